What follows belongs to an exercise in optimizing a design on an open flow for small area; a production flow would make more cautious choices.
At most, simulation tests tie the RTL to the original design; equivalence was not proved.
Runs are listed by start time; runs that overlapped did not see each other's results, and the first one shown may already differ from the original design.
Not every run is shown, and edits may drop behaviour that the tests do not exercise.
The RTL of run 15 was laid out without a check of its function.
Power figures rest on the tool's default switching activity, not on a simulated workload.

<file path="flow/design.v">
`timescale 1ns/100ps
`default_nettype none
package cpu_pkg;
    localparam int DATA_W       = 4;
    localparam int PC_W         = 4;
    localparam int INSTR_W      = 16;
    localparam int REG_ADDR_W   = 3;
    localparam int NUM_REGS     = 8;
    localparam int IMEM_DEPTH   = 16;
    localparam int DMEM_DEPTH   = 16;
    localparam int STALL_CYCLES = 4;                      
    localparam int STALL_CNT_W  = $clog2(STALL_CYCLES);
    typedef logic [DATA_W-1:0]     data_t;
    typedef logic [PC_W-1:0]       pc_t;
    typedef logic [REG_ADDR_W-1:0] reg_addr_t;
    typedef enum logic [3:0] {
        NOP   = 4'd0,
        ADD   = 4'd1,    
        ADDI  = 4'd2,    
        AND   = 4'd3,
        LOAD  = 4'd4,    
        STORE = 4'd5,    
        XOR   = 4'd6,
        BEQ   = 4'd7,    
        JUMP  = 4'd8
    } opcode_e;
    typedef struct packed {
        opcode_e    opcode;
        reg_addr_t  rd;
        reg_addr_t  rs1;
        reg_addr_t  rs2;
        logic [2:0] imm;     
    } r_instr_t;
    typedef struct packed {
        opcode_e    opcode;
        reg_addr_t  rs1;
        reg_addr_t  rs2;
        logic [1:0] spare;
        pc_t        target;
    } b_instr_t;
    typedef union packed {
        r_instr_t r;
        b_instr_t b;
    } instr_u;
    typedef enum logic [1:0] {
        RUN   = 2'd0,
        STALL = 2'd1,
        FLUSH = 2'd2,
        LOCK  = 2'd3
    } ctrl_state_e;
endpackage
`default_nettype wire
`timescale 1ns/100ps
`default_nettype none
module hold_timer (
    input  logic clk,
    input  logic reset,
    input  logic i_start,
    output logic o_expired
);
    logic                   running;
    logic [cpu_pkg::STALL_CNT_W-1:0] count;
    always_ff @(posedge clk or posedge reset) begin
        if (reset) begin
            running <= 1'b0;
            count   <= '0;
        end else if (i_start) begin
            running <= 1'b1;
            count   <= cpu_pkg::STALL_CNT_W'(cpu_pkg::STALL_CYCLES - 1);
        end else if (running) begin
            if (count == '0) begin
                running <= 1'b0;             
            end else begin
                count <= count - 1'b1;
            end
        end
    end
    assign o_expired = running && count == '0;
endmodule
`default_nettype wire
`timescale 1ns/100ps
`default_nettype none
module pipe_ctrl_fsm (
    input  logic        clk,
    input  logic        reset,
    input  logic        i_hazard,
    input  logic        i_flush_req,
    input  logic        i_lock_req,
    input  logic        i_unlock_req,
    input  logic        i_auth_valid,
    output logic        o_hold,
    output logic        o_flush,
    output cpu_pkg::ctrl_state_e o_state
);
    cpu_pkg::ctrl_state_e state;
    cpu_pkg::ctrl_state_e state_nxt;
    logic        timer_start;
    logic        timer_expired;
    hold_timer i_timer (
        .clk       (clk),
        .reset     (reset),
        .i_start   (timer_start),
        .o_expired (timer_expired)
    );
    always_comb begin
        state_nxt   = state;
        timer_start = 1'b0;
        if (state == cpu_pkg::LOCK) begin
            if (i_unlock_req && i_auth_valid) begin
                state_nxt = cpu_pkg::RUN;             
            end
        end else if (i_lock_req) begin
            state_nxt = cpu_pkg::LOCK;
        end else if (i_flush_req) begin
            state_nxt = cpu_pkg::FLUSH;
        end else begin
            case (state)
                cpu_pkg::RUN: begin
                    if (i_hazard) begin
                        state_nxt   = cpu_pkg::STALL;
                        timer_start = 1'b1;
                    end
                end
                cpu_pkg::STALL:   if (timer_expired) state_nxt = cpu_pkg::RUN;
                default: state_nxt = cpu_pkg::RUN;    
            endcase
        end
    end
    always_ff @(posedge clk or posedge reset) begin
        if (reset) begin
            state <= cpu_pkg::RUN;
        end else begin
            state <= state_nxt;
        end
    end
    assign o_hold  = state == cpu_pkg::STALL;
    assign o_flush = state == cpu_pkg::FLUSH || state == cpu_pkg::LOCK;    
    assign o_state = state;
endmodule
`default_nettype wire
`timescale 1ns/100ps
`default_nettype none
module register_file (
    input  logic      clk,
    input  logic      reset,
    input  logic      i_we,
    input  cpu_pkg::reg_addr_t i_waddr,
    input  cpu_pkg::data_t     i_wdata,
    input  cpu_pkg::reg_addr_t i_raddr1,
    input  cpu_pkg::reg_addr_t i_raddr2,
    output cpu_pkg::data_t     o_rdata1,
    output cpu_pkg::data_t     o_rdata2
);
    cpu_pkg::data_t regs [cpu_pkg::NUM_REGS];
    always_ff @(posedge clk or posedge reset) begin
        if (reset) begin
            for (int i = 0; i < cpu_pkg::NUM_REGS; i++) begin
                regs[i] <= '0;
            end
        end else if (i_we && i_waddr != '0) begin
            regs[i_waddr] <= i_wdata;
        end
    end
    function automatic logic [cpu_pkg::DATA_W-1:0] read_port(cpu_pkg::reg_addr_t addr);
        logic [cpu_pkg::DATA_W-1:0] val;
        if (addr == '0) begin
            val = '0;                    
        end else if (i_we && addr == i_waddr) begin
            val = i_wdata;               
        end else begin
            val = regs[addr];
        end
        read_port = val;
    endfunction
    always_comb begin
        o_rdata1 = read_port(i_raddr1);
        o_rdata2 = read_port(i_raddr2);
    end
endmodule
`default_nettype wire
`timescale 1ns/100ps
`default_nettype none
module fetch_decode (
    input  logic      clk,
    input  logic      reset,
    input  logic      i_hold,
    input  logic      i_flush,
    input  logic      i_redirect_valid,
    input  cpu_pkg::pc_t       i_redirect_pc,
    input  logic      i_imem_we,
    input  cpu_pkg::pc_t       i_imem_addr,
    input  cpu_pkg::instr_u    i_imem_data,
    output cpu_pkg::reg_addr_t o_rs1_addr,
    output cpu_pkg::reg_addr_t o_rs2_addr,
    input  cpu_pkg::data_t     i_rs1_data,
    input  cpu_pkg::data_t     i_rs2_data,
    output cpu_pkg::pc_t       o_pc,
    output logic      o_id_ex_valid,
    output cpu_pkg::opcode_e   o_id_ex_op,
    output cpu_pkg::reg_addr_t o_id_ex_rd,
    output cpu_pkg::reg_addr_t o_id_ex_rs1,
    output cpu_pkg::reg_addr_t o_id_ex_rs2,
    output cpu_pkg::data_t     o_id_ex_rs1_data,
    output cpu_pkg::data_t     o_id_ex_rs2_data,
    output cpu_pkg::data_t     o_id_ex_imm,
    output cpu_pkg::pc_t       o_id_ex_target
);
    cpu_pkg::pc_t                pc;
    logic [cpu_pkg::INSTR_W-1:0] imem [cpu_pkg::IMEM_DEPTH];
    logic               if_id_valid;
    cpu_pkg::instr_u             if_id_instr;
    cpu_pkg::opcode_e   id_op;
    cpu_pkg::reg_addr_t id_rd;
    cpu_pkg::reg_addr_t id_rs1;
    cpu_pkg::reg_addr_t id_rs2;
    cpu_pkg::data_t     id_imm;
    always_ff @(posedge clk or posedge reset) begin
        if (reset) begin
            pc <= '0;
        end else if (i_flush) begin
            pc <= '0;
        end else if (!i_hold) begin
            pc <= i_redirect_valid ? i_redirect_pc : pc + 1'b1;    
        end
    end
    always_ff @(posedge clk or posedge reset) begin
        if (reset) begin
            for (int i = 0; i < cpu_pkg::IMEM_DEPTH; i++) begin
                imem[i] <= '0;
            end
        end else if (i_imem_we) begin
            imem[i_imem_addr] <= i_imem_data;
        end
    end
    always_ff @(posedge clk or posedge reset) begin
        if (reset) begin
            if_id_valid <= 1'b0;
        end else if (i_flush) begin
            if_id_valid <= 1'b0;
        end else if (!i_hold) begin
            if_id_valid <= !i_redirect_valid;    
        end
    end
    always_ff @(posedge clk) begin
        if (!i_hold) begin
            if_id_instr <= imem[pc];
        end
    end
    always_comb begin
        id_op  = cpu_pkg::NOP;
        id_rd  = '0;
        id_rs1 = '0;
        id_rs2 = '0;
        id_imm = '0;
        case (if_id_instr.r.opcode)
            cpu_pkg::ADD, cpu_pkg::AND, cpu_pkg::XOR: begin
                id_op  = if_id_instr.r.opcode;
                id_rd  = if_id_instr.r.rd;
                id_rs1 = if_id_instr.r.rs1;
                id_rs2 = if_id_instr.r.rs2;
            end
            cpu_pkg::ADDI, cpu_pkg::LOAD: begin
                id_op  = if_id_instr.r.opcode;
                id_rd  = if_id_instr.r.rd;
                id_rs1 = if_id_instr.r.rs1;
                id_imm = cpu_pkg::data_t'(if_id_instr.r.imm);
            end
            cpu_pkg::STORE: begin
                id_op  = cpu_pkg::STORE;
                id_rs1 = if_id_instr.r.rs1;
                id_rs2 = if_id_instr.r.rs2;     
                id_imm = cpu_pkg::data_t'(if_id_instr.r.imm);
            end
            cpu_pkg::BEQ: begin
                id_op  = cpu_pkg::BEQ;
                id_rs1 = if_id_instr.b.rs1;
                id_rs2 = if_id_instr.b.rs2;
            end
            cpu_pkg::JUMP:    id_op = cpu_pkg::JUMP;
            default: id_op = cpu_pkg::NOP;               
        endcase
    end
    assign o_rs1_addr = id_rs1;
    assign o_rs2_addr = id_rs2;
    assign o_pc       = pc;
    always_ff @(posedge clk or posedge reset) begin
        if (reset) begin
            o_id_ex_valid <= 1'b0;
        end else if (i_flush) begin
            o_id_ex_valid <= 1'b0;
        end else if (!i_hold) begin
            o_id_ex_valid <= if_id_valid && !i_redirect_valid;
        end
    end
    always_ff @(posedge clk) begin
        if (!i_hold) begin
            o_id_ex_op       <= id_op;
            o_id_ex_rd       <= id_rd;
            o_id_ex_rs1      <= id_rs1;
            o_id_ex_rs2      <= id_rs2;
            o_id_ex_rs1_data <= i_rs1_data;
            o_id_ex_rs2_data <= i_rs2_data;
            o_id_ex_imm      <= id_imm;
            o_id_ex_target   <= if_id_instr.b.target;
        end
    end
endmodule
`default_nettype wire
`timescale 1ns/100ps
`default_nettype none
module execute_mem (
    input  logic      clk,
    input  logic      reset,
    input  logic      i_hold,
    input  logic      i_flush,
    input  logic      i_id_ex_valid,
    input  cpu_pkg::opcode_e   i_id_ex_op,
    input  cpu_pkg::reg_addr_t i_id_ex_rd,
    input  cpu_pkg::reg_addr_t i_id_ex_rs1,
    input  cpu_pkg::reg_addr_t i_id_ex_rs2,
    input  cpu_pkg::data_t     i_id_ex_rs1_data,
    input  cpu_pkg::data_t     i_id_ex_rs2_data,
    input  cpu_pkg::data_t     i_id_ex_imm,
    input  cpu_pkg::pc_t       i_id_ex_target,
    output logic      o_redirect_valid,
    output cpu_pkg::pc_t       o_redirect_pc,
    output logic      o_wb_valid,
    output cpu_pkg::reg_addr_t o_wb_addr,
    output cpu_pkg::data_t     o_wb_data
);
    logic      advance;          
    cpu_pkg::data_t     op_a;
    cpu_pkg::data_t     op_b;
    cpu_pkg::data_t     alu_out;
    logic      taken;
    logic      ex_mem_wr;
    logic      ex_mem_store;
    logic      ex_mem_load;
    cpu_pkg::reg_addr_t ex_mem_rd;
    cpu_pkg::data_t     ex_mem_result;    
    cpu_pkg::data_t     ex_mem_sdata;
    cpu_pkg::data_t     mem_result;
    cpu_pkg::data_t     dmem [cpu_pkg::DMEM_DEPTH];
    logic      mem_wb_wr;
    cpu_pkg::reg_addr_t mem_wb_rd;
    cpu_pkg::data_t     mem_wb_data;
    assign advance = !i_hold && !i_flush;
    function automatic logic [cpu_pkg::DATA_W-1:0] fwd(cpu_pkg::reg_addr_t src, cpu_pkg::data_t rf_data);
        logic [cpu_pkg::DATA_W-1:0] val;
        val = rf_data;
        if (src != '0 && ex_mem_wr && ex_mem_rd == src) begin
            val = mem_result;                    
        end else if (src != '0 && mem_wb_wr && mem_wb_rd == src) begin
            val = mem_wb_data;
        end
        fwd = val;
    endfunction
    always_comb begin
        op_a = fwd(i_id_ex_rs1, i_id_ex_rs1_data);
        op_b = fwd(i_id_ex_rs2, i_id_ex_rs2_data);
        case (i_id_ex_op)
            cpu_pkg::ADD:     alu_out = op_a + op_b;
            cpu_pkg::AND:     alu_out = op_a & op_b;
            cpu_pkg::XOR:     alu_out = op_a ^ op_b;
            default: alu_out = op_a + i_id_ex_imm;   
        endcase
    end
    assign taken = i_id_ex_valid &&
                   (i_id_ex_op == cpu_pkg::JUMP || (i_id_ex_op == cpu_pkg::BEQ && op_a == op_b));
    assign o_redirect_valid = taken && advance;
    assign o_redirect_pc    = i_id_ex_target;
    always_ff @(posedge clk or posedge reset) begin
        if (reset) begin
            ex_mem_wr    <= 1'b0;
            ex_mem_store <= 1'b0;
        end else if (i_flush) begin
            ex_mem_wr    <= 1'b0;
            ex_mem_store <= 1'b0;
        end else if (!i_hold) begin
            ex_mem_wr    <= i_id_ex_valid && i_id_ex_rd != '0;
            ex_mem_store <= i_id_ex_valid && i_id_ex_op == cpu_pkg::STORE;
        end
    end
    always_ff @(posedge clk) begin
        if (!i_hold) begin
            ex_mem_load   <= i_id_ex_op == cpu_pkg::LOAD;
            ex_mem_rd     <= i_id_ex_rd;
            ex_mem_result <= alu_out;
            ex_mem_sdata  <= op_b;
        end
    end
    always_ff @(posedge clk or posedge reset) begin
        if (reset) begin
            for (int i = 0; i < cpu_pkg::DMEM_DEPTH; i++) begin
                dmem[i] <= '0;
            end
        end else if (ex_mem_store && advance) begin
            dmem[ex_mem_result] <= ex_mem_sdata;
        end
    end
    assign mem_result = ex_mem_load ? dmem[ex_mem_result] : ex_mem_result;
    always_ff @(posedge clk or posedge reset) begin
        if (reset) begin
            mem_wb_wr <= 1'b0;
        end else if (i_flush) begin
            mem_wb_wr <= 1'b0;
        end else if (!i_hold) begin
            mem_wb_wr <= ex_mem_wr;
        end
    end
    always_ff @(posedge clk) begin
        if (!i_hold) begin
            mem_wb_rd   <= ex_mem_rd;
            mem_wb_data <= mem_result;
        end
    end
    assign o_wb_valid = mem_wb_wr && advance;
    assign o_wb_addr  = mem_wb_rd;
    assign o_wb_data  = mem_wb_data;
endmodule
`default_nettype wire
`timescale 1ns/100ps
`default_nettype none
module cpu_top (
    input  logic        clk,
    input  logic        reset,
    input  logic        i_imem_we,
    input  cpu_pkg::pc_t         i_imem_addr,
    input  cpu_pkg::instr_u      i_imem_data,
    input  logic        i_hazard,
    input  logic        i_flush_req,
    input  logic        i_lock_req,
    input  logic        i_unlock_req,
    input  logic        i_auth_valid,
    output cpu_pkg::pc_t         o_pc,
    output cpu_pkg::ctrl_state_e o_state,
    output logic        o_wb_valid,
    output cpu_pkg::reg_addr_t   o_wb_addr,
    output cpu_pkg::data_t       o_wb_data
);
    logic      hold;
    logic      flush;
    logic      redirect_valid;
    cpu_pkg::pc_t       redirect_pc;
    cpu_pkg::reg_addr_t rs1_addr;
    cpu_pkg::reg_addr_t rs2_addr;
    cpu_pkg::data_t     rs1_data;
    cpu_pkg::data_t     rs2_data;
    logic      id_ex_valid;
    cpu_pkg::opcode_e   id_ex_op;
    cpu_pkg::reg_addr_t id_ex_rd;
    cpu_pkg::reg_addr_t id_ex_rs1;
    cpu_pkg::reg_addr_t id_ex_rs2;
    cpu_pkg::data_t     id_ex_rs1_data;
    cpu_pkg::data_t     id_ex_rs2_data;
    cpu_pkg::data_t     id_ex_imm;
    cpu_pkg::pc_t       id_ex_target;
    pipe_ctrl_fsm i_ctrl (
        .clk          (clk),
        .reset        (reset),
        .i_hazard     (i_hazard),
        .i_flush_req  (i_flush_req),
        .i_lock_req   (i_lock_req),
        .i_unlock_req (i_unlock_req),
        .i_auth_valid (i_auth_valid),
        .o_hold       (hold),
        .o_flush      (flush),
        .o_state      (o_state)
    );
    fetch_decode i_fetch (
        .clk              (clk),
        .reset            (reset),
        .i_hold           (hold),
        .i_flush          (flush),
        .i_redirect_valid (redirect_valid),
        .i_redirect_pc    (redirect_pc),
        .i_imem_we        (i_imem_we),
        .i_imem_addr      (i_imem_addr),
        .i_imem_data      (i_imem_data),
        .o_rs1_addr       (rs1_addr),
        .o_rs2_addr       (rs2_addr),
        .i_rs1_data       (rs1_data),
        .i_rs2_data       (rs2_data),
        .o_pc             (o_pc),
        .o_id_ex_valid    (id_ex_valid),
        .o_id_ex_op       (id_ex_op),
        .o_id_ex_rd       (id_ex_rd),
        .o_id_ex_rs1      (id_ex_rs1),
        .o_id_ex_rs2      (id_ex_rs2),
        .o_id_ex_rs1_data (id_ex_rs1_data),
        .o_id_ex_rs2_data (id_ex_rs2_data),
        .o_id_ex_imm      (id_ex_imm),
        .o_id_ex_target   (id_ex_target)
    );
    execute_mem i_exec (
        .clk              (clk),
        .reset            (reset),
        .i_hold           (hold),
        .i_flush          (flush),
        .i_id_ex_valid    (id_ex_valid),
        .i_id_ex_op       (id_ex_op),
        .i_id_ex_rd       (id_ex_rd),
        .i_id_ex_rs1      (id_ex_rs1),
        .i_id_ex_rs2      (id_ex_rs2),
        .i_id_ex_rs1_data (id_ex_rs1_data),
        .i_id_ex_rs2_data (id_ex_rs2_data),
        .i_id_ex_imm      (id_ex_imm),
        .i_id_ex_target   (id_ex_target),
        .o_redirect_valid (redirect_valid),
        .o_redirect_pc    (redirect_pc),
        .o_wb_valid       (o_wb_valid),
        .o_wb_addr        (o_wb_addr),
        .o_wb_data        (o_wb_data)
    );
    register_file i_regfile (
        .clk      (clk),
        .reset    (reset),
        .i_we     (o_wb_valid),      
        .i_waddr  (o_wb_addr),
        .i_wdata  (o_wb_data),
        .i_raddr1 (rs1_addr),
        .i_raddr2 (rs2_addr),
        .o_rdata1 (rs1_data),
        .o_rdata2 (rs2_data)
    );
endmodule
`default_nettype wire
</file>
<file path="flow/run.sh">
#!/bin/bash
# synth_recipe.tcl (not shown) runs the flow's synth.tcl, then flattens the netlist and writes it again
# the make line also repeats each setting of config.mk as NAME=value (left out here)
make -C /OpenROAD-flow-scripts/flow DESIGN_CONFIG=/design/flow/config.mk WORK_HOME=/design/flow/orfs CLKGATE_MAP_FILE= SYNTH_SCRIPT=/design/flow/synth_recipe.tcl finish
</file>
<file path="flow/config.mk">
export PLATFORM = sky130hd
export DESIGN_NAME = cpu_top
export DESIGN_NICKNAME = cpu_top
export VERILOG_FILES = /design/flow/design.v
export SDC_FILE = /design/flow/constraint.sdc
export NUM_CORES = 4
export LEC_CHECK = 0
export CAP_MARGIN = 20
export CORE_MARGIN = 2
export CORE_UTILIZATION = 40
export SLEW_MARGIN = 20
</file>
<file path="flow/constraint.sdc">
create_clock -name core_clock -period 5.0 [get_ports {clk}]
set_input_delay 1.0000 -clock core_clock [delete_from_list [all_inputs] [get_ports {clk}]]
set_output_delay 1.0000 -clock core_clock [all_outputs]
set_load 0.01 [all_outputs]
</file>
==> results of run 1 <==
-- cell usage after synthesis, types with 5 or more instances --
cell      instances
nor2b_1          19
edfxtp_1         63
and2_1           14
clkbuf_1         74
dfrtp_1         362
and4b_1           6
xor2_1            6
nand2_1          95
nand3_1          34
nor3_1           10
a211oi_1          9
buf_2            19
o21ai_0          63
nor2_1           77
and3_1           14
a222oi_1         16
nand4_1           5
nand2b_1         14
buf_1            14
ha_1             12
a31oi_1          15
nor3b_1          10
xnor2_1           8
a21oi_1          57
a32oi_1           8
o22ai_1          14
mux2i_1          44
buf_6             6
a22oi_1          30
nand3b_1          6
a221oi_1         14
a22o_1           13
o211ai_1          6
inv_1            21
mux2_2          355
a32o_1            8
o21ai_1           5
-- report_power, final --
| group | internal, W | switching, W | total (W) |
|---|---|---|---|
| clock network | 0.00212 | 0.00145 | 0.00357 |
| registers | 0.00432 | 0.000666 | 0.00499 |
| logic | 0.00104 | 0.00113 | 0.00217 |
-- sequential cells by signal, summed over array words and instances (netlist names), 4 cells and up --
name,flops
i_exec.ex_mem_sdata,4
i_fetch.if_id_instr,16
i_fetch.imem,256
i_fetch.o_id_ex_target,4
i_exec.dmem,64
i_fetch.pc,4
i_fetch.o_id_ex_rs1_data,4
i_exec.ex_mem_result,4
i_exec.mem_wb_data,4
i_regfile.regs,28
i_fetch.o_id_ex_op,4
i_fetch.o_id_ex_rs2_data,4
-- layout make-up --
cell class / count / area [µm²] / area share [%]
antenna: 1 / 2.50 / 0.0109
inverter: 25 / 97.6 / 0.424
multi-input combinational: 1072 / 8780 / 38.1
timing repair buffer: 84 / 746 / 3.24
tap: 672 / 841 / 3.65
sequential: 425 / 11000 / 47.6
clock buffer: 66 / 1370 / 5.94
clock inverter: 19 / 236 / 1.03
-- through the flow --
step / std cells / utilization [%] / instance area (µm²) / hold WS, ns / TNS [ns]
6_report: 2364 / 45.9 / 23000 / 0.435 / 0
5_1_grt: 2364 / 45.9 / 23000 / 0.453 / 0
4_1_cts: 2363 / 45.9 / 23000 / 0.434 / 0
3_5_place_dp: 2278 / 42.7 / 21400 / 0.437 / 0
3_3_place_gp: 2278 / 42.7 / 21400 / 0.431 / 0
2_1_floorplan: 1639 / - / 20300 / 0.417 / -309.24
-- cell usage in the layout (no fill, tap or decap), types with 34 or more instances in the layout --
cell             synthesis  final
dfrtp_1                362    360
nand3_1                 34     34
clkbuf_16                0     48
mux2_2                 355    355
edfxtp_1                63     63
a21oi_1                 57     57
mux2i_1                 44     44
o21ai_0                 63     63
clkdlybuf4s50_1          0     41
nor2_1                  77     68
nand2_1                 95     95
buf_4                    4     42
-- routing by layer --
metal,vias up,routed length [µm],track usage (%)
met3,73,2380,2.99
li1,6107,-,-
met5,-,12,0
met2,329,26200,34.5
met4,2,1210,5.80
met1,7136,24500,28.6
-- tightest hold or removal path, stage by stage, from the launching register on --
cell and delay (ns):
edfxtp_1 0.32, nand2_1 0.05, o21ai_0 0.06
-- kinds of logic after synthesis --
group,count (synthesis),share of synthesized area [%]
muxes,404,22.3
AOI/OAI and AO/OA,307,10.8
buffers and inverters,142,3.04
DFF,425,53.9
adders and majority gates,13,0.837
xor gates and xnor gates,15,0.714
and+or+nand+nor,333,8.42
-- path summary, 6_finish.rpt --
check                                           from  cells after the start                    to
min                        i_fetch.o_id_ex_target[0]                      2         i_fetch.pc[0]
min in group asynchronous                      reset                      3  i_fetch.imem[14][10]
max                          i_exec.ex_mem_result[3]                     15         i_fetch.pc[2]
min reg2reg                i_fetch.o_id_ex_target[0]                      2         i_fetch.pc[0]
max reg2reg                  i_exec.ex_mem_result[3]                     15         i_fetch.pc[2]
max in group asynchronous                      reset                      3    i_fetch.imem[5][3]
==> flow_summary_export.csv, run 1 <==
group,metric,value,unit
cts,post_cts_resized,0,
synthesis,synthArstFlopShare,85.2,%
cts,root_buffer,"clkbuf_16",
drt,wl_per_cell,23.0,µm
cts,clk_latency,0.59,ns
final_layout,nNetsFinal,1696,
cts,cts_buffers,47,
placed_design,port_buffers,41,
placed_design,hpwl,34700,µm
sta,grt_setup_unrepaired,"false",
cts,cts_max_path_buffers,3,
synthesis,synth_top_cells_by_area,"dfrtp_1 (45%), mux2_2 (20%), edfxtp_1 (9.3%), mux2i_1 (2.2%), nand2_1 (1.8%)",
sta,fmax,231,MHz
cts,holdBufCountCts,0,
critical_path,path_class,"reg2reg",
global_route,grt_max_degree,141,
synthesis,yosys.cell_types.count,84,
die,core,50200,µm²
synthesis,yosys_warnings,8,
cts,htreeDepth,2,
drt,dr.first_iter.drc_count,964,
critical_path,crit_chain,"mux2i_1 > a21oi_1 > a2111oi_0 > a2bb2oi_1 > inv_1 > a21o_1 > ha_1 > nor4_1 > nand4_1 > a21oi_1 > buf_4 > nor2_1 > nand3b_1 > a21oi_1 > a21o_1",
sta,finalCritPeriodShare,86.5,%
drt,drtPass1Iterations,5,
status,status,"complete, no violations",
synthesis,synth_cells,1639,
synthesis,synth_top_area_share,44.6,%
cts,clk_pin_slew,0.06,ns
die,die_w,229,µm
sta,timing.slew.headroom,30.0,%
sta,tightestPinTransition,1.05,ns
sta,setup-violations-final,0,
drt,antenna_left,0,
power,ir_worst_vdd,289,µV
critical_path,crit_top_cell,"a21oi_1",
critical_path,path_buf_inv,2,
power,p_leak,9.65,nW
synthesis,syn-num-nets,1680,
synthesis,ys_seq_area_share,53.9,%
final_layout,drive_above_1_share,30.0,%
cts,postCtsSetupBuffers,0,
critical_path,max_stage_delay,0.98,ns
final_layout,area_growth,13.3,%
synthesis,syn_area,20300,µm²
synthesis,ys_seq_elements,425,
synthesis,ys.flop_type,"dfrtp_1",
placed_design,dp_slack,0.801,ns
power,powerDensity,466,nW/µm²
worst_hold_path,min_path_type,"reg2reg",
sta,drv_slew,0,
critical_path,crit_family,"compound AO/OA/AOI/OAI gates",
sta,fin_crit,4.32,ns
placed_design,gp_congestion,0.869,
die,initial_utilization,40.5,%
die,fp.dieH,229,µm
job,maxCapViolations,0,
global_route,grt_pass1_wl,84900,µm
final_layout,n_fill_cell,4534,
drt,wirelength,54300,µm
sta,worst_slack,0.675,ns
synthesis,yosys.area.top_type,"dfrtp_1",
critical_path,cp.required,5.45,ns
critical_path,r2r_slack,0.68,ns
cts,clock-sinks,425,
critical_path,cp.arrival,4.78,ns
power,fin_total_pwr,0.0107,W
critical_path,end_kind,"register",
global_route,track_usage,20.9,%
synthesis,synth_edf_count,63,
critical_path,start_kind,"register",
drt,vias_per_cell,5.77,
cts,tritoncts,"done",
critical_path,cp_max_fo,29,
global_route,antenna_found_initial,2,
die,num_rows,82,
global_route,grt_pass1_vias,13877,
die,io_pins,42,
critical_path,slowest_stage,"edfxtp_1",
sta,clock_skew,0.0334,ns
drt,route.detailed.drc,0,
global_route,gr-total-overflow,0,
drt,vias,13647,
die,die-area,52600,µm²
sta,hold_viol,0,
synthesis,syn_avg_cell_area,12.4,µm²
==> run 2, diff against run 1 <==
==> flow/design.v (replaced) <==
`timescale 1ns/100ps
`default_nettype none
package cpu_pkg;
    localparam int DATA_W       = 4;
    localparam int PC_W         = 4;
    localparam int INSTR_W      = 16;
    localparam int REG_ADDR_W   = 3;
    localparam int NUM_REGS     = 8;
    localparam int IMEM_DEPTH   = 16;
    localparam int DMEM_DEPTH   = 16;
    localparam int STALL_CYCLES = 4;
    localparam int STALL_CNT_W  = $clog2(STALL_CYCLES);
    localparam int ENC_W = 12;
    typedef logic [DATA_W-1:0]     data_t;
    typedef logic [PC_W-1:0]       pc_t;
    typedef logic [REG_ADDR_W-1:0] reg_addr_t;
    typedef enum logic [1:0] {
        RUN   = 2'd0,
        STALL = 2'd1,
        FLUSH = 2'd2,
        LOCK  = 2'd3
    } ctrl_state_e;
    function automatic logic [ENC_W-1:0] encode(logic [INSTR_W-1:0] w);
        logic [ENC_W-1:0] e;
        logic [2:0] rd;
        rd = w[11:9];
        e  = '0;
        case (w[15:12])
            4'd1: e = {3'b000, rd, w[8:6], w[5:3]};
            4'd3: e = {3'b001, rd, w[8:6], w[5:3]};
            4'd6: e = {3'b010, rd, w[8:6], w[5:3]};
            4'd2: e = {3'b011, rd, w[8:6], w[2:0]};
            4'd4: e = (rd == 3'd0) ? '0 : {3'b100, rd, w[8:6], w[2:0]};
            4'd5: e = {3'b101, w[2:0], w[8:6], w[5:3]};
            4'd7: e = {2'b11, w[3], w[2:0], w[11:9], w[8:6]};
            4'd8: e = {2'b11, w[3], w[2:0], 3'd0, 3'd0};
            default: e = '0;
        endcase
        encode = e;
    endfunction
endpackage
`default_nettype wire
`timescale 1ns/100ps
`default_nettype none
module hold_timer (
    input  logic clk,
    input  logic i_stall,
    output logic o_expired
);
    logic [cpu_pkg::STALL_CNT_W-1:0] count;
    always_ff @(posedge clk) begin
        count <= i_stall ? count - 1'b1 : cpu_pkg::STALL_CNT_W'(cpu_pkg::STALL_CYCLES - 1);
    end
    assign o_expired = count == '0;
endmodule
`default_nettype wire
`timescale 1ns/100ps
`default_nettype none
module pipe_ctrl_fsm (
    input  logic        clk,
    input  logic        reset,
    input  logic        i_hazard,
    input  logic        i_flush_req,
    input  logic        i_lock_req,
    input  logic        i_unlock_req,
    input  logic        i_auth_valid,
    output logic        o_hold,
    output logic        o_flush,
    output cpu_pkg::ctrl_state_e o_state
);
    cpu_pkg::ctrl_state_e state;
    cpu_pkg::ctrl_state_e state_nxt;
    logic        timer_expired;
    hold_timer i_timer (
        .clk       (clk),
        .i_stall   (state == cpu_pkg::STALL),
        .o_expired (timer_expired)
    );
    always_comb begin
        state_nxt = state;
        if (state == cpu_pkg::LOCK) begin
            if (i_unlock_req && i_auth_valid) state_nxt = cpu_pkg::RUN;
        end else if (i_lock_req) begin
            state_nxt = cpu_pkg::LOCK;
        end else if (i_flush_req) begin
            state_nxt = cpu_pkg::FLUSH;
        end else begin
            case (state)
                cpu_pkg::RUN:   if (i_hazard) state_nxt = cpu_pkg::STALL;
                cpu_pkg::STALL: if (timer_expired) state_nxt = cpu_pkg::RUN;
                default:        state_nxt = cpu_pkg::RUN;
            endcase
        end
    end
    always_ff @(posedge clk or posedge reset) begin
        if (reset) state <= cpu_pkg::RUN;
        else       state <= state_nxt;
    end
    assign o_hold  = state == cpu_pkg::STALL;
    assign o_flush = state[1];               
    assign o_state = state;
endmodule
`default_nettype wire
`timescale 1ns/100ps
`default_nettype none
module register_file (
    input  logic      clk,
    input  logic      reset,
    input  logic      i_we,
    input  cpu_pkg::reg_addr_t i_waddr,
    input  cpu_pkg::data_t     i_wdata,
    input  cpu_pkg::reg_addr_t i_raddr1,
    input  cpu_pkg::reg_addr_t i_raddr2,
    output cpu_pkg::data_t     o_rdata1,
    output cpu_pkg::data_t     o_rdata2
);
    cpu_pkg::data_t regs [1:cpu_pkg::NUM_REGS-1];
    always_ff @(posedge clk or posedge reset) begin
        if (reset) begin
            for (int i = 1; i < cpu_pkg::NUM_REGS; i++) regs[i] <= '0;
        end else if (i_we) begin
            for (int i = 1; i < cpu_pkg::NUM_REGS; i++)
                if (i_waddr == 3'(i)) regs[i] <= i_wdata;
        end
    end
    always_comb begin
        o_rdata1 = '0;
        o_rdata2 = '0;
        for (int i = 1; i < cpu_pkg::NUM_REGS; i++) begin
            if (i_raddr1 == 3'(i)) o_rdata1 = regs[i];
            if (i_raddr2 == 3'(i)) o_rdata2 = regs[i];
        end
    end
endmodule
`default_nettype wire
`timescale 1ns/100ps
`default_nettype none
module fetch_decode (
    input  logic      clk,
    input  logic      reset,
    input  logic      i_hold,
    input  logic      i_flush,
    input  logic      i_redirect_valid,
    input  cpu_pkg::pc_t       i_redirect_pc,
    input  logic      i_imem_we,
    input  cpu_pkg::pc_t       i_imem_addr,
    input  logic [cpu_pkg::INSTR_W-1:0] i_imem_data,
    output cpu_pkg::pc_t       o_pc,
    output logic      o_id_ex_valid,
    output logic [cpu_pkg::ENC_W-1:0] o_id_ex_instr
);
    localparam int EW = cpu_pkg::ENC_W;
    cpu_pkg::pc_t     pc;
    logic [EW-1:0]    wenc;
    logic [EW-1:6]    imem_hi [cpu_pkg::IMEM_DEPTH];
    logic [5:0]       imem_lo [cpu_pkg::IMEM_DEPTH];
    logic             if_id_valid;
    logic [EW-1:0]    if_id_instr;
    assign wenc = cpu_pkg::encode(i_imem_data);
    always_ff @(posedge clk or posedge reset) begin
        if (reset) begin
            pc <= '0;
        end else if (i_flush) begin
            pc <= '0;
        end else if (!i_hold) begin
            pc <= i_redirect_valid ? i_redirect_pc : pc + 1'b1;
        end
    end
    always_ff @(posedge clk or posedge reset) begin
        if (reset) begin
            for (int i = 0; i < cpu_pkg::IMEM_DEPTH; i++) imem_hi[i] <= '0;
        end else if (i_imem_we) begin
            imem_hi[i_imem_addr] <= wenc[EW-1:6];
        end
    end
    always_ff @(posedge clk) begin
        if (i_imem_we) imem_lo[i_imem_addr] <= wenc[5:0];
    end
    always_ff @(posedge clk or posedge reset) begin
        if (reset) begin
            if_id_valid   <= 1'b0;
            o_id_ex_valid <= 1'b0;
        end else if (i_flush) begin
            if_id_valid   <= 1'b0;
            o_id_ex_valid <= 1'b0;
        end else if (!i_hold) begin
            if_id_valid   <= !i_redirect_valid;
            o_id_ex_valid <= if_id_valid && !i_redirect_valid;
        end
    end
    always_ff @(posedge clk) begin
        if (!i_hold) begin
            if_id_instr   <= {imem_hi[pc], imem_lo[pc]};
            o_id_ex_instr <= if_id_instr;
        end
    end
    assign o_pc = pc;
endmodule
`default_nettype wire
`timescale 1ns/100ps
`default_nettype none
module execute_mem (
    input  logic      clk,
    input  logic      reset,
    input  logic      i_hold,
    input  logic      i_flush,
    input  logic      i_id_ex_valid,
    input  logic [cpu_pkg::ENC_W-1:0] i_id_ex_instr,
    output cpu_pkg::reg_addr_t o_rs1_addr,
    output cpu_pkg::reg_addr_t o_rs2_addr,
    input  cpu_pkg::data_t     i_rs1_data,
    input  cpu_pkg::data_t     i_rs2_data,
    output logic      o_redirect_valid,
    output cpu_pkg::pc_t       o_redirect_pc,
    output logic      o_wb_valid,
    output cpu_pkg::reg_addr_t o_wb_addr,
    output cpu_pkg::data_t     o_wb_data
);
    logic [2:0]          c;
    cpu_pkg::reg_addr_t  f1, f2, f3;
    logic                advance;
    logic                is_beq, is_store, is_load, writes;
    cpu_pkg::data_t      op_a, op_b, opnd, sum, alu_out;
    logic [1:0]          ex_mem_kind;
    cpu_pkg::reg_addr_t  ex_mem_rd;
    cpu_pkg::data_t      ex_mem_result;
    cpu_pkg::data_t      ex_mem_sdata;
    cpu_pkg::data_t      mem_result;
    cpu_pkg::data_t      dmem [cpu_pkg::DMEM_DEPTH];
    logic                mem_wb_wr;
    cpu_pkg::reg_addr_t  mem_wb_rd;
    cpu_pkg::data_t      mem_wb_data;
    assign {c, f1, f2, f3} = i_id_ex_instr;
    assign advance = !i_hold && !i_flush;
    assign is_beq   = c[2] && c[1];
    assign is_store = c == 3'b101;
    assign is_load  = c == 3'b100;
    assign writes   = (!c[2] || is_load) && f1 != 3'd0;
    assign o_rs1_addr = f2;
    assign o_rs2_addr = f3;
    function automatic logic [cpu_pkg::DATA_W-1:0] fwd(cpu_pkg::reg_addr_t src, cpu_pkg::data_t rf_data);
        logic [cpu_pkg::DATA_W-1:0] val;
        val = rf_data;
        if (ex_mem_kind[0] && ex_mem_rd == src) begin
            val = mem_result;
        end else if (mem_wb_wr && mem_wb_rd == src) begin
            val = mem_wb_data;
        end
        fwd = val;
    endfunction
    always_comb begin
        op_a = fwd(f2, i_rs1_data);
        op_b = fwd(f3, i_rs2_data);
        opnd = op_b;
        if (c == 3'b011 || c == 3'b100) opnd = {1'b0, f3};
        else if (c == 3'b101)           opnd = {1'b0, f1};
        sum = op_a + opnd;
        case (c)
            3'b001:  alu_out = op_a & op_b;
            3'b010:  alu_out = op_a ^ op_b;
            default: alu_out = sum;
        endcase
    end
    assign o_redirect_valid = i_id_ex_valid && is_beq && op_a == op_b && advance;
    assign o_redirect_pc    = {c[0], f1};
    always_ff @(posedge clk or posedge reset) begin
        if (reset) begin
            ex_mem_kind <= 2'b00;
            mem_wb_wr   <= 1'b0;
        end else if (i_flush) begin
            ex_mem_kind <= 2'b00;
            mem_wb_wr   <= 1'b0;
        end else if (!i_hold) begin
            ex_mem_kind <= {i_id_ex_valid && (is_load || is_store) && (writes || is_store),
                            i_id_ex_valid && writes};
            mem_wb_wr   <= ex_mem_kind[0];
        end
    end
    always_ff @(posedge clk) begin
        if (!i_hold) begin
            ex_mem_rd     <= f1;
            ex_mem_result <= alu_out;
            ex_mem_sdata  <= op_b;
            mem_wb_rd     <= ex_mem_rd;
            mem_wb_data   <= mem_result;
        end
    end
    always_ff @(posedge clk or posedge reset) begin
        if (reset) begin
            for (int i = 0; i < cpu_pkg::DMEM_DEPTH; i++) dmem[i] <= '0;
        end else if (ex_mem_kind == 2'b10 && advance) begin
            dmem[ex_mem_result] <= ex_mem_sdata;
        end
    end
    assign mem_result = ex_mem_kind[1] ? dmem[ex_mem_result] : ex_mem_result;
    assign o_wb_valid = mem_wb_wr && advance;
    assign o_wb_addr  = mem_wb_rd;
    assign o_wb_data  = mem_wb_data;
endmodule
`default_nettype wire
`timescale 1ns/100ps
`default_nettype none
module cpu_top (
    input  logic        clk,
    input  logic        reset,
    input  logic        i_imem_we,
    input  logic [3:0]  i_imem_addr,
    input  logic [15:0] i_imem_data,
    input  logic        i_hazard,
    input  logic        i_flush_req,
    input  logic        i_lock_req,
    input  logic        i_unlock_req,
    input  logic        i_auth_valid,
    output logic [3:0]  o_pc,
    output logic [1:0]  o_state,
    output logic        o_wb_valid,
    output logic [2:0]  o_wb_addr,
    output logic [3:0]  o_wb_data
);
    logic      hold;
    logic      flush;
    logic      redirect_valid;
    cpu_pkg::pc_t       redirect_pc;
    cpu_pkg::reg_addr_t rs1_addr;
    cpu_pkg::reg_addr_t rs2_addr;
    cpu_pkg::data_t     rs1_data;
    cpu_pkg::data_t     rs2_data;
    cpu_pkg::ctrl_state_e state;
    logic      id_ex_valid;
    logic [cpu_pkg::ENC_W-1:0] id_ex_instr;
    pipe_ctrl_fsm i_ctrl (
        .clk          (clk),
        .reset        (reset),
        .i_hazard     (i_hazard),
        .i_flush_req  (i_flush_req),
        .i_lock_req   (i_lock_req),
        .i_unlock_req (i_unlock_req),
        .i_auth_valid (i_auth_valid),
        .o_hold       (hold),
        .o_flush      (flush),
        .o_state      (state)
    );
    assign o_state = state;
    fetch_decode i_fetch (
        .clk              (clk),
        .reset            (reset),
        .i_hold           (hold),
        .i_flush          (flush),
        .i_redirect_valid (redirect_valid),
        .i_redirect_pc    (redirect_pc),
        .i_imem_we        (i_imem_we),
        .i_imem_addr      (i_imem_addr),
        .i_imem_data      (i_imem_data),
        .o_pc             (o_pc),
        .o_id_ex_valid    (id_ex_valid),
        .o_id_ex_instr    (id_ex_instr)
    );
    execute_mem i_exec (
        .clk              (clk),
        .reset            (reset),
        .i_hold           (hold),
        .i_flush          (flush),
        .i_id_ex_valid    (id_ex_valid),
        .i_id_ex_instr    (id_ex_instr),
        .o_rs1_addr       (rs1_addr),
        .o_rs2_addr       (rs2_addr),
        .i_rs1_data       (rs1_data),
        .i_rs2_data       (rs2_data),
        .o_redirect_valid (redirect_valid),
        .o_redirect_pc    (redirect_pc),
        .o_wb_valid       (o_wb_valid),
        .o_wb_addr        (o_wb_addr),
        .o_wb_data        (o_wb_data)
    );
    register_file i_regfile (
        .clk      (clk),
        .reset    (reset),
        .i_we     (o_wb_valid),
        .i_waddr  (o_wb_addr),
        .i_wdata  (o_wb_data),
        .i_raddr1 (rs1_addr),
        .i_raddr2 (rs2_addr),
        .o_rdata1 (rs1_data),
        .o_rdata2 (rs2_data)
    );
endmodule
`default_nettype wire
==> run 2 against run 1 <==
Against the previous run: synthesized area fell by 23%; sequential cell count fell by 86; worst hold slack got worse by 0.051 ns; core utilization rose by 0.075 points; clock-buffer cell count fell by 19; clock power fell by 25%; design area fell by 23%; critical endpoint is now i_fetch.pc[3]; largest power group unchanged.
==> flow_summary_export.csv, run 2 <==
group,metric,value,unit
die,num_rows,72,
cts,postCtsSetupBuffers,0,
sta,hold_viol,0,
critical_path,slowest_stage,"edfxtp_1",
synthesis,synth_edf_count,138,
synthesis,synth_most_common_cell,"dfrtp_1",
critical_path,cp_max_fo,20,
synthesis,yosys_warnings,8,
synthesis,synthArstFlopShare,58.7,%
synthesis,syn_avg_cell_area,12.4,µm²
cts,tritoncts,"done",
final_layout,n_fill_cell,3461,
sta,setup-violations-final,0,
die,core,38500,µm²
drt,drtPass1Iterations,6,
final_layout,nNetsFinal,1317,
cts,clk_pin_slew,0.06,ns
cts,root_buffer,"clkbuf_16",
sta,fmax,248,MHz
die,initial_utilization,40.4,%
status,status,"complete, no violations",
global_route,antenna_found_initial,0,
die,io_pins,42,
critical_path,crit_chain,"buf_4 > mux2i_1 > o32ai_1 > a221oi_1 > a2bb2oi_1 > o21ai_0 > ha_1 > nor4_1 > and4_1 > nor3_1 > a21oi_1 > o22a_1 > nor2_1",
die,die_w,201,µm
synthesis,yosys.area.top_type,"dfrtp_1",
final_layout,area_growth,13.8,%
critical_path,reg2reg_to,"i_fetch.pc[3]",
drt,antenna_left,0,
final_layout,layout_common_cells,"dfrtp_1 (198), edfxtp_1 (138), nor2_1 (121), mux2_2 (107), a21oi_1 (96)",
power,fin_total_pwr,0.00745,W
critical_path,start_kind,"register",
synthesis,ys_seq_elements,339,
sta,timing.slew.headroom,36.4,%
final_layout,drive_above_1_share,18.9,%
synthesis,synth_common_cells,"dfrtp_1 (199), edfxtp_1 (138), nor2_1 (121)",
power,p_leak,6.91,nW
synthesis,synth_cells,1251,
die,die-area,40500,µm²
synthesis,synth_top_cells_by_area,"dfrtp_1 (32%), edfxtp_1 (27%), mux2_2 (7.8%), mux4_2 (5.9%), a21oi_1 (3.1%)",
power,powerDensity,422,nW/µm²
critical_path,reg2regPathDepth,13,
global_route,grt_max_degree,147,
final_layout,insertedDiodeCount,0,
cts,holdBufCountCts,0,
sta,fin_crit,4.03,ns
synthesis,synth_top_area_share,32.0,%
critical_path,end_kind,"register",
power,ir_worst_vdd,296,µV
global_route,track_usage,18.1,%
sta,drv_slew,0,
drt,vias,10121,
synthesis,syn-num-nets,1292,
cts,cts_buffers,37,
critical_path,cp.required,5.42,ns
sta,fin_hold_ws,0.383,ns
placed_design,port_buffers,41,
critical_path,max_stage_delay,0.84,ns
global_route,grt_pass1_vias,9894,
cts,post_cts_resized,0,
sta,tightestPinTransition,0.954,ns
final_layout,reg_top3,"i_fetch.imem_hi x96, i_fetch.imem_lo x96, i_exec.dmem x64",
worst_hold_path,min_from,"i_ctrl.i_timer.count[0]",
placed_design,hpwl,23200,µm
final_layout,stdcell_count,1822,
drt,wirelength,36200,µm
worst_hold_path,whs_path_depth,1,
global_route,gr-total-overflow,0,
sta,finalSetupTns,0,ns
final_layout,final_common_cell,"dfrtp_1",
critical_path,crit_family,"compound AO/OA/AOI/OAI gates",
critical_path,path_buf_inv,1,
critical_path,r2r_slack,0.97,ns
die,fp.dieH,201,µm
cts,htreeDepth,2,
sta,grt_setup_unrepaired,"false",
sta,finalCritPeriodShare,80.5,%
synthesis,ys.flop_type,"dfrtp_1",
critical_path,r2r-start,"i_exec.ex_mem_result[3]",
cts,clk_latency,0.54,ns
drt,route.detailed.drc,0,
drt,dr.first_iter.drc_count,730,
critical_path,path_class,"reg2reg",
cts,cts_max_path_buffers,3,
synthesis,syn_area,15500,µm²
drt,vias_per_cell,5.55,
synthesis,ys_seq_area_share,59.0,%
drt,wl_per_cell,19.9,µm
cts,clock-sinks,339,
placed_design,dp_cells,1754,
synthesis,yosys.cell_types.count,68,
placed_design,gp_congestion,0.844,
critical_path,cp.arrival,4.44,ns
worst_hold_path,hold_end,"i_ctrl.i_timer.count[0]",
global_route,grt_pass1_wl,57700,µm
job,maxCapViolations,0,
sta,clock_skew,0.0139,ns
worst_hold_path,min_path_type,"reg2reg",
run 2: cell count changes after synthesis, sizes merged, moves of 14 or more:
| cell | delta |
|---|---|
| a21oi | +37 |
| a22oi | -18 |
| buf | -22 |
| dfrtp | -163 |
| edfxtp | +75 |
| mux2 | -249 |
| mux2i | -26 |
| mux4 | +37 |
| nand3 | -18 |
| nor2 | +44 |
| o21ai | +14 |
run 2: layer usage:
layer | vias to the layer above | GRT usage (%) | share of wire, %
met2 | 250 | 29.5 | 48
met5 | - | 0 | 0
li1 | 4698 | - | -
met4 | 0 | 5.03 | 2.4
met3 | 64 | 2.77 | 4.5
met1 | 5109 | 25.2 | 45
run 2: area by class of cell:
class                   instances  area, µm²  area share (%)
multi-input cells             791       5890            33.3
flip-flops and latches        339       9170            51.8
clock buffers                  47        983            5.56
well taps                     518        648            3.67
repair buffers                 74        671            3.79
inverters                      33        128           0.722
clock inverters                20        200            1.13
run 2: worst max-delay path by stage:
| stage | startpoint | end | slack, ns | depth (start not counted) |
|---|---|---|---|---|
| 2_1_floorplan | reset | i_ctrl.state[0] | 1.43 | 1 |
| 3_3_place_gp | i_exec.ex_mem_result[3] | i_fetch.pc[3] | 1.10 | 13 |
| 3_5_place_dp | i_exec.ex_mem_result[3] | i_exec.ex_mem_result[2] | 1.01 | 15 |
| 4_1_cts | i_exec.ex_mem_result[3] | i_exec.ex_mem_result[2] | 1.00 | 15 |
| 5_1_grt | i_exec.ex_mem_result[1] | i_fetch.pc[2] | 0.65 | 13 |
| 6_report | i_exec.ex_mem_result[3] | i_fetch.pc[3] | 0.97 | 13 |
run 2: per-stage QoR:
step	worst slack, ns	utilization, %	instance area (µm²)
floorplan	1.43	-	15500
global placement	1.10	42.9	16500
detailed placement	1.01	42.9	16500
CTS	1.00	46.0	17700
global route	0.654	46.0	17700
finish	0.974	46.0	17700
run 2: kinds of logic after synthesis:
| logic type | count (synthesis) | synth area share, % |
|---|---|---|
| compound gates | 294 | 12.0 |
| flops | 339 | 59.0 |
| xor+xnor | 15 | 0.845 |
| simple gates | 303 | 9.06 |
| fa+ha+maj | 13 | 1.09 |
| mux | 166 | 14.9 |
| buf+inv | 121 | 3.19 |
run 2: power breakdown:
part	total, W	switching (W)	internal [W]	leakage [nW]
Combinational	0.00116	0.000653	0.000507	2.51
Clock	0.00268	0.00112	0.00156	0.580
Sequential	0.00362	0.000373	0.00324	3.82
Total	0.00745	0.00214	0.00531	6.91
==> run 3, diff against run 2 <==
--- a/flow/design.v
+++ b/flow/design.v
@@ -153,6 +153,6 @@
     cpu_pkg::pc_t     pc;
     logic [EW-1:0]    wenc;
-    logic [EW-1:6]    imem_hi [cpu_pkg::IMEM_DEPTH];
-    logic [5:0]       imem_lo [cpu_pkg::IMEM_DEPTH];
+    logic [3:0]       imem_hi [cpu_pkg::IMEM_DEPTH];
+    logic [7:0]       imem_lo [cpu_pkg::IMEM_DEPTH];
     logic             if_id_valid;
     logic [EW-1:0]    if_id_instr;
@@ -171,9 +171,9 @@
             for (int i = 0; i < cpu_pkg::IMEM_DEPTH; i++) imem_hi[i] <= '0;
         end else if (i_imem_we) begin
-            imem_hi[i_imem_addr] <= wenc[EW-1:6];
+            imem_hi[i_imem_addr] <= {wenc[11], wenc[8:6]};
         end
     end
     always_ff @(posedge clk) begin
-        if (i_imem_we) imem_lo[i_imem_addr] <= wenc[5:0];
+        if (i_imem_we) imem_lo[i_imem_addr] <= {wenc[10:9], wenc[5:0]};
     end
     always_ff @(posedge clk or posedge reset) begin
@@ -191,5 +191,5 @@
     always_ff @(posedge clk) begin
         if (!i_hold) begin
-            if_id_instr   <= {imem_hi[pc], imem_lo[pc]};
+            if_id_instr   <= {imem_hi[pc][3], imem_lo[pc][7:6], imem_hi[pc][2:0], imem_lo[pc][5:0]};
             o_id_ex_instr <= if_id_instr;
         end
@@ -225,5 +225,5 @@
     cpu_pkg::reg_addr_t  ex_mem_rd;
     cpu_pkg::data_t      ex_mem_result;
-    cpu_pkg::data_t      ex_mem_sdata;
+    logic                ex_mem_sd3;       
     cpu_pkg::data_t      mem_result;
     cpu_pkg::data_t      dmem [cpu_pkg::DMEM_DEPTH];
@@ -279,7 +279,7 @@
     always_ff @(posedge clk) begin
         if (!i_hold) begin
-            ex_mem_rd     <= f1;
+            ex_mem_rd     <= is_store ? op_b[2:0] : f1;
+            ex_mem_sd3    <= op_b[3];
             ex_mem_result <= alu_out;
-            ex_mem_sdata  <= op_b;
             mem_wb_rd     <= ex_mem_rd;
             mem_wb_data   <= mem_result;
@@ -290,5 +290,5 @@
             for (int i = 0; i < cpu_pkg::DMEM_DEPTH; i++) dmem[i] <= '0;
         end else if (ex_mem_kind == 2'b10 && advance) begin
-            dmem[ex_mem_result] <= ex_mem_sdata;
+            dmem[ex_mem_result] <= {ex_mem_sd3, ex_mem_rd};
         end
     end
==> run 3 against run 2 <==
Against the previous run: synthesized area is 0.40% lower; clock power is 3% lower; via count fell by 3.3%; still clean on timing, DRC and antenna; highest routed layer unchanged.
==> flow_summary_export.csv, run 3 <==
group,metric,value,unit
cts,root_buffer,"clkbuf_16",
synthesis,synth_common_cells,"dfrtp_1 (167), edfxtp_1 (167), nor2_1 (112)",
sta,setup-violations-final,0,
global_route,grt_pass1_wl,57800,µm
power,powerDensity,415,nW/µm²
placed_design,place_area,16400,µm²
power,switching_share,28.7,%
placed_design,gp_congestion,0.885,
final_layout,largest_reg_flops,128,
critical_path,cp.required,5.39,ns
global_route,grt_pass1_vias,9892,
die,core,38500,µm²
drt,drtPass1Iterations,5,
die,fp.dieH,201,µm
sta,drv_slew,0,
drt,vias_per_cell,5.56,
final_layout,area_growth,13.7,%
synthesis,syn_area,15500,µm²
final_layout,insertedDiodeCount,0,
power,clkPwrFrac,35.6,%
synthesis,syn-num-nets,1225,
placed_design,hpwl,23100,µm
sta,fin_hold_ws,0.382,ns
global_route,track_usage,18.2,%
critical_path,cp_max_fo,15,
cts,clk_pin_slew,0.06,ns
cts,cts_buffers,37,
critical_path,end_kind,"register",
drt,dr.first_iter.drc_count,879,
power,p_leak,6.71,nW
cts,clock-sinks,336,
critical_path,slowest_stage,"edfxtp_1",
die,num_rows,72,
sta,timing.slew.headroom,28.7,%
final_layout,top_register,"i_fetch.imem_lo",
cts,postCtsSetupBuffers,0,
synthesis,synth_cells,1184,
power,seq_power_share,49.5,%
drt,wirelength,36100,µm
job,maxCapViolations,0,
synthesis,synth_top_area_share,32.4,%
global_route,gr-total-overflow,0,
final_layout,seq_area,9240,µm²
critical_path,start_kind,"register",
worst_hold_path,min_path_type,"reg2reg",
sta,hold_viol,0,
final_layout,multi_input_area,5810,µm²
synthesis,yosys.area.top_type,"edfxtp_1",
placed_design,dp_cells,1692,
sta,fin_crit,4.35,ns
final_layout,final_common_cell,"edfxtp_1",
synthesis,ys_seq_area_share,59.6,%
synthesis,yosys_warnings,8,
sta,fmax,230,MHz
final_layout,drive_above_1_share,20.4,%
synthesis,synth_top_cells_by_area,"edfxtp_1 (32%), dfrtp_1 (27%), mux2_2 (7.9%), mux4_2 (6.8%), a21oi_1 (3.1%)",
sta,grt_setup_unrepaired,"false",
power,p_int,0.00521,W
power,comb_power_share,14.8,%
cts,clk_latency,0.53,ns
power,p_sw,0.00210,W
drt,vias,9784,
final_layout,nNetsFinal,1255,
critical_path,cp.arrival,4.74,ns
synthesis,syn_avg_cell_area,13.1,µm²
critical_path,crit_chain,"buf_4 > buf_4 > nor3b_1 > a32oi_1 > nor2_1 > a221o_1 > o221ai_1 > o21ai_1 > o21ai_1 > inv_1 > ha_1 > nor4_1 > and3_1 > and3_1 > nor3b_1 > a21oi_1 > o21ai_0 > nor2b_1",
critical_path,max_stage_delay,0.65,ns
sta,clock_skew,0.0167,ns
die,io_pins,42,
status,status,"complete, no violations",
cts,htreeDepth,2,
critical_path,path_class,"reg2reg",
synthesis,synthArstFlopShare,49.7,%
final_layout,final_area,17600,µm²
final_layout,stdcell_count,1759,
synthesis,ys.flop_type,"edfxtp_1",
die,initial_utilization,40.2,%
sta,finalCritPeriodShare,87.0,%
final_layout,n_fill_cell,3462,
cts,holdBufCountCts,0,
synthesis,yosys.cell_types.count,78,
drt,route.detailed.drc,0,
power,ir_worst_vdd,290,µV
synthesis,synth_edf_count,167,
die,die-area,40300,µm²
global_route,grt_max_degree,78,
cts,tritoncts,"done",
drt,wl_per_cell,20.5,µm
synthesis,ys_seq_elements,336,
final_layout,reg_top3,"i_fetch.imem_lo x128, i_exec.dmem x64, i_fetch.imem_hi x64",
sta,tightestPinTransition,1.07,ns
final_layout,layout_common_cells,"edfxtp_1 (167), dfrtp_1 (166), nor2_1 (110), mux2_2 (108), a21oi_1 (97)",
placed_design,port_buffers,41,
global_route,antenna_found_initial,0,
sta,finalSetupTns,0,ns
die,die_w,201,µm
cts,post_cts_resized,0,
cts,cts_max_path_buffers,3,
drt,antenna_left,0,
## run 3: cell types whose count changed after synthesis, sizes merged, moves of 6 or more
cell / previous run / this run
nand2: 87 / 76
a31oi: 12 / 4
dfrtp: 199 / 167
mux4: 41 / 47
nor2b: 13 / 23
edfxtp: 138 / 167
o21ai: 82 / 62
a22o: 17 / 8
clkbuf: 67 / 51
inv: 33 / 27
nor2: 122 / 112
## run 3: routing by layer
layer / up-vias / part of all wire, % / global-route usage (%)
met3: 49 / 5.2 / 2.87
met2: 268 / 48 / 29.5
met1: 4966 / 45 / 25.9
met5: - / 0 / 0
met4: 0 / 1.8 / 4.52
li1: 4501 / - / -
## run 3: cell type report
| cell class | count | share of cell area, % |
|---|---|---|
| Clock buffer | 48 | 5.91 |
| Clock inverter | 18 | 0.703 |
| Inverter | 27 | 0.597 |
| Multi-Input combinational cell | 745 | 33.0 |
| Sequential cell | 336 | 52.4 |
| Tap cell | 518 | 3.68 |
| Timing Repair Buffer | 67 | 3.65 |
## run 3: per-stage QoR
step / total power, W / util (%) / setup slack (ns)
6_report: 0.00731 / 45.8 / 0.649
5_1_grt: 0.00768 / 45.8 / 0.279
4_1_cts: 0.00737 / 45.7 / 0.721
3_5_place_dp: 0.00475 / 42.7 / 0.741
3_3_place_gp: 0.00472 / 42.7 / 0.795
2_1_floorplan: 0.00436 / - / 1.52
## run 3: worst paths after layout
kind                                         start                 endpoint  slack (ns)  cells after the start
max                        i_exec.ex_mem_result[2]            i_fetch.pc[2]        0.65                     18
min                        i_ctrl.i_timer.count[0]  i_ctrl.i_timer.count[0]        0.38                      1
max reg2reg                i_exec.ex_mem_result[2]            i_fetch.pc[2]        0.65                     18
min reg2reg                i_ctrl.i_timer.count[0]  i_ctrl.i_timer.count[0]        0.38                      1
max in group asynchronous                    reset     i_regfile.regs[2][2]        3.44                      3
min in group asynchronous                    reset    i_fetch.imem_hi[5][0]        0.83                      2
## run 3: cell families after synthesis
group / share of synthesized area, %
xor+xnor: 0.897
compound gates: 10.3
flops: 59.6
simple gates: 8.82
mux: 16.4
buf+inv: 2.86
fa+ha+maj: 1.10
## run 3: worst max-delay path: cells and delay by family (launching register included)
family,cells,cell delay (ns)
compound gates,7,1.29
fa+ha+maj,1,0.32
buf+inv,3,0.64
flops,1,0.65
simple gates,7,1.30
## run 3: power groups by stage
stage                     clock (W)  combinational (W)  sequential [W]
after floorplan                   0           0.000985         0.00337
after global placement            0            0.00105         0.00367
after detailed placement          0            0.00107         0.00367
after CTS                   0.00267            0.00108         0.00362
after global routing        0.00280            0.00121         0.00368
final                       0.00261            0.00108         0.00362
==> run 4, diff against run 3 <==
--- a/flow/config.mk
+++ b/flow/config.mk
@@ -9,3 +9,4 @@
 export CORE_MARGIN = 2
 export CORE_UTILIZATION = 40
+export CTS_BUF_LIST = sky130_fd_sc_hd__clkbuf_4
 export SLEW_MARGIN = 20
==> run 4 against run 3 <==
Against the previous run: still clean; via count up 3.9%; combinational power about the same; clock-buffer cell count up 85; global-route usage up 0.41 points; clock skew up 0.055 ns; largest cell class unchanged; largest power group unchanged; highest routed layer unchanged.
==> flow_summary_export.csv, run 4 <==
group,metric,value,unit
drt,vias_per_cell,5.47,
die,die_w,201,µm
critical_path,reg2regPathDepth,18,
placed_design,dp_cells,1692,
status,status,"complete, no violations",
synthesis,yosys.area.top_type,"edfxtp_1",
final_layout,layout_common_cells,"edfxtp_1 (167), dfrtp_1 (166), clkbuf_4 (134), nor2_1 (110), mux2_2 (108)",
die,core,38500,µm²
worst_hold_path,min_path_type,"reg2reg",
synthesis,ys_seq_area_share,59.6,%
synthesis,synthArstFlopShare,49.7,%
cts,htreeDepth,3,
final_layout,stdcell_count,1857,
synthesis,ys_seq_elements,336,
sta,finalCritPeriodShare,87.8,%
synthesis,syn_area,15500,µm²
critical_path,cp_max_fo,15,
final_layout,reg_top3,"i_fetch.imem_lo x128, i_exec.dmem x64, i_fetch.imem_hi x64",
die,fp.dieH,201,µm
placed_design,port_buffers,41,
global_route,grt_pass1_vias,10295,
critical_path,r2r_slack,0.61,ns
drt,vias,10164,
cts,clk_pin_slew,0.07,ns
final_layout,n_fill_cell,3556,
synthesis,synth_common_cells,"dfrtp_1 (167), edfxtp_1 (167), nor2_1 (112)",
sta,worst_slack,0.610,ns
power,p_leak,6.82,nW
drt,wl_per_cell,19.7,µm
final_layout,drive_above_1_share,25.8,%
cts,cts_buffers,89,
critical_path,start_kind,"register",
placed_design,place_area,16400,µm²
global_route,grt_max_degree,78,
global_route,grt_pass1_wl,58700,µm
die,initial_utilization,40.2,%
sta,hold_viol,0,
critical_path,cp.required,5.60,ns
critical_path,max_stage_delay,0.65,ns
final_layout,top_register,"i_fetch.imem_lo",
synthesis,ys.flop_type,"edfxtp_1",
cts,cts_max_path_buffers,3,
synthesis,yosys.cell_types.count,78,
drt,wirelength,36500,µm
cts,root_buffer,"clkbuf_4",
sta,timing.slew.headroom,30.9,%
critical_path,end_kind,"register",
drt,dr.first_iter.drc_count,905,
sta,fmax,228,MHz
job,maxCapViolations,0,
synthesis,syn-num-nets,1225,
cts,post_cts_resized,0,
critical_path,critPathCapture,"i_fetch.pc[2]",
critical_path,path_class,"reg2reg",
final_layout,final_area,17600,µm²
sta,drv_slew,0,
synthesis,syn_avg_cell_area,13.1,µm²
cts,tritoncts,"done",
sta,tightestPinTransition,1.04,ns
synthesis,synth_cells,1184,
global_route,track_usage,18.6,%
critical_path,crit_chain,"buf_4 > buf_4 > nor3b_1 > a32oi_1 > nor2_1 > a221o_1 > o221ai_1 > o21ai_1 > o21ai_1 > inv_1 > ha_1 > nor4_1 > and3_1 > and3_1 > nor3b_1 > a21oi_1 > o21ai_0 > nor2b_1",
synthesis,yosys_warnings,8,
critical_path,slowest_stage,"edfxtp_1",
sta,clock_skew,0.0720,ns
drt,drtPass1Iterations,9,
die,io_pins,42,
sta,setup-violations-final,0,
cts,holdBufCountCts,0,
drt,antenna_left,0,
global_route,antenna_found_initial,1,
cts,clk_latency,0.78,ns
placed_design,hpwl,23100,µm
final_layout,final_common_cell,"edfxtp_1",
final_layout,area_growth,13.7,%
cts,postCtsSetupBuffers,0,
critical_path,crit_path_start,"i_exec.ex_mem_result[2]",
die,die-area,40300,µm²
power,powerDensity,404,nW/µm²
placed_design,gp_congestion,0.885,
die,num_rows,72,
final_layout,largest_reg_flops,128,
synthesis,synth_top_cells_by_area,"edfxtp_1 (32%), dfrtp_1 (27%), mux2_2 (7.9%), mux4_2 (6.8%), a21oi_1 (3.1%)",
sta,fin_hold_ws,0.381,ns
synthesis,synth_edf_count,167,
final_layout,nNetsFinal,1308,
critical_path,r2r-start,"i_exec.ex_mem_result[2]",
sta,finalSetupTns,0,ns
drt,route.detailed.drc,0,
placed_design,dp_slack,0.741,ns
critical_path,cp.arrival,4.99,ns
critical_path,reg2reg_to,"i_fetch.pc[2]",
power,ir_worst_vdd,187,µV
synthesis,synth_top_area_share,32.4,%
cts,clock-sinks,336,
sta,fin_crit,4.39,ns
sta,grt_setup_unrepaired,"false",
global_route,gr-total-overflow,0,
[run 4: power by group]
group / switching, W / internal (W)
clock: 0.00114 / 0.00127
combinational: 0.000580 / 0.000500
sequential: 0.000435 / 0.00319
total: 0.00215 / 0.00496
[run 4: kinds of logic after synthesis]
group | share of synthesized area (%)
and+or+nand+nor | 8.82
xor gates and xnor gates | 0.897
adders and majority gates | 1.10
buffers and inverters | 2.86
AOI/OAI and AO/OA | 10.3
DFF | 59.6
muxes | 16.4
[run 4: layout make-up]
type / count / area (µm²) / area share [%]
Sequential cell: 336 / 9240 / 52.5
Multi-Input combinational cell: 745 / 5810 / 33.0
Clock buffer: 133 / 998 / 5.67
Timing Repair Buffer: 68 / 651 / 3.70
Tap cell: 518 / 648 / 3.68
Clock inverter: 29 / 151 / 0.860
Inverter: 27 / 105 / 0.597
Antenna cell: 1 / 2.50 / 0.0142
[run 4: critical path: cells and delay by family (launching register included)]
family                     cells  cell delay [ns]
buffers and inverters          3             0.62
AOI/OAI and AO/OA              7             1.30
and+or+nand+nor                7             1.32
adders and majority gates      1             0.32
DFF                            1             0.65
[run 4: stage by stage]
step | total power (W) | util, %
2_1_floorplan | 0.00436 | -
3_3_place_gp | 0.00472 | 42.7
3_5_place_dp | 0.00475 | 42.7
4_1_cts | 0.00720 | 45.7
5_1_grt | 0.00755 | 45.8
6_report | 0.00712 | 45.8
[run 4: how the worst min path moves through the flow]
| stage | from | end | depth (start not counted) |
|---|---|---|---|
| floorplan | i_ctrl.i_timer.count[0] | i_ctrl.i_timer.count[0] | 1 |
| global placement | i_ctrl.i_timer.count[0] | i_ctrl.i_timer.count[0] | 1 |
| detailed placement | i_ctrl.i_timer.count[0] | i_ctrl.i_timer.count[0] | 1 |
| CTS | i_ctrl.i_timer.count[0] | i_ctrl.i_timer.count[0] | 1 |
| global route | i_ctrl.i_timer.count[0] | i_ctrl.i_timer.count[0] | 1 |
| finish | i_ctrl.i_timer.count[0] | i_ctrl.i_timer.count[0] | 1 |
[run 4: layer usage]
metal | vias to the layer above | global-route usage [%] | routed length [µm]
met3 | 58 | 3.91 | 2040
met4 | 0 | 6.11 | 689
met5 | - | 0 | 0
met2 | 339 | 29.5 | 17400
met1 | 5100 | 25.8 | 16400
li1 | 4667 | - | -
==> run 5, diff against run 4 <==
==> flow/flow/run.sh (new file) <==
#!/bin/bash
# The standard layout, with small port buffers and a clock tree of small
# buffers without dummy loads. Each tool's output goes to the ORFS logs under
# orfs/logs and the whole run's output to flow_run.log here.
set -euo pipefail
export BUFFER_PORTS_ARGS="-buffer_cell sky130_fd_sc_hd__buf_1"
export CTS_ARGS="-sink_clustering_enable -repair_clock_nets -dont_use_dummy_load -buf_list sky130_fd_sc_hd__clkbuf_4"
bash standard.sh > flow_run.log 2>&1
mkdir -p logs
cp -r orfs/logs/. logs/ 2>/dev/null || true
==> flow/standard.sh (new file) <==
#!/bin/bash
# synth_recipe.tcl (not shown) runs the flow's synth.tcl, then flattens the netlist and writes it again
# the make line also repeats each setting of config.mk as NAME=value (left out here)
make -C /OpenROAD-flow-scripts/flow DESIGN_CONFIG=/design/flow/config.mk WORK_HOME=/design/flow/orfs CLKGATE_MAP_FILE= SYNTH_SCRIPT=/design/flow/synth_recipe.tcl "${@:-finish}"
--- a/flow/config.mk
+++ b/flow/config.mk
@@ -9,4 +9,3 @@
 export CORE_MARGIN = 2
 export CORE_UTILIZATION = 40
-export CTS_BUF_LIST = sky130_fd_sc_hd__clkbuf_4
 export SLEW_MARGIN = 20
removed: flow/run.sh
==> run 5 against run 4 <==
Against the previous run: still clean; non-clock buffer count is 4 lower; global-route usage is 0.27 points lower; clock-buffer cell count is 44 lower; critical endpoint is now i_fetch.pc[1]; largest cell class unchanged; largest power group unchanged; highest routed layer unchanged.
==> flow_summary_export.csv, run 5 <==
group,metric,value,unit
synthesis,syn_avg_cell_area,13.1,µm²
critical_path,crit_family,"compound AO/OA/AOI/OAI gates",
synthesis,synth_top_area_share,32.4,%
critical_path,cp_max_fo,18,
global_route,antenna_found_initial,1,
critical_path,crit_top_cell,"nor2_1",
global_route,grt_pass1_vias,10270,
placed_design,hpwl,22700,µm
cts,cts_buffers,89,
placed_design,gp_congestion,0.872,
sta,fmax,236,MHz
synthesis,ys_seq_elements,336,
drt,drtPass1Iterations,5,
drt,wl_per_cell,20.2,µm
synthesis,synth_edf_count,167,
placed_design,dp_slack,0.872,ns
status,status,"complete, no violations",
drt,vias_per_cell,5.58,
sta,grt_setup_unrepaired,"false",
power,ir_worst_vdd,240,µV
critical_path,max_stage_delay,0.63,ns
cts,clock-sinks,336,
cts,postCtsSetupBuffers,0,
worst_hold_path,min_path_type,"reg2reg",
job,maxCapViolations,0,
synthesis,syn_area,15500,µm²
synthesis,synthArstFlopShare,49.7,%
synthesis,synth_common_cells,"dfrtp_1 (167), edfxtp_1 (167), nor2_1 (112)",
critical_path,path_buf_inv,2,
critical_path,r2r_slack,0.77,ns
die,initial_utilization,40.2,%
sta,hold_viol,0,
power,powerDensity,382,nW/µm²
critical_path,cp.arrival,4.77,ns
final_layout,reg_top3,"i_fetch.imem_lo x128, i_exec.dmem x64, i_fetch.imem_hi x64",
synthesis,ys_seq_area_share,59.6,%
final_layout,final_common_cell,"edfxtp_1",
die,fp.dieH,201,µm
placed_design,dp_cells,1690,
sta,finalSetupTns,0,ns
final_layout,final_area,16800,µm²
sta,clock_skew,0.114,ns
synthesis,yosys.area.top_type,"edfxtp_1",
die,die_w,201,µm
drt,wirelength,36000,µm
placed_design,place_area,16100,µm²
sta,worst_slack,0.772,ns
cts,clk_pin_slew,0.06,ns
cts,tritoncts,"done",
cts,clk_latency,0.77,ns
synthesis,synth_top_cells_by_area,"edfxtp_1 (32%), dfrtp_1 (27%), mux2_2 (7.9%), mux4_2 (6.8%), a21oi_1 (3.1%)",
synthesis,synth_compound_area_share,10.3,%
final_layout,drive_above_1_share,22.8,%
placed_design,port_buffers,41,
synthesis,synth_fa_ha_area_share,1.10,%
worst_hold_path,min_from,"i_fetch.if_id_instr[9]",
critical_path,start_kind,"register",
die,num_rows,72,
synthesis,synth_cells,1184,
synthesis,synthMuxAreaShare,16.4,%
final_layout,stdcell_count,1780,
synthesis,synthSimpleGateAreaFrac,8.82,%
final_layout,nNetsFinal,1304,
sta,drv_slew,0,
worst_hold_path,whs_path_depth,0,
final_layout,layout_common_cells,"edfxtp_1 (167), dfrtp_1 (166), nor2_1 (110), mux2_2 (108), a21oi_1 (97)",
sta,setup-violations-final,0,
critical_path,reg2regPathDepth,17,
critical_path,slowest_stage,"edfxtp_1",
drt,antenna_left,0,
sta,tightestPinTransition,1.10,ns
final_layout,top_register,"i_fetch.imem_lo",
final_layout,area_growth,8.57,%
synthesis,yosys.cell_types.count,78,
drt,vias,9931,
critical_path,crit_chain,"buf_4 > mux2i_1 > o21ai_0 > a211oi_1 > o221ai_1 > a31oi_1 > inv_1 > nor2_1 > a21oi_1 > ha_1 > nor4_1 > and3_1 > and3_1 > mux2i_1 > nor2_1 > a21oi_1 > nor2_1",
synthesis,syn-num-nets,1225,
cts,cts_max_path_buffers,3,
cts,htreeDepth,3,
sta,fin_hold_ws,0.346,ns
sta,timing.slew.headroom,26.3,%
die,core,38500,µm²
synthesis,yosys_warnings,8,
cts,root_buffer,"clkbuf_4",
die,io_pins,42,
worst_hold_path,hold_end,"i_fetch.o_id_ex_instr[9]",
global_route,grt_pass1_wl,57900,µm
drt,route.detailed.drc,0,
global_route,gr-total-overflow,0,
synthesis,synth_xor_area_share,0.897,%
critical_path,reg2reg_to,"i_fetch.pc[1]",
die,die-area,40300,µm²
critical_path,end_kind,"register",
cts,holdBufCountCts,0,
cts,post_cts_resized,0,
final_layout,largest_reg_flops,128,
power,p_leak,6.41,nW
global_route,grt_max_degree,168,
critical_path,r2r-start,"i_exec.ex_mem_result[2]",
synthesis,synth_comb_area_leader,"multiplexers",
critical_path,cp.required,5.54,ns
synthesis,ys.flop_type,"edfxtp_1",
global_route,track_usage,18.4,%
critical_path,path_class,"reg2reg",
sta,fin_crit,4.23,ns
sta,finalCritPeriodShare,84.6,%
critical_path,cp.depth,17,
drt,dr.first_iter.drc_count,676,
[run 5: cell counts after synthesis]
Identical to the previous run, type by type.
[run 5: cell families after synthesis]
family,after synthesis
and+or+nand+nor,289
muxes,179
DFF,336
xor gates and xnor gates,15
buffers and inverters,103
AOI/OAI and AO/OA,249
adders and majority gates,13
[run 5: metal layers]
metal / vias up / global-route usage [%] / part of all wire, %
met5: - / 0 / 0
met4: 0 / 6.51 / 2.0
met3: 53 / 3.54 / 5.1
met2: 304 / 28.9 / 47
met1: 4983 / 25.5 / 46
li1: 4591 / - / -
[run 5: metrics by stage]
stage,total power [W],util [%]
global placement,0.00467,41.9
global route,0.00681,43.7
CTS,0.00650,43.7
detailed placement,0.00470,42.0
finish,0.00642,43.7
floorplan,0.00436,-
[run 5: cell type report]
type / count / area, µm²
repair buffers: 64 / 339
flip-flops and latches: 336 / 9240
multi-input cells: 745 / 5810
clock buffers: 89 / 668
well taps: 518 / 648
inverters: 27 / 105
diodes: 1 / 2.50
fillers: 3607 / 21700
[run 5: power breakdown]
part	total [W]	switching, W	internal (W)
combinational	0.00104	0.000600	0.000443
clock	0.00177	0.000964	0.000803
sequential	0.00361	0.000418	0.00319
total	0.00642	0.00198	0.00444
[run 5: worst max-delay path by stage]
stage | start | slack, ns | to
after global routing | i_exec.ex_mem_result[2] | 0.33 | i_fetch.pc[1]
after CTS | i_exec.ex_mem_result[2] | 0.83 | i_fetch.pc[1]
after global placement | i_exec.ex_mem_result[2] | 0.91 | i_fetch.pc[1]
after floorplan | i_exec.ex_mem_result[2] | 1.52 | i_fetch.pc[1]
final | i_exec.ex_mem_result[2] | 0.77 | i_fetch.pc[1]
after detailed placement | i_exec.ex_mem_result[2] | 0.87 | i_fetch.pc[1]
==> run 6, diff against run 5 <==
--- a/flow/config.mk
+++ b/flow/config.mk
@@ -8,4 +8,5 @@
 export CAP_MARGIN = 20
 export CORE_MARGIN = 2
-export CORE_UTILIZATION = 40
+export CORE_UTILIZATION = 55
+export PLACE_DENSITY = 0.7
 export SLEW_MARGIN = 20
==> run 6 against run 5 <==
Against the previous run: synthesized area unchanged; critical path depth unchanged; clock-buffer cell count decreased by 1; cell count fell by 7.9%; core utilization up 16 points; still clean; clock skew up 0.025 ns.
==> flow_summary_export.csv, run 6 <==
group,metric,value,unit
status,status,"complete, no violations",
global_route,antenna_found_initial,1,
synthesis,synth_top_cells_by_area,"edfxtp_1 (32%), dfrtp_1 (27%), mux2_2 (7.9%), mux4_2 (6.8%), a21oi_1 (3.1%)",
sta,finalSetupTns,0,ns
synthesis,synth_edf_count,167,
power,powerDensity,383,nW/µm²
sta,drv_slew,0,
cts,cts_buffers,88,
sta,grt_setup_unrepaired,"false",
synthesis,syn-num-nets,1225,
cts,tritoncts,"done",
cts,root_buffer,"clkbuf_4",
cts,clock-sinks,336,
global_route,grt_pass1_vias,10133,
cts,clk_latency,0.74,ns
sta,finalCritPeriodShare,84.3,%
sta,timing.slew.headroom,34.2,%
cts,cts_max_path_buffers,3,
final_layout,top_register,"i_fetch.imem_lo",
sta,hold_viol,0,
final_layout,final_area,16600,µm²
synthesis,synth_top_area_share,32.4,%
cts,clk_pin_slew,0.06,ns
sta,clock_skew,0.139,ns
final_layout,reg_top3,"i_fetch.imem_lo x128, i_exec.dmem x64, i_fetch.imem_hi x64",
synthesis,synth_common_cells,"dfrtp_1 (167), edfxtp_1 (167), nor2_1 (112)",
die,num_rows,61,
synthesis,synth_cells,1184,
sta,fin_crit,4.21,ns
global_route,gr-total-overflow,0,
synthesis,syn_avg_cell_area,13.1,µm²
die,die_w,172,µm
cts,postCtsSetupBuffers,0,
synthesis,syn_area,15500,µm²
critical_path,end_kind,"register",
critical_path,cp.arrival,4.72,ns
drt,wl_per_cell,20.7,µm
drt,antenna_left,0,
synthesis,synthArstFlopShare,49.7,%
drt,vias,9945,
die,core,27800,µm²
job,maxCapViolations,0,
critical_path,path_class,"reg2reg",
global_route,track_usage,24.1,%
drt,wirelength,34000,µm
drt,route.detailed.drc,0,
placed_design,place_area,16000,µm²
sta,fmax,237,MHz
global_route,grt_max_degree,168,
final_layout,drive_above_1_share,22.7,%
final_layout,area_growth,7.50,%
placed_design,hpwl,21300,µm
placed_design,port_buffers,41,
die,die-area,29500,µm²
critical_path,cp_max_fo,24,
synthesis,yosys.area.top_type,"edfxtp_1",
critical_path,start_kind,"register",
synthesis,ys_seq_elements,336,
die,fp.dieH,172,µm
drt,drtPass1Iterations,9,
cts,holdBufCountCts,0,
final_layout,layout_common_cells,"edfxtp_1 (167), dfrtp_1 (166), nor2_1 (111), mux2_2 (108), a21oi_1 (97)",
die,initial_utilization,55.7,%
global_route,grt_pass1_wl,54700,µm
critical_path,cp.required,5.50,ns
synthesis,yosys_warnings,8,
final_layout,largest_reg_flops,128,
sta,setup-violations-final,0,
drt,dr.first_iter.drc_count,916,
power,ir_worst_vdd,182,µV
cts,htreeDepth,3,
cts,post_cts_resized,0,
synthesis,yosys.cell_types.count,78,
final_layout,final_common_cell,"edfxtp_1",
synthesis,ys.flop_type,"edfxtp_1",
sta,tightestPinTransition,0.985,ns
power,p_leak,6.41,nW
die,io_pins,42,
placed_design,gp_congestion,0.922,
worst_hold_path,min_path_type,"reg2reg",
drt,vias_per_cell,6.06,
synthesis,ys_seq_area_share,59.6,%
final_layout,nNetsFinal,1304,
==> run 6: cell counts after synthesis <==
Identical to the previous run, type by type.
==> run 6: power breakdown <==
| group | switching [W] | leakage (nW) | total, W | internal (W) |
|---|---|---|---|---|
| logic | 0.000595 | 2.37 | 0.00104 | 0.000450 |
| clock network | 0.000938 | 0.405 | 0.00173 | 0.000794 |
| registers | 0.000411 | 3.64 | 0.00360 | 0.00319 |
| total | 0.00194 | 6.41 | 0.00638 | 0.00444 |
==> run 6: final timing paths <==
kind | slack [ns] | to | startpoint | cells after the start
max | 0.79 | i_fetch.pc[1] | i_exec.ex_mem_result[2] | 17
min | 0.34 | i_fetch.o_id_ex_instr[2] | i_fetch.if_id_instr[2] | 0
max reg2reg | 0.79 | i_fetch.pc[1] | i_exec.ex_mem_result[2] | 17
min reg2reg | 0.34 | i_fetch.o_id_ex_instr[2] | i_fetch.if_id_instr[2] | 0
max in group asynchronous | 3.65 | i_regfile.regs[4][3] | reset | 3
min in group asynchronous | 0.52 | i_fetch.imem_hi[3][0] | reset | 3
==> run 6: layer usage <==
| metal | vias to the layer above | wire length (µm) | GRT usage (%) |
|---|---|---|---|
| met5 | - | 0 | 0 |
| met4 | 0 | 751 | 7.42 |
| met3 | 74 | 1870 | 4.60 |
| met2 | 343 | 16100 | 38.5 |
| met1 | 4947 | 15200 | 33.8 |
| li1 | 4581 | - | - |
==> run 6: cell families (layout without fill, tap and decap cells) <==
| logic type | after synthesis | count (layout) | share of synthesized area (%) |
|---|---|---|---|
| mux | 179 | 179 | 16.4 |
| buf+inv | 103 | 180 | 2.86 |
| simple gates | 289 | 289 | 8.82 |
| flops | 336 | 336 | 59.6 |
| compound gates | 249 | 249 | 10.3 |
| xor+xnor | 15 | 15 | 0.897 |
| other cells | 0 | 1 | 0 |
| fa+ha+maj | 13 | 13 | 1.10 |
==> run 6: worst max-delay path, stage by stage, from the launching register on <==
cell and delay (ns):
edfxtp_1 0.66, buf_12 0.28, nor2b_1 0.15, a22o_1 0.26, a221oi_1 0.30, a21oi_1 0.08
o221ai_1 0.19, o21ai_1 0.15, o21ai_1 0.25, inv_1 0.08, ha_1 0.31, nor4_1 0.28
and3_1 0.21, and3_1 0.39, mux2i_1 0.25, nor2_1 0.05, a21oi_1 0.14, nor2_1 0.05
==> run 6: area by class of cell <==
class,count,area (µm²)
fill,2223,11100
sequential,336,9240
clock buffer,88,661
antenna,1,2.50
tap,378,473
multi-input combinational,745,5810
inverter,27,105
timing repair buffer,65,359
==> run 6: metrics by stage <==
stage                     util, %  hold WS (ns)  instances  power (W)  worst slack [ns]
after floorplan                 -         0.358       1184    0.00436              1.52
after global placement       57.5         0.364       1551    0.00465             0.896
after detailed placement     57.5         0.375       1551    0.00469             0.840
after CTS                    59.9         0.350       1639    0.00644             0.827
after global routing         59.9         0.357       1640    0.00675             0.413
final                        59.9         0.338       1640    0.00638             0.787
==> run 7, diff against run 6 <==
--- a/flow/config.mk
+++ b/flow/config.mk
@@ -8,5 +8,5 @@
 export CAP_MARGIN = 20
 export CORE_MARGIN = 2
-export CORE_UTILIZATION = 55
-export PLACE_DENSITY = 0.7
+export CORE_UTILIZATION = 70
+export PLACE_DENSITY = 0.8
 export SLEW_MARGIN = 20
==> run 7 against run 6 <==
Against the previous run: still clean; design area down 1.2%; sequential share of layout area up 0.67 points; non-clock buffer count down 7; clock-buffer cell count down 6; maximum frequency down 2.6%; synthesized cell count unchanged; critical path depth down 1; critical path type unchanged; critical endpoint is now i_fetch.pc[2].
==> flow_summary_export.csv, run 7 <==
group,metric,value,unit
status,status,"complete, no violations",
synthesis,syn_area,15500,µm²
die,num_rows,54,
sta,tightestPinTransition,1.12,ns
critical_path,path_buf_inv,1,
drt,drtPass1Iterations,5,
sta,timing.slew.headroom,25.4,%
drt,dr.first_iter.drc_count,997,
worst_hold_path,min_from,"i_ctrl.i_timer.count[0]",
die,io_pins,42,
worst_hold_path,whs_path_depth,1,
synthesis,yosys.area.top_type,"edfxtp_1",
synthesis,ys.flop_type,"edfxtp_1",
final_layout,stdcell_count,1529,
final_layout,drive_above_1_share,22.6,%
critical_path,max_stage_delay,1.00,ns
critical_path,r2r_slack,0.67,ns
final_layout,top_register,"i_fetch.imem_lo",
die,fp.dieH,153,µm
synthesis,synth_cells,1184,
cts,clock-sinks,336,
die,core,21800,µm²
die,die-area,23300,µm²
final_layout,layout_common_cells,"edfxtp_1 (167), dfrtp_1 (166), mux2_2 (108), nor2_1 (105), a21oi_1 (95)",
synthesis,yosys.cell_types.count,78,
drt,vias,10179,
cts,htreeDepth,3,
critical_path,crit_chain,"nor2_1 > a21o_1 > a221oi_1 > a21oi_1 > o221ai_1 > o21ai_1 > o21ai_1 > inv_1 > ha_1 > nor4_1 > and3_1 > and3_1 > nor2_1 > o21ai_0 > o21ai_0 > nor2b_1",
power,ir_worst_vdd,278,µV
sta,fmax,231,MHz
die,initial_utilization,71.2,%
power,p_leak,6.35,nW
synthesis,synth_top_area_share,32.4,%
cts,post_cts_resized,0,
global_route,antenna_found_initial,1,
global_route,gr-total-overflow,0,
final_layout,final_common_cell,"edfxtp_1",
synthesis,synth_edf_count,167,
critical_path,path_class,"reg2reg",
synthesis,ys_seq_elements,336,
drt,wirelength,35300,µm
cts,holdBufCountCts,0,
critical_path,reg2reg_to,"i_fetch.pc[2]",
global_route,grt_pass1_wl,56100,µm
synthesis,synthArstFlopShare,49.7,%
placed_design,port_buffers,41,
synthesis,syn-num-nets,1225,
final_layout,nNetsFinal,1291,
critical_path,start_kind,"register",
sta,drv_slew,0,
sta,setup-violations-final,0,
sta,finalCritPeriodShare,86.5,%
cts,root_buffer,"clkbuf_4",
cts,postCtsSetupBuffers,0,
placed_design,dp_cells,1445,
critical_path,slowest_stage,"edfxtp_1",
sta,clock_skew,0.0484,ns
global_route,grt_max_degree,115,
placed_design,hpwl,22800,µm
global_route,grt_pass1_vias,10127,
synthesis,syn_avg_cell_area,13.1,µm²
cts,cts_max_path_buffers,3,
drt,route.detailed.drc,0,
critical_path,cp.required,5.51,ns
critical_path,r2r-start,"i_exec.ex_mem_result[0]",
job,maxCapViolations,0,
cts,cts_buffers,82,
worst_hold_path,min_path_type,"reg2reg",
final_layout,reg_top3,"i_fetch.imem_lo x128, i_exec.dmem x64, i_fetch.imem_hi x64",
placed_design,gp_congestion,0.908,
cts,clk_latency,0.69,ns
critical_path,end_kind,"register",
final_layout,postLayoutCoreUtil,75.6,%
final_layout,area_growth,6.22,%
cts,tritoncts,"done",
sta,grt_setup_unrepaired,"false",
synthesis,synth_common_cells,"dfrtp_1 (167), edfxtp_1 (167), nor2_1 (112)",
global_route,track_usage,31.1,%
cts,clk_pin_slew,0.07,ns
power,powerDensity,384,nW/µm²
drt,vias_per_cell,6.66,
die,die_w,153,µm
drt,antenna_left,0,
critical_path,cp_max_fo,28,
worst_hold_path,hold_end,"i_ctrl.i_timer.count[0]",
drt,wl_per_cell,23.1,µm
critical_path,cp.arrival,4.84,ns
synthesis,ys_seq_area_share,59.6,%
sta,fin_crit,4.33,ns
critical_path,crit_family,"compound AO/OA/AOI/OAI gates",
critical_path,crit_path_start,"i_exec.ex_mem_result[0]",
sta,hold_viol,0,
synthesis,synth_top_cells_by_area,"edfxtp_1 (32%), dfrtp_1 (27%), mux2_2 (7.9%), mux4_2 (6.8%), a21oi_1 (3.1%)",
final_layout,largest_reg_flops,128,
synthesis,yosys_warnings,8,
sta,finalSetupTns,0,ns
critical_path,reg2regPathDepth,16,
## run 7: through the flow
stage | hold WS [ns] | total power (W) | worst slack (ns) | area (µm²)
after floorplan | 0.358 | 0.00436 | 1.52 | 15500
after global placement | 0.365 | 0.00465 | 0.970 | 15800
after detailed placement | 0.380 | 0.00468 | 0.848 | 15800
after CTS | 0.393 | 0.00634 | 0.825 | 16400
after global routing | 0.422 | 0.00663 | 0.300 | 16400
final | 0.399 | 0.00632 | 0.673 | 16400
## run 7: layout make-up
cell class,count,area [µm²]
flip-flops and latches,336,9240
multi-input cells,745,5840
fillers,1418,5310
clock buffers,82,616
well taps,280,350
repair buffers,58,298
inverters,27,105
diodes,1,2.50
## run 7: worst max path at each step
stage	endpoint	slack, ns	cells after the start
2_1_floorplan	i_fetch.pc[1]	1.52	18
3_3_place_gp	i_fetch.pc[1]	0.97	16
3_5_place_dp	i_fetch.pc[2]	0.85	17
4_1_cts	i_fetch.pc[1]	0.83	16
5_1_grt	i_fetch.pc[2]	0.30	16
6_report	i_fetch.pc[2]	0.67	16
## run 7: logic make-up after synthesis
kind of cell	count (synthesis)	share of synthesized area (%)
DFF	336	59.6
xor gates and xnor gates	15	0.897
muxes	179	16.4
and+or+nand+nor	289	8.82
adders and majority gates	13	1.10
buffers and inverters	103	2.86
AOI/OAI and AO/OA	249	10.3
## run 7: where the power goes
part | switching, W | internal (W)
sequential | 0.000396 | 0.00319
combinational | 0.000633 | 0.000437
clock | 0.000918 | 0.000745
## run 7: routing by layer
layer / up-vias / track usage (%) / share of wire [%]
met4: 0 / 9.66 / 2.5
met2: 447 / 46.8 / 46
li1: 4542 / - / -
met5: - / 0 / 0
met1: 5112 / 47.5 / 44
met3: 78 / 5.60 / 7.2
==> run 8, diff against run 7 <==
==> flow/flow/run.sh (replaced) <==
#!/bin/bash
# The standard layout (standard.sh), with three changes:
#  - synthesis maps logic with an area-oriented abc script (flow/synth.tcl);
#  - ports are buffered with the smallest buffer;
#  - the clock tree uses small buffers and no dummy loads.
# The whole run's output goes to flow_run.log here, each tool's to orfs/logs.
set -euo pipefail
export FLOW_WORK_DIR=$PWD
export FLOW_FLOW_DIR=$PWD/flow
export BUFFER_PORTS_ARGS="-buffer_cell sky130_fd_sc_hd__buf_1"
export CTS_ARGS="-sink_clustering_enable -repair_clock_nets -dont_use_dummy_load -buf_list sky130_fd_sc_hd__clkbuf_4"
sed "s#SYNTH_SCRIPT=[^ ]*#SYNTH_SCRIPT=$PWD/flow/synth.tcl#" standard.sh > my_standard.sh
grep -q "SYNTH_SCRIPT=$PWD/flow/synth.tcl" my_standard.sh
bash my_standard.sh > flow_run.log 2>&1
mkdir -p logs
cp -r orfs/logs/. logs/ 2>/dev/null || true
==> flow/flow/area.abc (new file) <==
strash
&get -n
&synch2
&syn2
&synch2
&put
dch -f
amap
topo
==> flow/flow/synth.tcl (new file) <==
# The standard flow's synthesis script unchanged, with abc's mapping script replaced by
# an area-oriented one (flow/area.abc). abc maps only combinational logic.
proc abc {args} {
  set i [lsearch $args -script]
  if {$i >= 0} { lset args [expr {$i + 1}] $::env(FLOW_FLOW_DIR)/area.abc }
  yosys abc {*}$args
}
source $::env(FLOW_WORK_DIR)/synth_recipe.tcl
--- a/flow/config.mk
+++ b/flow/config.mk
@@ -8,5 +8,4 @@
 export CAP_MARGIN = 20
 export CORE_MARGIN = 2
-export CORE_UTILIZATION = 70
-export PLACE_DENSITY = 0.8
+export CORE_UTILIZATION = 40
 export SLEW_MARGIN = 20
==> run 8 against run 7 <==
Against the previous run: still clean on timing, DRC and antenna; via count rose by 7.7%; critical path depth fell by 3; largest power group unchanged; critical path type unchanged; routed wire length rose by 6.6%; die area rose by 61%.
==> flow_summary_export.csv, run 8 <==
group,metric,value,unit
status,status,"complete, no violations",
final_layout,drive_above_1_share,10.3,%
final_layout,layout_common_cells,"edfxtp_1 (167), dfrtp_1 (166), nor2_1 (162), clkinv_1 (130), a21oi_1 (112)",
sta,setup-violations-final,0,
placed_design,dp_cells,1748,
synthesis,syn-num-nets,1252,
placed_design,dp_slack,0.528,ns
cts,clk_latency,0.80,ns
final_layout,reg_top3,"i_fetch.imem_lo x128, i_exec.dmem x64, i_fetch.imem_hi x64",
final_layout,postLayoutCoreUtil,45.6,%
worst_hold_path,min_path_type,"in2async",
power,p_leak,5.73,nW
synthesis,synthArstFlopShare,49.7,%
cts,root_buffer,"clkbuf_4",
synthesis,yosys.area.top_type,"edfxtp_1",
sta,timing.slew.headroom,31.6,%
power,ir_worst_vdd,195,µV
cts,postCtsSetupBuffers,0,
cts,clock-sinks,336,
die,die_w,194,µm
critical_path,path_class,"reg2reg",
sta,fmax,225,MHz
sta,finalCritPeriodShare,88.9,%
cts,htreeDepth,3,
critical_path,crit_chain,"o22ai_1 > a2111oi_0 > clkinv_1 > nor2_1 > a21oi_1 > o22a_1 > ha_1 > or4_1 > nor4_1 > buf_4 > clkinv_1 > a221oi_1 > a211oi_1",
cts,holdBufCountCts,0,
drt,vias_per_cell,5.93,
drt,drtPass1Iterations,7,
synthesis,ys.flop_type,"edfxtp_1",
drt,route.detailed.drc,0,
power,fin_total_pwr,0.00770,W
critical_path,crit_top_cell,"clkinv_1",
synthesis,syn_area,14400,µm²
final_layout,nNetsFinal,1426,
drt,wirelength,37700,µm
synthesis,synth_edf_count,167,
synthesis,ys_seq_elements,336,
sta,finalSetupTns,0,ns
critical_path,start_kind,"register",
die,initial_utilization,40.5,%
cts,tritoncts,"done",
critical_path,cp_max_fo,17,
cts,post_cts_resized,0,
critical_path,crit_family,"compound AO/OA/AOI/OAI gates",
sta,tightestPinTransition,1.02,ns
synthesis,synth_top_cells_by_area,"edfxtp_1 (35%), dfrtp_1 (29%), o221ai_1 (4.4%), nor2_1 (4.3%), o22a_1 (4.1%)",
final_layout,final_common_cell,"edfxtp_1",
cts,cts_max_path_buffers,3,
final_layout,seq_area,9240,µm²
sta,hold_viol,0,
synthesis,ys_seq_area_share,64.2,%
sta,drv_slew,0,
global_route,grt_max_degree,89,
synthesis,synth_cells,1211,
drt,dr.first_iter.drc_count,828,
critical_path,r2r_slack,0.56,ns
placed_design,gp_congestion,0.924,
sta,clock_skew,0.114,ns
global_route,track_usage,20.2,%
die,num_rows,69,
synthesis,yosys_warnings,8,
synthesis,synth_common_cells,"dfrtp_1 (167), edfxtp_1 (167), nor2_1 (165)",
global_route,grt_pass1_vias,10779,
global_route,gr-total-overflow,0,
die,fp.dieH,194,µm
final_layout,n_fill_cell,3349,
die,core,35500,µm²
synthesis,yosys.cell_types.count,43,
global_route,grt_pass1_wl,60200,µm
die,io_pins,42,
critical_path,cp.required,5.64,ns
critical_path,slowest_stage,"a2111oi_0",
cts,clk_pin_slew,0.06,ns
placed_design,port_buffers,41,
die,die-area,37500,µm²
synthesis,syn_avg_cell_area,11.9,µm²
critical_path,path_buf_inv,3,
final_layout,area_growth,12.6,%
final_layout,multi_input_area,4690,µm²
final_layout,top_register,"i_fetch.imem_lo",
drt,wl_per_cell,20.4,µm
cts,cts_buffers,91,
sta,fin_crit,4.44,ns
critical_path,end_kind,"register",
critical_path,max_stage_delay,0.87,ns
global_route,antenna_found_initial,2,
drt,vias,10960,
final_layout,stdcell_count,1847,
placed_design,hpwl,25100,µm
critical_path,cp.arrival,5.08,ns
final_layout,largest_reg_flops,128,
sta,worst_slack,0.557,ns
job,maxCapViolations,0,
power,powerDensity,476,nW/µm²
synthesis,synth_top_area_share,34.9,%
sta,grt_setup_unrepaired,"false",
drt,antenna_left,0,
run 8: metal layers:
metal	vias up	routed length [µm]	GRT usage (%)	part of all wire, %
met3	77	2380	4.39	6.3
met1	5394	16700	27.6	44
li1	5107	-	-	-
met4	0	839	7.15	2.2
met2	382	17700	32.0	47
met5	-	0	0	0
run 8: final cells by class:
| type | instances | area share [%] |
|---|---|---|
| antenna | 3 | 0.0464 |
| tap | 461 | 3.56 |
| clock buffer | 91 | 4.22 |
| multi-input combinational | 743 | 29.0 |
| sequential | 336 | 57.1 |
| timing repair buffer | 82 | 3.04 |
| inverter | 131 | 3.07 |
run 8: kinds of logic (layout without fill, tap and decap cells):
group / count (synthesis) / in the layout / synth area share (%)
buf+inv: 132 / 304 / 3.47
xor+xnor: 1 / 1 / 0.0609
flops: 336 / 336 / 64.2
simple gates: 272 / 272 / 7.76
fa+ha+maj: 13 / 13 / 1.18
other cells: 0 / 3 / 0
compound gates: 457 / 457 / 23.3
run 8: path summary, 6_finish.rpt:
check | start | to | cells after the start
setup / recovery | i_fetch.o_id_ex_instr[4] | i_fetch.pc[3] | 13
hold / removal | reset | i_exec.ex_mem_kind[0] | 2
setup reg to reg | i_fetch.o_id_ex_instr[4] | i_fetch.pc[3] | 13
hold reg to reg | i_ctrl.i_timer.count[0] | i_ctrl.i_timer.count[0] | 1
max in group asynchronous | reset | i_exec.dmem[8][3] | 3
min in group core_clock | i_ctrl.i_timer.count[0] | i_ctrl.i_timer.count[0] | 1
run 8: through the flow:
step | instance area, µm² | hold WS (ns)
after floorplan | 14400 | 0.388
final | 16200 | 0.403
after global placement | 15400 | 0.396
after detailed placement | 15400 | 0.402
after CTS | 16100 | 0.365
after global routing | 16200 | 0.401
run 8: power by group:
group | switching, W | leakage (nW) | internal [W]
Sequential | 0.000421 | 3.57 | 0.00338
Combinational | 0.00136 | 1.74 | 0.000736
Clock | 0.000980 | 0.419 | 0.000820
Total | 0.00276 | 5.73 | 0.00494
==> run 9, diff against run 8 <==
--- a/flow/flow/run.sh
+++ b/flow/flow/run.sh
@@ -9,5 +9,5 @@
 export FLOW_FLOW_DIR=$PWD/flow
 export BUFFER_PORTS_ARGS="-buffer_cell sky130_fd_sc_hd__buf_1"
-export CTS_ARGS="-sink_clustering_enable -repair_clock_nets -dont_use_dummy_load -buf_list sky130_fd_sc_hd__clkbuf_4"
+export CTS_ARGS="-sink_clustering_enable -repair_clock_nets -dont_use_dummy_load -buf_list sky130_fd_sc_hd__clkbuf_4 -sink_clustering_size 8 -sink_clustering_max_diameter 50"
 sed "s#SYNTH_SCRIPT=[^ ]*#SYNTH_SCRIPT=$PWD/flow/synth.tcl#" standard.sh > my_standard.sh
 grep -q "SYNTH_SCRIPT=$PWD/flow/synth.tcl" my_standard.sh
--- a/flow/config.mk
+++ b/flow/config.mk
@@ -9,3 +9,4 @@
 export CORE_MARGIN = 2
 export CORE_UTILIZATION = 40
+export GPL_TIMING_DRIVEN = 0
 export SLEW_MARGIN = 20
==> run 9 against run 8 <==
Against the previous run: design area fell by 1.8%; via count fell by 1.7%; clock-buffer cell count fell by 42; setup slack got worse by 0.26 ns; non-clock buffer count fell by 17; register-to-register slack got worse by 0.26 ns; sequential cell count did not move; routed wire length fell by 3.2%; worst hold slack got worse by 0.19 ns; maximum frequency fell by 5.5%; highest routed layer unchanged; first-iteration DRC count rose by 7.1%; largest power group unchanged; clock power fell by 26%.
==> flow_summary_export.csv, run 9 <==
group,metric,value,unit
power,seq_power_share,52.0,%
placed_design,dp_slack,-0.488,ns
global_route,antenna_found_initial,1,
critical_path,path_class,"reg2reg",
final_layout,final_common_cell,"edfxtp_1",
critical_path,crit_chain,"buf_4 > clkinvlp_4 > nor2_1 > a222oi_1 > o22ai_1 > a211oi_1 > o221ai_1 > nand2_1 > o21ai_0 > o22ai_1 > clkinv_1 > ha_1 > or4_1 > nor4_4 > buf_4 > o21ai_0 > a221oi_1 > a211oi_1",
final_layout,seq_area,9240,µm²
synthesis,synth_edf_count,167,
cts,htreeDepth,2,
cts,clk_pin_slew,0.10,ns
critical_path,end_kind,"register",
cts,clk_latency,0.74,ns
synthesis,ys_seq_area_share,64.2,%
power,powerDensity,459,nW/µm²
synthesis,synth_compound_area_share,23.3,%
critical_path,path_buf_inv,4,
global_route,grt_pass1_wl,58400,µm
final_layout,stdcell_count,1786,
synthesis,synth_cells,1211,
sta,hold_viol,0,
power,clkPwrFrac,18.3,%
synthesis,synthArstFlopShare,49.7,%
power,p_int,0.00459,W
synthesis,syn-num-nets,1252,
power,switching_share,37.1,%
synthesis,syn_avg_cell_area,11.9,µm²
critical_path,slowest_stage,"a222oi_1",
drt,wirelength,36500,µm
final_layout,nNetsFinal,1367,
drt,wl_per_cell,20.4,µm
synthesis,yosys_warnings,8,
placed_design,dp_cells,1724,
sta,timing.slew.headroom,27.0,%
final_layout,n_fill_cell,3289,
power,p_sw,0.00270,W
die,io_pins,42,
critical_path,max_stage_delay,0.55,ns
synthesis,ys.flop_type,"edfxtp_1",
final_layout,layout_common_cells,"edfxtp_1 (167), dfrtp_1 (166), nor2_1 (155), clkinv_1 (126), a21oi_1 (112)",
drt,dr.first_iter.drc_count,887,
cts,root_buffer,"clkbuf_4",
status,status,"complete, no violations",
sta,finalSetupTns,0,ns
sta,drv_slew,0,
placed_design,port_buffers,41,
sta,finalCritPeriodShare,94.0,%
sta,fmax,213,MHz
drt,vias,10774,
die,die_w,194,µm
final_layout,top_register,"i_fetch.imem_lo",
synthesis,synth_xor_area_share,0.0609,%
sta,fin_crit,4.70,ns
global_route,grt_max_degree,78,
synthesis,yosys.cell_types.count,43,
critical_path,cp.arrival,5.28,ns
final_layout,largest_reg_flops,128,
synthesis,synth_comb_area_leader,"compound AO/OA/AOI/OAI gates",
critical_path,crit_family,"compound AO/OA/AOI/OAI gates",
drt,antenna_left,0,
final_layout,drive_above_1_share,7.70,%
synthesis,synth_fa_ha_area_share,1.18,%
synthesis,synthSimpleGateAreaFrac,7.76,%
synthesis,synth_common_cells,"dfrtp_1 (167), edfxtp_1 (167), nor2_1 (165)",
cts,clock-sinks,336,
global_route,gr-total-overflow,0,
power,p_leak,5.48,nW
drt,vias_per_cell,6.03,
cts,tritoncts,"done",
sta,grt_setup_unrepaired,"false",
global_route,grt_pass1_vias,10512,
cts,cts_buffers,49,
critical_path,start_kind,"register",
final_layout,area_growth,10.5,%
critical_path,cp_max_fo,12,
die,num_rows,69,
synthesis,synth_top_area_share,34.9,%
synthesis,synth_top_cells_by_area,"edfxtp_1 (35%), dfrtp_1 (29%), o221ai_1 (4.4%), nor2_1 (4.3%), o22a_1 (4.1%)",
sta,tightestPinTransition,1.09,ns
final_layout,multi_input_area,4760,µm²
job,maxCapViolations,0,
power,comb_power_share,29.6,%
synthesis,syn_area,14400,µm²
power,ir_worst_vdd,215,µV
placed_design,hpwl,24000,µm
drt,route.detailed.drc,0,
sta,setup-violations-final,0,
synthesis,yosys.area.top_type,"edfxtp_1",
synthesis,ys_seq_elements,336,
placed_design,gp_congestion,0.892,
die,fp.dieH,194,µm
die,die-area,37500,µm²
synthesis,synthMuxAreaShare,0,%
cts,holdBufCountCts,0,
die,core,35500,µm²
power,fin_total_pwr,0.00729,W
final_layout,reg_top3,"i_fetch.imem_lo x128, i_exec.dmem x64, i_fetch.imem_hi x64",
sta,worst_slack,0.300,ns
critical_path,cp.required,5.58,ns
worst_hold_path,min_path_type,"in2async",
die,initial_utilization,40.5,%
sta,clock_skew,0.101,ns
drt,drtPass1Iterations,5,
cts,cts_max_path_buffers,3,
global_route,track_usage,19.4,%
[run 9: cell counts after synthesis]
Identical to the previous run, type by type.
[run 9: layout make-up]
cell class / count / area share, %
timing repair buffer: 64 / 2.68
clock buffer: 49 / 2.32
buffer: 1 / 0.0473
multi-input combinational: 743 / 30.0
tap: 461 / 3.63
inverter: 131 / 3.19
sequential: 336 / 58.1
antenna: 1 / 0.0158
[run 9: power by group through the flow]
stage / Combinational (W) / Sequential [W] / Clock (W)
3_3_place_gp: 0.00190 / 0.00391 / 0
6_report: 0.00216 / 0.00380 / 0.00134
2_1_floorplan: 0.00136 / 0.00374 / 0
5_1_grt: 0.00240 / 0.00384 / 0.00150
3_5_place_dp: 0.00201 / 0.00389 / 0
4_1_cts: 0.00205 / 0.00383 / 0.00139
[run 9: cells by family after synthesis]
logic type               Yosys count
flip-flops                       336
AND/OR/NAND/NOR                  272
XOR/XNOR                           1
buffers and inverters            132
adder cells (fa/ha/maj)           13
AO/OA/AOI/OAI                    457
[run 9: path summary, 6_finish.rpt]
check | startpoint | end | slack, ns | cells past startpoint
hold reg to reg | i_ctrl.i_timer.count[0] | i_ctrl.i_timer.count[0] | 0.42 | 1
setup reg to reg | i_exec.ex_mem_result[0] | i_fetch.pc[3] | 0.30 | 18
setup / recovery | i_exec.ex_mem_result[0] | i_fetch.pc[3] | 0.30 | 18
min in group core_clock | i_ctrl.i_timer.count[0] | i_ctrl.i_timer.count[0] | 0.42 | 1
max in group asynchronous | reset | i_regfile.regs[1][2] | 3.68 | 4
hold / removal | reset | i_fetch.imem_hi[11][3] | 0.22 | 2
[run 9: worst reg2reg max path, cell delays in order (launching register included)]
cell and delay (ns):
edfxtp_1 0.37, buf_4 0.20, clkinvlp_4 0.21, nor2_1 0.15, a222oi_1 0.55, o22ai_1 0.15, a211oi_1 0.25, o221ai_1 0.21
nand2_1 0.10, o21ai_0 0.17, o22ai_1 0.35, clkinv_1 0.14, ha_1 0.32, or4_1 0.47, nor4_4 0.34, buf_4 0.19
o21ai_0 0.11, a221oi_1 0.22, a211oi_1 0.08
[run 9: what timing repair did]
action | CTS | global route
pin swaps | 0 | 1
setup buffers | 1 | 10
gates resized for setup | 3 | 4
endpoints found under the setup margin | 5 | 5
[run 9: through the flow]
stage | util [%] | instance area, µm² | hold slack, ns
2_1_floorplan | - | 14400 | 0.388
3_3_place_gp | 42.6 | 15100 | 0.396
3_5_place_dp | 43.3 | 15400 | 0.405
4_1_cts | 44.4 | 15800 | 0.167
5_1_grt | 44.8 | 15900 | 0.199
6_report | 44.8 | 15900 | 0.217
[run 9: layer usage]
| layer | share of wire [%] | track usage (%) | vias to the layer above | routed length (µm) |
|---|---|---|---|---|
| met5 | 0 | 0 | - | 0 |
| met4 | 1.7 | 5.32 | 0 | 609 |
| met3 | 6.6 | 3.63 | 56 | 2400 |
| met2 | 47 | 30.9 | 375 | 17300 |
| met1 | 44 | 27.2 | 5353 | 16200 |
| li1 | - | - | 4990 | - |
==> run 10, diff against run 9 <==
--- a/flow/config.mk
+++ b/flow/config.mk
@@ -9,4 +9,3 @@
 export CORE_MARGIN = 2
 export CORE_UTILIZATION = 40
-export GPL_TIMING_DRIVEN = 0
 export SLEW_MARGIN = 20
==> run 10 against run 9 <==
Against the previous run: synthesized cell count did not move; register-to-register slack improved by 0.25 ns; clock-buffer cell count fell by 1; highest routed layer unchanged; via count fell by 0.58%; non-clock buffer count rose by 16; routed wire length rose by 1.9%; sequential cell count did not move; largest cell class unchanged; sequential power barely moved; still clean on timing, DRC and antenna; clock skew fell by 0.038 ns.
==> flow_summary_export.csv, run 10 <==
group,metric,value,unit
status,status,"complete, no violations",
critical_path,crit_top_cell,"clkinv_1",
critical_path,crit_family,"compound AO/OA/AOI/OAI gates",
sta,timing.slew.headroom,32.5,%
synthesis,syn_avg_cell_area,11.9,µm²
cts,post_cts_resized,0,
critical_path,cp_max_fo,17,
cts,cts_buffers,48,
cts,holdBufCountCts,0,
placed_design,dp_cells,1748,
global_route,antenna_found_initial,1,
global_route,gr-total-overflow,0,
cts,clk_latency,0.72,ns
cts,cts_max_path_buffers,3,
die,num_rows,69,
die,initial_utilization,40.5,%
critical_path,r2r_slack,0.55,ns
critical_path,slowest_stage,"a2111oi_0",
die,fp.dieH,194,µm
final_layout,largest_reg_flops,128,
synthesis,yosys.area.top_type,"edfxtp_1",
worst_hold_path,hold_end,"i_ctrl.i_timer.count[0]",
cts,clock-sinks,336,
synthesis,syn_area,14400,µm²
critical_path,cp.required,5.57,ns
drt,route.detailed.drc,0,
power,ir_worst_vdd,192,µV
final_layout,seq_area,9240,µm²
global_route,grt_pass1_vias,10455,
sta,tightestPinTransition,1.01,ns
job,maxCapViolations,0,
power,p_leak,5.52,nW
die,core,35500,µm²
synthesis,synth_fa_ha_area_share,1.18,%
critical_path,cp.arrival,5.02,ns
worst_hold_path,whs_path_depth,1,
placed_design,gp_congestion,0.924,
die,die-area,37500,µm²
sta,setup-violations-final,0,
critical_path,path_class,"reg2reg",
die,io_pins,42,
worst_hold_path,min_path_type,"reg2reg",
drt,drtPass1Iterations,5,
die,die_w,194,µm
synthesis,synth_comb_area_leader,"compound AO/OA/AOI/OAI gates",
sta,hold_viol,0,
final_layout,reg_top3,"i_fetch.imem_lo x128, i_exec.dmem x64, i_fetch.imem_hi x64",
drt,vias,10711,
synthesis,yosys.cell_types.count,43,
cts,tritoncts,"done",
synthesis,synthArstFlopShare,49.7,%
critical_path,start_kind,"register",
synthesis,synth_cells,1211,
power,fin_total_pwr,0.00719,W
synthesis,synth_common_cells,"dfrtp_1 (167), edfxtp_1 (167), nor2_1 (165)",
sta,finalSetupTns,0,ns
drt,wirelength,37200,µm
sta,fin_hold_ws,0.422,ns
synthesis,synthMuxAreaShare,0,%
synthesis,ys_seq_area_share,64.2,%
synthesis,syn-num-nets,1252,
sta,clock_skew,0.0623,ns
synthesis,ys.flop_type,"edfxtp_1",
final_layout,multi_input_area,4690,µm²
sta,drv_slew,0,
critical_path,reg2regPathDepth,13,
placed_design,hpwl,25100,µm
final_layout,final_common_cell,"edfxtp_1",
final_layout,layout_common_cells,"edfxtp_1 (167), dfrtp_1 (166), nor2_1 (162), clkinv_1 (130), a21oi_1 (112)",
cts,clk_pin_slew,0.09,ns
synthesis,synth_top_cells_by_area,"edfxtp_1 (35%), dfrtp_1 (29%), o221ai_1 (4.4%), nor2_1 (4.3%), o22a_1 (4.1%)",
final_layout,area_growth,10.1,%
critical_path,crit_chain,"o22ai_1 > a2111oi_0 > clkinv_1 > nor2_1 > a21oi_1 > o22a_1 > ha_1 > or4_1 > nor4_1 > buf_4 > clkinv_1 > a221oi_1 > a211oi_1",
final_layout,nNetsFinal,1382,
sta,finalCritPeriodShare,88.9,%
global_route,track_usage,19.7,%
cts,htreeDepth,2,
synthesis,yosys_warnings,8,
worst_hold_path,min_from,"i_ctrl.i_timer.count[0]",
synthesis,synthSimpleGateAreaFrac,7.76,%
final_layout,top_register,"i_fetch.imem_lo",
critical_path,end_kind,"register",
synthesis,synth_xor_area_share,0.0609,%
final_layout,postLayoutCoreUtil,44.6,%
critical_path,path_buf_inv,3,
global_route,grt_max_degree,89,
synthesis,synth_compound_area_share,23.3,%
drt,vias_per_cell,5.95,
synthesis,ys_seq_elements,336,
global_route,grt_pass1_wl,59000,µm
final_layout,drive_above_1_share,7.32,%
final_layout,stdcell_count,1801,
drt,wl_per_cell,20.6,µm
sta,grt_setup_unrepaired,"false",
critical_path,r2r-start,"i_fetch.o_id_ex_instr[4]",
synthesis,synth_top_area_share,34.9,%
placed_design,port_buffers,41,
sta,fmax,225,MHz
final_layout,n_fill_cell,3354,
cts,root_buffer,"clkbuf_4",
synthesis,synth_edf_count,167,
sta,fin_crit,4.45,ns
critical_path,reg2reg_to,"i_fetch.pc[3]",
drt,antenna_left,0,
drt,dr.first_iter.drc_count,798,
power,powerDensity,454,nW/µm²
critical_path,max_stage_delay,0.88,ns
[run 10: cell counts after synthesis]
No cell type changed its count.
[run 10: how the worst max path moves through the flow]
stage | start | to | slack [ns] | cells past startpoint
3_5_place_dp | i_fetch.o_id_ex_instr[3] | i_fetch.pc[3] | 0.53 | 14
3_3_place_gp | i_fetch.o_id_ex_instr[3] | i_fetch.pc[3] | 0.69 | 14
4_1_cts | i_exec.ex_mem_result[1] | i_fetch.pc[3] | 0.51 | 18
5_1_grt | i_exec.ex_mem_result[2] | i_fetch.pc[3] | 0.07 | 16
2_1_floorplan | i_fetch.o_id_ex_instr[1] | i_fetch.pc[3] | 0.32 | 13
6_report | i_fetch.o_id_ex_instr[4] | i_fetch.pc[3] | 0.55 | 13
[run 10: per-stage QoR]
| step | setup WS (ns) | cell area (µm²) |
|---|---|---|
| after global routing | 0.0728 | 15800 |
| after floorplan | 0.324 | 14400 |
| after detailed placement | 0.528 | 15400 |
| after global placement | 0.692 | 15400 |
| after CTS | 0.508 | 15800 |
| final | 0.554 | 15800 |
[run 10: what timing repair did]
action | CTS | global route
endpoints found under the hold margin | 0 | 0
endpoints found under the setup margin | 0 | 1
setup buffers | 0 | 4
[run 10: cells by family (layout without fill, tap and decap cells)]
logic type,count (synthesis),after routing
flip-flops,336,336
buffers and inverters,132,260
AND/OR/NAND/NOR,272,272
XOR/XNOR,1,1
AO/OA/AOI/OAI,457,457
other,0,1
adder cells (fa/ha/maj),13,13
[run 10: layout make-up]
cell class	count	share of cell area [%]
Antenna cell	1	0.0158
Clock buffer	48	2.28
Tap cell	461	3.64
Multi-Input combinational cell	743	29.6
Sequential cell	336	58.3
Inverter	131	3.14
Timing Repair Buffer	81	2.95
[run 10: report_power, final]
part           total, W  switching, W  internal, W
logic           0.00209       0.00135     0.000735
registers       0.00379      0.000419      0.00337
clock network   0.00131      0.000872     0.000440
total           0.00719       0.00264      0.00455
[run 10: routing by layer]
layer / wire (µm) / vias up / track usage (%) / part of all wire [%]
met3: 2190 / 61 / 3.12 / 5.9
met5: 0 / - / 0 / 0
met2: 17700 / 340 / 31.8 / 48
met4: 817 / 0 / 5.74 / 2.2
li1: - / 5004 / - / -
met1: 16500 / 5306 / 27.8 / 44
[run 10: worst reg2reg max path, delay by kind of cell (launching register included)]
family | cells | cell delay, ns
AO/OA/AOI/OAI | 6 | 1.64
AND/OR/NAND/NOR | 3 | 1.00
flip-flops | 1 | 0.74
buffers and inverters | 3 | 0.71
adder cells (fa/ha/maj) | 1 | 0.29
==> run 11, diff against run 10 <==
--- a/flow/design.v
+++ b/flow/design.v
@@ -157,5 +157,11 @@
     logic             if_id_valid;
     logic [EW-1:0]    if_id_instr;
+    logic [EW-1:0]    fetched;
     assign wenc = cpu_pkg::encode(i_imem_data);
+    always_comb begin
+        fetched = '0;
+        for (int i = 0; i < cpu_pkg::IMEM_DEPTH; i++)
+            fetched |= {EW{pc == 4'(i)}} & {imem_hi[i][3], imem_lo[i][7:6], imem_hi[i][2:0], imem_lo[i][5:0]};
+    end
     always_ff @(posedge clk or posedge reset) begin
         if (reset) begin
@@ -191,5 +197,5 @@
     always_ff @(posedge clk) begin
         if (!i_hold) begin
-            if_id_instr   <= {imem_hi[pc][3], imem_lo[pc][7:6], imem_hi[pc][2:0], imem_lo[pc][5:0]};
+            if_id_instr   <= fetched;
             o_id_ex_instr <= if_id_instr;
         end
==> run 11 against run 10 <==
Against the previous run: sequential cell count stayed put; first-iteration DRC count up 37%; critical path depth rose by 3; combinational power down 3%; cell count increased by 0.50%; routed wire length grew 2.1%; clock power about the same; worst hold slack worse by 0.034 ns.
==> flow_summary_export.csv, run 11 <==
group,metric,value,unit
critical_path,cp_max_fo,13,
final_layout,largest_reg_flops,128,
global_route,grt_max_degree,95,
final_layout,area_growth,10.3,%
power,powerDensity,449,nW/µm²
sta,clock_skew,0.0480,ns
die,fp.dieH,193,µm
synthesis,synth_most_common_cell,"nor2_1",
synthesis,synth_top_area_share,35.1,%
synthesis,yosys.area.top_type,"edfxtp_1",
synthesis,synth_edf_count,167,
critical_path,path_buf_inv,5,
global_route,gr-total-overflow,0,
cts,cts_buffers,49,
die,core,35300,µm²
placed_design,hpwl,26200,µm
final_layout,final_common_cell,"nor2_1",
sta,finalCritPeriodShare,88.8,%
placed_design,gp_congestion,0.900,
sta,finalSetupTns,0,ns
worst_hold_path,min_path_type,"reg2reg",
sta,setup-violations-final,0,
power,seq_power_share,52.4,%
cts,clk_pin_slew,0.09,ns
sta,timing.slew.headroom,32.7,%
cts,holdBufCountCts,0,
synthesis,yosys_warnings,8,
critical_path,r2r-start,"i_exec.ex_mem_result[1]",
cts,root_buffer,"clkbuf_4",
critical_path,crit_path_start,"i_exec.ex_mem_result[1]",
power,comb_power_share,28.7,%
sta,worst_slack,0.558,ns
sta,tightestPinTransition,1.01,ns
cts,postCtsSetupBuffers,0,
synthesis,syn-num-nets,1258,
sta,fin_crit,4.44,ns
critical_path,crit_chain,"clkinv_1 > nor2_1 > clkinv_1 > o22a_1 > nand3_1 > o211ai_1 > o21ai_0 > o22ai_1 > clkinv_1 > ha_1 > or4_1 > nor4_1 > buf_4 > clkinv_1 > a221oi_1 > a211oi_1",
die,die_w,193,µm
drt,vias,10575,
critical_path,max_stage_delay,0.58,ns
sta,drv_slew,0,
power,switching_share,36.6,%
final_layout,layout_common_cells,"nor2_1 (170), dfrtp_1 (167), edfxtp_1 (167), clkinv_1 (152), a21oi_1 (87)",
cts,tritoncts,"done",
power,p_int,0.00448,W
synthesis,syn_avg_cell_area,11.7,µm²
status,status,"complete, no violations",
drt,vias_per_cell,5.84,
final_layout,drive_above_1_share,7.50,%
worst_hold_path,min_from,"i_fetch.if_id_instr[11]",
synthesis,syn_area,14300,µm²
critical_path,start_kind,"register",
critical_path,cp.arrival,5.04,ns
cts,htreeDepth,2,
placed_design,port_buffers,41,
synthesis,ys_seq_area_share,64.7,%
global_route,track_usage,21.1,%
die,num_rows,69,
final_layout,nNetsFinal,1390,
final_layout,top_register,"i_fetch.imem_lo",
sta,fmax,225,MHz
critical_path,crit_family,"simple AND/OR/NAND/NOR gates",
cts,clock-sinks,336,
global_route,grt_pass1_vias,10553,
placed_design,dp_slack,0.592,ns
power,p_leak,5.58,nW
drt,drtPass1Iterations,6,
cts,post_cts_resized,0,
drt,route.detailed.drc,0,
critical_path,end_kind,"register",
global_route,antenna_found_initial,1,
synthesis,synth_common_cells,"nor2_1 (171), dfrtp_1 (167), edfxtp_1 (167)",
drt,wl_per_cell,21.0,µm
power,ir_worst_vdd,220,µV
power,clkPwrFrac,18.9,%
critical_path,slowest_stage,"edfxtp_1",
cts,clk_latency,0.72,ns
drt,dr.first_iter.drc_count,1097,
synthesis,yosys.cell_types.count,42,
job,maxCapViolations,0,
synthesis,synth_cells,1217,
cts,cts_max_path_buffers,3,
synthesis,synthArstFlopShare,49.7,%
sta,grt_setup_unrepaired,"false",
drt,antenna_left,0,
die,die-area,37200,µm²
critical_path,cp.required,5.60,ns
critical_path,path_class,"reg2reg",
sta,hold_viol,0,
die,io_pins,42,
die,initial_utilization,40.4,%
drt,wirelength,37900,µm
global_route,grt_pass1_wl,59800,µm
synthesis,ys_seq_elements,336,
synthesis,ys.flop_type,"edfxtp_1",
synthesis,synth_top_cells_by_area,"edfxtp_1 (35%), dfrtp_1 (29%), nor2_1 (4.5%), clkinv_1 (4.0%), o22a_1 (3.9%)",
final_layout,n_fill_cell,3329,
power,p_sw,0.00259,W
critical_path,crit_top_cell,"clkinv_1",
final_layout,reg_top3,"i_fetch.imem_lo x128, i_exec.dmem x64, i_fetch.imem_hi x64",
==> run 11: cell types whose count changed after synthesis, moves of 7 or more <==
cell	previous run	this run
nor2b_1	1	9
a22oi_1	11	28
a32o_1	7	0
a32oi_1	15	6
a21oi_1	112	87
o22ai_1	49	68
clkinv_1	131	153
nand3_1	24	9
nor3_1	13	26
a222oi_1	12	39
o221ai_1	72	15
==> run 11: stage by stage <==
stage | std cells | hold WS, ns | total power [W] | utilization (%) | instance area [µm²]
detailed placement | 1759 | 0.403 | 0.00578 | 43.4 | 15300
finish | 1810 | 0.388 | 0.00707 | 44.6 | 15700
CTS | 1808 | 0.370 | 0.00711 | 44.5 | 15700
global placement | 1759 | 0.398 | 0.00575 | 43.4 | 15300
floorplan | 1217 | 0.388 | 0.00502 | - | 14300
global route | 1810 | 0.395 | 0.00751 | 44.6 | 15700
==> run 11: layout make-up <==
type                            count  area, µm²  share of cell area, %
Multi-Input combinational cell    727       4520                   28.7
Antenna cell                        2       5.00                 0.0318
Sequential cell                   336       9230                   58.7
Inverter                          153        579                   3.68
Clock buffer                       49        368                   2.34
Tap cell                          461        577                   3.66
Timing Repair Buffer               82        462                   2.93
==> run 11: logic make-up after synthesis <==
kind of cell | count (synthesis) | share of synthesized area (%)
buf+inv | 154 | 4.08
compound gates | 415 | 21.1
flops | 336 | 64.7
fa+ha+maj | 13 | 1.19
simple gates | 299 | 8.95
==> run 11: power groups by stage <==
stage	sequential [W]	clock (W)	combinational, W
2_1_floorplan	0.00367	0	0.00135
3_3_place_gp	0.00375	0	0.00200
3_5_place_dp	0.00376	0	0.00202
4_1_cts	0.00370	0.00138	0.00203
5_1_grt	0.00375	0.00150	0.00226
6_report	0.00370	0.00134	0.00203
==> run 11: layer usage <==
metal	vias to the layer above	track usage [%]	part of all wire, %	routed length [µm]
met1	5148	27.5	42	15900
met5	-	0	0	0
li1	4959	-	-	-
met4	0	8.84	4.0	1510
met2	368	35.2	49	18400
met3	100	3.18	5.6	2130
==> run 11: path summary, 6_finish.rpt <==
check / cells after the start / to / slack [ns]
worst max-delay path: 16 / i_fetch.pc[3] / 0.56
worst min-delay path: 0 / i_fetch.o_id_ex_instr[11] / 0.39
worst max register to register: 16 / i_fetch.pc[3] / 0.56
worst min register to register: 0 / i_fetch.o_id_ex_instr[11] / 0.39
max in group asynchronous: 3 / i_regfile.regs[5][0] / 3.48
min in group asynchronous: 2 / i_ctrl.state[0] / 0.46
==> run 12, diff against run 11 <==
==> flow/flow/area.abc (replaced) <==
strash
&get -n
&synch2
&syn2
&synch2
&put
dch -f
amap -F 3 -A 8
topo
--- a/flow/config.mk
+++ b/flow/config.mk
@@ -6,6 +6,6 @@
 export NUM_CORES = 4
 export LEC_CHECK = 0
-export CAP_MARGIN = 20
+export CAP_MARGIN = 0
 export CORE_MARGIN = 2
 export CORE_UTILIZATION = 40
-export SLEW_MARGIN = 20
+export SLEW_MARGIN = 0
==> run 12 against run 11 <==
Against the previous run: largest power group unchanged; setup slack got worse by 0.027 ns; worst hold slack improved by 0.016 ns; critical path type unchanged; synthesized area decreased by 0.85%; die area decreased by 0.83%; clock skew increased by 0.045 ns; still clean on timing, DRC and antenna; combinational power increased by 8%.
==> flow_summary_export.csv, run 12 <==
group,metric,value,unit
sta,fmax,224,MHz
synthesis,synth_top_cells_by_area,"edfxtp_1 (35%), dfrtp_1 (30%), nor2_1 (4.7%), o22a_1 (4.4%), a222oi_1 (3.9%)",
worst_hold_path,min_path_type,"reg2reg",
drt,wl_per_cell,21.8,µm
final_layout,reg_top3,"i_fetch.imem_lo x128, i_exec.dmem x64, i_fetch.imem_hi x64",
final_layout,final_common_cell,"nor2_1",
sta,tightestPinTransition,1.12,ns
final_layout,largest_reg_flops,128,
synthesis,ys_seq_area_share,65.3,%
sta,timing.slew.headroom,24.9,%
die,io_pins,42,
final_layout,stdcell_count,1763,
cts,holdBufCountCts,0,
global_route,grt_pass1_vias,10323,
synthesis,ys.flop_type,"edfxtp_1",
synthesis,synth_edf_count,167,
cts,cts_buffers,48,
synthesis,synth_common_cells,"nor2_1 (176), dfrtp_1 (167), edfxtp_1 (167)",
synthesis,yosys_warnings,8,
global_route,grt_max_degree,96,
worst_hold_path,min_from,"i_ctrl.i_timer.count[0]",
drt,topRoutingLayerUsed,"met4",
cts,clk_pin_slew,0.09,ns
drt,vias,10537,
global_route,track_usage,21.5,%
drt,wl_met3,2290,µm
synthesis,yosys.cell_types.count,46,
die,num_rows,68,
placed_design,gp_congestion,0.907,
final_layout,top_register,"i_fetch.imem_lo",
critical_path,crit_top_cell,"clkinv_1",
sta,grt_setup_unrepaired,"false",
sta,fin_crit,4.47,ns
placed_design,dp_slack,0.519,ns
final_layout,layout_common_cells,"nor2_1 (176), dfrtp_1 (167), edfxtp_1 (167), clkinv_1 (125), a21oi_1 (92)",
power,ir_worst_vdd,226,µV
critical_path,start_kind,"register",
cts,clk_latency,0.72,ns
synthesis,yosys.area.top_type,"edfxtp_1",
synthesis,synth_most_common_cell,"nor2_1",
placed_design,port_buffers,41,
synthesis,synth_cells,1173,
final_layout,nNetsFinal,1350,
critical_path,path_buf_inv,3,
final_layout,postLayoutCoreUtil,44.9,%
cts,tritoncts,"done",
sta,setup-violations-final,0,
die,fp.dieH,192,µm
die,initial_utilization,40.8,%
worst_hold_path,whs_path_depth,1,
sta,hold_viol,0,
cts,cts_max_path_buffers,3,
critical_path,max_stage_delay,0.46,ns
critical_path,cp_max_fo,13,
global_route,gr-total-overflow,0,
critical_path,reg2reg_to,"i_exec.ex_mem_result[2]",
synthesis,ys_seq_elements,336,
status,status,"complete, no violations",
drt,wirelength,38400,µm
critical_path,crit_chain,"clkinv_1 > nor2_1 > a222oi_1 > o22ai_1 > nor4_1 > a21oi_1 > o22ai_1 > clkinv_1 > a222oi_1 > clkinv_1 > ha_1 > fa_1 > o21ai_0 > nor2_1 > a2111oi_0 > a21oi_1",
synthesis,synth_top_area_share,35.5,%
drt,drtPass1Iterations,8,
placed_design,dp_cells,1711,
critical_path,cp.required,5.36,ns
critical_path,path_class,"reg2reg",
critical_path,cp.arrival,4.83,ns
sta,clock_skew,0.0931,ns
cts,root_buffer,"clkbuf_4",
global_route,grt_pass1_wl,60600,µm
final_layout,area_growth,10.2,%
synthesis,syn_area,14100,µm²
critical_path,reg2regPathDepth,16,
power,powerDensity,459,nW/µm²
cts,clock-sinks,336,
sta,finalCritPeriodShare,89.4,%
critical_path,end_kind,"register",
critical_path,slowest_stage,"a222oi_1",
synthesis,syn_avg_cell_area,12.1,µm²
cts,htreeDepth,2,
synthesis,syn-num-nets,1214,
die,die_w,192,µm
drt,met2WireLength,18700,µm
sta,finalSetupTns,0,ns
sta,worst_slack,0.532,ns
job,maxCapViolations,0,
global_route,antenna_found_initial,1,
critical_path,crit_family,"compound AO/OA/AOI/OAI gates",
sta,fin_hold_ws,0.404,ns
drt,wirelength_met1,16500,µm
drt,vias_per_cell,5.98,
power,p_leak,5.55,nW
critical_path,r2r_slack,0.53,ns
drt,dr.first_iter.drc_count,1135,
final_layout,n_fill_cell,3296,
synthesis,synthArstFlopShare,49.7,%
drt,antenna_left,0,
die,die-area,36900,µm²
drt,route.detailed.drc,0,
worst_hold_path,hold_end,"i_ctrl.i_timer.count[0]",
sta,drv_slew,0,
die,core,34700,µm²
final_layout,drive_above_1_share,7.57,%
placed_design,hpwl,26300,µm
critical_path,r2r-start,"i_exec.ex_mem_result[1]",
-- run 12: cell types whose count changed after synthesis, moves of 16 or more --
cell,previous run,this run
clkinv_1,153,128
a222oi_1,39,55
a22oi_1,28,44
nand2_1,54,38
-- run 12: metal layers --
layer,global-route usage (%),vias up
met1,29.3,5222
met3,3.42,64
met4,6.90,0
met2,35.1,376
li1,-,4875
met5,0,-
-- run 12: kinds of logic after synthesis --
logic type / Yosys count / synth area share [%]
simple gates: 269 / 8.05
flops: 336 / 65.3
buf+inv: 129 / 3.45
fa+ha+maj: 13 / 1.20
compound gates: 426 / 22.0
-- run 12: cell type report --
class | count | area [µm²] | area share [%]
antenna | 1 | 2.50 | 0.0161
clock buffer | 48 | 360 | 2.31
inverter | 128 | 489 | 3.14
multi-input combinational | 708 | 4430 | 28.4
sequential | 336 | 9230 | 59.2
tap | 455 | 569 | 3.65
timing repair buffer | 87 | 499 | 3.20
-- run 12: worst reg2reg max path: cells and delay by family (launching register included) --
family                   cells  cell delay (ns)
adder cells (fa/ha/maj)      2             0.62
AND/OR/NAND/NOR              3             0.50
AO/OA/AOI/OAI                8             2.14
flip-flops                   1             0.39
buffers and inverters        3             0.49
-- run 12: worst max path at each step --
| stage | start | to | slack (ns) | cells past startpoint |
|---|---|---|---|---|
| 2_1_floorplan | i_exec.ex_mem_result[0] | i_fetch.pc[2] | 0.50 | 16 |
| 3_3_place_gp | i_exec.ex_mem_result[1] | i_exec.ex_mem_result[2] | 0.68 | 16 |
| 3_5_place_dp | i_fetch.o_id_ex_instr[0] | i_exec.ex_mem_result[2] | 0.52 | 15 |
| 4_1_cts | i_fetch.o_id_ex_instr[0] | i_exec.ex_mem_result[2] | 0.47 | 15 |
| 5_1_grt | i_exec.ex_mem_result[3] | i_fetch.pc[2] | 0.05 | 18 |
| 6_report | i_exec.ex_mem_result[1] | i_exec.ex_mem_result[2] | 0.53 | 16 |
-- run 12: through the flow --
step / area, µm² / power [W]
finish: 15600 / 0.00715
global route: 15600 / 0.00761
CTS: 15600 / 0.00718
detailed placement: 15200 / 0.00587
global placement: 15200 / 0.00586
floorplan: 14100 / 0.00503
-- run 12: what timing repair did --
| action | in CTS | in global routing |
|---|---|---|
| resized for setup | 0 | 1 |
| setup buffers | 0 | 3 |
| setup endpoints to repair | 0 | 1 |
-- run 12: where the power goes --
part	total [W]	internal [W]	switching (W)
clock	0.00131	0.000440	0.000868
sequential	0.00364	0.00336	0.000287
combinational	0.00220	0.000737	0.00146
==> run 13, diff against run 12 <==
--- a/flow/flow/run.sh
+++ b/flow/flow/run.sh
@@ -8,4 +8,5 @@
 export FLOW_WORK_DIR=$PWD
 export FLOW_FLOW_DIR=$PWD/flow
+export GPL_KEEP_OVERFLOW=0
 export BUFFER_PORTS_ARGS="-buffer_cell sky130_fd_sc_hd__buf_1"
 export CTS_ARGS="-sink_clustering_enable -repair_clock_nets -dont_use_dummy_load -buf_list sky130_fd_sc_hd__clkbuf_4 -sink_clustering_size 8 -sink_clustering_max_diameter 50"
--- a/flow/config.mk
+++ b/flow/config.mk
@@ -6,6 +6,6 @@
 export NUM_CORES = 4
 export LEC_CHECK = 0
-export CAP_MARGIN = 0
+export CAP_MARGIN = 20
 export CORE_MARGIN = 2
 export CORE_UTILIZATION = 40
-export SLEW_MARGIN = 0
+export SLEW_MARGIN = 20
==> run 13 against run 12 <==
Against the previous run: setup slack worse by 0.11 ns; sequential power about the same; die area unchanged; synthesized area did not move; clock skew shrank 0.019 ns; core utilization barely moved; sequential cell count unchanged; routed wire length shrank 0.39%; clock-buffer cell count is 2 higher; cell count is 1.5% lower; critical path type unchanged; largest cell class unchanged; largest power group unchanged.
==> flow_summary_export.csv, run 13 <==
group,metric,value,unit
power,seq_power_share,50.8,%
sta,setup-violations-final,0,
synthesis,synth_common_cells,"nor2_1 (176), dfrtp_1 (167), edfxtp_1 (167)",
critical_path,reg2reg_to,"i_fetch.pc[2]",
critical_path,r2r_slack,0.42,ns
global_route,grt_max_degree,65,
drt,wirelength,38300,µm
synthesis,ys_seq_elements,336,
final_layout,area_growth,10.3,%
die,die-area,36900,µm²
global_route,grt_pass1_wl,59200,µm
sta,fin_hold_ws,0.320,ns
sta,drv_slew,0,
synthesis,synth_top_area_share,35.5,%
power,comb_power_share,30.7,%
power,ir_worst_vdd,223,µV
cts,clock-sinks,336,
power,p_int,0.00455,W
critical_path,crit_chain,"clkinvlp_4 > nand2_1 > nor2_1 > a2111oi_1 > o221ai_1 > o22ai_1 > clkinv_1 > o22ai_1 > clkinv_1 > ha_1 > or4_1 > nor4_4 > clkinv_1 > a22oi_1 > nor2_1 > a211oi_1",
final_layout,seq_area,9230,µm²
die,num_rows,68,
cts,holdBufCountCts,0,
global_route,antenna_found_initial,1,
cts,cts_buffers,50,
die,initial_utilization,40.8,%
placed_design,hpwl,26500,µm
critical_path,crit_top_cell,"clkinv_1",
sta,grt_setup_unrepaired,"false",
critical_path,max_stage_delay,0.55,ns
final_layout,drive_above_1_share,7.97,%
synthesis,ys.flop_type,"edfxtp_1",
sta,clock_skew,0.0737,ns
drt,antenna_left,0,
critical_path,start_kind,"register",
critical_path,end_kind,"register",
sta,finalCritPeriodShare,91.6,%
final_layout,largest_reg_flops,128,
critical_path,cp.required,5.61,ns
drt,route.detailed.drc,0,
power,powerDensity,463,nW/µm²
drt,wl_per_cell,22.1,µm
drt,vias,10477,
critical_path,r2r-start,"i_exec.ex_mem_result[2]",
cts,clk_pin_slew,0.10,ns
die,fp.dieH,192,µm
cts,htreeDepth,2,
final_layout,n_fill_cell,3232,
synthesis,synthArstFlopShare,49.7,%
final_layout,layout_common_cells,"dfrtp_1 (167), edfxtp_1 (167), nor2_1 (161), clkinv_1 (121), a21oi_1 (92)",
synthesis,yosys.area.top_type,"edfxtp_1",
power,clkPwrFrac,18.5,%
critical_path,cp.arrival,5.19,ns
placed_design,gp_congestion,0.899,
sta,worst_slack,0.418,ns
die,die_w,192,µm
final_layout,top_register,"i_fetch.imem_lo",
critical_path,reg2regPathDepth,16,
critical_path,slowest_stage,"or4_1",
placed_design,dp_slack,-0.722,ns
cts,clk_latency,0.74,ns
sta,timing.slew.headroom,27.5,%
cts,cts_max_path_buffers,3,
final_layout,nNetsFinal,1323,
sta,hold_viol,0,
power,p_sw,0.00267,W
drt,vias_per_cell,6.04,
synthesis,synth_cells,1173,
placed_design,port_buffers,41,
synthesis,ys_seq_area_share,65.3,%
drt,drtPass1Iterations,6,
synthesis,syn-num-nets,1214,
critical_path,cp_max_fo,12,
drt,dr.first_iter.drc_count,921,
synthesis,yosys_warnings,8,
global_route,grt_pass1_vias,10161,
power,switching_share,36.9,%
cts,tritoncts,"done",
die,core,34700,µm²
synthesis,synth_edf_count,167,
synthesis,synth_most_common_cell,"nor2_1",
die,io_pins,42,
sta,tightestPinTransition,1.08,ns
critical_path,path_class,"reg2reg",
job,maxCapViolations,0,
synthesis,synth_top_cells_by_area,"edfxtp_1 (35%), dfrtp_1 (30%), nor2_1 (4.7%), o22a_1 (4.4%), a222oi_1 (3.9%)",
cts,root_buffer,"clkbuf_4",
sta,fmax,218,MHz
status,status,"complete, no violations",
synthesis,syn_avg_cell_area,12.1,µm²
power,p_leak,5.46,nW
global_route,track_usage,21.1,%
final_layout,multi_input_area,4570,µm²
worst_hold_path,min_path_type,"in2async",
global_route,gr-total-overflow,0,
synthesis,yosys.cell_types.count,46,
final_layout,reg_top3,"i_fetch.imem_lo x128, i_exec.dmem x64, i_fetch.imem_hi x64",
sta,fin_crit,4.58,ns
synthesis,syn_area,14100,µm²
[run 13: cell counts after synthesis]
Identical to the previous run, type by type.
[run 13: worst max path at each step]
stage / to / start / cells past startpoint / slack (ns)
floorplan: i_fetch.pc[2] / i_exec.ex_mem_result[0] / 16 / 0.50
global placement: i_regfile.regs[5][0] / reset / 2 / -0.43
detailed placement: i_fetch.pc[2] / i_exec.ex_mem_result[0] / 16 / -0.72
CTS: i_fetch.pc[2] / i_exec.ex_mem_result[2] / 16 / 0.04
global route: i_fetch.pc[2] / i_exec.ex_mem_result[2] / 16 / 0.04
finish: i_fetch.pc[2] / i_exec.ex_mem_result[2] / 16 / 0.42
[run 13: what timing repair did]
item,in CTS,in global routing
setup buffers,1,8
setup endpoints to repair,7,9
resized for setup,4,4
[run 13: final cells by class]
class	count	share of cell area, %
multi-input combinational	708	29.3
timing repair buffer	58	2.29
tap	455	3.65
inverter	128	3.21
clock buffer	50	2.41
antenna	1	0.0160
sequential	336	59.2
[run 13: through the flow]
step	utilization, %	area, µm²	instances	power, W	setup TNS, ns
2_1_floorplan	-	14100	1173	0.00503	0
3_3_place_gp	42.8	14900	1668	0.00579	-69.07
3_5_place_dp	43.5	15100	1676	0.00584	-3.80
4_1_cts	44.7	15500	1727	0.00719	0
5_1_grt	45.0	15600	1736	0.00763	0
6_report	45.0	15600	1736	0.00722	0
[run 13: layer usage]
layer  vias up  track usage, %  wire, µm
met3       104            3.56      2160
met4         0            9.51      1640
li1       4806               -         -
met1      5213            27.4     16200
met2       354            34.7     18300
met5         -               0         0
[run 13: kinds of logic after synthesis]
| family | count (synthesis) | share of synthesized area, % |
|---|---|---|
| buffers and inverters | 129 | 3.45 |
| AO/OA/AOI/OAI | 426 | 22.0 |
| flip-flops | 336 | 65.3 |
| AND/OR/NAND/NOR | 269 | 8.05 |
| adder cells (fa/ha/maj) | 13 | 1.20 |
[run 13: power by group through the flow]
stage / Sequential [W] / Combinational (W) / Clock [W]
3_3_place_gp: 0.00378 / 0.00201 / 0
5_1_grt: 0.00371 / 0.00244 / 0.00149
2_1_floorplan: 0.00366 / 0.00136 / 0
6_report: 0.00367 / 0.00222 / 0.00134
3_5_place_dp: 0.00377 / 0.00207 / 0
4_1_cts: 0.00370 / 0.00211 / 0.00138
[run 13: worst max-delay path: cells and delay by family (launching register included)]
family	cells	cell delay [ns]
and+or+nand+nor	5	1.39
buffers and inverters	4	0.77
DFF	1	0.44
AOI/OAI and AO/OA	6	1.58
adders and majority gates	1	0.30
==> run 14, diff against run 13 <==
--- a/flow/flow/run.sh
+++ b/flow/flow/run.sh
@@ -8,5 +8,4 @@
 export FLOW_WORK_DIR=$PWD
 export FLOW_FLOW_DIR=$PWD/flow
-export GPL_KEEP_OVERFLOW=0
 export BUFFER_PORTS_ARGS="-buffer_cell sky130_fd_sc_hd__buf_1"
 export CTS_ARGS="-sink_clustering_enable -repair_clock_nets -dont_use_dummy_load -buf_list sky130_fd_sc_hd__clkbuf_4 -sink_clustering_size 8 -sink_clustering_max_diameter 50"
==> run 14 against run 13 <==
Against the previous run: register-to-register slack improved by 0.11 ns; core utilization about the same; total power decreased by 0.88%; synthesized cell count unchanged; worst hold slack improved by 0.087 ns; critical path type unchanged.
==> flow_summary_export.csv, run 14 <==
group,metric,value,unit
sta,drv_slew,0,
global_route,track_usage,21.5,%
synthesis,synth_fa_ha_area_share,1.20,%
synthesis,synthMuxAreaShare,0,%
placed_design,port_buffers,41,
drt,dr.first_iter.drc_count,1133,
sta,clock_skew,0.110,ns
critical_path,path_class,"reg2reg",
die,core,34700,µm²
synthesis,ys.flop_type,"edfxtp_1",
critical_path,crit_chain,"clkinv_1 > nor2_1 > a222oi_1 > o22ai_1 > nor4_1 > a21oi_1 > o22ai_1 > clkinv_1 > a222oi_1 > clkinv_1 > ha_1 > fa_1 > o21ai_0 > nor2_1 > a2111oi_0 > a21oi_1",
synthesis,yosys_warnings,8,
final_layout,largest_reg_flops,128,
synthesis,synthArstFlopShare,49.7,%
critical_path,r2r_slack,0.53,ns
sta,setup-violations-final,0,
sta,fin_hold_ws,0.407,ns
cts,root_buffer,"clkbuf_4",
drt,drtPass1Iterations,8,
global_route,grt_max_degree,96,
cts,cts_buffers,48,
placed_design,dp_cells,1711,
worst_hold_path,min_from,"i_ctrl.i_timer.count[0]",
synthesis,synth_most_common_cell,"nor2_1",
synthesis,synth_common_cells,"nor2_1 (176), dfrtp_1 (167), edfxtp_1 (167)",
cts,clk_latency,0.74,ns
critical_path,cp.required,5.36,ns
drt,antenna_left,0,
drt,route.detailed.drc,0,
worst_hold_path,whs_path_depth,1,
drt,wirelength,38500,µm
synthesis,synth_xor_area_share,0,%
sta,finalCritPeriodShare,89.4,%
power,seq_power_share,50.9,%
placed_design,hpwl,26300,µm
drt,vias,10577,
die,die_w,192,µm
power,switching_share,36.6,%
sta,grt_setup_unrepaired,"false",
cts,tritoncts,"done",
synthesis,synth_compound_area_share,22.0,%
sta,hold_viol,0,
power,powerDensity,459,nW/µm²
global_route,antenna_found_initial,1,
critical_path,cp.arrival,4.83,ns
critical_path,start_kind,"register",
sta,timing.slew.headroom,26.8,%
cts,clk_pin_slew,0.09,ns
die,initial_utilization,40.8,%
final_layout,reg_top3,"i_fetch.imem_lo x128, i_exec.dmem x64, i_fetch.imem_hi x64",
power,p_int,0.00453,W
final_layout,n_fill_cell,3295,
cts,clock-sinks,336,
drt,vias_per_cell,6.00,
sta,fin_crit,4.47,ns
synthesis,ys_seq_area_share,65.3,%
synthesis,synth_top_area_share,35.5,%
final_layout,top_register,"i_fetch.imem_lo",
critical_path,reg2reg_to,"i_exec.ex_mem_result[2]",
drt,wl_per_cell,21.8,µm
cts,htreeDepth,2,
cts,cts_max_path_buffers,3,
final_layout,final_common_cell,"nor2_1",
synthesis,synth_edf_count,167,
power,ir_worst_vdd,226,µV
final_layout,area_growth,10.2,%
final_layout,stdcell_count,1763,
synthesis,syn_area,14100,µm²
synthesis,yosys.area.top_type,"edfxtp_1",
sta,fmax,224,MHz
critical_path,crit_top_cell,"clkinv_1",
worst_hold_path,hold_end,"i_ctrl.i_timer.count[0]",
final_layout,nNetsFinal,1350,
power,p_sw,0.00262,W
synthesis,synth_comb_area_leader,"compound AO/OA/AOI/OAI gates",
global_route,gr-total-overflow,0,
critical_path,end_kind,"register",
final_layout,layout_common_cells,"nor2_1 (175), dfrtp_1 (167), edfxtp_1 (167), clkinv_1 (125), a21oi_1 (92)",
synthesis,synthSimpleGateAreaFrac,8.05,%
global_route,grt_pass1_wl,60600,µm
synthesis,syn_avg_cell_area,12.1,µm²
die,fp.dieH,192,µm
final_layout,drive_above_1_share,7.65,%
sta,tightestPinTransition,1.09,ns
status,status,"complete, no violations",
worst_hold_path,min_path_type,"reg2reg",
final_layout,multi_input_area,4440,µm²
global_route,grt_pass1_vias,10323,
power,clkPwrFrac,18.3,%
final_layout,seq_area,9230,µm²
die,die-area,36900,µm²
critical_path,max_stage_delay,0.46,ns
cts,holdBufCountCts,0,
job,maxCapViolations,0,
synthesis,syn-num-nets,1214,
synthesis,synth_cells,1173,
power,p_leak,5.55,nW
sta,finalSetupTns,0,ns
placed_design,gp_congestion,0.907,
critical_path,slowest_stage,"a222oi_1",
synthesis,yosys.cell_types.count,46,
die,io_pins,42,
power,comb_power_share,30.8,%
synthesis,synth_top_cells_by_area,"edfxtp_1 (35%), dfrtp_1 (30%), nor2_1 (4.7%), o22a_1 (4.4%), a222oi_1 (3.9%)",
critical_path,cp_max_fo,13,
critical_path,reg2regPathDepth,16,
die,num_rows,68,
critical_path,r2r-start,"i_exec.ex_mem_result[1]",
synthesis,ys_seq_elements,336,
[run 14: cell counts after synthesis]
No cell type changed its count.
[run 14: final cells by class]
type / count / area share, %
flip-flops and latches: 336 / 59.2
repair buffers: 87 / 3.20
inverters: 128 / 3.14
well taps: 455 / 3.65
clock buffers: 48 / 2.31
diodes: 1 / 0.0161
multi-input cells: 708 / 28.5
[run 14: worst max-delay path by stage]
stage	slack (ns)	end	start
2_1_floorplan	0.50	i_fetch.pc[2]	i_exec.ex_mem_result[0]
3_3_place_gp	0.68	i_exec.ex_mem_result[2]	i_exec.ex_mem_result[1]
3_5_place_dp	0.52	i_exec.ex_mem_result[2]	i_fetch.o_id_ex_instr[0]
4_1_cts	0.47	i_exec.ex_mem_result[2]	i_fetch.o_id_ex_instr[0]
5_1_grt	0.05	i_fetch.pc[2]	i_exec.ex_mem_result[3]
6_report	0.53	i_exec.ex_mem_result[2]	i_exec.ex_mem_result[1]
[run 14: what timing repair did]
action | in CTS | in global routing
gates resized for setup | 0 | 1
setup buffers | 0 | 3
endpoints found under the setup margin | 0 | 1
[run 14: logic make-up (layout without fill, tap and decap cells)]
kind of cell,after synthesis,in the layout
buf+inv,129,263
other cells,0,1
compound gates,426,426
fa+ha+maj,13,13
flops,336,336
simple gates,269,269
[run 14: worst max-delay path, delay by kind of cell, from the launching register on]
family	cells	cell delay (ns)
flops	1	0.39
simple gates	3	0.49
fa+ha+maj	2	0.62
compound gates	8	2.14
buf+inv	3	0.49
[run 14: power by group through the flow]
stage	Combinational [W]	Sequential [W]	Clock [W]
2_1_floorplan	0.00136	0.00366	0
3_3_place_gp	0.00215	0.00371	0
3_5_place_dp	0.00215	0.00372	0
4_1_cts	0.00216	0.00366	0.00135
5_1_grt	0.00244	0.00369	0.00148
6_report	0.00220	0.00365	0.00131
[run 14: routing by layer]
layer	GRT usage, %	routed length [µm]
met1	29.3	16500
met2	35.1	18600
met3	3.42	2320
met4	6.90	1090
met5	0	0
[run 14: stage by stage]
step / setup slack [ns] / total power [W] / util [%] / area, µm²
final: 0.530 / 0.00716 / 44.9 / 15600
after global routing: 0.0528 / 0.00761 / 44.9 / 15600
after floorplan: 0.500 / 0.00503 / - / 14100
after detailed placement: 0.519 / 0.00587 / 43.8 / 15200
after CTS: 0.475 / 0.00718 / 44.8 / 15600
after global placement: 0.679 / 0.00586 / 43.8 / 15200
==> run 15, diff against run 14 <==
--- a/flow/design.v
+++ b/flow/design.v
@@ -22,20 +22,20 @@
     } ctrl_state_e;
     function automatic logic [ENC_W-1:0] encode(logic [INSTR_W-1:0] w);
-        logic [ENC_W-1:0] e;
-        logic [2:0] rd;
-        rd = w[11:9];
-        e  = '0;
+        logic [2:0] c, f1, f2, f3;
+        f1 = w[11:9];
+        f2 = w[8:6];
+        f3 = w[5:3];
         case (w[15:12])
-            4'd1: e = {3'b000, rd, w[8:6], w[5:3]};
-            4'd3: e = {3'b001, rd, w[8:6], w[5:3]};
-            4'd6: e = {3'b010, rd, w[8:6], w[5:3]};
-            4'd2: e = {3'b011, rd, w[8:6], w[2:0]};
-            4'd4: e = (rd == 3'd0) ? '0 : {3'b100, rd, w[8:6], w[2:0]};
-            4'd5: e = {3'b101, w[2:0], w[8:6], w[5:3]};
-            4'd7: e = {2'b11, w[3], w[2:0], w[11:9], w[8:6]};
-            4'd8: e = {2'b11, w[3], w[2:0], 3'd0, 3'd0};
-            default: e = '0;
+            4'd1:    c = 3'b000;
+            4'd3:    c = 3'b001;
+            4'd6:    c = 3'b010;
+            4'd2:    begin c = 3'b011; f3 = w[2:0]; end
+            4'd4:    begin c = 3'b100; f3 = w[2:0]; end
+            4'd5:    begin c = 3'b101; f1 = w[2:0]; end
+            4'd7:    begin c = {2'b11, w[3]}; f1 = w[2:0]; f2 = w[11:9]; f3 = w[8:6]; end
+            4'd8:    begin c = {2'b11, w[3]}; f1 = w[2:0]; f3 = w[8:6]; end
+            default: begin c = 3'b000; f1 = 3'd0; end
         endcase
-        encode = e;
+        encode = {c, f1, f2, f3};
     endfunction
 endpackage
@@ -227,5 +227,5 @@
     logic                advance;
     logic                is_beq, is_store, is_load, writes;
-    cpu_pkg::data_t      op_a, op_b, opnd, sum, alu_out;
+    cpu_pkg::data_t      op_a, op_b, opnd, diff, sum, alu_out;
     logic [1:0]          ex_mem_kind;
     cpu_pkg::reg_addr_t  ex_mem_rd;
@@ -261,12 +261,13 @@
         if (c == 3'b011 || c == 3'b100) opnd = {1'b0, f3};
         else if (c == 3'b101)           opnd = {1'b0, f1};
-        sum = op_a + opnd;
+        diff = op_a ^ opnd;
+        sum  = op_a + opnd;
         case (c)
-            3'b001:  alu_out = op_a & op_b;
-            3'b010:  alu_out = op_a ^ op_b;
+            3'b001:  alu_out = op_a & opnd;
+            3'b010:  alu_out = diff;
             default: alu_out = sum;
         endcase
     end
-    assign o_redirect_valid = i_id_ex_valid && is_beq && op_a == op_b && advance;
+    assign o_redirect_valid = i_id_ex_valid && is_beq && diff == '0 && advance;
     assign o_redirect_pc    = {c[0], f1};
     always_ff @(posedge clk or posedge reset) begin
==> run 15 against run 14 <==
Against the previous run: critical endpoint is now i_fetch.pc[2]; highest routed layer unchanged; still clean; cell count decreased by 1.6%; first-iteration DRC count shrank 16%; global-route usage is 0.20 points higher.
==> flow_summary_export.csv, run 15 <==
group,metric,value,unit
status,status,"complete, no violations",
die,die-area,36800,µm²
cts,cts_buffers,50,
power,powerDensity,461,nW/µm²
critical_path,start_kind,"register",
drt,topRoutingLayerUsed,"met4",
drt,vias,10476,
critical_path,end_kind,"register",
global_route,grt_pass1_vias,10343,
placed_design,hpwl,26400,µm
final_layout,reg_top3,"i_fetch.imem_lo x128, i_exec.dmem x64, i_fetch.imem_hi x64",
final_layout,top_register,"i_fetch.imem_lo",
global_route,gr-total-overflow,0,
cts,clock-sinks,336,
critical_path,max_stage_delay,0.64,ns
placed_design,place_area,15200,µm²
synthesis,yosys.area.top_type,"edfxtp_1",
sta,fin_crit,4.25,ns
worst_hold_path,min_path_type,"reg2reg",
sta,fin_hold_ws,0.397,ns
critical_path,cp.arrival,4.85,ns
cts,htreeDepth,2,
die,io_pins,42,
cts,postCtsSetupBuffers,0,
final_layout,nNetsFinal,1318,
sta,finalCritPeriodShare,85.0,%
synthesis,synthArstFlopShare,49.7,%
power,fin_total_pwr,0.00717,W
cts,clk_latency,0.72,ns
die,core,34600,µm²
drt,wirelength,38800,µm
power,p_leak,5.64,nW
die,fp.dieH,192,µm
synthesis,synth_common_cells,"dfrtp_1 (167), edfxtp_1 (167), nor2_1 (149)",
sta,clock_skew,0.0762,ns
drt,dr.first_iter.drc_count,956,
sta,timing.slew.headroom,26.2,%
global_route,grt_max_degree,104,
cts,root_buffer,"clkbuf_4",
drt,met2WireLength,18300,µm
final_layout,stdcell_count,1734,
placed_design,dp_cells,1683,
power,ir_worst_vdd,194,µV
synthesis,syn-num-nets,1182,
final_layout,drive_above_1_share,7.82,%
synthesis,ys_seq_area_share,65.5,%
synthesis,syn_avg_cell_area,12.3,µm²
synthesis,yosys_warnings,8,
cts,holdBufCountCts,0,
synthesis,yosys.cell_types.count,46,
global_route,grt_pass1_wl,60600,µm
cts,cts_max_path_buffers,3,
final_layout,area_growth,10.3,%
critical_path,crit_chain,"clkinv_1 > nor2_1 > o221ai_1 > o22ai_1 > a21oi_1 > o221a_1 > o22ai_1 > clkinv_1 > o22ai_1 > nor2b_1 > ha_1 > or4_1 > nor3_1 > buf_4 > clkinv_1 > o32a_1 > o221a_1",
drt,vias_per_cell,6.04,
drt,wl_per_cell,22.4,µm
sta,fmax,235,MHz
synthesis,synth_cells,1144,
global_route,antenna_found_initial,2,
drt,drtPass1Iterations,6,
synthesis,syn_area,14100,µm²
cts,clk_pin_slew,0.10,ns
synthesis,synth_top_area_share,35.6,%
synthesis,ys.flop_type,"edfxtp_1",
sta,drv_slew,0,
final_layout,largest_reg_flops,128,
final_layout,layout_common_cells,"dfrtp_1 (167), edfxtp_1 (167), nor2_1 (147), clkinv_1 (124), o22a_1 (90)",
drt,route.detailed.drc,0,
drt,wl_met3,2470,µm
synthesis,synth_edf_count,167,
critical_path,cp.required,5.60,ns
drt,antenna_left,0,
sta,setup-violations-final,0,
sta,grt_setup_unrepaired,"false",
critical_path,path_class,"reg2reg",
job,maxCapViolations,0,
final_layout,final_area,15600,µm²
synthesis,ys_seq_elements,336,
sta,tightestPinTransition,1.10,ns
drt,wirelength_met1,17200,µm
cts,post_cts_resized,0,
synthesis,synth_top_cells_by_area,"edfxtp_1 (36%), dfrtp_1 (30%), o22a_1 (5.6%), nor2_1 (4.0%), clkinv_1 (3.3%)",
die,die_w,192,µm
placed_design,gp_congestion,0.874,
global_route,track_usage,21.7,%
critical_path,slowest_stage,"edfxtp_1",
sta,finalSetupTns,0,ns
sta,hold_viol,0,
die,num_rows,68,
cts,tritoncts,"done",
die,initial_utilization,40.7,%
critical_path,cp_max_fo,15,
placed_design,port_buffers,41,
[run 15: changes by cell type after synthesis, moves of 9 or more]
cell / before / now
o22ai_1: 62 / 52
nor2_1: 176 / 149
a21oi_1: 92 / 71
a222oi_1: 55 / 46
o22a_1: 71 / 90
nand2_1: 38 / 48
[run 15: worst max-delay path, delay by kind of cell, from the launching register on]
kind	cells	cell delay (ns)
buf+inv	4	0.77
flops	1	0.64
fa+ha+maj	1	0.26
simple gates	4	1.10
compound gates	8	1.37
[run 15: kinds of logic (layout without fill, tap and decap cells)]
group                      after synthesis  after routing  synth area share, %
adders and majority gates               10             10                0.940
buffers and inverters                  126            260                 3.38
other                                    0              1                    0
DFF                                    336            336                 65.5
AOI/OAI and AO/OA                      421            421                 22.7
and+or+nand+nor                        251            251                 7.54
[run 15: through the flow]
stage | util [%] | setup WS (ns)
3_5_place_dp | 43.8 | 0.829
2_1_floorplan | - | 0.647
5_1_grt | 44.9 | 0.398
4_1_cts | 44.9 | 0.817
3_3_place_gp | 43.8 | 0.865
6_report | 44.9 | 0.748
[run 15: cell type report]
| class | instances | area (µm²) |
|---|---|---|
| well taps | 455 | 569 |
| flip-flops and latches | 336 | 9230 |
| clock buffers | 50 | 375 |
| inverters | 125 | 474 |
| fillers | 3185 | 19100 |
| repair buffers | 85 | 484 |
| diodes | 1 | 2.50 |
| multi-input cells | 682 | 4420 |
[run 15: final timing paths]
| check | from | to | slack [ns] | cells past startpoint |
|---|---|---|---|---|
| setup / recovery | i_exec.ex_mem_result[2] | i_fetch.pc[2] | 0.75 | 17 |
| hold / removal | i_ctrl.i_timer.count[0] | i_ctrl.i_timer.count[0] | 0.40 | 1 |
| setup reg to reg | i_exec.ex_mem_result[2] | i_fetch.pc[2] | 0.75 | 17 |
| hold reg to reg | i_ctrl.i_timer.count[0] | i_ctrl.i_timer.count[0] | 0.40 | 1 |
| max in group asynchronous | reset | i_fetch.imem_hi[0][2] | 3.42 | 3 |
| min in group asynchronous | reset | i_exec.dmem[2][0] | 0.47 | 2 |
[run 15: per-layer routing]
metal  global-route usage, %  vias up
li1                        -     4813
met1                    30.3     5234
met2                    34.9      362
met3                    3.33       67
met4                    6.72        0
met5                       0        -
[run 15: report_power, final]
| part | total [W] | leakage [nW] | internal (W) | switching (W) |
|---|---|---|---|---|
| sequential | 0.00377 | 3.72 | 0.00337 | 0.000399 |
| clock | 0.00135 | 0.230 | 0.000457 | 0.000896 |
| combinational | 0.00205 | 1.69 | 0.000698 | 0.00135 |
| total | 0.00717 | 5.64 | 0.00453 | 0.00265 |
==> run 16, diff against run 15 <==
--- a/flow/design.v
+++ b/flow/design.v
@@ -300,5 +300,11 @@
         end
     end
-    assign mem_result = ex_mem_kind[1] ? dmem[ex_mem_result] : ex_mem_result;
+    cpu_pkg::data_t      dmem_rd;
+    always_comb begin
+        dmem_rd = '0;
+        for (int i = 0; i < cpu_pkg::DMEM_DEPTH; i++)
+            dmem_rd |= {cpu_pkg::DATA_W{ex_mem_result == 4'(i)}} & dmem[i];
+    end
+    assign mem_result = ex_mem_kind[1] ? dmem_rd : ex_mem_result;
     assign o_wb_valid = mem_wb_wr && advance;
     assign o_wb_addr  = mem_wb_rd;
==> run 16 against run 15 <==
Against the previous run: cell count decreased by 1.2%; combinational power decreased by 7%; still clean; via count decreased by 1.3%; register-to-register slack got worse by 0.36 ns; sequential cell count unchanged; synthesized cell count decreased by 0.70%; sequential power about the same; first-iteration DRC count increased by 8.5%; clock-buffer cell count decreased by 1; non-clock buffer count decreased by 11; critical endpoint is now i_fetch.pc[3]; sequential share of layout area increased by 0.64 points; global-route usage decreased by 1.2 points.
==> flow_summary_export.csv, run 16 <==
group,metric,value,unit
final_layout,layout_common_cells,"dfrtp_1 (167), edfxtp_1 (167), nor2_1 (141), clkinv_1 (136), o22a_1 (93)",
die,fp.dieH,191,µm
final_layout,reg_top3,"i_fetch.imem_lo x128, i_exec.dmem x64, i_fetch.imem_hi x64",
drt,met2WireLength,17000,µm
job,maxCapViolations,0,
critical_path,start_kind,"register",
drt,dr.first_iter.drc_count,1037,
sta,clock_skew,0.0791,ns
sta,finalCritPeriodShare,92.3,%
die,num_rows,68,
die,core,34500,µm²
synthesis,synth_compound_area_share,22.1,%
synthesis,synth_comb_area_leader,"compound AO/OA/AOI/OAI gates",
synthesis,ys.flop_type,"edfxtp_1",
die,die_w,191,µm
final_layout,largest_reg_flops,128,
global_route,gr-total-overflow,0,
cts,cts_buffers,49,
drt,wirelength_met1,15600,µm
cts,tritoncts,"done",
final_layout,nNetsFinal,1298,
final_layout,drive_above_1_share,6.92,%
drt,drtPass1Iterations,7,
synthesis,ys_seq_elements,336,
sta,timing.slew.headroom,25.9,%
sta,tightestPinTransition,1.11,ns
synthesis,yosys.area.top_type,"edfxtp_1",
sta,fin_hold_ws,0.370,ns
cts,holdBufCountCts,0,
drt,wl_per_cell,21.3,µm
synthesis,synth_cells,1136,
placed_design,hpwl,24600,µm
critical_path,path_class,"reg2reg",
power,p_leak,5.53,nW
critical_path,cp.required,5.52,ns
sta,fin_crit,4.61,ns
cts,clk_latency,0.72,ns
global_route,grt_pass1_wl,57400,µm
synthesis,syn-num-nets,1174,
placed_design,dp_cells,1664,
critical_path,cp.arrival,5.13,ns
critical_path,cp_max_fo,19,
synthesis,synth_xor_area_share,0,%
synthesis,syn_avg_cell_area,12.3,µm²
die,initial_utilization,40.6,%
cts,root_buffer,"clkbuf_4",
global_route,grt_pass1_vias,10077,
sta,hold_viol,0,
drt,vias,10335,
final_layout,area_growth,9.73,%
power,ir_worst_vdd,256,µV
synthesis,ys_seq_area_share,65.8,%
final_layout,top_register,"i_fetch.imem_lo",
sta,setup-violations-final,0,
sta,fmax,217,MHz
synthesis,synth_fa_ha_area_share,0.946,%
synthesis,synth_edf_count,167,
drt,route.detailed.drc,0,
die,io_pins,42,
synthesis,syn_area,14000,µm²
synthesis,yosys_warnings,8,
final_layout,stdcell_count,1714,
synthesis,synthMuxAreaShare,0,%
cts,htreeDepth,2,
sta,drv_slew,0,
final_layout,postLayoutCoreUtil,44.6,%
sta,finalSetupTns,0,ns
sta,grt_setup_unrepaired,"false",
placed_design,gp_congestion,0.901,
drt,wirelength,36400,µm
drt,topRoutingLayerUsed,"met4",
drt,vias_per_cell,6.03,
global_route,antenna_found_initial,1,
global_route,track_usage,20.4,%
drt,wl_met3,2830,µm
synthesis,yosys.cell_types.count,41,
cts,clk_pin_slew,0.09,ns
synthesis,synth_top_cells_by_area,"edfxtp_1 (36%), dfrtp_1 (30%), o22a_1 (5.8%), a222oi_1 (4.2%), nor2_1 (3.8%)",
cts,clock-sinks,336,
critical_path,end_kind,"register",
die,die-area,36600,µm²
placed_design,port_buffers,41,
drt,antenna_left,0,
cts,cts_max_path_buffers,3,
synthesis,synth_top_area_share,35.8,%
synthesis,synthArstFlopShare,49.7,%
worst_hold_path,min_path_type,"reg2reg",
global_route,grt_max_degree,78,
synthesis,synth_common_cells,"dfrtp_1 (167), edfxtp_1 (167), nor2_1 (142)",
synthesis,synthSimpleGateAreaFrac,7.39,%
sta,worst_slack,0.386,ns
placed_design,dp_slack,0.367,ns
status,status,"complete, no violations",
power,powerDensity,453,nW/µm²
-- run 16: cell count changes in the layout (fill, tap and decap cells not counted), sizes merged, moves of 8 or more --
cell and change:
a221oi +9, or3 +8, buf -11, a222oi +13, a31oi +15, a22oi -27, a21oi -13, o32a -8
clkinv +12, o21ai +14
-- run 16: final timing paths --
kind	from	to	slack, ns	depth (start not counted)
max	i_exec.ex_mem_result[0]	i_fetch.pc[3]	0.39	17
min	i_fetch.if_id_instr[10]	i_fetch.o_id_ex_instr[10]	0.37	0
max reg2reg	i_exec.ex_mem_result[0]	i_fetch.pc[3]	0.39	17
min reg2reg	i_fetch.if_id_instr[10]	i_fetch.o_id_ex_instr[10]	0.37	0
max in group asynchronous	reset	i_fetch.imem_hi[7][1]	3.53	3
min in group asynchronous	reset	i_fetch.imem_hi[2][2]	0.42	2
-- run 16: timing repair --
| action | 4_1_cts | 5_1_grt |
|---|---|---|
| setup endpoints to repair | 0 | 2 |
| setup buffers | 0 | 0 |
| gates resized for setup | 0 | 2 |
-- run 16: layer usage --
layer,track usage (%),vias up
li1,-,4741
met1,27.9,5085
met2,32.6,436
met3,3.87,73
met4,7.43,0
met5,0,-
-- run 16: cell type report --
type                       count  area [µm²]
clock buffer                  49         368
antenna                        1        2.50
multi-input combinational    662        4300
fill                        3229       19200
sequential                   336        9230
tap                          455         569
inverter                     137         519
timing repair buffer          74         402
-- run 16: critical path, stage by stage, from the launching register on --
cell and delay (ns):
edfxtp_1 0.33, buf_4 0.22, clkinv_1 0.47, nor3_2 0.51, a222oi_1 0.18, a32oi_1 0.24, or3_1 0.20, o21ai_0 0.14
o22ai_1 0.30, ha_1 0.31, or4_1 0.55, nor3_1 0.19, nand2_1 0.20, clkinv_1 0.14, a31oi_1 0.05, nor2_1 0.13
o221a_1 0.19, nor3_1 0.04
-- run 16: kinds of logic after synthesis --
group           count (synthesis)
buf+inv                       138
compound gates                410
fa+ha+maj                      10
simple gates                  242
flops                         336
-- run 16: metrics by stage --
| step | cell area, µm² | total power, W |
|---|---|---|
| floorplan | 14000 | 0.00494 |
| global placement | 15000 | 0.00565 |
| detailed placement | 15000 | 0.00568 |
| CTS | 15400 | 0.00700 |
| global route | 15400 | 0.00738 |
| finish | 15400 | 0.00697 |
-- run 16: where the power goes --
group          internal (W)  leakage, nW  switching [W]  total, W
logic              0.000671         1.58        0.00124   0.00191
clock network      0.000449        0.225       0.000871   0.00132
registers           0.00337         3.72       0.000372   0.00374
total               0.00449         5.53        0.00248   0.00697
==> run 17, diff against run 16 <==
--- a/flow/config.mk
+++ b/flow/config.mk
@@ -8,4 +8,5 @@
 export CAP_MARGIN = 20
 export CORE_MARGIN = 2
-export CORE_UTILIZATION = 40
+export CORE_UTILIZATION = 65
+export PLACE_DENSITY = 0.75
 export SLEW_MARGIN = 20
==> run 17 against run 16 <==
Against the previous run: still clean; clock power down 4%; first-iteration DRC count up 13%; register-to-register slack better by 0.10 ns; design area down 1.6%; worst hold slack better by 0.032 ns; cell count down 11%; synthesized area unchanged; largest cell class unchanged; largest power group unchanged.
==> flow_summary_export.csv, run 17 <==
group,metric,value,unit
cts,clock-sinks,336,
critical_path,path_class,"reg2reg",
placed_design,gp_congestion,0.945,
critical_path,max_stage_delay,0.61,ns
cts,clk_latency,0.69,ns
cts,clk_pin_slew,0.09,ns
synthesis,syn_area,14000,µm²
final_layout,multi_input_area,4290,µm²
power,ir_worst_vdd,254,µV
sta,hold_viol,0,
drt,wirelength,33600,µm
sta,finalSetupTns,0,ns
synthesis,yosys.cell_types.count,41,
cts,cts_buffers,48,
sta,tightestPinTransition,1.13,ns
sta,clock_skew,0.0856,ns
global_route,grt_max_degree,108,
synthesis,synth_top_area_share,35.8,%
critical_path,end_kind,"register",
cts,cts_max_path_buffers,3,
critical_path,cp_max_fo,14,
worst_hold_path,min_path_type,"reg2reg",
final_layout,n_fill_cell,1496,
synthesis,syn_avg_cell_area,12.3,µm²
critical_path,start_kind,"register",
critical_path,path_buf_inv,2,
global_route,antenna_found_initial,1,
drt,vias_per_cell,6.75,
synthesis,yosys_warnings,8,
die,core,21100,µm²
critical_path,crit_chain,"clkinv_1 > nor3_2 > a222oi_1 > a32oi_1 > or3_1 > o211ai_1 > a31oi_1 > ha_1 > or4_1 > nor3_1 > nand2_1 > clkinv_1 > a31oi_1 > nor2_1 > o221a_1 > nor3_1",
final_layout,seq_area,9230,µm²
drt,drtPass1Iterations,7,
job,maxCapViolations,0,
synthesis,synth_common_cells,"dfrtp_1 (167), edfxtp_1 (167), nor2_1 (142)",
sta,fmax,222,MHz
synthesis,synth_cells,1136,
status,status,"complete, no violations",
power,powerDensity,454,nW/µm²
final_layout,final_area,15100,µm²
critical_path,cp.arrival,5.02,ns
drt,wl_per_cell,22.0,µm
die,io_pins,42,
synthesis,yosys.area.top_type,"edfxtp_1",
placed_design,hpwl,22900,µm
critical_path,cp.required,5.51,ns
final_layout,reg_top3,"i_fetch.imem_lo x128, i_exec.dmem x64, i_fetch.imem_hi x64",
synthesis,ys.flop_type,"edfxtp_1",
sta,timing.slew.headroom,24.7,%
final_layout,layout_common_cells,"dfrtp_1 (167), edfxtp_1 (167), nor2_1 (142), clkinv_1 (136), o22a_1 (93)",
final_layout,largest_reg_flops,128,
placed_design,port_buffers,41,
placed_design,place_area,14800,µm²
synthesis,synth_top_cells_by_area,"edfxtp_1 (36%), dfrtp_1 (30%), o22a_1 (5.8%), a222oi_1 (4.2%), nor2_1 (3.8%)",
synthesis,synthArstFlopShare,49.7,%
power,p_leak,5.52,nW
drt,vias,10330,
final_layout,nNetsFinal,1294,
drt,route.detailed.drc,0,
synthesis,synth_edf_count,167,
critical_path,crit_family,"simple AND/OR/NAND/NOR gates",
sta,setup-violations-final,0,
critical_path,slowest_stage,"edfxtp_1",
sta,fin_crit,4.51,ns
cts,htreeDepth,2,
final_layout,area_growth,7.97,%
sta,drv_slew,0,
cts,root_buffer,"clkbuf_4",
sta,finalCritPeriodShare,90.2,%
die,num_rows,53,
die,initial_utilization,66.5,%
global_route,gr-total-overflow,0,
global_route,grt_pass1_wl,53900,µm
sta,grt_setup_unrepaired,"false",
cts,postCtsSetupBuffers,0,
die,die-area,22800,µm²
die,die_w,151,µm
drt,dr.first_iter.drc_count,1167,
global_route,track_usage,30.9,%
synthesis,ys_seq_elements,336,
cts,tritoncts,"done",
global_route,grt_pass1_vias,10083,
synthesis,syn-num-nets,1174,
die,fp.dieH,151,µm
drt,antenna_left,0,
synthesis,ys_seq_area_share,65.8,%
final_layout,top_register,"i_fetch.imem_lo",
final_layout,drive_above_1_share,6.62,%
==> run 17: cell type report <==
| class | count | share of cell area, % |
|---|---|---|
| Timing Repair Buffer | 71 | 2.59 |
| Multi-Input combinational cell | 662 | 28.3 |
| Sequential cell | 336 | 61.0 |
| Clock buffer | 48 | 2.38 |
| Antenna cell | 1 | 0.0165 |
| Tap cell | 275 | 2.27 |
| Inverter | 137 | 3.43 |
==> run 17: kinds of logic after synthesis <==
family	Yosys count	share of synthesized area, %
AO/OA/AOI/OAI	410	22.1
adder cells (fa/ha/maj)	10	0.946
buffers and inverters	138	3.72
AND/OR/NAND/NOR	242	7.39
flip-flops	336	65.8
==> run 17: worst paths after layout <==
kind / start / to / slack, ns / cells past startpoint
max in group asynchronous: reset / i_regfile.regs[1][0] / 3.53 / 3
worst min register to register: i_ctrl.i_timer.count[0] / i_ctrl.i_timer.count[0] / 0.40 / 1
worst max-delay path: i_exec.ex_mem_result[1] / i_fetch.pc[3] / 0.49 / 16
worst max register to register: i_exec.ex_mem_result[1] / i_fetch.pc[3] / 0.49 / 16
min in group asynchronous: reset / i_fetch.imem_hi[11][2] / 0.54 / 2
worst min-delay path: i_ctrl.i_timer.count[0] / i_ctrl.i_timer.count[0] / 0.40 / 1
==> run 17: metal layers <==
layer  wire length, µm  vias to the layer above  GRT usage (%)  part of all wire (%)
li1                  -                     4719              -                     -
met1             13100                     5023           41.7                    39
met2             16700                      509           51.7                    50
met3              2620                       79           4.85                   7.8
met4              1120                        0           11.1                   3.3
met5                 0                        -              0                     0
==> run 17: where the power goes <==
group / leakage, nW / total, W / switching [W] / internal [W]
registers: 3.72 / 0.00375 / 0.000382 / 0.00337
logic: 1.58 / 0.00185 / 0.00119 / 0.000665
clock network: 0.221 / 0.00127 / 0.000827 / 0.000440
==> run 17: per-stage QoR <==
step / hold WS [ns] / worst slack [ns] / utilization (%) / power (W) / std cells
floorplan: 0.362 / 0.963 / - / 0.00494 / 1136
global placement: 0.370 / 0.569 / 70.0 / 0.00560 / 1481
detailed placement: 0.378 / 0.401 / 70.0 / 0.00562 / 1481
CTS: 0.400 / 0.323 / 71.7 / 0.00686 / 1529
global route: 0.427 / 0.0832 / 71.8 / 0.00726 / 1530
finish: 0.402 / 0.489 / 71.8 / 0.00687 / 1530
==> run 17: repair_timing <==
item,CTS,global route
endpoints found under the hold margin,0,0
hold buffers,0,0
gates resized for setup,0,2
endpoints found under the setup margin,0,2
==> run 18, diff against run 17 <==
--- a/flow/flow/run.sh
+++ b/flow/flow/run.sh
@@ -8,4 +8,5 @@
 export FLOW_WORK_DIR=$PWD
 export FLOW_FLOW_DIR=$PWD/flow
+export RECOVER_POWER=100
 export BUFFER_PORTS_ARGS="-buffer_cell sky130_fd_sc_hd__buf_1"
 export CTS_ARGS="-sink_clustering_enable -repair_clock_nets -dont_use_dummy_load -buf_list sky130_fd_sc_hd__clkbuf_4 -sink_clustering_size 8 -sink_clustering_max_diameter 50"
==> run 18 against run 17 <==
Against the previous run: now fails the layout checks on capacitance limit, slew limit; largest power group unchanged; via count hardly changed; sequential cell count stayed put; register-to-register slack hardly changed; global-route usage stayed put; largest cell class unchanged; cell count stayed put; clock power hardly changed; setup slack better by 0.0016 ns; clock skew is 0.0068 ns lower.
==> flow_summary_export.csv, run 18 <==
group,metric,value,unit
status,status,"complete, but fails checks",
status,failed_checks,"capacitance limit, slew limit",
synthesis,syn_avg_cell_area,12.3,µm²
job,maxCapViolations,3,
die,die_w,151,µm
drt,vias_per_cell,6.75,
synthesis,synthSimpleGateAreaFrac,7.39,%
sta,worst_slack,0.491,ns
sta,tightestPinTransition,2.31,ns
global_route,grt_max_degree,108,
synthesis,synth_top_cells_by_area,"edfxtp_1 (36%), dfrtp_1 (30%), o22a_1 (5.8%), a222oi_1 (4.2%), nor2_1 (3.8%)",
die,die-area,22800,µm²
final_layout,layout_common_cells,"dfrtp_1 (167), edfxtp_1 (167), nor2_1 (142), clkinv_1 (136), o22a_1 (93)",
synthesis,synth_cells,1136,
critical_path,cp.required,5.52,ns
die,core,21100,µm²
global_route,track_usage,30.9,%
cts,cts_max_path_buffers,3,
cts,holdBufCountCts,0,
synthesis,synth_xor_area_share,0,%
cts,htreeDepth,2,
global_route,grt_pass1_vias,10083,
global_route,antenna_found_initial,1,
placed_design,gp_congestion,0.945,
sta,fmax,222,MHz
synthesis,synth_common_cells,"dfrtp_1 (167), edfxtp_1 (167), nor2_1 (142)",
synthesis,syn_area,14000,µm²
final_layout,drive_above_1_share,5.02,%
synthesis,synth_top_area_share,35.8,%
drt,wl_per_cell,22.0,µm
sta,grt_setup_unrepaired,"false",
sta,timing.slew.headroom,-54.3,%
synthesis,ys.flop_type,"edfxtp_1",
die,initial_utilization,66.5,%
cts,root_buffer,"clkbuf_4",
die,fp.dieH,151,µm
drt,drtPass1Iterations,8,
critical_path,end_kind,"register",
final_layout,reg_top3,"i_fetch.imem_lo x128, i_exec.dmem x64, i_fetch.imem_hi x64",
sta,fin_crit,4.51,ns
power,p_leak,5.43,nW
synthesis,yosys.area.top_type,"edfxtp_1",
cts,cts_buffers,48,
sta,finalSetupTns,0,ns
drt,route.detailed.drc,0,
critical_path,start_kind,"register",
sta,drv_slew,155,
final_layout,stdcell_count,1530,
final_layout,largest_reg_flops,128,
synthesis,yosys_warnings,8,
final_layout,nNetsFinal,1294,
cts,clock-sinks,336,
power,powerDensity,457,nW/µm²
final_layout,postLayoutCoreUtil,71.4,%
synthesis,synthArstFlopShare,49.7,%
drt,wirelength,33600,µm
global_route,grt_pass1_wl,53900,µm
global_route,gr-total-overflow,0,
placed_design,hpwl,22900,µm
placed_design,dp_cells,1481,
drt,vias,10332,
placed_design,port_buffers,41,
synthesis,ys_seq_area_share,65.8,%
cts,tritoncts,"done",
sta,finalCritPeriodShare,90.2,%
die,io_pins,42,
synthesis,synth_edf_count,167,
final_layout,n_fill_cell,1524,
critical_path,cp_max_fo,19,
sta,hold_viol,0,
drt,dr.first_iter.drc_count,1240,
sta,setup-violations-final,0,
critical_path,path_class,"reg2reg",
worst_hold_path,min_path_type,"reg2reg",
placed_design,dp_slack,0.401,ns
synthesis,syn-num-nets,1174,
synthesis,synthMuxAreaShare,0,%
sta,fin_hold_ws,0.401,ns
synthesis,synth_comb_area_leader,"compound AO/OA/AOI/OAI gates",
final_layout,area_growth,7.30,%
cts,clk_pin_slew,0.09,ns
cts,clk_latency,0.68,ns
critical_path,cp.arrival,5.03,ns
power,ir_worst_vdd,255,µV
synthesis,synth_fa_ha_area_share,0.946,%
drt,antenna_left,0,
synthesis,synth_compound_area_share,22.1,%
sta,clock_skew,0.0788,ns
final_layout,top_register,"i_fetch.imem_lo",
die,num_rows,53,
synthesis,ys_seq_elements,336,
synthesis,yosys.cell_types.count,41,
[run 18: metrics by stage]
step                power (W)  cell area, µm²
finish                0.00688           15000
global route          0.00726           15000
CTS                   0.00686           15100
detailed placement    0.00562           14800
global placement      0.00560           14800
floorplan             0.00494           14000
[run 18: path summary, 6_finish.rpt]
| check | startpoint | endpoint | slack (ns) | cells past startpoint |
|---|---|---|---|---|
| setup / recovery | i_exec.ex_mem_result[0] | i_fetch.pc[3] | 0.49 | 17 |
| hold / removal | i_ctrl.i_timer.count[0] | i_ctrl.i_timer.count[0] | 0.40 | 1 |
| setup reg to reg | i_exec.ex_mem_result[0] | i_fetch.pc[3] | 0.49 | 17 |
| hold reg to reg | i_ctrl.i_timer.count[0] | i_ctrl.i_timer.count[0] | 0.40 | 1 |
| max in group asynchronous | reset | i_regfile.regs[1][0] | 1.61 | 3 |
| min in group asynchronous | reset | i_fetch.imem_hi[8][2] | 1.00 | 2 |
[run 18: routing by layer]
metal	track usage (%)	share of wire [%]	up-vias
met2	51.7	49	508
li1	-	-	4723
met1	41.7	39	5021
met4	11.1	3.2	0
met5	0	0	-
met3	4.85	8.0	80
[run 18: where the power goes]
group          internal [W]  total, W  switching (W)  leakage [nW]
Combinational      0.000657   0.00185        0.00119          1.49
Clock              0.000440   0.00127       0.000831         0.221
Sequential          0.00338   0.00376       0.000381          3.72
Total               0.00447   0.00688        0.00241          5.43
[run 18: area by class of cell]
type	count	area (µm²)	area share, %
tap	275	344	2.29
multi-input combinational	662	4290	28.5
timing repair buffer	71	305	2.03
inverter	137	518	3.44
sequential	336	9230	61.4
clock buffer	48	360	2.39
antenna	1	2.50	0.0166
[run 18: what timing repair did]
action	CTS	global route
setup buffers	0	0
endpoints found under the setup margin	0	2
hold endpoints to repair	0	0
resized for setup	0	2
[run 18: critical path: stages (launching register included)]
cell	delay [ns]
edfxtp_1	0.33
buf_4	0.22
clkinv_1	0.45
nor3_2	0.51
a222oi_1	0.18
a32oi_1	0.26
or3_1	0.16
o211ai_1	0.13
a31oi_1	0.31
ha_1	0.32
or4_1	0.54
nor3_1	0.20
nand2_1	0.21
clkinv_1	0.15
a31oi_1	0.05
nor2_1	0.14
o221a_1	0.19
nor3_1	0.04
[run 18: kinds of logic (layout without fill, tap and decap cells)]
logic type / Yosys count / after routing
buffers and inverters: 138 / 256
AND/OR/NAND/NOR: 242 / 242
flip-flops: 336 / 336
adder cells (fa/ha/maj): 10 / 10
AO/OA/AOI/OAI: 410 / 410
other: 0 / 1

## separate check: timing with driven ports
How much do the figures lean on ideal ports? The routed layouts below were timed once more, with nothing changed but the port constraints. Step 1: set_driving_cell puts a clkbuf_16 on clk and a buf_2 on each other input, an assumption about the parent block. Step 2 moves the port delays by t, midway between the first and last clock arrival at a register: inputs arrive t later, outputs are due t later. That takes back most of the time a late clock gives input paths. Slacks: ideal / step 1 / step 2; pairs: ideal / step 1.
| run | t (ns) | slack for setup (ns) | slew at the worst register clock pin (ns) | worst data-port slew with drivers (ns) | pins driven straight from the clock port |
|---|---|---|---|---|---|
| run 1 | 0.637 | 0.675 / 0.675 / 0.675 | 0.06 / 0.06 | 0.11 | 1 |
| run 2 | 0.583 | 0.974 / 0.974 / 0.974 | 0.06 / 0.06 | 0.04 | 1 |
| run 3 | 0.575 | 0.649 / 0.649 / 0.649 | 0.06 / 0.06 | 0.03 | 1 |
| run 4 | 0.790 | 0.610 / 0.610 / 0.610 | 0.07 / 0.07 | 0.03 | 1 |
| run 5 | 0.756 | 0.772 / 0.772 / 0.772 | 0.07 / 0.07 | 0.04 | 1 |
| run 6 | 0.710 | 0.787 / 0.787 / 0.787 | 0.07 / 0.07 | 0.03 | 1 |
| run 7 | 0.716 | 0.673 / 0.673 / 0.673 | 0.07 / 0.07 | 0.05 | 1 |
| run 8 | 0.790 | 0.557 / 0.557 / 0.557 | 0.07 / 0.07 | 0.03 | 1 |
| run 9 | 0.733 | 0.300 / 0.300 / 0.300 | 0.10 / 0.10 | 0.03 | 1 |
| run 10 | 0.732 | 0.554 / 0.554 / 0.554 | 0.10 / 0.10 | 0.03 | 1 |
| run 11 | 0.742 | 0.558 / 0.558 / 0.558 | 0.10 / 0.10 | 0.03 | 1 |
| run 12 | 0.723 | 0.532 / 0.532 / 0.532 | 0.10 / 0.10 | 0.03 | 1 |
| run 13 | 0.744 | 0.418 / 0.418 / 0.418 | 0.10 / 0.10 | 0.04 | 1 |
| run 14 | 0.731 | 0.530 / 0.530 / 0.530 | 0.10 / 0.10 | 0.03 | 1 |
| run 15 | 0.736 | 0.748 / 0.748 / 0.748 | 0.10 / 0.10 | 0.04 | 1 |
| run 16 | 0.723 | 0.386 / 0.386 / 0.386 | 0.10 / 0.10 | 0.03 | 1 |
| run 17 | 0.689 | 0.489 / 0.489 / 0.489 | 0.09 / 0.09 | 0.04 | 1 |
| run 18 | 0.690 | 0.491 / 0.491 / 0.491 | 0.09 / 0.09 | 0.04 | 1 |
